Context: an optimization exercise on an open-source flow, tuned for small area. The choices shown serve that exercise and are no tape-out recipe.
At most, simulation tests tie the RTL to the original design; equivalence was not proved.
Order is by start time. A run may have started before the one above it ended, and the first run may already hold edits.
Not every run is shown, and edits may drop behaviour that the tests do not exercise.
For run 13, only the layout was checked, not whether the RTL still works.
The flow treats the clock pin as an ideal source, which a real chip does not have.
Power and IR drop assume default switching activity.

File: flow/config.mk
export PLATFORM = sky130hd
export DESIGN_NAME = lc4_cpu
export DESIGN_NICKNAME = lc4_cpu
export VERILOG_FILES = /design/flow/design.v
export SDC_FILE = /design/flow/constraint.sdc
export NUM_CORES = 4
export LEC_CHECK = 0
export CAP_MARGIN = 20
export CORE_MARGIN = 2
export CORE_UTILIZATION = 40
export PLACE_DENSITY = 0.6
export SLEW_MARGIN = 20
File: flow/constraint.sdc
create_clock -name core_clock -period 5.2 [get_ports {gwe}]
set_input_delay 1.0400 -clock core_clock [delete_from_list [all_inputs] [get_ports {gwe}]]
set_output_delay 1.0400 -clock core_clock [all_outputs]
set_load 0.01 [all_outputs]
File: flow/design.v
`timescale 1ns/100ps
package lc4_pkg;
   localparam int LC4_XLEN = 16;
   localparam int LC4_NREG = 8;
   typedef logic [LC4_XLEN-1:0]         word_t;
   typedef logic [LC4_XLEN-1:0]         insn_t;
   typedef logic [$clog2(LC4_NREG)-1:0] rsel_t;
   typedef logic [2:0]                  nzp_t;    
   localparam word_t LC4_RESET_PC = 16'h8200;
   localparam logic [3:0] OP_BR    = 4'b0000;
   localparam logic [3:0] OP_ARITH = 4'b0001;
   localparam logic [3:0] OP_LOGIC = 4'b0101;
   localparam logic [3:0] OP_LDR   = 4'b0110;
   localparam logic [3:0] OP_STR   = 4'b0111;
   localparam logic [3:0] OP_CONST = 4'b1001;
   localparam logic [3:0] OP_JMP   = 4'b1100;
   typedef enum logic [2:0] {
      ADD, SUB, AND, OR, XOR, NOT, PASS_IMM, ADDR
   } alu_op_e;
   typedef struct packed {
      rsel_t   r1sel;
      logic    r1re;
      rsel_t   r2sel;
      logic    r2re;
      rsel_t   wsel;
      logic    regfile_we;
      logic    nzp_we;
      logic    is_load;
      logic    is_store;
      logic    is_branch;
      logic    is_jump;
      alu_op_e alu_op;
      word_t   imm;         
   } ctrl_t;
   typedef struct packed {logic valid; word_t pc; insn_t insn;} fd_t;
   typedef struct packed {
      logic  valid;
      word_t pc;
      insn_t insn;
      ctrl_t ctrl;
      word_t rs_data;
      word_t rt_data;
   } dx_t;
   typedef struct packed {
      logic  valid;
      word_t pc;
      insn_t insn;
      ctrl_t ctrl;
      word_t alu;
      word_t rt_data;    
   } xm_t;
   typedef struct packed {
      logic  valid;
      word_t pc;
      insn_t insn;
      rsel_t wsel;
      logic  regfile_we;
      word_t result;
   } mw_t;
   typedef struct packed {logic taken; word_t target;} redirect_t;
   typedef struct packed {logic we; rsel_t wsel; word_t data;} wb_t;
   typedef struct packed {word_t addr; logic we; word_t wdata;} dmem_req_t;
   typedef struct packed {
      logic  valid;
      word_t pc;
      insn_t insn;
      logic  regfile_we;
      rsel_t wsel;
      word_t data;
   } retire_t;
endpackage
`timescale 1ns/100ps
module pipe_reg #(
   parameter int W = 1
) (
   input  logic         gwe,
   input  logic         i_arst_n,
   input  logic         i_hold,      
   input  logic         i_bubble,    
   input  logic [W-1:0] i_d,
   output logic [W-1:0] o_q
);
   always_ff @(posedge gwe or negedge i_arst_n) begin
      if (!i_arst_n) begin
         o_q <= '0;
      end else if (i_bubble) begin
         o_q <= '0;
      end else if (!i_hold) begin
         o_q <= i_d;
      end
   end
endmodule
`timescale 1ns/100ps
module lc4_regfile (
   input  logic  gwe,
   input  logic  i_arst_n,
   input  lc4_pkg::rsel_t i_rs,
   input  lc4_pkg::rsel_t i_rt,
   output lc4_pkg::word_t o_rs_data,
   output lc4_pkg::word_t o_rt_data,
   input  lc4_pkg::wb_t   i_wb
);
   lc4_pkg::word_t regs [lc4_pkg::LC4_NREG];
   always_ff @(posedge gwe or negedge i_arst_n) begin
      if (!i_arst_n) begin
         for (int i = 0; i < lc4_pkg::LC4_NREG; i++) begin
            regs[i] <= '0;
         end
      end else if (i_wb.we) begin
         regs[i_wb.wsel] <= i_wb.data;
      end
   end
   assign o_rs_data = (i_wb.we && i_wb.wsel == i_rs) ? i_wb.data : regs[i_rs];
   assign o_rt_data = (i_wb.we && i_wb.wsel == i_rt) ? i_wb.data : regs[i_rt];
endmodule
`timescale 1ns/100ps
module lc4_fetch (
   input  logic      gwe,
   input  logic      i_arst_n,
   input  logic      i_stall,
   input  lc4_pkg::redirect_t i_redirect,
   input  lc4_pkg::insn_t     i_imem_insn,
   output lc4_pkg::word_t     o_imem_addr,
   output lc4_pkg::fd_t       o_fd
);
   lc4_pkg::word_t pc_q;
   lc4_pkg::word_t pc_next;
   lc4_pkg::fd_t   fd_d;
   always_comb begin
      if (i_redirect.taken)
         pc_next = i_redirect.target;
      else if (i_stall)
         pc_next = pc_q;
      else
         pc_next = pc_q + lc4_pkg::word_t'(1);
   end
   always_ff @(posedge gwe or negedge i_arst_n) begin
      if (!i_arst_n)
         pc_q <= lc4_pkg::LC4_RESET_PC;
      else
         pc_q <= pc_next;
   end
   assign o_imem_addr = pc_q;
   assign fd_d.valid = 1'b1;
   assign fd_d.pc    = pc_q;
   assign fd_d.insn  = i_imem_insn;    
   pipe_reg #(.W(33)) u_fd_reg (
      .gwe      (gwe),
      .i_arst_n (i_arst_n),
      .i_hold   (i_stall),
      .i_bubble (i_redirect.taken),    
      .i_d      (fd_d),
      .o_q      (o_fd)
   );
endmodule
`timescale 1ns/100ps
module lc4_decoder (
   input  logic gwe,
   input  logic i_arst_n,
   input  lc4_pkg::fd_t  i_fd,
   input  logic i_flush,
   input  lc4_pkg::wb_t  i_wb,
   output logic o_stall,
   output lc4_pkg::dx_t  o_dx
);
   lc4_pkg::ctrl_t ctrl;
   lc4_pkg::word_t rs_data;
   lc4_pkg::word_t rt_data;
   lc4_pkg::word_t imm5;
   lc4_pkg::word_t imm6;
   lc4_pkg::word_t imm9;
   lc4_pkg::word_t imm11;
   lc4_pkg::dx_t   dx_d;
   assign imm5  = {{(lc4_pkg::LC4_XLEN-5){i_fd.insn[4]}}, i_fd.insn[4:0]};
   assign imm6  = {{(lc4_pkg::LC4_XLEN-6){i_fd.insn[5]}}, i_fd.insn[5:0]};
   assign imm9  = {{(lc4_pkg::LC4_XLEN-9){i_fd.insn[8]}}, i_fd.insn[8:0]};
   assign imm11 = {{(lc4_pkg::LC4_XLEN-11){i_fd.insn[10]}}, i_fd.insn[10:0]};
   always_comb begin
      ctrl       = '0;
      ctrl.r1sel = i_fd.insn[8:6];
      ctrl.wsel  = i_fd.insn[11:9];
      if (i_fd.valid) begin
         unique case (i_fd.insn[15:12])
            lc4_pkg::OP_ARITH: begin
               ctrl.regfile_we = i_fd.insn[5] || !i_fd.insn[3];
               ctrl.r1re       = ctrl.regfile_we;
               ctrl.r2sel      = i_fd.insn[2:0];
               ctrl.r2re       = ctrl.regfile_we && !i_fd.insn[5];
               ctrl.alu_op     = (!i_fd.insn[5] && i_fd.insn[4]) ? lc4_pkg::SUB : lc4_pkg::ADD;
               ctrl.imm        = imm5;
            end
            lc4_pkg::OP_LOGIC: begin
               ctrl.regfile_we = 1'b1;
               ctrl.r1re       = 1'b1;
               ctrl.r2sel      = i_fd.insn[2:0];
               ctrl.r2re       = !i_fd.insn[5] && i_fd.insn[4:3] != 2'b01;    
               ctrl.imm        = imm5;
               if (i_fd.insn[5])
                  ctrl.alu_op = lc4_pkg::AND;
               else begin
                  unique case (i_fd.insn[4:3])
                     2'b00:   ctrl.alu_op = lc4_pkg::AND;
                     2'b01:   ctrl.alu_op = lc4_pkg::NOT;
                     2'b10:   ctrl.alu_op = lc4_pkg::OR;
                     default: ctrl.alu_op = lc4_pkg::XOR;
                  endcase
               end
            end
            lc4_pkg::OP_LDR: begin
               ctrl.regfile_we = 1'b1;
               ctrl.r1re       = 1'b1;
               ctrl.is_load    = 1'b1;
               ctrl.alu_op     = lc4_pkg::ADDR;
               ctrl.imm        = imm6;
            end
            lc4_pkg::OP_STR: begin
               ctrl.r1re     = 1'b1;
               ctrl.r2sel    = i_fd.insn[11:9];    
               ctrl.r2re     = 1'b1;
               ctrl.is_store = 1'b1;
               ctrl.alu_op   = lc4_pkg::ADDR;
               ctrl.imm      = imm6;
            end
            lc4_pkg::OP_CONST: begin
               ctrl.regfile_we = 1'b1;
               ctrl.alu_op     = lc4_pkg::PASS_IMM;
               ctrl.imm        = imm9;
            end
            lc4_pkg::OP_BR: begin
               ctrl.is_branch = 1'b1;    
               ctrl.alu_op    = lc4_pkg::ADDR;
               ctrl.imm       = imm9;
            end
            lc4_pkg::OP_JMP: begin
               ctrl.is_jump = 1'b1;
               ctrl.alu_op  = lc4_pkg::ADDR;
               ctrl.r1re    = !i_fd.insn[11];    
               ctrl.imm     = i_fd.insn[11] ? imm11 : '0;
            end
            default: ;
         endcase
      end
      ctrl.nzp_we = ctrl.regfile_we;
   end
   lc4_regfile u_regfile (
      .gwe       (gwe),
      .i_arst_n  (i_arst_n),
      .i_rs      (ctrl.r1sel),
      .i_rt      (ctrl.r2sel),
      .o_rs_data (rs_data),
      .o_rt_data (rt_data),
      .i_wb      (i_wb)
   );
   assign o_stall = o_dx.valid && o_dx.ctrl.is_load &&
                    ((ctrl.r1re && ctrl.r1sel == o_dx.ctrl.wsel) ||
                     (ctrl.r2re && !ctrl.is_store && ctrl.r2sel == o_dx.ctrl.wsel));
   assign dx_d.valid   = i_fd.valid;
   assign dx_d.pc      = i_fd.pc;
   assign dx_d.insn    = i_fd.insn;
   assign dx_d.ctrl    = ctrl;
   assign dx_d.rs_data = rs_data;
   assign dx_d.rt_data = rt_data;
   pipe_reg #(.W(101)) u_dx_reg (
      .gwe      (gwe),
      .i_arst_n (i_arst_n),
      .i_hold   (1'b0),
      .i_bubble (i_flush || o_stall),
      .i_d      (dx_d),
      .o_q      (o_dx)
   );
endmodule
`timescale 1ns/100ps
module lc4_execute (
   input  logic      gwe,
   input  logic      i_arst_n,
   input  lc4_pkg::dx_t       i_dx,
   input  lc4_pkg::wb_t       i_wb,
   input  lc4_pkg::nzp_t      i_cond,
   output lc4_pkg::redirect_t o_redirect,
   output lc4_pkg::xm_t       o_xm
);
   logic  m_fwd;
   lc4_pkg::word_t rs_fwd;
   lc4_pkg::word_t rt_fwd;
   lc4_pkg::word_t op_b;
   lc4_pkg::word_t base;
   lc4_pkg::word_t pc_plus1;
   lc4_pkg::word_t alu;
   logic  cond_hit;
   lc4_pkg::xm_t   xm_d;
   assign m_fwd = o_xm.valid && o_xm.ctrl.regfile_we && !o_xm.ctrl.is_load;
   always_comb begin
      if (m_fwd && o_xm.ctrl.wsel == i_dx.ctrl.r1sel)
         rs_fwd = o_xm.alu;
      else if (i_wb.we && i_wb.wsel == i_dx.ctrl.r1sel)
         rs_fwd = i_wb.data;
      else
         rs_fwd = i_dx.rs_data;
   end
   always_comb begin
      if (m_fwd && o_xm.ctrl.wsel == i_dx.ctrl.r2sel)
         rt_fwd = o_xm.alu;
      else if (i_wb.we && i_wb.wsel == i_dx.ctrl.r2sel)
         rt_fwd = i_wb.data;
      else
         rt_fwd = i_dx.rt_data;
   end
   assign pc_plus1 = i_dx.pc + lc4_pkg::word_t'(1);
   assign op_b     = i_dx.ctrl.r2re ? rt_fwd : i_dx.ctrl.imm;
   assign base     = i_dx.ctrl.r1re ? rs_fwd : pc_plus1;    
   always_comb begin
      unique case (i_dx.ctrl.alu_op)
         lc4_pkg::ADD:      alu = rs_fwd + op_b;
         lc4_pkg::SUB:      alu = rs_fwd - op_b;
         lc4_pkg::AND:      alu = rs_fwd & op_b;
         lc4_pkg::OR:       alu = rs_fwd | op_b;
         lc4_pkg::XOR:      alu = rs_fwd ^ op_b;
         lc4_pkg::NOT:      alu = ~rs_fwd;
         lc4_pkg::PASS_IMM: alu = i_dx.ctrl.imm;
         lc4_pkg::ADDR:     alu = base + i_dx.ctrl.imm;
      endcase
   end
   assign cond_hit = |(i_dx.insn[11:9] & i_cond);
   assign o_redirect.taken  = i_dx.ctrl.is_jump || (i_dx.ctrl.is_branch && cond_hit);
   assign o_redirect.target = alu;
   assign xm_d.valid   = i_dx.valid;
   assign xm_d.pc      = i_dx.pc;
   assign xm_d.insn    = i_dx.insn;
   assign xm_d.ctrl    = i_dx.ctrl;
   assign xm_d.alu     = alu;
   assign xm_d.rt_data = rt_fwd;
   pipe_reg #(.W(101)) u_xm_reg (
      .gwe      (gwe),
      .i_arst_n (i_arst_n),
      .i_hold   (1'b0),
      .i_bubble (1'b0),    
      .i_d      (xm_d),
      .o_q      (o_xm)
   );
endmodule
`timescale 1ns/100ps
module lc4_result (
   input  logic      gwe,
   input  logic      i_arst_n,
   input  lc4_pkg::xm_t       i_xm,
   input  lc4_pkg::word_t     i_dmem_data,
   output lc4_pkg::dmem_req_t o_dmem,
   output lc4_pkg::nzp_t      o_cond,
   output lc4_pkg::wb_t       o_wb,
   output lc4_pkg::retire_t   o_retire
);
   function automatic lc4_pkg::nzp_t flags_of(input lc4_pkg::word_t w);
      flags_of = {w[lc4_pkg::LC4_XLEN-1], w == '0, !w[lc4_pkg::LC4_XLEN-1] && w != '0};
   endfunction
   lc4_pkg::word_t st_data;
   lc4_pkg::word_t result;
   lc4_pkg::nzp_t  m_flags;
   lc4_pkg::nzp_t  nzp_q;
   lc4_pkg::mw_t   mw_d;
   lc4_pkg::mw_t   mw_q;
   assign st_data = (o_wb.we && o_wb.wsel == i_xm.ctrl.r2sel) ? o_wb.data : i_xm.rt_data;
   assign o_dmem.addr  = i_xm.alu;
   assign o_dmem.we    = i_xm.ctrl.is_store;
   assign o_dmem.wdata = st_data;
   assign result  = i_xm.ctrl.is_load ? i_dmem_data : i_xm.alu;
   assign m_flags = flags_of(result);
   always_ff @(posedge gwe or negedge i_arst_n) begin
      if (!i_arst_n)
         nzp_q <= 3'b010;    
      else if (i_xm.ctrl.nzp_we)
         nzp_q <= m_flags;
   end
   assign o_cond = i_xm.ctrl.nzp_we ? m_flags : nzp_q;    
   assign mw_d.valid      = i_xm.valid;
   assign mw_d.pc         = i_xm.pc;
   assign mw_d.insn       = i_xm.insn;
   assign mw_d.wsel       = i_xm.ctrl.wsel;
   assign mw_d.regfile_we = i_xm.ctrl.regfile_we;
   assign mw_d.result     = result;
   pipe_reg #(.W(53)) u_mw_reg (
      .gwe      (gwe),
      .i_arst_n (i_arst_n),
      .i_hold   (1'b0),
      .i_bubble (1'b0),
      .i_d      (mw_d),
      .o_q      (mw_q)
   );
   assign o_wb.we   = mw_q.valid && mw_q.regfile_we;
   assign o_wb.wsel = mw_q.wsel;
   assign o_wb.data = mw_q.result;
   assign o_retire.valid      = mw_q.valid;
   assign o_retire.pc         = mw_q.pc;
   assign o_retire.insn       = mw_q.insn;
   assign o_retire.regfile_we = o_wb.we;
   assign o_retire.wsel       = mw_q.wsel;
   assign o_retire.data       = o_wb.we ? mw_q.result : '0;
endmodule
`timescale 1ns/100ps
module lc4_core (
   input  logic      gwe,
   input  logic      i_arst_n,
   input  lc4_pkg::insn_t     i_imem_insn,
   output lc4_pkg::word_t     o_imem_addr,
   input  lc4_pkg::word_t     i_dmem_data,
   output lc4_pkg::dmem_req_t o_dmem,
   output lc4_pkg::retire_t   o_retire
);
   lc4_pkg::fd_t       fd;
   lc4_pkg::dx_t       dx;
   lc4_pkg::xm_t       xm;
   logic      stall;       
   lc4_pkg::redirect_t redirect;    
   lc4_pkg::wb_t       wb;
   lc4_pkg::nzp_t      cond;
   lc4_fetch u_fetch (
      .gwe         (gwe),
      .i_arst_n    (i_arst_n),
      .i_stall     (stall),
      .i_redirect  (redirect),
      .i_imem_insn (i_imem_insn),
      .o_imem_addr (o_imem_addr),
      .o_fd        (fd)
   );
   lc4_decoder u_decoder (
      .gwe      (gwe),
      .i_arst_n (i_arst_n),
      .i_fd     (fd),
      .i_flush  (redirect.taken),
      .i_wb     (wb),
      .o_stall  (stall),
      .o_dx     (dx)
   );
   lc4_execute u_execute (
      .gwe        (gwe),
      .i_arst_n   (i_arst_n),
      .i_dx       (dx),
      .i_wb       (wb),
      .i_cond     (cond),
      .o_redirect (redirect),
      .o_xm       (xm)
   );
   lc4_result u_result (
      .gwe         (gwe),
      .i_arst_n    (i_arst_n),
      .i_xm        (xm),
      .i_dmem_data (i_dmem_data),
      .o_dmem      (o_dmem),
      .o_cond      (cond),
      .o_wb        (wb),
      .o_retire    (o_retire)
   );
endmodule
`timescale 1ns/100ps
module lc4_cpu (
   input  logic        gwe,
   input  logic        i_arst_n,
   input  logic [15:0] i_imem_insn,
   output logic [15:0] o_imem_addr,
   input  logic [15:0] i_dmem_data,
   output logic [15:0] o_dmem_addr,
   output logic        o_dmem_we,
   output logic [15:0] o_dmem_wdata,
   output logic        o_retire_valid,
   output logic [15:0] o_retire_pc,
   output logic [15:0] o_retire_insn,
   output logic        o_retire_we,
   output logic [2:0]  o_retire_wsel,
   output logic [15:0] o_retire_data
);
   lc4_pkg::dmem_req_t dmem;
   lc4_pkg::retire_t   retire;
   lc4_core u_core (
      .gwe         (gwe),
      .i_arst_n    (i_arst_n),
      .i_imem_insn (i_imem_insn),
      .o_imem_addr (o_imem_addr),
      .i_dmem_data (i_dmem_data),
      .o_dmem      (dmem),
      .o_retire    (retire)
   );
   assign o_dmem_addr    = dmem.addr;
   assign o_dmem_we      = dmem.we;
   assign o_dmem_wdata   = dmem.wdata;
   assign o_retire_valid = retire.valid;
   assign o_retire_pc    = retire.pc;
   assign o_retire_insn  = retire.insn;
   assign o_retire_we    = retire.regfile_we;
   assign o_retire_wsel  = retire.wsel;
   assign o_retire_data  = retire.data;
endmodule
File: flow/run.sh
#!/bin/bash
# synth_recipe.tcl (not shown) runs the flow's synth.tcl, then flattens the netlist and writes it again
# the make line also repeats each setting of config.mk as NAME=value (left out here)
make -C /OpenROAD-flow-scripts/flow DESIGN_CONFIG=/design/flow/config.mk WORK_HOME=/design/flow/orfs CLKGATE_MAP_FILE= SYNTH_SCRIPT=/design/flow/synth_recipe.tcl finish
==> impl_metrics.env, run 1 <==
export IMPL_tns_ns=0
export IMPL_required_ns=5.67
export IMPL_clkLatencyLatePin_ns=0.59
export IMPL_synth_area_leaders="dfrtp_1 (45%), mux2_2 (8.7%), nor2_1 (4.4%)"
export IMPL_wl_per_cell_um=24.5
export IMPL_dpl_instance_area_um2=23400
export IMPL_clockBufferDepth=3
export IMPL_relSlewSlack_pct=28.7
export IMPL_fin_ws_ns=0.133
export IMPL_die_h_um=236
export IMPL_synthCells=2178
export IMPL_grt_usage_pct=25.9
export IMPL_drt_first_iter_violations=1942
export IMPL_fin_crit_ns=5.07
export IMPL_htree_levels=2
export IMPL_tightest_slew_ns=1.06
export IMPL_yosys_warnings=9
export IMPL_status="complete, no violations"
export IMPL_die_area_um2=55500
export IMPL_synth_edff_count=0
export IMPL_antenna_found_initial=0
export IMPL_cp_slowest_stage_delay_ns=0.61
export IMPL_met2_usage_pct=37.8
export IMPL_rsz0062_at_grt="true"
export IMPL_layout_common_cells="dfrtp_1 (383), nor2_1 (249), nand2_1 (166), mux2_2 (166), a21oi_1 (157)"
export IMPL_fin_area_um2=25000
export IMPL_r2r_cells=16
export IMPL_grt_pass1_vias=17100
export IMPL_synthDistinctLibCells=81
export IMPL_mostFrequentLayoutCell="dfrtp_1"
export IMPL_crit_buf_inv=1
export IMPL_cts_reportedPaths_clkPinSlew_ns=0.06
export IMPL_pin_count=136
export IMPL_vdd_drop_max_mv=0.322
export IMPL_dpl_worst_slack_ns=-0.0944
export IMPL_synth_async_reset_ratio_pct=100
export IMPL_grt_overflow=0
export IMPL_start_kind="register"
export IMPL_core_um2=52800
export IMPL_synth_top_area_cell="dfrtp_1"
export IMPL_fmax_mhz=197
export IMPL_crit_fanout=5
export IMPL_met1_usage_pct=38.1
export IMPL_maxSlewViolCount=0
export IMPL_root_buffer="clkbuf_16"
export IMPL_drv_cap=0
export IMPL_power_density_nw_per_um2=602
export IMPL_routabilityCongestion=1.00
export IMPL_drtAntennaViolNets=0
export IMPL_syn_nets=2287
export IMPL_synthToLayoutAreaGrowth_pct=16.7
export IMPL_hold_depth=0
export IMPL_cts_inserted_buffers=45
export IMPL_end_kind="register"
export IMPL_finalCritPeriodShare_pct=97.4
export IMPL_antennaDiodeCount=0
export IMPL_cts_tree="done"
export IMPL_clock_skew_ns=0.0265
export IMPL_rows=84
export IMPL_grt_busiest_layer="met1"
export IMPL_synth_top_area_share_pct=45.2
export IMPL_routed_wl_um=72700
export IMPL_gr_usage_met3_pct=5.46
export IMPL_clock_sinks=390
export IMPL_cp_slowest_cell="or4_4"
export IMPL_avgSynthCellArea_um2=9.84
export IMPL_min_path_type="reg -> reg"
export IMPL_cp_top_family="compound AO/OA/AOI/OAI gates"
export IMPL_grt_start_max_net_pins=116
export IMPL_synth_seq_cells=390
export IMPL_worst_path_most_repeated_cell="xnor2_1"
export IMPL_layout_nets=2358
export IMPL_drc_errors=0
export IMPL_first_pass_iters=5
export IMPL_start_util_pct=40.6
export IMPL_dp_hpwl_um=50800
export IMPL_path_depth=16
export IMPL_path_class="reg -> reg"
export IMPL_die_w_um=236
export IMPL_arrival_ns=5.54
export IMPL_synthFlopType="dfrtp_1"
export IMPL_via_per_inst=5.87
export IMPL_hold_viol_final=0
export IMPL_ys_seq_area_share_pct=45.5
export IMPL_path_cells="xor2_2 > or4_4 > a221oi_2 > o22a_2 > inv_1 > nor3_4 > a21oi_1 > xnor2_1 > ha_1 > a2111o_1 > o2111ai_1 > a31oi_1 > o41ai_2 > xnor2_1 > a221o_1 > mux2_2"
export IMPL_grt_first_pass_wirelength_um=109000
export IMPL_vias=17400
export IMPL_synth_cell_area_um2=21400
export IMPL_io_buffers=135
export IMPL_hold_buffers=0
export IMPL_drive_gt1_share_pct=16.5
export IMPL_setup_violations=0
export IMPL_p_leak_uw=0.0109
Yosys cell counts, types with 36 or more instances:
master / instances
o21ai_0: 123
nand2_1: 166
inv_1: 74
dfrtp_1: 387
nand3_1: 36
xnor2_1: 60
nor2_1: 250
buf_4: 51
and2_1: 51
ha_1: 73
clkbuf_1: 113
mux2i_1: 77
a21oi_1: 158
mux2_2: 166
worst register-to-register path: cells and delay by family (launching register included):
family | cells | cell delay, ns
AOI/OAI and AO/OA | 8 | 2.31
buffers and inverters | 1 | 0.12
adders and majority gates | 1 | 0.30
muxes | 1 | 0.27
and+or+nand+nor | 2 | 0.91
DFF | 1 | 0.42
xor gates and xnor gates | 3 | 0.66
flip-flops by register name, indices dropped and copies added, names as in the netlist:
register                         count
u_core.u_decoder.u_regfile.regs    128
u_core.u_result.u_mw_reg.o_q        50
u_core.u_execute.u_xm_reg.o_q       71
u_core.u_fetch.pc_q                 16
u_core.u_result.nzp_q                3
u_core.u_decoder.u_dx_reg.o_q       89
u_core.u_fetch.u_fd_reg.o_q         33
final timing paths:
kind	startpoint	endpoint	slack (ns)
setup / recovery	u_core.u_decoder.u_dx_reg.o_q[63]	u_core.u_fetch.pc_q[14]	0.13
hold / removal	u_core.u_execute.u_xm_reg.o_q[94]	u_core.u_result.u_mw_reg.o_q[46]	0.35
setup reg to reg	u_core.u_decoder.u_dx_reg.o_q[63]	u_core.u_fetch.pc_q[14]	0.13
hold reg to reg	u_core.u_execute.u_xm_reg.o_q[94]	u_core.u_result.u_mw_reg.o_q[46]	0.35
max in group asynchronous	i_arst_n	u_core.u_execute.u_xm_reg.o_q[5]	3.49
min in group asynchronous	i_arst_n	u_core.u_execute.u_xm_reg.o_q[70]	0.55
metal layers:
metal / wire length, µm / vias to the layer above
met5: 0 / -
met3: 6670 / 120
met2: 31100 / 868
met1: 32800 / 8730
met4: 2080 / 0
li1: - / 7716
what timing repair did:
action | in CTS | in global routing
endpoints found under the setup margin | 2 | 5
gates resized for setup | 2 | 10
setup buffers | 0 | 1
pin swaps | 0 | 3
cloned | 0 | 1
metrics by stage:
stage	std cells	power (µW)	hold slack (ns)	util, %
floorplan	2178	9010	0.331	-
global placement	2888	11500	0.333	44.4
detailed placement	2888	11600	0.336	44.4
CTS	2966	15000	0.349	47.3
global route	2968	15900	0.351	47.4
finish	2968	15100	0.348	47.4
cell type report:
type | count | area (µm²)
Tap cell | 688 | 861
Timing Repair Buffer | 214 | 1970
Inverter | 81 | 304
Fill cell | 4916 | 27700
Clock inverter | 16 | 272
Sequential cell | 390 | 9770
Multi-Input combinational cell | 1517 | 10600
Clock buffer | 62 | 1260
logic make-up (layout without fill, tap and decap cells):
kind of cell,count (synthesis),count (layout),share of synthesized area [%]
simple gates,635,636,13.7
buf+inv,272,373,5.83
mux,252,252,13.3
fa+ha+maj,75,75,4.45
xor+xnor,94,94,3.87
compound gates,460,460,13.4
flops,390,390,45.5
power breakdown:
part / switching, µW / leakage (µW) / internal (µW)
Combinational: 3540 / 0.00532 / 2840
Clock: 1300 / 0.000742 / 2000
Sequential: 1200 / 0.00487 / 4200
==> inputs of run 2 (changes only) <==
==> flow/design.v (replaced) <==
`timescale 1ns/100ps
`timescale 1ns/100ps
`timescale 1ns/100ps
`timescale 1ns/100ps
`timescale 1ns/100ps
`timescale 1ns/100ps
`timescale 1ns/100ps
`timescale 1ns/100ps
`timescale 1ns/100ps
module lc4_cpu (
   input  logic        gwe,
   input  logic        i_arst_n,
   input  logic [15:0] i_imem_insn,
   output logic [15:0] o_imem_addr,
   input  logic [15:0] i_dmem_data,
   output logic [15:0] o_dmem_addr,
   output logic        o_dmem_we,
   output logic [15:0] o_dmem_wdata,
   output logic        o_retire_valid,
   output logic [15:0] o_retire_pc,
   output logic [15:0] o_retire_insn,
   output logic        o_retire_we,
   output logic [2:0]  o_retire_wsel,
   output logic [15:0] o_retire_data
);
   logic       init;     
   logic [2:0] ph;       
   logic       rot;      
   logic       last;
   assign last = (ph == 3'd7);
   always_ff @(posedge gwe or negedge i_arst_n) begin
      if (!i_arst_n) begin
         init <= 1'b1;
         ph   <= 3'd0;
         rot  <= 1'b0;
      end else begin
         ph <= ph + 3'd1;
         if (last) begin
            init <= 1'b0;
            rot  <= ~rot & ~init;
         end
      end
   end
   logic [15:0] insn;
   logic [3:0]  op;
   logic        is_br, is_arith, is_logic, is_ldr, is_str, is_const, is_jmp, is_jmpr;
   logic        regwe, cond, taken_rel;
   logic        nf, zf;    
   assign insn     = i_imem_insn;
   assign op       = insn[15:12];
   assign is_br    = (op == 4'b0000);
   assign is_arith = (op == 4'b0001);
   assign is_logic = (op == 4'b0101);
   assign is_ldr   = (op == 4'b0110);
   assign is_str   = (op == 4'b0111);
   assign is_const = (op == 4'b1001);
   assign is_jmp   = (op == 4'b1100);
   assign is_jmpr  = is_jmp & ~insn[11];
   assign regwe = (is_arith & (insn[5] | ~insn[3])) | is_logic | is_ldr | is_const;
   assign cond      = (insn[11] & nf) | (insn[10] & zf) | (insn[9] & ~nf & ~zf);
   assign taken_rel = (is_br & cond) | (is_jmp & insn[11]);
   logic        w5, w6, w9, sgn;
   logic [15:0] imm;
   assign w5  = is_arith | is_logic;
   assign w6  = is_ldr | is_str;
   assign w9  = is_br | is_const;
   assign sgn = w5 ? insn[4] : w6 ? insn[5] : w9 ? insn[8] : insn[10];
   always_comb begin
      imm        = {16{sgn}};
      imm[4:0]   = insn[4:0];
      if (!w5)        imm[5]    = insn[5];
      if (!w5 && !w6) imm[8:6]  = insn[8:6];
      if (!w5 && !w6 && !w9) imm[10:9] = insn[10:9];
      if (rot && !taken_rel) imm = 16'd0;
   end
   logic [15:0] rf [8];    
   logic [15:0] pc_q;      
   logic [13:0] a_q;       
   logic [15:0] b_q;       
   logic [1:0]  rs_dig, rt_dig, pc_dig, imm_dig;
   logic [2:0]  rt_sel;
   assign rt_sel  = is_str ? insn[11:9] : insn[2:0];
   assign rs_dig  = rf[insn[8:6]][1:0];
   assign rt_dig  = rf[rt_sel][1:0];
   assign pc_dig  = pc_q[{ph, 1'b0} +: 2];
   assign imm_dig = imm[{ph, 1'b0} +: 2];
   logic       sub, cin0, c_in, c_q, use_rt;
   logic [1:0] opa, opb;
   logic [2:0] sum;
   assign use_rt = ~rot & w5 & ~insn[5];
   assign sub    = ~rot & is_arith & ~insn[5] & insn[4];
   assign cin0   = rot ? ~is_jmpr : sub;
   assign c_in   = (ph == 3'd0) ? cin0 : c_q;
   assign opa    = (rot & ~is_jmpr) ? pc_dig : rs_dig;
   assign opb    = (use_rt ? rt_dig : imm_dig) ^ {2{sub}};
   assign sum    = {1'b0, opa} + {1'b0, opb} + {2'b00, c_in};
   always_ff @(posedge gwe) c_q <= sum[2];
   logic [1:0] alu, b_in, a_in;
   always_comb begin
      if (is_logic) begin
         if (insn[5])
            alu = rs_dig & opb;
         else begin
            case (insn[4:3])
               2'b00:   alu = rs_dig & opb;
               2'b01:   alu = ~rs_dig;
               2'b10:   alu = rs_dig | opb;
               default: alu = rs_dig ^ opb;
            endcase
         end
      end else if (is_const)
         alu = imm_dig;
      else if (is_str)
         alu = rt_dig;
      else
         alu = sum[1:0];
   end
   assign b_in = rot ? b_q[1:0] : alu;
   assign a_in = init ? {(ph == 3'd4) | (ph == 3'd7), 1'b0} : sum[1:0];
   always_ff @(posedge gwe) begin
      a_q <= {a_in, a_q[13:2]};
      if (~rot & last & is_ldr)
         b_q <= i_dmem_data;
      else
         b_q <= {b_in, b_q[15:2]};
      if (last & (rot | init))
         pc_q <= {a_in, a_q};
   end
   always_ff @(posedge gwe) begin
      if (last & (init | (rot & regwe))) begin
         nf <= b_q[1] & ~init;
         zf <= (b_q == 16'd0) | init;
      end
   end
   logic [1:0] w_dig;
   assign w_dig = b_q[1:0] & {2{~init}};
   always_ff @(posedge gwe) begin
      for (int k = 0; k < 8; k++) begin
         if (init | (rot & regwe & (insn[11:9] == 3'(k))))
            rf[k] <= {w_dig, rf[k][15:2]};
         else
            rf[k] <= {rf[k][1:0], rf[k][15:2]};
      end
   end
   assign o_imem_addr    = pc_q;
   assign o_dmem_addr    = {a_in, a_q};
   assign o_dmem_wdata   = {b_in, b_q[15:2]};
   assign o_dmem_we      = ~init & ~rot & last & is_str;
   assign o_retire_valid = ~init & rot & last;
   assign o_retire_pc    = pc_q;
   assign o_retire_insn  = insn;
   assign o_retire_we    = regwe;
   assign o_retire_wsel  = insn[11:9];
   assign o_retire_data  = {b_q[1:0], b_q[15:2]};
endmodule
==> impl_metrics.env, run 2 <==
export IMPL_status="failed layout checks"
export IMPL_violations="negative setup slack"
export IMPL_yosys_warnings=2
export IMPL_synth_async_reset_ratio_pct=2.75
export IMPL_tightest_slew_ns=0.744
export IMPL_path_class="in -> out"
export IMPL_dp_hpwl_um=12300
export IMPL_rsz0062_at_grt="true"
export IMPL_grt_overflow=0
export IMPL_clkLatencyLatePin_ns=0.43
export IMPL_synth_edff_count=18
export IMPL_drt_first_iter_violations=328
export IMPL_cp_slowest_stage_delay_ns=0.54
export IMPL_synth_area_leaders="dfxtp_1 (49%), edfxtp_1 (8.3%), buf_4 (5.7%)"
export IMPL_ys_seq_area_share_pct=59.5
export IMPL_arrival_ns=4.26
export IMPL_core_um2=15800
export IMPL_finalCritPeriodShare_pct=102
export IMPL_htree_levels=4
export IMPL_synthCells=565
export IMPL_worst_path_most_repeated_cell="buf_4"
export IMPL_routed_wl_um=17600
export IMPL_clockBufferDepth=2
export IMPL_via_per_inst=4.94
export IMPL_die_w_um=131
export IMPL_synthTopCellsByCount="dfxtp_1 (159), nand2_1 (57), buf_4 (49)"
export IMPL_setup_violations=1
export IMPL_min_path_type="reg -> reg"
export IMPL_drive_gt1_share_pct=24.9
export IMPL_mostFrequentLayoutCell="dfxtp_1"
export IMPL_fillers=1357
export IMPL_pin_count=136
export IMPL_required_ns=4.16
export IMPL_synthFlopType="dfxtp_1"
export IMPL_start_util_pct=40.9
export IMPL_fin_area_um2=9140
export IMPL_dpl_instance_area_um2=8160
export IMPL_cts_inserted_buffers=17
export IMPL_largest_register="rf"
export IMPL_relSlewSlack_pct=50.4
export IMPL_synthDistinctLibCells=70
export IMPL_die_area_um2=17200
export IMPL_grt_usage_pct=20.6
export IMPL_cp_top_family="simple AND/OR/NAND/NOR gates"
export IMPL_finalNonFillerCells=968
export IMPL_yosysMostFrequentCell="dfxtp_1"
export IMPL_io_buffers=135
export IMPL_fin_ws_ns=-0.104
export IMPL_synthToLayoutAreaGrowth_pct=41.1
export IMPL_vdd_drop_max_mv=0.292
export IMPL_cts_tree="done"
export IMPL_synth_top_area_cell="dfxtp_1"
export IMPL_fin_crit_ns=5.30
export IMPL_r2r_slack_ns=1.43
export IMPL_drtAntennaViolNets=0
export IMPL_crit_fanout=4
export IMPL_synth_cell_area_um2=6470
export IMPL_cts_reportedPaths_clkPinSlew_ns=0.08
export IMPL_grt_first_pass_wirelength_um=27400
export IMPL_synth_top_area_share_pct=49.2
export IMPL_layout_nets=782
export IMPL_p_leak_uw=0.00385
export IMPL_avgSynthCellArea_um2=11.5
export IMPL_crit_buf_inv=6
export IMPL_cp_slowest_cell="fa_2"
export IMPL_antennaDiodeCount=0
export IMPL_grt_pass1_vias=4823
export IMPL_drv_cap=0
export IMPL_fmax_mhz=189
export IMPL_maxSlewViolCount=0
export IMPL_wl_per_cell_um=18.2
export IMPL_rows=46
export IMPL_vias=4781
export IMPL_drc_errors=0
export IMPL_path_cells="buf_2 > buf_4 > or2_4 > o311ai_4 > o211ai_1 > and4_1 > or3_4 > nand3_2 > fa_2 > inv_2 > fa_2 > o22ai_2 > buf_4 > buf_4 > o211ai_4 > nand2_1 > buf_6"
export IMPL_hold_viol_final=0
export IMPL_layout_common_cells="dfxtp_1 (159), clkdlybuf4s50_1 (121), buf_4 (91)"
export IMPL_root_buffer="clkbuf_16"
export IMPL_clock_skew_ns=0.0156
export IMPL_placedCellCount=908
export IMPL_reg_top3="rf: 128 flops, b_q: 16 flops, pc_q: 16 flops"
export IMPL_clock_sinks=182
export IMPL_end_kind="output port"
export IMPL_die_h_um=131
export IMPL_routabilityCongestion=0.891
export IMPL_largest_reg_flops=128
export IMPL_syn_nets=608
export IMPL_hold_ws_ns=0.316
export IMPL_first_pass_iters=5
export IMPL_grt_start_max_net_pins=24
export IMPL_synth_seq_cells=182
export IMPL_start_kind="input pin"
export IMPL_antenna_found_initial=0
export IMPL_power_density_nw_per_um2=359
[run 2: cell count changes after synthesis, moves of 65 or more]
cell,change
dfrtp_1,-383
nor2_1,-217
mux2_2,-160
dfxtp_1,+159
a21oi_1,-147
o21ai_0,-112
nand2_1,-109
clkbuf_1,-89
ha_1,-66
inv_1,-65
[run 2: cell type report]
type	instances	area (µm²)	share of cell area, %
clock inverter	15	141	1.55
inverter	9	33.8	0.370
tap	216	270	2.96
clock buffer	17	425	4.66
timing repair buffer	234	2140	23.4
sequential	182	3850	42.1
multi-input combinational	295	2280	24.9
[run 2: worst paths after layout]
kind | startpoint | depth (start not counted) | to
hold / removal | rf[6][2] | 0 | rf[6][0]
max in group asynchronous | i_arst_n | 1 | init
hold reg to reg | rf[6][2] | 0 | rf[6][0]
setup / recovery | i_imem_insn[14] | 17 | o_dmem_wdata[15]
setup reg to reg | ph[0] | 14 | b_q[15]
min in group asynchronous | i_arst_n | 1 | rot
[run 2: cell families after synthesis]
kind of cell / count (synthesis) / synth area share (%)
muxes: 43 / 8.12
adders and majority gates: 9 / 1.97
AOI/OAI and AO/OA: 67 / 7.57
and+or+nand+nor: 174 / 14.4
buffers and inverters: 88 / 8.21
DFF: 182 / 59.5
xor gates and xnor gates: 2 / 0.271
[run 2: report_power, final]
part / total (µW) / internal (µW) / switching [µW]
logic: 484 / 282 / 202
clock network: 1220 / 632 / 586
registers: 1580 / 1500 / 75.2
[run 2: per-stage QoR]
| stage | total power (µW) | util [%] | setup TNS (ns) | worst slack [ns] |
|---|---|---|---|---|
| after floorplan | 1800 | - | 0 | 0.0335 |
| after global placement | 2050 | 51.6 | -2.57 | -0.995 |
| after detailed placement | 2060 | 51.6 | -2.86 | -1.17 |
| after CTS | 3310 | 57.5 | -0.0863 | -0.0863 |
| after global routing | 3410 | 57.7 | -0.203 | -0.203 |
| final | 3280 | 57.7 | -0.104 | -0.104 |
[run 2: metal layers]
metal	global-route usage, %	share of wire, %	vias to the layer above
li1	-	-	2276
met1	25.8	43	2345
met2	35.5	50	133
met3	4.32	4.3	27
met4	7.07	2.0	0
met5	0	0	-
[run 2: timing repair]
action,4_1_cts,5_1_grt
setup buffers,26,1
hold buffers,0,0
gates cloned,1,0
endpoints found under the setup margin,4,3
pin swaps,18,7
gates resized for setup,69,11
[run 2: worst register-to-register path: cells and delay by family, from the launching register on]
family | cells | cell delay [ns]
AOI/OAI and AO/OA | 7 | 1.17
adders and majority gates | 2 | 0.82
buffers and inverters | 4 | 0.54
DFF | 1 | 0.66
muxes | 1 | 0.49
==> inputs of run 3 (changes only) <==
--- a/flow/design.v
+++ b/flow/design.v
@@ -77,3 +77,3 @@
    logic [15:0] pc_q;      
-   logic [13:0] a_q;       
+   logic [15:0] a_q;       
    logic [15:0] b_q;       
@@ -119,6 +119,8 @@
    assign a_in = init ? {(ph == 3'd4) | (ph == 3'd7), 1'b0} : sum[1:0];
+   logic ld_now;
+   assign ld_now = rot & (ph == 3'd0) & is_ldr;
    always_ff @(posedge gwe) begin
-      a_q <= {a_in, a_q[13:2]};
-      if (~rot & last & is_ldr)
-         b_q <= i_dmem_data;
+      a_q <= {a_in, a_q[15:2]};
+      if (ld_now)
+         b_q <= {i_dmem_data[1:0], i_dmem_data[15:2]};
       else
@@ -126,3 +128,3 @@
       if (last & (rot | init))
-         pc_q <= {a_in, a_q};
+         pc_q <= {a_in, a_q[15:2]};
    end
@@ -135,3 +137,3 @@
    logic [1:0] w_dig;
-   assign w_dig = b_q[1:0] & {2{~init}};
+   assign w_dig = (ld_now ? i_dmem_data[1:0] : b_q[1:0]) & {2{~init}};
    always_ff @(posedge gwe) begin
@@ -145,5 +147,5 @@
    assign o_imem_addr    = pc_q;
-   assign o_dmem_addr    = {a_in, a_q};
-   assign o_dmem_wdata   = {b_in, b_q[15:2]};
-   assign o_dmem_we      = ~init & ~rot & last & is_str;
+   assign o_dmem_addr    = a_q;
+   assign o_dmem_wdata   = b_q;
+   assign o_dmem_we      = ~init & rot & (ph == 3'd0) & is_str;
    assign o_retire_valid = ~init & rot & last;
==> impl_metrics.env, run 3 <==
export IMPL_status="complete, no violations"
export IMPL_yosys_warnings=2
export IMPL_ys_seq_area_share_pct=59.7
export IMPL_grt_start_max_net_pins=26
export IMPL_synthTopCellsByCount="dfxtp_1 (161), buf_4 (55), mux2i_1 (31)"
export IMPL_synth_cell_area_um2=6520
export IMPL_root_buffer="clkbuf_16"
export IMPL_mostFrequentLayoutCell="dfxtp_1"
export IMPL_cp_top_family="compound AO/OA/AOI/OAI gates"
export IMPL_synthToLayoutAreaGrowth_pct=28.1
export IMPL_via_per_inst=5.02
export IMPL_start_util_pct=41.0
export IMPL_antennaDiodeCount=0
export IMPL_clock_skew_ns=0.0232
export IMPL_synth_top_area_cell="dfxtp_1"
export IMPL_cts_tree="done"
export IMPL_fin_crit_ns=4.36
export IMPL_grt_pass1_vias=4193
export IMPL_grt_first_pass_wirelength_um=23400
export IMPL_drt_first_iter_violations=407
export IMPL_finalCritPeriodShare_pct=83.9
export IMPL_routed_wl_um=14800
export IMPL_synth_edff_count=18
export IMPL_grt_usage_pct=17.5
export IMPL_cp_slowest_cell="clkdlybuf4s50_1"
export IMPL_required_ns=5.53
export IMPL_dp_hpwl_um=10900
export IMPL_clockBufferDepth=2
export IMPL_core_um2=15900
export IMPL_power_density_nw_per_um2=396
export IMPL_largest_reg_flops=128
export IMPL_clkLatencyLatePin_ns=0.43
export IMPL_io_buffers=135
export IMPL_fin_ws_ns=0.839
export IMPL_vdd_drop_max_mv=0.295
export IMPL_routabilityCongestion=0.911
export IMPL_path_cells="clkdlybuf4s50_1 > nand2b_1 > a2bb2oi_1 > o21ai_0 > a221oi_2 > xor2_1 > o21ai_0 > fa_1 > inv_1 > fa_1 > o21ai_0 > a2bb2oi_1 > o221ai_1"
export IMPL_crit_fanout=16
export IMPL_p_leak_uw=0.00334
export IMPL_synthCells=534
export IMPL_rows=46
export IMPL_avgSynthCellArea_um2=12.2
export IMPL_vias=4264
export IMPL_finalNonFillerCells=850
export IMPL_arrival_ns=4.69
export IMPL_die_area_um2=17300
export IMPL_cts_setup_buffers=0
export IMPL_synth_top_area_share_pct=49.4
export IMPL_grt_overflow=0
export IMPL_synth_async_reset_ratio_pct=2.72
export IMPL_synthFlopType="dfxtp_1"
export IMPL_antenna_found_initial=0
export IMPL_fmax_mhz=229
export IMPL_cts_inserted_buffers=17
export IMPL_wl_per_cell_um=17.4
export IMPL_clock_sinks=184
export IMPL_relSlewSlack_pct=48.8
export IMPL_synthDistinctLibCells=70
export IMPL_min_path_type="reg -> reg"
export IMPL_die_w_um=132
export IMPL_first_pass_iters=5
export IMPL_cts_reportedPaths_clkPinSlew_ns=0.07
export IMPL_synth_seq_cells=184
export IMPL_rsz0062_at_grt="false"
export IMPL_hold_buffers=0
export IMPL_dpl_worst_slack_ns=0.427
export IMPL_syn_nets=577
export IMPL_setup_violations=0
export IMPL_hold_viol_final=0
export IMPL_tns_ns=0
export IMPL_die_h_um=132
export IMPL_cp_slowest_stage_delay_ns=0.84
export IMPL_synth_area_leaders="dfxtp_1 (49%), edfxtp_1 (8.3%), buf_4 (6.3%)"
export IMPL_pin_count=136
export IMPL_maxSlewViolCount=0
export IMPL_path_class="in -> reg"
export IMPL_tightest_slew_ns=0.768
export IMPL_yosysMostFrequentCell="dfxtp_1"
export IMPL_drtAntennaViolNets=0
export IMPL_drv_cap=0
export IMPL_cts_resized=0
export IMPL_placedCellCount=818
export IMPL_worst_path_most_repeated_cell="o21ai_0"
export IMPL_end_kind="register"
export IMPL_layout_common_cells="dfxtp_1 (161), clkdlybuf4s50_1 (135), mux2i_1 (31)"
export IMPL_start_kind="input pin"
export IMPL_layout_nets=664
export IMPL_drive_gt1_share_pct=12.3
export IMPL_largest_register="rf"
export IMPL_drc_errors=0
export IMPL_crit_buf_inv=2
export IMPL_htree_levels=4
-- run 3: cell count changes after synthesis, sizes merged, moves of 3 or more --
cell and change:
mux2 +13, nand2 -34, buf +10, and3 -5, a31o -3, o211ai +3
nand3b -9, nor3b +4, a2bb2oi +4, clkbuf -11, nor2 -5, a21oi -3
-- run 3: path summary, 6_finish.rpt --
kind | startpoint | end | slack (ns) | depth (start not counted)
hold reg to reg | rf[5][7] | rf[5][5] | 0.32 | 0
min in group asynchronous | i_arst_n | rot | 0.85 | 1
max in group asynchronous | i_arst_n | init | 4.09 | 1
setup / recovery | i_imem_insn[10] | b_q[15] | 0.84 | 13
hold / removal | rf[5][7] | rf[5][5] | 0.32 | 0
setup reg to reg | ph[0] | b_q[15] | 1.71 | 12
-- run 3: cells by family after synthesis --
kind of cell    after synthesis  synth area share, %
xor+xnor                      2                0.269
compound gates               74                 8.54
buf+inv                      88                 8.62
flops                       184                 59.7
fa+ha+maj                     9                 1.96
simple gates                120                 10.7
mux                          57                 10.3
-- run 3: metrics by stage --
| step | util [%] | cell area, µm² | hold WS [ns] | power, µW |
|---|---|---|---|---|
| finish | 52.6 | 8350 | 0.321 | 3300 |
| global route | 52.6 | 8350 | 0.327 | 3430 |
| CTS | 52.6 | 8350 | 0.323 | 3340 |
| detailed placement | 48.5 | 7700 | 0.312 | 1990 |
| global placement | 48.5 | 7700 | 0.310 | 1980 |
| floorplan | - | 6520 | 0.310 | 1800 |
-- run 3: power breakdown --
| part | total (µW) | switching, µW | internal, µW | leakage, µW |
|---|---|---|---|---|
| logic | 381 | 166 | 216 | 0.00149 |
| registers | 1570 | 54.3 | 1520 | 0.00154 |
| clock network | 1350 | 564 | 788 | 0.000312 |
-- run 3: area by class of cell --
class                   count  area, µm²
fillers                  1423       7530
flip-flops and latches    184       3890
multi-input cells         262       2070
repair buffers            146       1430
clock buffers              19        475
well taps                 216        270
clock inverters            13        179
inverters                  10       37.5
-- run 3: worst reg2reg max path: cells and delay by family, from the launching register on --
family | cells | cell delay [ns]
buffers and inverters | 1 | 0.05
flip-flops | 1 | 0.73
AO/OA/AOI/OAI | 7 | 1.45
adder cells (fa/ha/maj) | 2 | 0.75
AND/OR/NAND/NOR | 2 | 0.40
-- run 3: metal layers --
layer  part of all wire [%]  global-route usage (%)
met4                    1.6                    6.40
met1                     45                    22.7
met3                    4.3                    4.55
met2                     49                    28.1
met5                      0                       0
==> inputs of run 4 (changes only) <==
==> flow/flow/run.sh (new file) <==
#!/bin/bash
# Standard layout, with single-drive buffers on the ports.
export BUFFER_PORTS_ARGS="-buffer_cell sky130_fd_sc_hd__buf_1"
export RECOVER_POWER=100
bash standard.sh > standard.log 2>&1
==> flow/standard.sh (new file) <==
#!/bin/bash
# synth_recipe.tcl (not shown) runs the flow's synth.tcl, then flattens the netlist and writes it again
# the make line also repeats each setting of config.mk as NAME=value (left out here)
make -C /OpenROAD-flow-scripts/flow DESIGN_CONFIG=/design/flow/config.mk WORK_HOME=/design/flow/orfs CLKGATE_MAP_FILE= SYNTH_SCRIPT=/design/flow/synth_recipe.tcl "${@:-finish}"
--- a/flow/config.mk
+++ b/flow/config.mk
@@ -7,6 +7,8 @@
 export LEC_CHECK = 0
+export ABC_AREA = 1
 export CAP_MARGIN = 20
 export CORE_MARGIN = 2
-export CORE_UTILIZATION = 40
-export PLACE_DENSITY = 0.6
+export CORE_UTILIZATION = 70
+export CTS_BUF_LIST = sky130_fd_sc_hd__clkbuf_8
+export PLACE_DENSITY = 0.8
 export SLEW_MARGIN = 20
removed: flow/run.sh
==> impl_metrics.env, run 4 <==
export IMPL_status="failed layout checks"
export IMPL_violations="max-capacitance violations, max-slew violations"
export IMPL_clkLatencyLatePin_ns=0.46
export IMPL_clock_sinks=184
export IMPL_clockBufferDepth=2
export IMPL_drive_gt1_share_pct=6.89
export IMPL_relSlewSlack_pct=-10.4
export IMPL_required_ns=5.59
export IMPL_wl_per_cell_um=18.4
export IMPL_cts_tree="done"
export IMPL_cts_reportedPaths_clkPinSlew_ns=0.10
export IMPL_start_util_pct=72.4
export IMPL_power_switching_uw=869
export IMPL_setup_violations=0
export IMPL_r2r_cells=8
export IMPL_largest_reg_flops=128
export IMPL_tightest_slew_ns=1.66
export IMPL_pin_count=136
export IMPL_vdd_drop_max_mv=0.340
export IMPL_fillers=524
export IMPL_grt_start_max_net_pins=24
export IMPL_hold_ws_ns=0.325
export IMPL_end_kind="register"
export IMPL_fmax_mhz=239
export IMPL_synth_edff_count=18
export IMPL_synthDistinctLibCells=43
export IMPL_hold_depth=0
export IMPL_drc_errors=0
export IMPL_synthTopCellsByCount="dfxtp_1 (161), nand2_1 (143), inv_1 (53)"
export IMPL_mostFrequentLayoutCell="dfxtp_1"
export IMPL_layout_nets=785
export IMPL_synth_area_leaders="dfxtp_1 (51%), edfxtp_1 (8.6%), nand2_1 (8.5%)"
export IMPL_hold_viol_final=0
export IMPL_crit_fanout=12
export IMPL_synth_cell_area_um2=6310
export IMPL_ys_seq_area_share_pct=61.6
export IMPL_synth_top_area_cell="dfxtp_1"
export IMPL_htree_levels=4
export IMPL_p_comb_share_pct=11.0
export IMPL_clock_skew_ns=0.0144
export IMPL_synth_comb_area_leader="simple AND/OR/NAND/NOR gates"
export IMPL_antennaDiodeCount=0
export IMPL_path_class="in -> reg"
export IMPL_synth_async_reset_ratio_pct=2.72
export IMPL_layout_common_cells="dfxtp_1 (161), nand2_1 (145), buf_1 (122)"
export IMPL_fin_crit_ns=4.18
export IMPL_synth_seq_cells=184
export IMPL_start_kind="input pin"
export IMPL_die_w_um=98.9
export IMPL_p_leak_uw=0.00299
export IMPL_path_cells="clkbuf_1 > inv_1 > nor2_8 > nand2_1 > o21ai_4 > nor2_1 > nand2_1 > nand2_1 > nor2_1 > nand3_2 > xor2_1 > nand2_1 > nand2_1 > fa_1 > inv_1 > fa_1 > a21oi_1 > nand2_1 > nand2_1 > nand2_1 > a21oi_1"
export IMPL_synth_compound_area_share_pct=6.68
export IMPL_via_per_inst=5.64
export IMPL_yosys_warnings=2
export IMPL_drv_cap=1
export IMPL_core_um2=8720
export IMPL_routed_wl_um=15900
export IMPL_io_buffers=135
export IMPL_avgSynthCellArea_um2=9.69
export IMPL_dp_hpwl_um=11200
export IMPL_synthFlopType="dfxtp_1"
export IMPL_largest_register="rf"
export IMPL_synthAdderAreaFrac_pct=2.02
export IMPL_finalCritPeriodShare_pct=80.3
export IMPL_cp_slowest_cell="fa_1"
export IMPL_cts_setup_buffers=0
export IMPL_cp_slowest_stage_delay_ns=0.43
export IMPL_grt_pass1_vias=4767
export IMPL_synth_mux_area_share_pct=0
export IMPL_power_density_nw_per_um2=423
export IMPL_grt_overflow=0
export IMPL_rows=34
export IMPL_yosysMostFrequentCell="dfxtp_1"
export IMPL_synthCells=651
export IMPL_r2r_slack_ns=1.72
export IMPL_die_area_um2=9790
export IMPL_arrival_ns=4.56
export IMPL_grt_usage_pct=33.7
export IMPL_synthXorXnorAreaFrac_pct=0.416
export IMPL_worst_path_most_repeated_cell="nand2_1"
export IMPL_min_path_type="reg -> reg"
export IMPL_root_buffer="clkbuf_8"
export IMPL_sw_frac_of_total_pct=29.8
export IMPL_syn_nets=694
export IMPL_antenna_found_initial=0
export IMPL_vias=4869
export IMPL_routabilityCongestion=0.996
export IMPL_first_pass_iters=8
export IMPL_synth_simple_area_share_pct=18.9
export IMPL_tns_ns=0
export IMPL_rsz0062_at_grt="false"
export IMPL_drt_first_iter_violations=408
export IMPL_p_int_uw=2050
export IMPL_p_clk_share_pct=33.4
export IMPL_seqPwrFrac_pct=55.5
export IMPL_cts_inserted_buffers=17
export IMPL_synthToLayoutAreaGrowth_pct=9.38
export IMPL_drtAntennaViolNets=0
export IMPL_hold_buffers=0
export IMPL_synth_top_area_share_pct=51.1
export IMPL_grt_first_pass_wirelength_um=24900
export IMPL_maxSlewViolCount=18
export IMPL_die_h_um=98.9
export IMPL_cts_resized=0
## run 4: cell count changes in the layout (fill, tap and decap cells not counted), moves of 23 or more
cell,delta
clkdlybuf4s50_1,-135
buf_1,+122
nand2_1,+122
inv_1,+45
mux2i_1,-31
nand3_1,+29
o21ai_0,+23
## run 4: layout make-up
type                            count  area (µm²)  share of cell area, %
Timing Repair Buffer              135         507                   7.34
Clock inverter                     15         178                   2.57
Tap cell                          108         135                   1.96
Sequential cell                   184        3890                   56.4
Multi-Input combinational cell    348        1750                   25.3
Clock buffer                       17         234                   3.39
Inverter                           56         210                   3.05
## run 4: critical path, delay by kind of cell
kind | cells | cell delay [ns]
buf+inv | 3 | 0.44
compound gates | 3 | 0.66
xor+xnor | 1 | 0.14
fa+ha+maj | 2 | 0.86
simple gates | 12 | 1.39
## run 4: stage by stage
stage                     instance area, µm²  worst slack, ns  total power, µW  cells  util, %
after floorplan                         6310             1.64             1860    651        -
after global placement                  6510             1.21             1930    831     74.7
after detailed placement                6510             1.07             1960    831     74.7
after CTS                               6930             1.53             2920    863     79.4
after global routing                    6900            0.680             3010    863     79.1
final                                   6900             1.02             2920    863     79.1
## run 4: power by group through the flow
stage | clock (µW) | combinational, µW | sequential, µW
2_1_floorplan | 0 | 217 | 1640
3_3_place_gp | 0 | 298 | 1630
3_5_place_dp | 0 | 312 | 1640
4_1_cts | 981 | 321 | 1620
5_1_grt | 1030 | 352 | 1630
6_report | 975 | 322 | 1620
## run 4: cells by family (layout without fill, tap and decap cells)
kind of cell	Yosys count	count (layout)
adder cells (fa/ha/maj)	9	9
AND/OR/NAND/NOR	263	263
flip-flops	184	184
buffers and inverters	119	223
XOR/XNOR	3	3
AO/OA/AOI/OAI	73	73
## run 4: routing by layer
layer  GRT usage [%]  share of wire, %  up-vias
met1            40.5                37     2239
met2            56.0                50      322
met3            8.72               8.5       78
met4            17.4               4.4        0
li1                -                 -     2230
met5               0                 0        -
## run 4: worst paths after layout
path,startpoint,to
worst min-delay path,rf[6][6],rf[6][4]
min in group asynchronous,i_arst_n,rot
worst min register to register,rf[6][6],rf[6][4]
max in group asynchronous,i_arst_n,init
worst max-delay path,i_imem_insn[14],b_q[15]
worst max register to register,ph[0],rf[4][15]
==> inputs of run 5 (changes only) <==
==> flow/flow/run.sh (replaced) <==
#!/bin/bash
# Standard layout, with single-drive buffers on the ports.
export BUFFER_PORTS_ARGS="-buffer_cell sky130_fd_sc_hd__buf_1"

bash standard.sh > standard.log 2>&1
--- a/flow/config.mk
+++ b/flow/config.mk
@@ -7,8 +7,8 @@
 export LEC_CHECK = 0
-export ABC_AREA = 1
+export ABC_AREA = 0
 export CAP_MARGIN = 20
 export CORE_MARGIN = 2
-export CORE_UTILIZATION = 70
+export CORE_UTILIZATION = 40
 export CTS_BUF_LIST = sky130_fd_sc_hd__clkbuf_8
-export PLACE_DENSITY = 0.8
+export PLACE_DENSITY = 0.6
 export SLEW_MARGIN = 20
==> impl_metrics.env, run 5 <==
export IMPL_gr_usage_met3_pct=5.13
export IMPL_met1_usage_pct=22.0
export IMPL_die_h_um=132
export IMPL_synthCells=534
export IMPL_clkLatencyLatePin_ns=0.45
export IMPL_synth_top_area_cell="dfxtp_1"
export IMPL_r2r_cells=12
export IMPL_path_cells="buf_1 > and4b_1 > o211ai_1 > a222oi_1 > a221oi_2 > xor2_1 > o21ai_0 > fa_1 > inv_1 > fa_1 > o21ai_0 > a2bb2oi_1 > o221ai_1"
export IMPL_pin_count=136
export IMPL_synthDistinctLibCells=70
export IMPL_cp_top_family="compound AO/OA/AOI/OAI gates"
export IMPL_synthFlopType="dfxtp_1"
export IMPL_finalCritPeriodShare_pct=80.4
export IMPL_layout_nets=663
export IMPL_drtAntennaViolNets=0
export IMPL_synth_top_area_share_pct=49.4
export IMPL_drv_cap=0
export IMPL_synth_async_reset_ratio_pct=2.72
export IMPL_cts_reportedPaths_clkPinSlew_ns=0.11
export IMPL_yosys_warnings=2
export IMPL_synthTopCellsByCount="dfxtp_1 (161), buf_4 (55), mux2i_1 (31)"
export IMPL_synth_edff_count=18
export IMPL_yosysMostFrequentCell="dfxtp_1"
export IMPL_drive_gt1_share_pct=12.2
export IMPL_syn_nets=577
export IMPL_antennaDiodeCount=0
export IMPL_sw_frac_of_total_pct=26.8
export IMPL_cts_tree="done"
export IMPL_reg2reg_to="b_q[15]"
export IMPL_p_clk_share_pct=35.3
export IMPL_grt_busiest_layer="met2"
export IMPL_r2r_slack_ns=1.74
export IMPL_required_ns=5.54
export IMPL_drt_first_iter_violations=255
export IMPL_largest_reg_flops=128
export IMPL_cp_endpoint="b_q[15]"
export IMPL_cp_slowest_cell="and4b_1"
export IMPL_first_pass_iters=6
export IMPL_path_depth=13
export IMPL_arrival_ns=4.52
export IMPL_cp_slowest_stage_delay_ns=0.56
export IMPL_io_buffers=135
export IMPL_avgSynthCellArea_um2=12.2
export IMPL_layout_area_seq_um2=3890
export IMPL_power_switching_uw=761
export IMPL_core_um2=15900
export IMPL_p_leak_uw=0.00288
export IMPL_antenna_found_initial=0
export IMPL_vdd_drop_max_mv=0.221
export IMPL_fmax_mhz=239
export IMPL_tightest_slew_ns=0.689
export IMPL_p_comb_share_pct=9.4
export IMPL_htree_levels=4
export IMPL_die_area_um2=17300
export IMPL_met2_usage_pct=27.5
export IMPL_root_buffer="clkbuf_8"
export IMPL_crit_buf_inv=2
export IMPL_cts_resized=0
export IMPL_wl_per_cell_um=17.1
export IMPL_fillers=1541
export IMPL_dp_hpwl_um=10700
export IMPL_status="complete, no violations"
export IMPL_grt_start_max_net_pins=26
export IMPL_die_w_um=132
export IMPL_clock_sinks=184
export IMPL_mostFrequentLayoutCell="dfxtp_1"
export IMPL_rsz0062_at_grt="false"
export IMPL_hold_viol_final=0
export IMPL_grt_usage_pct=17.1
export IMPL_maxSlewViolCount=0
export IMPL_fin_ws_ns=1.02
export IMPL_r2r_start="ph[0]"
export IMPL_via_per_inst=4.91
export IMPL_hold_ws_ns=0.326
export IMPL_synth_cell_area_um2=6520
export IMPL_grt_overflow=0
export IMPL_dpl_worst_slack_ns=0.511
export IMPL_hold_depth=0
export IMPL_start_util_pct=41.0
export IMPL_vias=4166
export IMPL_layout_common_cells="dfxtp_1 (161), buf_1 (135), mux2i_1 (31)"
export IMPL_cts_inserted_buffers=17
export IMPL_hold_buffers=0
export IMPL_routabilityCongestion=0.867
export IMPL_crit_path_start="i_imem_insn[13]"
export IMPL_synth_seq_cells=184
export IMPL_synthToLayoutAreaGrowth_pct=11.8
export IMPL_min_path_type="reg -> reg"
export IMPL_fin_area_um2=7290
export IMPL_dpl_instance_area_um2=6850
export IMPL_cts_setup_buffers=0
export IMPL_relSlewSlack_pct=54.1
export IMPL_hold_start="rf[2][2]"
export IMPL_grt_pass1_vias=4179
export IMPL_p_int_uw=2080
export IMPL_largest_register="rf"
export IMPL_rows=46
export IMPL_end_kind="register"
export IMPL_tns_ns=0
export IMPL_start_kind="input pin"
export IMPL_clock_skew_ns=0.0170
export IMPL_seqPwrFrac_pct=55.3
export IMPL_crit_fanout=16
export IMPL_grt_first_pass_wirelength_um=22900
export IMPL_multi_input_area_um2=2070
export IMPL_synth_area_leaders="dfxtp_1 (49%), edfxtp_1 (8.3%), buf_4 (6.3%)"
export IMPL_fin_crit_ns=4.18
export IMPL_drc_errors=0
export IMPL_setup_violations=0
export IMPL_path_class="in -> reg"
export IMPL_routed_wl_um=14500
export IMPL_clockBufferDepth=2
export IMPL_power_density_nw_per_um2=389
export IMPL_ys_seq_area_share_pct=59.7
[run 5: cell count changes in the layout (fill, tap and decap cells not counted), moves of 19 or more]
cell | previous run | this run
mux2_2 | 0 | 19
o21ai_0 | 36 | 13
nand3_1 | 36 | 7
inv_1 | 55 | 10
nand2_1 | 145 | 23
mux2i_1 | 0 | 31
[run 5: worst reg2reg max path, delay by kind of cell, from the launching register on]
family | cells | cell delay, ns
flops | 1 | 0.73
buf+inv | 1 | 0.05
fa+ha+maj | 2 | 0.76
compound gates | 7 | 1.39
simple gates | 2 | 0.43
[run 5: through the flow]
step	instances	utilization [%]	power [µW]
floorplan	534	-	1800
global placement	817	43.1	1870
detailed placement	817	43.1	1870
CTS	849	45.9	2870
global route	849	45.9	2960
finish	849	45.9	2840
[run 5: cells by family after synthesis]
logic type / synth area share [%]
AOI/OAI and AO/OA: 8.54
muxes: 10.3
DFF: 59.7
adders and majority gates: 1.96
and+or+nand+nor: 10.7
xor gates and xnor gates: 0.269
buffers and inverters: 8.62
[run 5: power by group through the flow]
| stage | clock, µW | combinational [µW] | sequential [µW] |
|---|---|---|---|
| after floorplan | 0 | 194 | 1610 |
| after global placement | 0 | 270 | 1600 |
| after detailed placement | 0 | 270 | 1600 |
| after CTS | 1030 | 271 | 1570 |
| after global routing | 1090 | 292 | 1580 |
| final | 1000 | 268 | 1570 |
[run 5: how the worst min path moves through the flow]
stage,endpoint
2_1_floorplan,rf[0][0]
3_5_place_dp,rf[3][1]
5_1_grt,rf[7][2]
6_report,rf[2][0]
3_3_place_gp,rf[2][11]
4_1_cts,rf[2][2]
[run 5: layer usage]
metal / routed length (µm) / vias to the layer above
met1: 6650 / 2024
met3: 711 / 15
li1: - / 2026
met2: 6900 / 101
met4: 229 / 0
met5: 0 / -
[run 5: final cells by class]
class / count / share of cell area [%]
Clock inverter: 15 / 2.87
Multi-Input combinational cell: 262 / 28.4
Inverter: 10 / 0.515
Clock buffer: 17 / 3.21
Sequential cell: 184 / 53.4
Timing Repair Buffer: 145 / 7.98
Tap cell: 216 / 3.71
==> inputs of run 6 (changes only) <==
--- a/flow/config.mk
+++ b/flow/config.mk
@@ -8,2 +8,3 @@
 export ABC_AREA = 0
+export ABC_CLOCK_PERIOD_IN_PS = 100000
 export CAP_MARGIN = 20
==> impl_metrics.env, run 6 <==
export IMPL_largest_register="rf"
export IMPL_fin_crit_ns=4.18
export IMPL_clkLatencyLatePin_ns=0.45
export IMPL_avgSynthCellArea_um2=12.2
export IMPL_synth_async_reset_ratio_pct=2.72
export IMPL_dp_hpwl_um=10700
export IMPL_cts_tree="done"
export IMPL_hold_buffers=0
export IMPL_drv_cap=0
export IMPL_antenna_found_initial=0
export IMPL_synth_edff_count=18
export IMPL_syn_nets=577
export IMPL_min_path_type="reg -> reg"
export IMPL_required_ns=5.54
export IMPL_power_switching_uw=761
export IMPL_routabilityCongestion=0.867
export IMPL_cts_reportedPaths_clkPinSlew_ns=0.11
export IMPL_synthDistinctLibCells=70
export IMPL_fillers=1541
export IMPL_synthToLayoutAreaGrowth_pct=11.8
export IMPL_reg2reg_to="b_q[15]"
export IMPL_drt_first_iter_violations=255
export IMPL_cts_setup_buffers=0
export IMPL_htree_levels=4
export IMPL_r2r_start="ph[0]"
export IMPL_utilization_pct=45.9
export IMPL_grt_pass1_vias=4179
export IMPL_synthFlopType="dfxtp_1"
export IMPL_synth_top_area_cell="dfxtp_1"
export IMPL_end_kind="register"
export IMPL_die_w_um=132
export IMPL_r2r_slack_ns=1.74
export IMPL_clockBufferDepth=2
export IMPL_synth_cell_area_um2=6520
export IMPL_rows=46
export IMPL_synth_seq_cells=184
export IMPL_grt_overflow=0
export IMPL_first_pass_iters=6
export IMPL_status="complete, no violations"
export IMPL_die_area_um2=17300
export IMPL_crit_fanout=16
export IMPL_synthCells=534
export IMPL_power_density_nw_per_um2=389
export IMPL_vias=4166
export IMPL_drc_errors=0
export IMPL_grt_start_max_net_pins=26
export IMPL_cts_inserted_buffers=17
export IMPL_ys_seq_area_share_pct=59.7
export IMPL_tns_ns=0
export IMPL_p_int_uw=2080
export IMPL_wl_per_cell_um=17.1
export IMPL_p_comb_share_pct=9.4
export IMPL_rsz0062_at_grt="false"
export IMPL_cts_resized=0
export IMPL_finalCritPeriodShare_pct=80.4
export IMPL_tightest_slew_ns=0.689
export IMPL_p_leak_uw=0.00288
export IMPL_relSlewSlack_pct=54.1
export IMPL_seqPwrFrac_pct=55.3
export IMPL_p_clk_share_pct=35.3
export IMPL_start_util_pct=41.0
export IMPL_core_um2=15900
export IMPL_fmax_mhz=239
export IMPL_grt_usage_pct=17.1
export IMPL_clock_sinks=184
export IMPL_vdd_drop_max_mv=0.221
export IMPL_hold_viol_final=0
export IMPL_largest_reg_flops=128
export IMPL_die_h_um=132
export IMPL_r2r_cells=12
export IMPL_sw_frac_of_total_pct=26.8
export IMPL_io_buffers=135
export IMPL_arrival_ns=4.52
export IMPL_start_kind="input pin"
export IMPL_via_per_inst=4.91
export IMPL_synth_top_area_share_pct=49.4
export IMPL_pin_count=136
export IMPL_maxSlewViolCount=0
export IMPL_yosysMostFrequentCell="dfxtp_1"
export IMPL_grt_first_pass_wirelength_um=22900
export IMPL_root_buffer="clkbuf_8"
export IMPL_crit_path_start="i_imem_insn[13]"
export IMPL_setup_violations=0
export IMPL_drtAntennaViolNets=0
export IMPL_path_class="in -> reg"
export IMPL_layout_nets=663
export IMPL_yosys_warnings=2
export IMPL_drive_gt1_share_pct=12.2
export IMPL_routed_wl_um=14500
export IMPL_synthTopCellsByCount="dfxtp_1 (161), buf_4 (55), mux2i_1 (31)"
export IMPL_mostFrequentLayoutCell="dfxtp_1"
export IMPL_cp_endpoint="b_q[15]"
export IMPL_antennaDiodeCount=0
export IMPL_clock_skew_ns=0.0170
export IMPL_synth_area_leaders="dfxtp_1 (49%), edfxtp_1 (8.3%), buf_4 (6.3%)"
export IMPL_layout_common_cells="dfxtp_1 (161), buf_1 (135), mux2i_1 (31)"
[run 6: power groups by stage]
stage / Clock [µW] / Sequential (µW) / Combinational [µW]
final: 1000 / 1570 / 268
after global routing: 1090 / 1580 / 292
after CTS: 1030 / 1570 / 271
after detailed placement: 0 / 1600 / 270
after global placement: 0 / 1600 / 270
after floorplan: 0 / 1610 / 194
[run 6: through the flow]
| stage | instances | total power [µW] | instance area (µm²) | hold slack, ns | setup WS, ns |
|---|---|---|---|---|---|
| after floorplan | 534 | 1800 | 6520 | 0.310 | 1.41 |
| after global placement | 817 | 1870 | 6850 | 0.310 | 0.618 |
| after detailed placement | 817 | 1870 | 6850 | 0.312 | 0.511 |
| after CTS | 849 | 2870 | 7290 | 0.329 | 1.04 |
| after global routing | 849 | 2960 | 7290 | 0.333 | 0.713 |
| final | 849 | 2840 | 7290 | 0.326 | 1.02 |
[run 6: layout make-up]
type / count / area [µm²] / area share (%)
clock buffer: 17 / 234 / 3.21
clock inverter: 15 / 209 / 2.87
timing repair buffer: 145 / 582 / 7.98
inverter: 10 / 37.5 / 0.515
sequential: 184 / 3890 / 53.4
tap: 216 / 270 / 3.71
multi-input combinational: 262 / 2070 / 28.4
[run 6: worst min-delay path by stage]
stage | end | startpoint | cells past startpoint
2_1_floorplan | rf[0][0] | rf[0][2] | 0
6_report | rf[2][0] | rf[2][2] | 0
3_5_place_dp | rf[3][1] | rf[3][3] | 0
4_1_cts | rf[2][2] | rf[2][4] | 0
5_1_grt | rf[7][2] | rf[7][4] | 0
3_3_place_gp | rf[2][11] | rf[2][13] | 0
[run 6: routing by layer]
| metal | GRT usage (%) | vias to the layer above | routed length [µm] |
|---|---|---|---|
| li1 | - | 2026 | - |
| met1 | 22.0 | 2024 | 6650 |
| met2 | 27.5 | 101 | 6900 |
| met3 | 5.13 | 15 | 711 |
| met4 | 5.37 | 0 | 229 |
| met5 | 0 | - | 0 |
[run 6: logic make-up (layout without fill, tap and decap cells)]
kind of cell / Yosys count / after routing / synth area share, %
mux: 57 / 57 / 10.3
buf+inv: 88 / 187 / 8.62
xor+xnor: 2 / 2 / 0.269
flops: 184 / 184 / 59.7
simple gates: 120 / 120 / 10.7
compound gates: 74 / 74 / 8.54
fa+ha+maj: 9 / 9 / 1.96
[run 6: worst max-delay path, cell delays in order]
cell and delay, ns:
buf_1 0.49, and4b_1 0.56, o211ai_1 0.15, a222oi_1 0.45, a221oi_2 0.07, xor2_1 0.19, o21ai_0 0.37, fa_1 0.25
inv_1 0.05, fa_1 0.51, o21ai_0 0.11, a2bb2oi_1 0.18, o221ai_1 0.11
==> inputs of run 7 (changes only) <==
==> flow/flow/run.sh (replaced) <==
#!/bin/bash
# Layout: the standard flow (standard.sh) with two changes:
#  - the port buffers are sky130_fd_sc_hd__buf_1 (BUFFER_PORTS_ARGS);
#  - synthesis maps the logic with flow/abc.script in place of ORFS's abc
#    script. It is synth_recipe.tcl with a wrapper around yosys abc that swaps
#    the -script argument; everything else in synthesis, registers included,
#    is as synth_recipe.tcl makes it.
# Each tool's output goes to a log in this folder: synth_tcl.log (the script),
# standard.log (make and every ORFS step; ORFS's own per-step logs are under orfs/logs).
set -euo pipefail
here=$(pwd)
export BUFFER_PORTS_ARGS="-buffer_cell sky130_fd_sc_hd__buf_1"
export MY_ABC_SCRIPT="$here/flow/abc.script"
{
  head -n 1 synth_recipe.tcl
  cat <<'TCL'
proc abc {args} {
  set i [lsearch -exact $args -script]
  if {$i >= 0} {
    set args [lreplace $args $i [expr {$i + 1}] -script $::env(MY_ABC_SCRIPT)]
  }
  yosys abc {*}$args
}
TCL
  tail -n +2 synth_recipe.tcl
} > my_synth.tcl
cp my_synth.tcl synth_tcl.log
sed "s#SYNTH_SCRIPT=[^ ]*#SYNTH_SCRIPT=$here/my_synth.tcl#" standard.sh > my_standard.sh
grep -q "SYNTH_SCRIPT=$here/my_synth.tcl" my_standard.sh
bash my_standard.sh > standard.log 2>&1
==> flow/flow/abc.script (new file) <==
strash; dch; amap; topo; stime -c
--- a/flow/config.mk
+++ b/flow/config.mk
@@ -7,4 +7,3 @@
 export LEC_CHECK = 0
-export ABC_AREA = 0
-export ABC_CLOCK_PERIOD_IN_PS = 100000
+export ABC_AREA = 1
 export CAP_MARGIN = 20
==> impl_metrics.env, run 7 <==
export IMPL_utilization_pct=46.9
export IMPL_setup_violations=0
export IMPL_antenna_found_initial=0
export IMPL_p_comb_share_pct=12.2
export IMPL_hold_depth=0
export IMPL_synth_simple_area_share_pct=8.20
export IMPL_tns_ns=0
export IMPL_grt_start_max_net_pins=18
export IMPL_seqPwrFrac_pct=54.1
export IMPL_avgSynthCellArea_um2=11.2
export IMPL_required_ns=5.60
export IMPL_tightest_slew_ns=0.936
export IMPL_root_buffer="clkbuf_8"
export IMPL_sw_frac_of_total_pct=25.4
export IMPL_clock_sinks=184
export IMPL_path_class="in -> reg"
export IMPL_synthXorXnorAreaFrac_pct=0
export IMPL_clock_skew_ns=0.00934
export IMPL_hold_buffers=0
export IMPL_multi_input_area_um2=1350
export IMPL_synthCells=523
export IMPL_arrival_ns=4.98
export IMPL_maxSlewViolCount=0
export IMPL_grt_pass1_vias=3797
export IMPL_synthAdderAreaFrac_pct=2.18
export IMPL_synth_cell_area_um2=5860
export IMPL_wl_per_cell_um=14.9
export IMPL_synth_mux_area_share_pct=0
export IMPL_grt_usage_pct=16.2
export IMPL_cts_resized=0
export IMPL_min_path_type="reg -> reg"
export IMPL_htree_levels=4
export IMPL_grt_first_pass_wirelength_um=19400
export IMPL_routed_wl_um=12500
export IMPL_synth_top_area_share_pct=55.0
export IMPL_clkLatencyLatePin_ns=0.45
export IMPL_drc_errors=0
export IMPL_status="complete, no violations"
export IMPL_fillers=1392
export IMPL_synth_area_leaders="dfxtp_1 (55%), edfxtp_1 (9.2%), buf_4 (6.5%)"
export IMPL_p_int_uw=2240
export IMPL_r2r_cells=15
export IMPL_synth_comb_area_leader="compound AO/OA/AOI/OAI gates"
export IMPL_io_buffers=135
export IMPL_die_area_um2=15600
export IMPL_drive_gt1_share_pct=6.90
export IMPL_relSlewSlack_pct=37.6
export IMPL_layout_nets=683
export IMPL_drtAntennaViolNets=0
export IMPL_mostFrequentLayoutCell="dfxtp_1"
export IMPL_synth_compound_area_share_pct=12.6
export IMPL_power_density_nw_per_um2=445
export IMPL_layout_area_seq_um2=3890
export IMPL_crit_fanout=6
export IMPL_power_switching_uw=765
export IMPL_yosys_warnings=2
export IMPL_fin_crit_ns=4.58
export IMPL_r2r_start="nf"
export IMPL_synthDistinctLibCells=34
export IMPL_fmax_mhz=219
export IMPL_drt_first_iter_violations=161
export IMPL_p_clk_share_pct=33.8
export IMPL_dp_hpwl_um=9500
export IMPL_cts_reportedPaths_clkPinSlew_ns=0.09
export IMPL_hold_start="rf[3][12]"
export IMPL_cts_inserted_buffers=17
export IMPL_yosysMostFrequentCell="dfxtp_1"
export IMPL_largest_register="rf"
export IMPL_start_kind="input pin"
export IMPL_via_per_inst=4.78
export IMPL_routabilityCongestion=0.885
export IMPL_rsz0062_at_grt="false"
export IMPL_synth_edff_count=18
export IMPL_core_um2=14400
export IMPL_synth_seq_cells=184
export IMPL_first_pass_iters=4
export IMPL_layout_common_cells="dfxtp_1 (161), buf_1 (135), clkinv_1 (64)"
export IMPL_vias=3998
export IMPL_die_h_um=125
export IMPL_start_util_pct=40.6
export IMPL_ys_seq_area_share_pct=66.4
export IMPL_clockBufferDepth=2
export IMPL_synthToLayoutAreaGrowth_pct=15.4
export IMPL_die_w_um=125
export IMPL_antennaDiodeCount=0
export IMPL_synthTopCellsByCount="dfxtp_1 (161), clkinv_1 (64), buf_4 (51)"
export IMPL_grt_overflow=0
export IMPL_drv_cap=0
export IMPL_cts_tree="done"
export IMPL_p_leak_uw=0.00258
export IMPL_hold_viol_final=0
export IMPL_crit_path_start="i_imem_insn[13]"
export IMPL_cts_setup_buffers=0
export IMPL_synthFlopType="dfxtp_1"
export IMPL_synth_async_reset_ratio_pct=2.72
export IMPL_rows=44
export IMPL_synth_top_area_cell="dfxtp_1"
export IMPL_syn_nets=566
export IMPL_vdd_drop_max_mv=0.292
export IMPL_pin_count=136
export IMPL_end_kind="register"
export IMPL_largest_reg_flops=128
export IMPL_finalCritPeriodShare_pct=88.0
[run 7: layout make-up]
class | count | area share (%)
flip-flops and latches | 184 | 57.5
multi-input cells | 224 | 20.0
repair buffers | 149 | 9.05
clock buffers | 19 | 3.87
inverters | 64 | 3.55
well taps | 184 | 3.41
clock inverters | 12 | 2.61
[run 7: power groups by stage]
| stage | combinational, µW | sequential (µW) | clock, µW |
|---|---|---|---|
| after floorplan | 255 | 1670 | 0 |
| after global placement | 369 | 1650 | 0 |
| after detailed placement | 366 | 1660 | 0 |
| after CTS | 369 | 1630 | 1050 |
| after global routing | 398 | 1640 | 1110 |
| final | 366 | 1630 | 1020 |
[run 7: kinds of logic (layout without fill, tap and decap cells)]
logic type / after synthesis / count (layout)
fa+ha+maj: 9 / 9
simple gates: 106 / 106
flops: 184 / 184
buf+inv: 115 / 244
compound gates: 109 / 109
[run 7: per-layer routing]
metal  global-route usage, %  routed length (µm)  vias to the layer above
met5                       0                   0                        -
met4                    5.82                 221                        0
met3                    5.65                 605                       19
met2                    26.6                6060                      105
met1                    19.8                5560                     1866
li1                        -                   -                     2008
[run 7: path summary, 6_finish.rpt]
| path | slack [ns] | end |
|---|---|---|
| max | 0.62 | b_q[15] |
| min | 0.33 | rf[3][10] |
| max reg2reg | 1.57 | b_q[15] |
| min reg2reg | 0.33 | rf[3][10] |
| max in group asynchronous | 4.50 | init |
| min in group asynchronous | 0.43 | rot |
[run 7: critical path, cell delays in order]
cell,delay (ns)
buf_1,0.12
clkinv_1,0.12
nor2_1,0.16
clkinv_1,0.10
nor2_1,0.14
clkinv_1,0.20
o22ai_1,0.31
clkinv_1,0.23
nand3_1,0.14
nor2_1,0.05
nor4_1,0.23
nand3_1,0.13
a21oi_1,0.19
o22ai_1,0.12
nor2_1,0.10
a21oi_1,0.09
fa_1,0.45
clkinv_1,0.06
fa_1,0.42
a211oi_1,0.21
a21oi_1,0.06
o21ai_0,0.15
o31a_1,0.14
[run 7: per-stage QoR]
step	total power [µW]	hold WS, ns	cell area (µm²)	instances	worst slack (ns)
2_1_floorplan	1930	0.310	5860	523	0.509
3_3_place_gp	2020	0.310	6320	805	0.219
3_5_place_dp	2030	0.312	6320	805	0.183
4_1_cts	3050	0.327	6760	836	0.650
5_1_grt	3150	0.328	6760	836	0.0483
6_report	3010	0.327	6760	836	0.623
==> inputs of run 8 (changes only) <==
--- a/flow/design.v
+++ b/flow/design.v
@@ -98,21 +98,23 @@
    logic [1:0] alu, b_in, a_in;
+   logic [3:0] tt;
+   logic [1:0] y;
+   logic       use_sum;
+   assign y       = is_str ? rt_dig : opb;
+   assign use_sum = ~(is_logic | is_const | is_str | is_ldr);
    always_comb begin
-      if (is_logic) begin
-         if (insn[5])
-            alu = rs_dig & opb;
-         else begin
-            case (insn[4:3])
-               2'b00:   alu = rs_dig & opb;
-               2'b01:   alu = ~rs_dig;
-               2'b10:   alu = rs_dig | opb;
-               default: alu = rs_dig ^ opb;
-            endcase
-         end
-      end else if (is_const)
-         alu = imm_dig;
-      else if (is_str)
-         alu = rt_dig;
+      if (is_logic & ~insn[5]) begin
+         case (insn[4:3])
+            2'b00:   tt = 4'b1000;    
+            2'b01:   tt = 4'b0011;    
+            2'b10:   tt = 4'b1110;    
+            default: tt = 4'b0110;    
+         endcase
+      end else if (is_logic)
+         tt = 4'b1000;                
+      else if (is_ldr)
+         tt = 4'b0000;                
       else
-         alu = sum[1:0];
+         tt = 4'b1010;                
    end
+   assign alu = use_sum ? sum[1:0] : {tt[{rs_dig[1], y[1]}], tt[{rs_dig[0], y[0]}]};
    assign b_in = rot ? b_q[1:0] : alu;
@@ -123,6 +125,3 @@
       a_q <= {a_in, a_q[15:2]};
-      if (ld_now)
-         b_q <= {i_dmem_data[1:0], i_dmem_data[15:2]};
-      else
-         b_q <= {b_in, b_q[15:2]};
+      b_q <= {b_in, b_q[15:2]} | ({i_dmem_data[1:0], i_dmem_data[15:2]} & {16{ld_now}});
       if (last & (rot | init))
--- a/flow/flow/run.sh
+++ b/flow/flow/run.sh
@@ -3,2 +3,3 @@
 #  - the port buffers are sky130_fd_sc_hd__buf_1 (BUFFER_PORTS_ARGS);
+#  - clock tree synthesis inserts no dummy loads (CTS_ARGS);
 #  - synthesis maps the logic with flow/abc.script in place of ORFS's abc
@@ -13,2 +14,3 @@
 export MY_ABC_SCRIPT="$here/flow/abc.script"
+export CTS_ARGS="-sink_clustering_enable -repair_clock_nets -buf_list sky130_fd_sc_hd__clkbuf_8 -dont_use_dummy_load"
 {
==> impl_metrics.env, run 8 <==
export IMPL_synth_area_leaders="dfxtp_1 (56%), edfxtp_1 (9.3%), buf_4 (6.6%)"
export IMPL_clock_sinks=184
export IMPL_finalNonFillerCells=800
export IMPL_io_buffers=135
export IMPL_seqPwrFrac_pct=61.4
export IMPL_crit_buf_inv=6
export IMPL_p_int_uw=1980
export IMPL_cts_setup_buffers=0
export IMPL_dp_hpwl_um=9150
export IMPL_layout_nets=661
export IMPL_status="complete, no violations"
export IMPL_yosysMostFrequentCell="dfxtp_1"
export IMPL_ys_seq_area_share_pct=67.3
export IMPL_rows=43
export IMPL_die_h_um=124
export IMPL_drt_first_iter_violations=322
export IMPL_root_buffer="clkbuf_8"
export IMPL_vdd_drop_max_mv=0.309
export IMPL_placedCellCount=783
export IMPL_largest_register="rf"
export IMPL_clockBufferDepth=2
export IMPL_finalCritPeriodShare_pct=90.7
export IMPL_drtAntennaViolNets=0
export IMPL_routabilityCongestion=0.893
export IMPL_core_um2=14000
export IMPL_start_kind="input pin"
export IMPL_required_ns=5.54
export IMPL_fin_crit_ns=4.72
export IMPL_drive_gt1_share_pct=4.03
export IMPL_syn_nets=552
export IMPL_yosys_warnings=2
export IMPL_layout_common_cells="dfxtp_1 (161), buf_1 (135), clkinv_1 (59)"
export IMPL_clock_skew_ns=0.0261
export IMPL_relSlewSlack_pct=36.5
export IMPL_maxSlewViolCount=0
export IMPL_mostFrequentLayoutCell="dfxtp_1"
export IMPL_hold_buffers=0
export IMPL_hold_viol_final=0
export IMPL_drc_errors=0
export IMPL_synth_async_reset_ratio_pct=2.72
export IMPL_wl_per_cell_um=15.1
export IMPL_pin_count=136
export IMPL_cts_inserted_buffers=17
export IMPL_path_cells="buf_1 > clkinv_1 > nor2_1 > clkinv_1 > nor2_1 > clkinv_1 > o22ai_1 > clkinv_1 > nand3_1 > o22ai_1 > or4_1 > o22ai_1 > o22ai_1 > nor2_1 > a21oi_1 > fa_1 > clkinv_1 > fa_1 > nor2_1 > a21oi_1 > o221ai_1"
export IMPL_rsz0062_at_grt="false"
export IMPL_synthTopCellsByCount="dfxtp_1 (161), clkinv_1 (59), buf_4 (51)"
export IMPL_synth_cell_area_um2=5780
export IMPL_setup_violations=0
export IMPL_cp_slowest_cell="or4_1"
export IMPL_r2r_slack_ns=1.67
export IMPL_drv_cap=0
export IMPL_antennaDiodeCount=0
export IMPL_avgSynthCellArea_um2=11.3
export IMPL_htree_levels=4
export IMPL_tightest_slew_ns=0.952
export IMPL_synthFlopType="dfxtp_1"
export IMPL_synthToLayoutAreaGrowth_pct=10.9
export IMPL_sw_frac_of_total_pct=25.8
export IMPL_synth_top_area_cell="dfxtp_1"
export IMPL_grt_start_max_net_pins=18
export IMPL_p_comb_share_pct=13.2
export IMPL_first_pass_iters=5
export IMPL_dpl_instance_area_um2=6180
export IMPL_power_switching_uw=689
export IMPL_cts_resized=0
export IMPL_arrival_ns=5.05
export IMPL_grt_pass1_vias=3689
export IMPL_worst_path_most_repeated_cell="clkinv_1"
export IMPL_grt_first_pass_wirelength_um=18800
export IMPL_grt_usage_pct=15.9
export IMPL_synth_edff_count=18
export IMPL_synthCells=513
export IMPL_clkLatencyLatePin_ns=0.44
export IMPL_grt_overflow=0
export IMPL_synthDistinctLibCells=35
export IMPL_cts_reportedPaths_clkPinSlew_ns=0.08
export IMPL_via_per_inst=4.95
export IMPL_synth_top_area_share_pct=55.7
export IMPL_min_path_type="reg -> reg"
export IMPL_die_area_um2=15400
export IMPL_antenna_found_initial=0
export IMPL_cp_top_family="simple AND/OR/NAND/NOR gates"
export IMPL_die_w_um=124
export IMPL_p_leak_uw=0.00246
export IMPL_cts_tree="done"
export IMPL_cp_slowest_stage_delay_ns=0.53
export IMPL_crit_fanout=5
export IMPL_routed_wl_um=12100
export IMPL_vias=3963
export IMPL_largest_reg_flops=128
export IMPL_tns_ns=0
export IMPL_end_kind="register"
export IMPL_fin_area_um2=6410
export IMPL_path_class="in -> reg"
export IMPL_start_util_pct=41.3
export IMPL_p_clk_share_pct=25.4
export IMPL_synth_seq_cells=184
export IMPL_fmax_mhz=212
export IMPL_power_density_nw_per_um2=416
run 8: cell types whose count changed after synthesis, sizes merged, moves of 7 or more:
cell and delta:
a21o +14, a22o -14, a22oi +9, a21oi -7
run 8: final timing paths:
kind	from	end	cells after the start
max in group asynchronous	i_arst_n	init	1
max	i_imem_insn[13]	b_q[15]	21
max reg2reg	ph[0]	b_q[15]	13
min in group asynchronous	i_arst_n	ph[1]	1
min reg2reg	rf[0][3]	rf[0][1]	0
min	rf[0][3]	rf[0][1]	0
run 8: cells by family (layout without fill, tap and decap cells):
group / Yosys count / in the layout / share of synthesized area, %
fa+ha+maj: 5 / 5 / 1.34
simple gates: 110 / 110 / 8.48
compound gates: 104 / 104 / 12.4
buf+inv: 110 / 217 / 10.5
flops: 184 / 184 / 67.3
run 8: stage by stage:
| stage | setup slack, ns | hold slack (ns) | total power, µW | util [%] |
|---|---|---|---|---|
| 6_report | 0.484 | 0.308 | 2670 | 45.8 |
| 5_1_grt | 0.0930 | 0.310 | 2810 | 45.8 |
| 4_1_cts | 0.596 | 0.309 | 2700 | 45.8 |
| 3_5_place_dp | 0.164 | 0.312 | 2020 | 44.2 |
| 3_3_place_gp | 0.291 | 0.310 | 2020 | 44.2 |
| 2_1_floorplan | 0.529 | 0.310 | 1930 | - |
run 8: area by class of cell:
class                      count  area [µm²]
inverter                      59         221
clock buffer                  17         234
tap                          180         225
timing repair buffer         141         552
multi-input combinational    219        1290
fill                        1345        7570
sequential                   184        3890
run 8: per-layer routing:
layer	global-route usage (%)	vias up	wire (µm)
li1	-	1926	-
met1	19.6	1863	5290
met2	25.9	160	5780
met3	6.15	14	883
met4	4.63	0	150
met5	0	-	0
run 8: power by group through the flow:
| stage | registers, µW | logic [µW] | clock network [µW] |
|---|---|---|---|
| final | 1640 | 351 | 678 |
| after global routing | 1660 | 383 | 768 |
| after CTS | 1640 | 352 | 708 |
| after detailed placement | 1670 | 349 | 0 |
| after global placement | 1670 | 353 | 0 |
| after floorplan | 1680 | 245 | 0 |
==> inputs of run 9 (changes only) <==
--- a/flow/flow/run.sh
+++ b/flow/flow/run.sh
@@ -3,3 +3,2 @@
 #  - the port buffers are sky130_fd_sc_hd__buf_1 (BUFFER_PORTS_ARGS);
-#  - clock tree synthesis inserts no dummy loads (CTS_ARGS);
 #  - synthesis maps the logic with flow/abc.script in place of ORFS's abc
@@ -14,3 +13,2 @@
 export MY_ABC_SCRIPT="$here/flow/abc.script"
-export CTS_ARGS="-sink_clustering_enable -repair_clock_nets -buf_list sky130_fd_sc_hd__clkbuf_8 -dont_use_dummy_load"
 {
==> impl_metrics.env, run 9 <==
export IMPL_layout_nets=661
export IMPL_ys_seq_area_share_pct=67.3
export IMPL_cts_reportedPaths_clkPinSlew_ns=0.09
export IMPL_root_buffer="clkbuf_8"
export IMPL_drive_gt1_share_pct=6.14
export IMPL_synth_compound_area_share_pct=12.4
export IMPL_routed_wl_um=12200
export IMPL_rsz0062_at_grt="false"
export IMPL_synth_mux_area_share_pct=0
export IMPL_htree_levels=4
export IMPL_yosysMostFrequentCell="dfxtp_1"
export IMPL_vias=3963
export IMPL_cts_resized=0
export IMPL_tightest_slew_ns=0.945
export IMPL_layout_common_cells="dfxtp_1 (161), buf_1 (135), clkinv_1 (59)"
export IMPL_tns_ns=0
export IMPL_die_area_um2=15400
export IMPL_fmax_mhz=213
export IMPL_power_density_nw_per_um2=439
export IMPL_relSlewSlack_pct=37.0
export IMPL_largest_reg_flops=128
export IMPL_avgSynthCellArea_um2=11.3
export IMPL_status="complete, no violations"
export IMPL_cts_inserted_buffers=17
export IMPL_synthDistinctLibCells=35
export IMPL_clkLatencyLatePin_ns=0.45
export IMPL_clock_sinks=184
export IMPL_synth_area_leaders="dfxtp_1 (56%), edfxtp_1 (9.3%), buf_4 (6.6%)"
export IMPL_rows=43
export IMPL_synth_simple_area_share_pct=8.48
export IMPL_drt_first_iter_violations=305
export IMPL_synthTopCellsByCount="dfxtp_1 (161), clkinv_1 (59), buf_4 (51)"
export IMPL_synth_edff_count=18
export IMPL_grt_start_max_net_pins=18
export IMPL_synthXorXnorAreaFrac_pct=0
export IMPL_finalCritPeriodShare_pct=90.1
export IMPL_crit_fanout=5
export IMPL_wl_per_cell_um=14.9
export IMPL_drv_cap=0
export IMPL_met2_usage_pct=26.0
export IMPL_min_path_type="reg -> reg"
export IMPL_die_h_um=124
export IMPL_core_um2=14000
export IMPL_drc_errors=0
export IMPL_synth_top_area_share_pct=55.7
export IMPL_antennaDiodeCount=0
export IMPL_synthToLayoutAreaGrowth_pct=13.4
export IMPL_clockBufferDepth=2
export IMPL_synth_seq_cells=184
export IMPL_syn_nets=552
export IMPL_met1_usage_pct=19.7
export IMPL_synth_cell_area_um2=5780
export IMPL_start_kind="input pin"
export IMPL_layout_area_seq_um2=3890
export IMPL_dp_hpwl_um=9150
export IMPL_synthFlopType="dfxtp_1"
export IMPL_arrival_ns=5.05
export IMPL_cts_setup_buffers=0
export IMPL_drtAntennaViolNets=0
export IMPL_hold_viol_final=0
export IMPL_synth_top_area_cell="dfxtp_1"
export IMPL_hold_ws_ns=0.326
export IMPL_io_buffers=135
export IMPL_clock_skew_ns=0.0100
export IMPL_first_pass_iters=5
export IMPL_pin_count=136
export IMPL_routabilityCongestion=0.893
export IMPL_die_w_um=124
export IMPL_p_leak_uw=0.00253
export IMPL_synth_async_reset_ratio_pct=2.72
export IMPL_path_class="in -> reg"
export IMPL_largest_register="rf"
export IMPL_setup_violations=0
export IMPL_required_ns=5.56
export IMPL_vdd_drop_max_mv=0.342
export IMPL_gr_usage_met3_pct=5.64
export IMPL_antenna_found_initial=0
export IMPL_fin_crit_ns=4.69
export IMPL_yosys_warnings=2
export IMPL_multi_input_area_um2=1290
export IMPL_grt_busiest_layer="met2"
export IMPL_grt_pass1_vias=3716
export IMPL_via_per_inst=4.86
export IMPL_hold_buffers=0
export IMPL_synth_comb_area_leader="compound AO/OA/AOI/OAI gates"
export IMPL_mostFrequentLayoutCell="dfxtp_1"
export IMPL_start_util_pct=41.3
export IMPL_maxSlewViolCount=0
export IMPL_grt_usage_pct=16.0
export IMPL_fillers=1330
export IMPL_grt_overflow=0
export IMPL_synthCells=513
export IMPL_cts_tree="done"
export IMPL_synthAdderAreaFrac_pct=1.34
export IMPL_grt_first_pass_wirelength_um=18900
export IMPL_end_kind="register"
[run 9: cell counts after synthesis]
No cell type changed its count.
[run 9: cells by family after synthesis]
logic type | count (synthesis)
buffers and inverters | 110
AO/OA/AOI/OAI | 104
adder cells (fa/ha/maj) | 5
AND/OR/NAND/NOR | 110
flip-flops | 184
[run 9: routing by layer]
metal	share of wire [%]	vias up
li1	-	1936
met1	44	1860
met2	48	151
met3	7.1	16
met4	1.3	0
met5	0	-
[run 9: path summary, 6_finish.rpt]
kind	cells past startpoint	slack, ns	from	end
max in group asynchronous	1	4.50	i_arst_n	init
max	21	0.51	i_imem_insn[13]	b_q[15]
min in group asynchronous	1	0.43	i_arst_n	ph[1]
max reg2reg	13	1.69	ph[0]	b_q[15]
min	0	0.33	rf[4][9]	rf[4][7]
min reg2reg	0	0.33	rf[4][9]	rf[4][7]
[run 9: critical path, cell delays in order]
cell and delay, ns:
buf_1 0.14, clkinv_1 0.12, nor2_1 0.21, clkinv_1 0.11
nor2_1 0.16, clkinv_1 0.19, o22ai_1 0.33, clkinv_1 0.23
nand3_1 0.14, o22ai_1 0.08, or4_1 0.53, o22ai_1 0.21
o22ai_1 0.12, nor2_1 0.10, a21oi_1 0.07, fa_1 0.43
clkinv_1 0.06, fa_1 0.42, nor2_1 0.12, a21oi_1 0.05
o221ai_1 0.19
[run 9: through the flow]
step / total power (µW) / util (%) / area, µm² / instances / setup WS, ns
final: 2880 / 46.9 / 6560 / 815 / 0.515
after global routing: 3020 / 46.9 / 6560 / 815 / 0.115
after CTS: 2910 / 46.9 / 6560 / 815 / 0.621
after detailed placement: 2020 / 44.2 / 6180 / 783 / 0.164
after global placement: 2020 / 44.2 / 6180 / 783 / 0.291
after floorplan: 1930 / - / 5780 / 513 / 0.529
[run 9: area by class of cell]
class,instances,area share [%]
tap,180,3.43
multi-input combinational,219,19.7
clock buffer,19,3.99
sequential,184,59.3
timing repair buffer,141,8.41
clock inverter,13,1.77
inverter,59,3.38
[run 9: where the power goes]
part / total [µW] / leakage [µW] / switching [µW] / internal [µW]
Sequential: 1640 / 0.00157 / 81.1 / 1560
Combinational: 351 / 0.000769 / 219 / 132
Clock: 887 / 0.000191 / 479 / 408
==> inputs of run 10 (changes only) <==
--- a/flow/flow/run.sh
+++ b/flow/flow/run.sh
@@ -1,4 +1,5 @@
 #!/bin/bash
-# Layout: the standard flow (standard.sh) with two changes:
+# Layout: the standard flow (standard.sh) with these changes:
 #  - the port buffers are sky130_fd_sc_hd__buf_1 (BUFFER_PORTS_ARGS);
+#  - clock tree synthesis inserts no dummy loads (CTS_ARGS);
 #  - synthesis maps the logic with flow/abc.script in place of ORFS's abc
@@ -13,2 +14,3 @@
 export MY_ABC_SCRIPT="$here/flow/abc.script"
+export CTS_ARGS="-sink_clustering_enable -repair_clock_nets -buf_list sky130_fd_sc_hd__clkbuf_8 -dont_use_dummy_load"
 {
==> impl_metrics.env, run 10 <==
export IMPL_fin_area_um2=6410
export IMPL_grt_first_pass_wirelength_um=18800
export IMPL_clock_skew_ns=0.0261
export IMPL_dp_hpwl_um=9150
export IMPL_antennaDiodeCount=0
export IMPL_seqPwrFrac_pct=61.4
export IMPL_synthCells=513
export IMPL_synth_cell_area_um2=5780
export IMPL_synthToLayoutAreaGrowth_pct=10.9
export IMPL_die_area_um2=15400
export IMPL_tightest_slew_ns=0.952
export IMPL_setup_violations=0
export IMPL_synth_seq_cells=184
export IMPL_io_buffers=135
export IMPL_synth_edff_count=18
export IMPL_fin_crit_ns=4.72
export IMPL_p_leak_uw=0.00246
export IMPL_synth_async_reset_ratio_pct=2.72
export IMPL_status="complete, no violations"
export IMPL_largest_register="rf"
export IMPL_grt_pass1_vias=3689
export IMPL_routed_wl_um=12100
export IMPL_antenna_found_initial=0
export IMPL_ys_seq_area_share_pct=67.3
export IMPL_clockBufferDepth=2
export IMPL_p_int_uw=1980
export IMPL_grt_start_max_net_pins=18
export IMPL_cts_resized=0
export IMPL_cts_inserted_buffers=17
export IMPL_drtAntennaViolNets=0
export IMPL_synth_top_area_cell="dfxtp_1"
export IMPL_yosysMostFrequentCell="dfxtp_1"
export IMPL_r2r_start="ph[0]"
export IMPL_grt_usage_pct=15.9
export IMPL_p_comb_share_pct=13.2
export IMPL_pin_count=136
export IMPL_relSlewSlack_pct=36.5
export IMPL_yosys_warnings=2
export IMPL_first_pass_iters=5
export IMPL_finalCritPeriodShare_pct=90.7
export IMPL_clock_sinks=184
export IMPL_hold_viol_final=0
export IMPL_synth_area_leaders="dfxtp_1 (56%), edfxtp_1 (9.3%), buf_4 (6.6%)"
export IMPL_mostFrequentLayoutCell="dfxtp_1"
export IMPL_grt_overflow=0
export IMPL_synth_top_area_share_pct=55.7
export IMPL_synthDistinctLibCells=35
export IMPL_root_buffer="clkbuf_8"
export IMPL_die_w_um=124
export IMPL_maxSlewViolCount=0
export IMPL_end_kind="register"
export IMPL_cts_tree="done"
export IMPL_rows=43
export IMPL_syn_nets=552
export IMPL_tns_ns=0
export IMPL_clkLatencyLatePin_ns=0.44
export IMPL_vias=3963
export IMPL_cts_reportedPaths_clkPinSlew_ns=0.08
export IMPL_r2r_slack_ns=1.67
export IMPL_cts_setup_buffers=0
export IMPL_crit_path_start="i_imem_insn[13]"
export IMPL_fmax_mhz=212
export IMPL_routabilityCongestion=0.893
export IMPL_avgSynthCellArea_um2=11.3
export IMPL_rsz0062_at_grt="false"
export IMPL_arrival_ns=5.05
export IMPL_core_um2=14000
export IMPL_hold_buffers=0
export IMPL_required_ns=5.54
export IMPL_layout_nets=661
export IMPL_die_h_um=124
export IMPL_min_path_type="reg -> reg"
export IMPL_dpl_instance_area_um2=6180
export IMPL_vdd_drop_max_mv=0.309
export IMPL_hold_start="rf[0][3]"
export IMPL_drive_gt1_share_pct=4.03
export IMPL_power_density_nw_per_um2=416
export IMPL_drv_cap=0
export IMPL_synthFlopType="dfxtp_1"
export IMPL_largest_reg_flops=128
export IMPL_start_util_pct=41.3
export IMPL_start_kind="input pin"
export IMPL_power_switching_uw=689
export IMPL_htree_levels=4
export IMPL_drt_first_iter_violations=322
export IMPL_synthTopCellsByCount="dfxtp_1 (161), clkinv_1 (59), buf_4 (51)"
export IMPL_wl_per_cell_um=15.1
export IMPL_path_class="in -> reg"
export IMPL_crit_fanout=5
export IMPL_via_per_inst=4.95
export IMPL_sw_frac_of_total_pct=25.8
export IMPL_drc_errors=0
export IMPL_p_clk_share_pct=25.4
export IMPL_layout_common_cells="dfxtp_1 (161), buf_1 (135), clkinv_1 (59)"
-- run 10: layout make-up --
| class | count | area, µm² |
|---|---|---|
| Fill cell | 1345 | 7570 |
| Sequential cell | 184 | 3890 |
| Multi-Input combinational cell | 219 | 1290 |
| Timing Repair Buffer | 141 | 552 |
| Clock buffer | 17 | 234 |
| Tap cell | 180 | 225 |
| Inverter | 59 | 221 |
-- run 10: final timing paths --
check,cells after the start,endpoint
worst max-delay path,21,b_q[15]
worst min-delay path,0,rf[0][1]
worst max register to register,13,b_q[15]
worst min register to register,0,rf[0][1]
max in group asynchronous,1,init
min in group asynchronous,1,ph[1]
-- run 10: critical path, stage by stage --
cell and delay, ns:
buf_1 0.15, clkinv_1 0.13, nor2_1 0.21, clkinv_1 0.11, nor2_1 0.14, clkinv_1 0.18, o22ai_1 0.31, clkinv_1 0.23
nand3_1 0.16, o22ai_1 0.09, or4_1 0.53, o22ai_1 0.21, o22ai_1 0.12, nor2_1 0.10, a21oi_1 0.07, fa_1 0.42
clkinv_1 0.06, fa_1 0.42, nor2_1 0.12, a21oi_1 0.05, o221ai_1 0.19
-- run 10: power by group through the flow --
| stage | Clock, µW | Combinational, µW | Sequential (µW) |
|---|---|---|---|
| 5_1_grt | 768 | 383 | 1660 |
| 4_1_cts | 708 | 352 | 1640 |
| 6_report | 678 | 351 | 1640 |
| 2_1_floorplan | 0 | 245 | 1680 |
| 3_5_place_dp | 0 | 349 | 1670 |
| 3_3_place_gp | 0 | 353 | 1670 |
-- run 10: per-stage QoR --
step	cells	util [%]	hold WS (ns)	setup WS, ns	total power (µW)
2_1_floorplan	513	-	0.310	0.529	1930
3_3_place_gp	783	44.2	0.310	0.291	2020
3_5_place_dp	783	44.2	0.312	0.164	2020
4_1_cts	800	45.8	0.309	0.596	2700
5_1_grt	800	45.8	0.310	0.0930	2810
6_report	800	45.8	0.308	0.484	2670
-- run 10: cell families (layout without fill, tap and decap cells) --
logic type      after synthesis  in the layout  synth area share, %
fa+ha+maj                     5              5                 1.34
compound gates              104            104                 12.4
simple gates                110            110                 8.48
flops                       184            184                 67.3
buf+inv                     110            217                 10.5
-- run 10: per-layer routing --
metal	GRT usage, %	routed length [µm]	up-vias
li1	-	-	1926
met1	19.6	5290	1863
met2	25.9	5780	160
met3	6.15	883	14
met4	4.63	150	0
met5	0	0	-
==> inputs of run 11 (changes only) <==
--- a/flow/flow/run.sh
+++ b/flow/flow/run.sh
@@ -14,3 +14,3 @@
 export MY_ABC_SCRIPT="$here/flow/abc.script"
-export CTS_ARGS="-sink_clustering_enable -repair_clock_nets -buf_list sky130_fd_sc_hd__clkbuf_8 -dont_use_dummy_load"
+export CTS_ARGS="-sink_clustering_enable -repair_clock_nets -buf_list sky130_fd_sc_hd__clkbuf_8 -sink_clustering_size 25 -dont_use_dummy_load"
 {
==> impl_metrics.env, run 11 <==
export IMPL_fin_area_um2=6410
export IMPL_fin_ws_ns=0.484
export IMPL_drt_first_iter_violations=322
export IMPL_dpl_instance_area_um2=6180
export IMPL_crit_fanout=5
export IMPL_setup_violations=0
export IMPL_grt_start_max_net_pins=18
export IMPL_reg2reg_to="b_q[15]"
export IMPL_synthFlopType="dfxtp_1"
export IMPL_drv_cap=0
export IMPL_hold_start="rf[0][3]"
export IMPL_routabilityCongestion=0.893
export IMPL_synth_edff_count=18
export IMPL_cts_reportedPaths_clkPinSlew_ns=0.08
export IMPL_fillers=1345
export IMPL_synthAdderAreaFrac_pct=1.34
export IMPL_grt_usage_pct=15.9
export IMPL_synth_async_reset_ratio_pct=2.72
export IMPL_arrival_ns=5.05
export IMPL_ys_seq_area_share_pct=67.3
export IMPL_rsz0062_at_grt="false"
export IMPL_avgSynthCellArea_um2=11.3
export IMPL_yosysMostFrequentCell="dfxtp_1"
export IMPL_core_um2=14000
export IMPL_clock_sinks=184
export IMPL_largest_register="rf"
export IMPL_clock_skew_ns=0.0261
export IMPL_grt_first_pass_wirelength_um=18800
export IMPL_drtAntennaViolNets=0
export IMPL_first_pass_iters=5
export IMPL_required_ns=5.54
export IMPL_end_kind="register"
export IMPL_synth_mux_area_share_pct=0
export IMPL_rows=43
export IMPL_mostFrequentLayoutCell="dfxtp_1"
export IMPL_finalCritPeriodShare_pct=90.7
export IMPL_synth_seq_cells=184
export IMPL_hold_buffers=0
export IMPL_sw_frac_of_total_pct=25.8
export IMPL_start_kind="input pin"
export IMPL_synthXorXnorAreaFrac_pct=0
export IMPL_synthToLayoutAreaGrowth_pct=10.9
export IMPL_cts_setup_buffers=0
export IMPL_routed_wl_um=12100
export IMPL_root_buffer="clkbuf_8"
export IMPL_p_int_uw=1980
export IMPL_cts_resized=0
export IMPL_tns_ns=0
export IMPL_via_per_inst=4.95
export IMPL_synth_comb_area_leader="compound AO/OA/AOI/OAI gates"
export IMPL_p_comb_share_pct=13.2
export IMPL_hold_depth=0
export IMPL_vdd_drop_max_mv=0.309
export IMPL_maxSlewViolCount=0
export IMPL_die_area_um2=15400
export IMPL_cts_inserted_buffers=17
export IMPL_fin_crit_ns=4.72
export IMPL_grt_pass1_vias=3689
export IMPL_r2r_start="ph[0]"
export IMPL_die_w_um=124
export IMPL_relSlewSlack_pct=36.5
export IMPL_start_util_pct=41.3
export IMPL_power_switching_uw=689
export IMPL_syn_nets=552
export IMPL_grt_overflow=0
export IMPL_tightest_slew_ns=0.952
export IMPL_hold_viol_final=0
export IMPL_layout_nets=661
export IMPL_largest_reg_flops=128
export IMPL_r2r_slack_ns=1.67
export IMPL_synth_compound_area_share_pct=12.4
export IMPL_layout_area_seq_um2=3890
export IMPL_drc_errors=0
export IMPL_r2r_cells=13
export IMPL_utilization_pct=45.8
export IMPL_fmax_mhz=212
export IMPL_layout_common_cells="dfxtp_1 (161), buf_1 (135), clkinv_1 (59)"
export IMPL_synthCells=513
export IMPL_dpl_worst_slack_ns=0.164
export IMPL_pin_count=136
export IMPL_synthDistinctLibCells=35
export IMPL_synthTopCellsByCount="dfxtp_1 (161), clkinv_1 (59), buf_4 (51)"
export IMPL_synth_simple_area_share_pct=8.48
export IMPL_io_buffers=135
export IMPL_min_path_type="reg -> reg"
export IMPL_power_density_nw_per_um2=416
export IMPL_clockBufferDepth=2
export IMPL_hold_ws_ns=0.308
export IMPL_clkLatencyLatePin_ns=0.44
export IMPL_hold_path_end="rf[0][1]"
export IMPL_synth_top_area_cell="dfxtp_1"
export IMPL_htree_levels=4
export IMPL_path_class="in -> reg"
export IMPL_status="complete, no violations"
export IMPL_synth_area_leaders="dfxtp_1 (56%), edfxtp_1 (9.3%), buf_4 (6.6%)"
export IMPL_antennaDiodeCount=0
export IMPL_multi_input_area_um2=1290
export IMPL_synth_cell_area_um2=5780
export IMPL_synth_top_area_share_pct=55.7
export IMPL_p_leak_uw=0.00246
export IMPL_yosys_warnings=2
export IMPL_p_clk_share_pct=25.4
export IMPL_wl_per_cell_um=15.1
export IMPL_cts_tree="done"
export IMPL_die_h_um=124
export IMPL_vias=3963
export IMPL_dp_hpwl_um=9150
export IMPL_antenna_found_initial=0
export IMPL_seqPwrFrac_pct=61.4
export IMPL_drive_gt1_share_pct=4.03
-- run 11: cell counts in the layout (fill, tap and decap cells not counted) --
No cell type changed its count.
-- run 11: through the flow --
stage | instances | total power (µW)
2_1_floorplan | 513 | 1930
3_3_place_gp | 783 | 2020
3_5_place_dp | 783 | 2020
4_1_cts | 800 | 2700
5_1_grt | 800 | 2810
6_report | 800 | 2670
-- run 11: critical path, cell delays in order --
cell and delay (ns):
buf_1 0.15, clkinv_1 0.13, nor2_1 0.21, clkinv_1 0.11
nor2_1 0.14, clkinv_1 0.18, o22ai_1 0.31, clkinv_1 0.23
nand3_1 0.16, o22ai_1 0.09, or4_1 0.53, o22ai_1 0.21
o22ai_1 0.12, nor2_1 0.10, a21oi_1 0.07, fa_1 0.42
clkinv_1 0.06, fa_1 0.42, nor2_1 0.12, a21oi_1 0.05
o221ai_1 0.19
-- run 11: how the worst max path moves through the flow --
stage	from	endpoint	slack, ns	cells past startpoint
floorplan	i_imem_insn[15]	b_q[15]	0.53	21
global placement	i_imem_insn[13]	b_q[15]	0.29	21
detailed placement	i_imem_insn[13]	b_q[15]	0.16	21
CTS	i_imem_insn[13]	b_q[15]	0.60	21
global route	i_imem_insn[13]	b_q[15]	0.09	21
finish	i_imem_insn[13]	b_q[15]	0.48	21
-- run 11: power by group through the flow --
stage	sequential (µW)	combinational, µW	clock (µW)
4_1_cts	1640	352	708
3_3_place_gp	1670	353	0
3_5_place_dp	1670	349	0
6_report	1640	351	678
2_1_floorplan	1680	245	0
5_1_grt	1660	383	768
-- run 11: final cells by class --
type	count	share of cell area [%]
inverters	59	3.45
clock buffers	17	3.65
multi-input cells	219	20.1
well taps	180	3.51
flip-flops and latches	184	60.7
repair buffers	141	8.60
-- run 11: routing by layer --
layer / wire length (µm) / vias up / part of all wire (%) / GRT usage (%)
met1: 5290 / 1863 / 44 / 19.6
met3: 883 / 14 / 7.3 / 6.15
li1: - / 1926 / - / -
met4: 150 / 0 / 1.2 / 4.63
met2: 5780 / 160 / 48 / 25.9
met5: 0 / - / 0 / 0
-- run 11: cell families after synthesis --
family | Yosys count
AND/OR/NAND/NOR | 110
buffers and inverters | 110
adder cells (fa/ha/maj) | 5
flip-flops | 184
AO/OA/AOI/OAI | 104
==> inputs of run 12 (changes only) <==
--- a/flow/flow/run.sh
+++ b/flow/flow/run.sh
@@ -14,3 +14,3 @@
 export MY_ABC_SCRIPT="$here/flow/abc.script"
-export CTS_ARGS="-sink_clustering_enable -repair_clock_nets -buf_list sky130_fd_sc_hd__clkbuf_8 -sink_clustering_size 25 -dont_use_dummy_load"
+export CTS_ARGS="-sink_clustering_enable -repair_clock_nets -buf_list sky130_fd_sc_hd__clkbuf_16 -sink_clustering_size 30 -dont_use_dummy_load"
 {
==> impl_metrics.env, run 12 <==
export IMPL_largest_register="rf"
export IMPL_syn_nets=552
export IMPL_min_path_type="reg -> reg"
export IMPL_path_cells="buf_1 > clkinv_1 > nor2_1 > clkinv_1 > nor2_1 > clkinv_1 > o22ai_1 > clkinv_1 > nand3_1 > o22ai_1 > or4_1 > o22ai_1 > o22ai_1 > nor2_1 > a21oi_1 > fa_1 > clkinv_1 > fa_1 > nor2_1 > a21oi_1 > o221ai_1"
export IMPL_drc_errors=0
export IMPL_seqPwrFrac_pct=55.0
export IMPL_drive_gt1_share_pct=4.03
export IMPL_mostFrequentLayoutCell="dfxtp_1"
export IMPL_yosysMostFrequentCell="dfxtp_1"
export IMPL_layout_nets=661
export IMPL_layout_common_cells="dfxtp_1 (161), buf_1 (135), clkinv_1 (59)"
export IMPL_die_w_um=124
export IMPL_yosys_warnings=2
export IMPL_synth_area_leaders="dfxtp_1 (56%), edfxtp_1 (9.3%), buf_4 (6.6%)"
export IMPL_antennaDiodeCount=0
export IMPL_reg2reg_to="b_q[15]"
export IMPL_end_kind="register"
export IMPL_required_ns=5.52
export IMPL_hold_buffers=0
export IMPL_antenna_found_initial=0
export IMPL_pin_count=136
export IMPL_cp_slowest_cell="or4_1"
export IMPL_clkLatencyLatePin_ns=0.42
export IMPL_htree_levels=4
export IMPL_synth_edff_count=18
export IMPL_hold_depth=0
export IMPL_p_comb_share_pct=11.8
export IMPL_setup_violations=0
export IMPL_wl_per_cell_um=15.2
export IMPL_drv_cap=0
export IMPL_routed_wl_um=12100
export IMPL_r2r_slack_ns=1.70
export IMPL_hold_path_end="rf[0][1]"
export IMPL_status="complete, no violations"
export IMPL_relSlewSlack_pct=37.2
export IMPL_cts_tree="done"
export IMPL_synthToLayoutAreaGrowth_pct=14.2
export IMPL_tightest_slew_ns=0.942
export IMPL_synth_top_area_share_pct=55.7
export IMPL_power_switching_uw=727
export IMPL_grt_usage_pct=15.9
export IMPL_cts_resized=0
export IMPL_tns_ns=0
export IMPL_start_util_pct=41.3
export IMPL_fillers=1318
export IMPL_path_class="in -> reg"
export IMPL_start_kind="input pin"
export IMPL_cts_setup_buffers=0
export IMPL_fmax_mhz=210
export IMPL_dp_hpwl_um=9150
export IMPL_clock_skew_ns=0.0124
export IMPL_synthDistinctLibCells=35
export IMPL_synth_async_reset_ratio_pct=2.72
export IMPL_r2r_cells=13
export IMPL_ys_seq_area_share_pct=67.3
export IMPL_via_per_inst=4.97
export IMPL_synthFlopType="dfxtp_1"
export IMPL_finalCritPeriodShare_pct=91.4
export IMPL_grt_first_pass_wirelength_um=18900
export IMPL_die_h_um=124
export IMPL_synthCells=513
export IMPL_rsz0062_at_grt="false"
export IMPL_fin_crit_ns=4.75
export IMPL_crit_fanout=5
export IMPL_p_leak_uw=0.00254
export IMPL_synthTopCellsByCount="dfxtp_1 (161), clkinv_1 (59), buf_4 (51)"
export IMPL_synth_top_area_cell="dfxtp_1"
export IMPL_hold_start="rf[0][3]"
export IMPL_vdd_drop_max_mv=0.330
export IMPL_clock_sinks=184
export IMPL_sw_frac_of_total_pct=24.3
export IMPL_first_pass_iters=5
export IMPL_routabilityCongestion=0.893
export IMPL_worst_path_most_repeated_cell="clkinv_1"
export IMPL_maxSlewViolCount=0
export IMPL_synth_cell_area_um2=5780
export IMPL_drt_first_iter_violations=340
export IMPL_io_buffers=135
export IMPL_synth_seq_cells=184
export IMPL_core_um2=14000
export IMPL_arrival_ns=5.07
export IMPL_cp_top_family="simple AND/OR/NAND/NOR gates"
export IMPL_root_buffer="clkbuf_16"
export IMPL_p_clk_share_pct=33.2
export IMPL_dpl_instance_area_um2=6180
export IMPL_die_area_um2=15400
export IMPL_largest_reg_flops=128
export IMPL_power_density_nw_per_um2=452
export IMPL_fin_area_um2=6610
export IMPL_cp_slowest_stage_delay_ns=0.54
export IMPL_vias=3976
export IMPL_avgSynthCellArea_um2=11.3
export IMPL_crit_buf_inv=6
export IMPL_drtAntennaViolNets=0
export IMPL_p_int_uw=2260
export IMPL_cts_inserted_buffers=17
export IMPL_hold_viol_final=0
export IMPL_grt_overflow=0
export IMPL_grt_start_max_net_pins=18
export IMPL_grt_pass1_vias=3693
export IMPL_r2r_start="ph[0]"
export IMPL_clockBufferDepth=2
export IMPL_cts_reportedPaths_clkPinSlew_ns=0.06
export IMPL_rows=43
==> run 12: cell counts after synthesis <==
Identical to the previous run, type by type.
==> run 12: worst max-delay path by stage <==
stage / cells after the start / end / startpoint / slack, ns
finish: 21 / b_q[15] / i_imem_insn[13] / 0.45
global placement: 21 / b_q[15] / i_imem_insn[13] / 0.29
floorplan: 21 / b_q[15] / i_imem_insn[15] / 0.53
CTS: 21 / b_q[15] / i_imem_insn[13] / 0.56
detailed placement: 21 / b_q[15] / i_imem_insn[13] / 0.16
global route: 21 / b_q[15] / i_imem_insn[13] / 0.05
==> run 12: kinds of logic (layout without fill, tap and decap cells) <==
group	Yosys count	in the layout	share of synthesized area, %
adder cells (fa/ha/maj)	5	5	1.34
AND/OR/NAND/NOR	110	110	8.48
flip-flops	184	184	67.3
buffers and inverters	110	217	10.5
AO/OA/AOI/OAI	104	104	12.4
==> run 12: through the flow <==
stage / setup WS, ns / power, µW / util [%] / std cells / hold WS (ns)
floorplan: 0.529 / 1930 / - / 513 / 0.310
global placement: 0.291 / 2020 / 44.2 / 783 / 0.310
detailed placement: 0.164 / 2020 / 44.2 / 783 / 0.312
CTS: 0.564 / 3020 / 47.2 / 800 / 0.314
global route: 0.0453 / 3130 / 47.2 / 800 / 0.316
finish: 0.448 / 2990 / 47.2 / 800 / 0.315
==> run 12: final cells by class <==
cell class / instances / area [µm²] / share of cell area, %
clock buffer: 17 / 425 / 6.44
inverter: 59 / 221 / 3.35
multi-input combinational: 219 / 1290 / 19.5
sequential: 184 / 3890 / 58.9
tap: 180 / 225 / 3.41
timing repair buffer: 141 / 552 / 8.35
==> run 12: metal layers <==
layer  global-route usage, %  up-vias  share of wire, %
met5                       0        -                 0
met4                    6.21        0               2.0
met3                    4.48       26               5.8
met2                    26.1      151                47
met1                    19.9     1873                45
li1                        -     1926                 -
==> run 12: power by group through the flow <==
stage                     Sequential (µW)  Clock (µW)  Combinational, µW
after global routing                 1660        1080                383
final                                1640         992                352
after floorplan                      1680           0                245
after detailed placement             1670           0                349
after global placement               1670           0                353
after CTS                            1650        1030                352
==> inputs of run 13 (changes only) <==
--- a/flow/design.v
+++ b/flow/design.v
@@ -77,3 +77,3 @@
    logic [15:0] pc_q;      
-   logic [15:0] a_q;       
+   logic [13:0] a_q;       
    logic [15:0] b_q;       
@@ -121,9 +121,9 @@
    assign a_in = init ? {(ph == 3'd4) | (ph == 3'd7), 1'b0} : sum[1:0];
-   logic ld_now;
-   assign ld_now = rot & (ph == 3'd0) & is_ldr;
+   logic ld_now;    
+   assign ld_now = ~rot & last & is_ldr;
    always_ff @(posedge gwe) begin
-      a_q <= {a_in, a_q[15:2]};
-      b_q <= {b_in, b_q[15:2]} | ({i_dmem_data[1:0], i_dmem_data[15:2]} & {16{ld_now}});
+      a_q <= {a_in, a_q[13:2]};
+      b_q <= {b_in, b_q[15:2]} | (i_dmem_data & {16{ld_now}});
       if (last & (rot | init))
-         pc_q <= {a_in, a_q[15:2]};
+         pc_q <= {a_in, a_q};
    end
@@ -136,3 +136,3 @@
    logic [1:0] w_dig;
-   assign w_dig = (ld_now ? i_dmem_data[1:0] : b_q[1:0]) & {2{~init}};
+   assign w_dig = b_q[1:0] & {2{~init}};
    always_ff @(posedge gwe) begin
@@ -146,5 +146,5 @@
    assign o_imem_addr    = pc_q;
-   assign o_dmem_addr    = a_q;
-   assign o_dmem_wdata   = b_q;
-   assign o_dmem_we      = ~init & rot & (ph == 3'd0) & is_str;
+   assign o_dmem_addr    = {a_in, a_q};
+   assign o_dmem_wdata   = {b_in, b_q[15:2]};
+   assign o_dmem_we      = ~init & ~rot & last & is_str;
    assign o_retire_valid = ~init & rot & last;
--- a/flow/flow/run.sh
+++ b/flow/flow/run.sh
@@ -14,3 +14,3 @@
 export MY_ABC_SCRIPT="$here/flow/abc.script"
-export CTS_ARGS="-sink_clustering_enable -repair_clock_nets -buf_list sky130_fd_sc_hd__clkbuf_16 -sink_clustering_size 30 -dont_use_dummy_load"
+export CTS_ARGS="-sink_clustering_enable -repair_clock_nets -buf_list sky130_fd_sc_hd__clkbuf_8 -dont_use_dummy_load"
 {
==> impl_metrics.env, run 13 <==
export IMPL_multi_input_area_um2=1450
export IMPL_finalCritPeriodShare_pct=112
export IMPL_hold_ws_ns=0.303
export IMPL_relSlewSlack_pct=47.4
export IMPL_dpl_worst_slack_ns=-0.699
export IMPL_maxSlewViolCount=0
export IMPL_io_buffers=135
export IMPL_setup_violations=4
export IMPL_grt_pass1_vias=4169
export IMPL_tightest_slew_ns=0.789
export IMPL_syn_nets=558
export IMPL_ys_seq_area_share_pct=66.5
export IMPL_r2r_start="ph[0]"
export IMPL_synth_seq_cells=182
export IMPL_min_path_type="reg -> reg"
export IMPL_r2r_cells=16
export IMPL_r2r_slack_ns=1.80
export IMPL_layout_area_seq_um2=3850
export IMPL_rsz0062_at_grt="true"
export IMPL_drv_cap=0
export IMPL_yosys_warnings=2
export IMPL_vias=4296
export IMPL_largest_register="rf"
export IMPL_synthFlopType="dfxtp_1"
export IMPL_largest_reg_flops=128
export IMPL_fmax_mhz=171
export IMPL_reg_top3="rf: 128 flops, b_q: 16 flops, pc_q: 16 flops"
export IMPL_end_kind="output port"
export IMPL_synthCells=519
export IMPL_die_h_um=124
export IMPL_layout_nets=723
export IMPL_pin_count=136
export IMPL_hold_viol_final=0
export IMPL_synth_area_leaders="dfxtp_1 (55%), edfxtp_1 (9.3%), buf_4 (6.4%)"
export IMPL_avgSynthCellArea_um2=11.2
export IMPL_p_leak_uw=0.00276
export IMPL_antennaDiodeCount=0
export IMPL_clockBufferDepth=2
export IMPL_status="failed layout checks"
export IMPL_required_ns=4.16
export IMPL_via_per_inst=4.98
export IMPL_grt_first_pass_wirelength_um=20400
export IMPL_reg2reg_to="b_q[14]"
export IMPL_synthDistinctLibCells=33
export IMPL_cts_inserted_buffers=17
export IMPL_clock_skew_ns=0.0292
export IMPL_htree_levels=4
export IMPL_vdd_drop_max_mv=0.237
export IMPL_mostFrequentLayoutCell="dfxtp_1"
export IMPL_fillers=1274
export IMPL_synthToLayoutAreaGrowth_pct=20.6
export IMPL_antenna_found_initial=0
export IMPL_synth_async_reset_ratio_pct=2.75
export IMPL_grt_overflow=0
export IMPL_arrival_ns=4.80
export IMPL_crit_fanout=4
export IMPL_drc_errors=0
export IMPL_synthTopCellsByCount="dfxtp_1 (159), clkinv_1 (60), buf_4 (49)"
export IMPL_die_w_um=124
export IMPL_clock_sinks=182
export IMPL_layout_common_cells="dfxtp_1 (159), buf_1 (131), buf_4 (59)"
export IMPL_yosysMostFrequentCell="dfxtp_1"
export IMPL_synth_edff_count=18
export IMPL_synth_top_area_share_pct=55.0
export IMPL_start_kind="input pin"
export IMPL_cts_reportedPaths_clkPinSlew_ns=0.08
export IMPL_hold_buffers=0
export IMPL_first_pass_iters=4
export IMPL_grt_usage_pct=16.9
export IMPL_utilization_pct=49.9
export IMPL_synth_cell_area_um2=5790
export IMPL_drive_gt1_share_pct=15.1
export IMPL_grt_start_max_net_pins=24
export IMPL_cts_tree="done"
export IMPL_crit_path_start="i_imem_insn[12]"
export IMPL_drtAntennaViolNets=0
export IMPL_power_density_nw_per_um2=395
export IMPL_cp_endpoint="o_dmem_wdata[15]"
export IMPL_drt_first_iter_violations=234
export IMPL_rows=43
export IMPL_routed_wl_um=13000
export IMPL_routabilityCongestion=0.890
export IMPL_fin_crit_ns=5.84
export IMPL_violations="negative setup slack"
export IMPL_root_buffer="clkbuf_8"
export IMPL_dp_hpwl_um=9740
export IMPL_clkLatencyLatePin_ns=0.46
export IMPL_wl_per_cell_um=15.1
export IMPL_fin_ws_ns=-0.636
export IMPL_synth_top_area_cell="dfxtp_1"
export IMPL_core_um2=14000
export IMPL_start_util_pct=41.4
export IMPL_path_class="in -> out"
export IMPL_die_area_um2=15400
-- run 13: cell types whose count changed in the layout (fill, tap and decap cells not counted), sizes merged, moves of 3 or more --
cell / before / now
a31oi: 2 / 5
buf: 141 / 195
or2: 3 / 6
o221ai: 9 / 5
nand2: 26 / 29
a21o: 14 / 0
o22ai: 28 / 33
a41o: 0 / 16
-- run 13: worst min path at each step --
stage / from / cells past startpoint / end
after floorplan: rf[0][2] / 0 / rf[0][0]
after global placement: rf[5][12] / 0 / rf[5][10]
after detailed placement: rf[1][15] / 0 / rf[1][13]
after CTS: rf[5][5] / 0 / rf[5][3]
after global routing: rf[5][5] / 0 / rf[5][3]
final: rf[5][5] / 0 / rf[5][3]
-- run 13: cell type report --
cell class,count,area share [%]
multi-input combinational,228,20.8
clock buffer,17,3.35
tap,180,3.23
sequential,182,55.2
timing repair buffer,195,14.0
inverter,60,3.48
-- run 13: report_power, final --
group	switching (µW)	total (µW)	leakage, µW	internal, µW
Sequential	78.5	1620	0.00153	1540
Combinational	248	449	0.00110	201
Clock	395	683	0.000122	289
Total	722	2760	0.00276	2030
-- run 13: stage by stage --
step	cells	instance area (µm²)	setup TNS, ns	total power, µW
final	862	6980	-1.82	2760
after global routing	862	6980	-2.49	2900
after CTS	860	6940	-1.78	2770
after detailed placement	841	6650	-2.16	2070
after global placement	841	6650	-1.70	2070
after floorplan	519	5870	-0.0791	1930
-- run 13: logic make-up (layout without fill, tap and decap cells) --
logic type      after synthesis  count (layout)  share of synthesized area [%]
buf+inv                     109             272                           10.2
compound gates              104             104                           12.7
fa+ha+maj                     5               5                           1.34
simple gates                119             119                           9.17
flops                       182             182                           66.5
-- run 13: repair_timing --
action	CTS	global route
setup buffers	2	2
pin swaps	2	2
resized for setup	10	9
endpoints found under the hold margin	0	0
endpoints found under the setup margin	4	4
-- run 13: worst max-delay path: stages --
cell and delay [ns]:
buf_1 0.08, buf_6 0.13, clkinv_8 0.04, or2_4 0.26
nor3_4 0.20, nor2_2 0.06, buf_4 0.14, nor2_2 0.08
o32ai_2 0.10, or2_1 0.27, o21a_1 0.12, o221a_1 0.21
a31oi_1 0.19, o32a_1 0.18, o32a_1 0.20, nand2_1 0.08
o21ai_2 0.07, fa_2 0.22, clkinv_2 0.06, fa_1 0.51
nor2b_4 0.15, o32ai_4 0.21, buf_2 0.17
-- run 13: per-layer routing --
metal	GRT usage, %	up-vias	wire length (µm)
li1	-	2093	-
met1	20.0	1992	5730
met2	27.7	171	6120
met3	4.55	40	659
met4	9.65	0	470
met5	0	-	0
==> inputs of run 14 (changes only) <==
--- a/flow/design.v
+++ b/flow/design.v
@@ -77,3 +77,3 @@
    logic [15:0] pc_q;      
-   logic [13:0] a_q;       
+   logic [15:0] a_q;       
    logic [15:0] b_q;       
@@ -121,9 +121,9 @@
    assign a_in = init ? {(ph == 3'd4) | (ph == 3'd7), 1'b0} : sum[1:0];
-   logic ld_now;    
-   assign ld_now = ~rot & last & is_ldr;
+   logic ld_now;
+   assign ld_now = rot & (ph == 3'd0) & is_ldr;
    always_ff @(posedge gwe) begin
-      a_q <= {a_in, a_q[13:2]};
-      b_q <= {b_in, b_q[15:2]} | (i_dmem_data & {16{ld_now}});
+      a_q <= {a_in, a_q[15:2]};
+      b_q <= {b_in, b_q[15:2]} | ({i_dmem_data[1:0], i_dmem_data[15:2]} & {16{ld_now}});
       if (last & (rot | init))
-         pc_q <= {a_in, a_q};
+         pc_q <= {a_in, a_q[15:2]};
    end
@@ -136,3 +136,3 @@
    logic [1:0] w_dig;
-   assign w_dig = b_q[1:0] & {2{~init}};
+   assign w_dig = (ld_now ? i_dmem_data[1:0] : b_q[1:0]) & {2{~init}};
    always_ff @(posedge gwe) begin
@@ -146,5 +146,5 @@
    assign o_imem_addr    = pc_q;
-   assign o_dmem_addr    = {a_in, a_q};
-   assign o_dmem_wdata   = {b_in, b_q[15:2]};
-   assign o_dmem_we      = ~init & ~rot & last & is_str;
+   assign o_dmem_addr    = a_q;
+   assign o_dmem_wdata   = b_q;
+   assign o_dmem_we      = ~init & rot & (ph == 3'd0) & is_str;
    assign o_retire_valid = ~init & rot & last;
--- a/flow/flow/run.sh
+++ b/flow/flow/run.sh
@@ -14,3 +14,3 @@
 export MY_ABC_SCRIPT="$here/flow/abc.script"
-export CTS_ARGS="-sink_clustering_enable -repair_clock_nets -buf_list sky130_fd_sc_hd__clkbuf_8 -dont_use_dummy_load"
+export CTS_ARGS="-sink_clustering_enable -repair_clock_nets -buf_list {sky130_fd_sc_hd__clkbuf_4 sky130_fd_sc_hd__clkbuf_8} -root_buf sky130_fd_sc_hd__clkbuf_8 -sink_clustering_buffer sky130_fd_sc_hd__clkbuf_4 -sink_buffer_max_cap_derate 0.5 -dont_use_dummy_load"
 {
==> impl_metrics.env, run 14 <==
export IMPL_io_buffers=135
export IMPL_clkLatencyLatePin_ns=0.44
export IMPL_cts_tree="done"
export IMPL_hold_viol_final=0
export IMPL_routabilityCongestion=0.893
export IMPL_path_depth=21
export IMPL_start_util_pct=41.3
export IMPL_cts_resized=0
export IMPL_crit_fanout=5
export IMPL_cp_slowest_stage_delay_ns=0.53
export IMPL_synthCells=513
export IMPL_r2r_start="ph[0]"
export IMPL_status="complete, no violations"
export IMPL_required_ns=5.54
export IMPL_synth_cell_area_um2=5780
export IMPL_synth_top_area_cell="dfxtp_1"
export IMPL_mostFrequentLayoutCell="dfxtp_1"
export IMPL_core_um2=14000
export IMPL_vias=3963
export IMPL_tns_ns=0
export IMPL_yosysMostFrequentCell="dfxtp_1"
export IMPL_drc_errors=0
export IMPL_hold_start="rf[0][3]"
export IMPL_rows=43
export IMPL_fmax_mhz=212
export IMPL_p_leak_uw=0.00246
export IMPL_clockBufferDepth=2
export IMPL_synth_top_area_share_pct=55.7
export IMPL_avgSynthCellArea_um2=11.3
export IMPL_antennaDiodeCount=0
export IMPL_maxSlewViolCount=0
export IMPL_synthToLayoutAreaGrowth_pct=10.9
export IMPL_crit_path_start="i_imem_insn[13]"
export IMPL_synthDistinctLibCells=35
export IMPL_die_h_um=124
export IMPL_routed_wl_um=12100
export IMPL_rsz0062_at_grt="false"
export IMPL_grt_usage_pct=15.9
export IMPL_syn_nets=552
export IMPL_grt_overflow=0
export IMPL_hold_buffers=0
export IMPL_cts_setup_buffers=0
export IMPL_finalCritPeriodShare_pct=90.7
export IMPL_largest_register="rf"
export IMPL_yosys_warnings=2
export IMPL_cp_top_family="simple AND/OR/NAND/NOR gates"
export IMPL_relSlewSlack_pct=36.5
export IMPL_drive_gt1_share_pct=4.03
export IMPL_synth_seq_cells=184
export IMPL_root_buffer="clkbuf_8"
export IMPL_finalNonFillerCells=800
export IMPL_die_area_um2=15400
export IMPL_arrival_ns=5.05
export IMPL_antenna_found_initial=0
export IMPL_pin_count=136
export IMPL_power_density_nw_per_um2=416
export IMPL_drt_first_iter_violations=322
export IMPL_dpl_worst_slack_ns=0.164
export IMPL_r2r_cells=13
export IMPL_min_path_type="reg -> reg"
export IMPL_synth_area_leaders="dfxtp_1 (56%), edfxtp_1 (9.3%), buf_4 (6.6%)"
export IMPL_dp_hpwl_um=9150
export IMPL_grt_start_max_net_pins=18
export IMPL_htree_levels=4
export IMPL_first_pass_iters=5
export IMPL_synthFlopType="dfxtp_1"
export IMPL_end_kind="register"
export IMPL_path_cells="buf_1 > clkinv_1 > nor2_1 > clkinv_1 > nor2_1 > clkinv_1 > o22ai_1 > clkinv_1 > nand3_1 > o22ai_1 > or4_1 > o22ai_1 > o22ai_1 > nor2_1 > a21oi_1 > fa_1 > clkinv_1 > fa_1 > nor2_1 > a21oi_1 > o221ai_1"
export IMPL_wl_per_cell_um=15.1
export IMPL_fin_ws_ns=0.484
export IMPL_ys_seq_area_share_pct=67.3
export IMPL_layout_nets=661
export IMPL_synthTopCellsByCount="dfxtp_1 (161), clkinv_1 (59), buf_4 (51)"
export IMPL_tightest_slew_ns=0.952
export IMPL_drtAntennaViolNets=0
export IMPL_largest_reg_flops=128
export IMPL_utilization_pct=45.8
export IMPL_layout_common_cells="dfxtp_1 (161), buf_1 (135), clkinv_1 (59)"
export IMPL_drv_cap=0
export IMPL_cts_reportedPaths_clkPinSlew_ns=0.08
export IMPL_synth_async_reset_ratio_pct=2.72
export IMPL_setup_violations=0
export IMPL_die_w_um=124
export IMPL_hold_depth=0
export IMPL_fin_crit_ns=4.72
export IMPL_cp_slowest_cell="or4_1"
export IMPL_start_kind="input pin"
export IMPL_grt_pass1_vias=3689
export IMPL_via_per_inst=4.95
export IMPL_crit_buf_inv=6
export IMPL_vdd_drop_max_mv=0.309
export IMPL_synth_edff_count=18
export IMPL_clock_sinks=184
export IMPL_grt_first_pass_wirelength_um=18800
export IMPL_clock_skew_ns=0.0261
export IMPL_cts_inserted_buffers=17
export IMPL_placedCellCount=783
export IMPL_worst_path_most_repeated_cell="clkinv_1"
export IMPL_path_class="in -> reg"
==> run 14: final cells by class <==
class / instances / area [µm²]
fill: 1345 / 7570
sequential: 184 / 3890
multi-input combinational: 219 / 1290
timing repair buffer: 141 / 552
clock buffer: 17 / 234
tap: 180 / 225
inverter: 59 / 221
==> run 14: metal layers <==
metal	GRT usage [%]	routed length [µm]
met1	19.6	5290
met2	25.9	5780
met3	6.15	883
met4	4.63	150
met5	0	0
==> run 14: per-stage QoR <==
stage	total power, µW	area (µm²)	hold slack [ns]
after floorplan	1930	5780	0.310
after global placement	2020	6180	0.310
after detailed placement	2020	6180	0.312
after CTS	2700	6410	0.309
after global routing	2810	6410	0.310
final	2670	6410	0.308
==> run 14: cell families (layout without fill, tap and decap cells) <==
kind of cell,after synthesis,count (layout),share of synthesized area (%)
compound gates,104,104,12.4
fa+ha+maj,5,5,1.34
buf+inv,110,217,10.5
flops,184,184,67.3
simple gates,110,110,8.48
==> run 14: worst paths after layout <==
kind	slack, ns	endpoint
max	0.48	b_q[15]
min	0.31	rf[0][1]
max reg2reg	1.67	b_q[15]
max in group asynchronous	4.47	init
min reg2reg	0.31	rf[0][1]
min in group asynchronous	0.44	ph[1]
==> run 14: report_power, final <==
part	internal [µW]	switching, µW
combinational	132	219
sequential	1560	80.8
clock	289	389
==> inputs of run 15 (changes only) <==
--- a/flow/flow/run.sh
+++ b/flow/flow/run.sh
@@ -14,3 +14,3 @@
 export MY_ABC_SCRIPT="$here/flow/abc.script"
-export CTS_ARGS="-sink_clustering_enable -repair_clock_nets -buf_list {sky130_fd_sc_hd__clkbuf_4 sky130_fd_sc_hd__clkbuf_8} -root_buf sky130_fd_sc_hd__clkbuf_8 -sink_clustering_buffer sky130_fd_sc_hd__clkbuf_4 -sink_buffer_max_cap_derate 0.5 -dont_use_dummy_load"
+export CTS_ARGS="-sink_clustering_enable -repair_clock_nets -buf_list sky130_fd_sc_hd__clkbuf_8 -dont_use_dummy_load"
 {
--- a/flow/config.mk
+++ b/flow/config.mk
@@ -10,5 +10,5 @@
 export CORE_MARGIN = 2
-export CORE_UTILIZATION = 40
+export CORE_UTILIZATION = 60
 export CTS_BUF_LIST = sky130_fd_sc_hd__clkbuf_8
-export PLACE_DENSITY = 0.6
+export PLACE_DENSITY = 0.75
 export SLEW_MARGIN = 20
==> impl_metrics.env, run 15 <==
export IMPL_status="complete, no violations"
export IMPL_power_switching_uw=678
export IMPL_cp_slowest_stage_delay_ns=0.50
export IMPL_layout_area_seq_um2=3890
export IMPL_finalNonFillerCells=747
export IMPL_largest_reg_flops=128
export IMPL_root_buffer="clkbuf_8"
export IMPL_antennaDiodeCount=0
export IMPL_clock_sinks=184
export IMPL_synthTopCellsByCount="dfxtp_1 (161), clkinv_1 (59), buf_4 (51)"
export IMPL_min_path_type="reg -> reg"
export IMPL_utilization_pct=68.4
export IMPL_hold_depth=0
export IMPL_synth_top_area_share_pct=55.7
export IMPL_worst_path_most_repeated_cell="clkinv_1"
export IMPL_dp_hpwl_um=8630
export IMPL_drc_errors=0
export IMPL_crit_buf_inv=6
export IMPL_r2r_cells=13
export IMPL_die_w_um=102
export IMPL_syn_nets=552
export IMPL_wl_per_cell_um=15.3
export IMPL_first_pass_iters=5
export IMPL_layout_nets=659
export IMPL_tns_ns=0
export IMPL_synthCells=513
export IMPL_ys_seq_area_share_pct=67.3
export IMPL_avgSynthCellArea_um2=11.3
export IMPL_p_leak_uw=0.00245
export IMPL_synthDistinctLibCells=35
export IMPL_yosys_warnings=2
export IMPL_synth_edff_count=18
export IMPL_cts_setup_buffers=0
export IMPL_drive_gt1_share_pct=4.05
export IMPL_p_clk_share_pct=25.3
export IMPL_r2r_start="ph[0]"
export IMPL_start_kind="input pin"
export IMPL_drv_cap=0
export IMPL_path_class="in -> reg"
export IMPL_grt_start_max_net_pins=18
export IMPL_power_density_nw_per_um2=418
export IMPL_end_kind="register"
export IMPL_largest_register="rf"
export IMPL_cts_inserted_buffers=17
export IMPL_finalCritPeriodShare_pct=91.0
export IMPL_antenna_found_initial=0
export IMPL_routed_wl_um=11400
export IMPL_synth_cell_area_um2=5780
export IMPL_sw_frac_of_total_pct=25.5
export IMPL_pin_count=136
export IMPL_cts_reportedPaths_clkPinSlew_ns=0.09
export IMPL_die_h_um=102
export IMPL_layout_common_cells="dfxtp_1 (161), buf_1 (135), clkinv_1 (59)"
export IMPL_die_area_um2=10400
export IMPL_setup_violations=0
export IMPL_hold_start="rf[7][14]"
export IMPL_p_total_uw=2650
export IMPL_drtAntennaViolNets=0
export IMPL_p_comb_share_pct=13.0
export IMPL_vdd_drop_max_mv=0.277
export IMPL_mostFrequentLayoutCell="dfxtp_1"
export IMPL_clockBufferDepth=2
export IMPL_required_ns=5.54
export IMPL_clock_skew_ns=0.0233
export IMPL_drt_first_iter_violations=418
export IMPL_cts_resized=0
export IMPL_tightest_slew_ns=0.999
export IMPL_hold_viol_final=0
export IMPL_arrival_ns=5.07
export IMPL_fin_crit_ns=4.73
export IMPL_seqPwrFrac_pct=61.6
export IMPL_fmax_mhz=211
export IMPL_p_int_uw=1980
export IMPL_start_util_pct=62.3
export IMPL_synthToLayoutAreaGrowth_pct=9.82
export IMPL_htree_levels=4
export IMPL_io_buffers=135
export IMPL_maxSlewViolCount=0
export IMPL_placedCellCount=730
export IMPL_routabilityCongestion=0.923
export IMPL_hold_buffers=0
export IMPL_relSlewSlack_pct=32.7
export IMPL_multi_input_area_um2=1310
export IMPL_hold_path_end="rf[7][12]"
export IMPL_cts_tree="done"
export IMPL_path_cells="buf_1 > clkinv_1 > nor2_1 > clkinv_1 > nor2_1 > clkinv_1 > o22ai_2 > clkinv_1 > nand3_1 > o22ai_1 > or4_1 > o22ai_1 > o22ai_1 > nor2_1 > a21oi_1 > fa_1 > clkinv_1 > fa_1 > nor2_1 > a21oi_1 > o221ai_1"
export IMPL_rows=35
export IMPL_synthFlopType="dfxtp_1"
export IMPL_synth_seq_cells=184
export IMPL_crit_fanout=5
export IMPL_core_um2=9280
export IMPL_yosysMostFrequentCell="dfxtp_1"
export IMPL_synth_top_area_cell="dfxtp_1"
export IMPL_cp_slowest_cell="or4_1"
export IMPL_grt_usage_pct=22.7
export IMPL_cp_top_family="simple AND/OR/NAND/NOR gates"
export IMPL_synth_area_leaders="dfxtp_1 (56%), edfxtp_1 (9.3%), buf_4 (6.6%)"
export IMPL_grt_pass1_vias=3606
export IMPL_grt_first_pass_wirelength_um=17800
export IMPL_synth_async_reset_ratio_pct=2.72
export IMPL_r2r_slack_ns=1.63
export IMPL_fillers=743
export IMPL_reg2reg_to="b_q[15]"
export IMPL_grt_overflow=0
export IMPL_vias=4019
export IMPL_via_per_inst=5.38
export IMPL_rsz0062_at_grt="false"
export IMPL_clkLatencyLatePin_ns=0.44
## run 15: cell counts after synthesis
Identical to the previous run, type by type.
## run 15: logic make-up after synthesis
family / synth area share, %
AOI/OAI and AO/OA: 12.4
adders and majority gates: 1.34
buffers and inverters: 10.5
DFF: 67.3
and+or+nand+nor: 8.48
## run 15: worst register-to-register path, cell delays in order, from the launching register on
cell	delay, ns
dfrtp_1	0.67
clkinv_1	0.54
or2_0	0.36
a31oi_1	0.19
o32a_1	0.18
o22ai_1	0.09
nor2_1	0.12
a21oi_1	0.08
fa_1	0.42
clkinv_1	0.06
fa_1	0.43
nor2_1	0.12
a21oi_1	0.05
o221ai_1	0.17
## run 15: layout make-up
cell class                 instances  share of cell area (%)
tap                              129                    2.54
multi-input combinational        219                    20.6
sequential                       184                    61.3
inverter                          59                    3.49
clock buffer                      17                    3.68
timing repair buffer             139                    8.45
## run 15: metrics by stage
stage               setup slack [ns]  hold slack [ns]  instance area [µm²]
floorplan                      0.529            0.310                 5780
global placement               0.356            0.310                 6100
detailed placement            0.0720            0.312                 6100
CTS                            0.531            0.310                 6330
global route                  0.0753            0.303                 6350
finish                         0.469            0.307                 6350
## run 15: worst max-delay path by stage
stage                    start      end  cells after the start
2_1_floorplan  i_imem_insn[15]  b_q[15]                     21
3_3_place_gp   i_imem_insn[13]  b_q[15]                     21
3_5_place_dp   i_imem_insn[13]  b_q[15]                     21
4_1_cts        i_imem_insn[13]  b_q[15]                     21
5_1_grt        i_imem_insn[13]  b_q[15]                     21
6_report       i_imem_insn[13]  b_q[15]                     21
## run 15: layer usage
layer	vias to the layer above	track usage [%]	routed length (µm)
met4	0	8.10	189
met1	1850	32.1	5270
met5	-	0	0
li1	1925	-	-
met3	28	6.57	960
met2	216	33.7	5000
## run 15: power groups by stage
stage	logic, µW	registers [µW]	clock network, µW
6_report	346	1640	673
5_1_grt	383	1650	752
4_1_cts	344	1640	696
3_5_place_dp	342	1670	0
3_3_place_gp	339	1660	0
2_1_floorplan	245	1680	0
==> inputs of run 16 (changes only) <==
==> flow/flow/abc.script (replaced) <==
strash; dch -f; amap -m; topo; stime -c
--- a/flow/config.mk
+++ b/flow/config.mk
@@ -10,5 +10,5 @@
 export CORE_MARGIN = 2
-export CORE_UTILIZATION = 60
+export CORE_UTILIZATION = 40
 export CTS_BUF_LIST = sky130_fd_sc_hd__clkbuf_8
-export PLACE_DENSITY = 0.75
+export PLACE_DENSITY = 0.6
 export SLEW_MARGIN = 20
==> impl_metrics.env, run 16 <==
export IMPL_largest_reg_flops=128
export IMPL_synth_top_area_share_pct=55.9
export IMPL_avgSynthCellArea_um2=11.2
export IMPL_clock_sinks=184
export IMPL_power_density_nw_per_um2=413
export IMPL_routed_wl_um=11800
export IMPL_synth_top_area_cell="dfxtp_1"
export IMPL_synthDistinctLibCells=33
export IMPL_synthFlopType="dfxtp_1"
export IMPL_cts_tree="done"
export IMPL_largest_register="rf"
export IMPL_clock_skew_ns=0.0351
export IMPL_pin_count=136
export IMPL_status="complete, no violations"
export IMPL_yosysMostFrequentCell="dfxtp_1"
export IMPL_start_kind="input pin"
export IMPL_rsz0062_at_grt="false"
export IMPL_crit_path_start="i_imem_insn[14]"
export IMPL_first_pass_iters=5
export IMPL_r2r_start="ph[0]"
export IMPL_htree_levels=4
export IMPL_start_util_pct=41.2
export IMPL_mostFrequentLayoutCell="dfxtp_1"
export IMPL_grt_start_max_net_pins=18
export IMPL_routabilityCongestion=0.889
export IMPL_via_per_inst=4.80
export IMPL_highest_layer="met4"
export IMPL_grt_pass1_vias=3649
export IMPL_drt_met1_wl_um=5150
export IMPL_drt_first_iter_violations=214
export IMPL_synthTopCellsByCount="dfxtp_1 (161), clkinv_1 (57), buf_4 (51)"
export IMPL_synth_async_reset_ratio_pct=2.72
export IMPL_cts_reportedPaths_clkPinSlew_ns=0.08
export IMPL_drive_gt1_share_pct=4.51
export IMPL_vias=3847
export IMPL_fmax_mhz=211
export IMPL_path_class="in -> reg"
export IMPL_arrival_ns=5.08
export IMPL_core_um2=14000
export IMPL_hold_start="rf[7][14]"
export IMPL_syn_nets=553
export IMPL_tns_ns=0
export IMPL_r2r_cells=13
export IMPL_clockBufferDepth=2
export IMPL_die_area_um2=15400
export IMPL_fin_crit_ns=4.75
export IMPL_fillers=1334
export IMPL_die_h_um=124
export IMPL_hold_depth=0
export IMPL_antenna_found_initial=0
export IMPL_dp_hpwl_um=8950
export IMPL_crit_fanout=5
export IMPL_finalNonFillerCells=801
export IMPL_drv_cap=0
export IMPL_layout_common_cells="dfxtp_1 (161), buf_1 (135), clkinv_1 (57)"
export IMPL_maxSlewViolCount=0
export IMPL_die_w_um=124
export IMPL_reg2reg_to="b_q[15]"
export IMPL_antennaDiodeCount=0
export IMPL_synth_cell_area_um2=5760
export IMPL_relSlewSlack_pct=39.1
export IMPL_synth_seq_cells=184
export IMPL_cts_inserted_buffers=17
export IMPL_r2r_slack_ns=1.50
export IMPL_grt_usage_pct=15.7
export IMPL_fin_ws_ns=0.455
export IMPL_placedCellCount=784
export IMPL_synthToLayoutAreaGrowth_pct=11.3
export IMPL_drc_errors=0
export IMPL_vdd_drop_max_mv=0.217
export IMPL_wl_per_cell_um=14.8
export IMPL_hold_viol_final=0
export IMPL_rows=43
export IMPL_p_leak_uw=0.00243
export IMPL_grt_first_pass_wirelength_um=18000
export IMPL_grt_overflow=0
export IMPL_tightest_slew_ns=0.913
export IMPL_setup_violations=0
export IMPL_min_path_type="reg -> reg"
export IMPL_clkLatencyLatePin_ns=0.44
export IMPL_synth_area_leaders="dfxtp_1 (56%), edfxtp_1 (9.4%), buf_4 (6.6%)"
export IMPL_met2WireLength_um=5900
export IMPL_root_buffer="clkbuf_8"
export IMPL_synth_edff_count=18
export IMPL_wl_met3_um=552
export IMPL_yosys_warnings=2
export IMPL_finalCritPeriodShare_pct=91.3
export IMPL_synthCells=514
export IMPL_required_ns=5.53
export IMPL_layout_nets=662
export IMPL_end_kind="register"
export IMPL_ys_seq_area_share_pct=67.5
export IMPL_drtAntennaViolNets=0
export IMPL_hold_path_end="rf[7][12]"
export IMPL_dpl_worst_slack_ns=0.0483
export IMPL_io_buffers=135
-- run 16: critical path: stages --
cell and delay [ns]:
buf_1 0.14, clkinv_1 0.16, nor3_1 0.31, clkinv_1 0.20
nor2_1 0.17, clkinv_1 0.21, o22ai_2 0.29, clkinv_1 0.18
nand3_1 0.13, o22ai_1 0.09, nor4_1 0.31, o21ai_0 0.18
a21oi_1 0.21, o21ai_0 0.17, fa_1 0.44, clkinv_1 0.06
fa_1 0.42, nor2_1 0.12, a21oi_1 0.05, o221ai_1 0.17
-- run 16: worst max-delay path by stage --
stage | end | slack [ns] | cells after the start
finish | b_q[15] | 0.45 | 20
global route | b_q[15] | 0.004 | 20
CTS | b_q[15] | 0.48 | 20
detailed placement | b_q[15] | 0.05 | 20
global placement | b_q[15] | 0.26 | 20
floorplan | b_q[15] | 0.53 | 19
-- run 16: cells by family after synthesis --
group / after synthesis / synth area share (%)
buffers and inverters: 108 / 10.4
AND/OR/NAND/NOR: 99 / 7.68
adder cells (fa/ha/maj): 5 / 1.35
AO/OA/AOI/OAI: 118 / 13.1
flip-flops: 184 / 67.5
-- run 16: area by class of cell --
| class | count | area, µm² | area share [%] |
|---|---|---|---|
| well taps | 180 | 225 | 3.51 |
| repair buffers | 141 | 552 | 8.60 |
| inverters | 57 | 214 | 3.34 |
| multi-input cells | 222 | 1300 | 20.3 |
| clock buffers | 17 | 234 | 3.65 |
| flip-flops and latches | 184 | 3890 | 60.6 |
-- run 16: per-stage QoR --
stage | instance area (µm²) | hold WS [ns] | total power, µW | utilization [%]
after CTS | 6400 | 0.299 | 2680 | 45.7
after global placement | 6160 | 0.310 | 2000 | 44.1
final | 6410 | 0.299 | 2650 | 45.9
after detailed placement | 6160 | 0.312 | 2000 | 44.1
after floorplan | 5760 | 0.310 | 1910 | -
after global routing | 6410 | 0.299 | 2790 | 45.9
-- run 16: power breakdown --
group / total, µW / internal [µW] / switching [µW] / leakage (µW)
Sequential: 1630 / 1560 / 75.5 / 0.00157
Combinational: 337 / 125 / 211 / 0.000745
Clock: 679 / 289 / 390 / 0.000122
-- run 16: repair_timing --
action	in CTS	in global routing
endpoints found under the setup margin	0	2
resized for setup	0	3
hold endpoints to repair	0	0
hold buffers	0	0
setup buffers	0	0
-- run 16: layer usage --
metal	up-vias	global-route usage, %
met5	-	0
met4	0	6.81
met3	20	4.26
li1	1929	-
met2	125	26.0
met1	1773	19.3
==> inputs of run 17 (changes only) <==
--- a/flow/flow/run.sh
+++ b/flow/flow/run.sh
@@ -3,3 +3,5 @@
 #  - the port buffers are sky130_fd_sc_hd__buf_1 (BUFFER_PORTS_ARGS);
-#  - clock tree synthesis inserts no dummy loads (CTS_ARGS);
+#  - clock tree synthesis inserts no dummy loads (CTS_ARGS), and after it
+#    flow/post_cts.tcl swaps clock buffers for smaller ones where the clock
+#    slew stays low (POST_CTS_TCL);
 #  - synthesis maps the logic with flow/abc.script in place of ORFS's abc
@@ -14,2 +16,3 @@
 export MY_ABC_SCRIPT="$here/flow/abc.script"
+export POST_CTS_TCL="$here/flow/post_cts.tcl"
 export CTS_ARGS="-sink_clustering_enable -repair_clock_nets -buf_list sky130_fd_sc_hd__clkbuf_8 -dont_use_dummy_load"
==> flow/flow/abc.script (replaced) <==
strash; dch; amap; topo; stime -c
==> flow/flow/post_cts.tcl (new file) <==
set small_cell sky130_fd_sc_hd__clkbuf_4
set slew_cap_ps 100.0

proc clk_load_slew_ps { inst } {
  set worst 0.0
  set net [get_nets -of_objects [get_pins [get_full_name $inst]/X]]
  foreach pin [get_pins -of_objects $net] {
    if { [get_property $pin direction] ne "input" } { continue }
    foreach prop {slew_max_rise slew_max_fall} {
      set s [sta::time_sta_ui [get_property $pin $prop]]
      if { $s > $worst } { set worst $s }
    }
  }
  return $worst
}

estimate_parasitics -placement
set swapped 0
foreach inst [get_cells *] {
  set master [get_property $inst ref_name]
  if { $master ne "sky130_fd_sc_hd__clkbuf_8" } { continue }
  set name [get_full_name $inst]
  replace_cell $name $small_cell
  estimate_parasitics -placement
  set s [clk_load_slew_ps $inst]
  if { $s > $slew_cap_ps } {
    replace_cell $name $master
    estimate_parasitics -placement
    puts "post_cts: keep $name ($master): [format %.1f $s] ps with $small_cell"
  } else {
    incr swapped
    puts "post_cts: $name -> $small_cell: [format %.1f $s] ps"
  }
}
puts "post_cts: swapped $swapped clock buffers"
detailed_placement
check_placement -verbose
==> impl_metrics.env, run 17 <==
export IMPL_status="complete, no violations"
export IMPL_sw_frac_of_total_pct=25.8
export IMPL_relSlewSlack_pct=36.5
export IMPL_worst_path_most_repeated_cell="clkinv_1"
export IMPL_power_switching_uw=689
export IMPL_largest_reg_flops=128
export IMPL_path_cells="buf_1 > clkinv_1 > nor2_1 > clkinv_1 > nor2_1 > clkinv_1 > o22ai_1 > clkinv_1 > nand3_1 > o22ai_1 > or4_1 > o22ai_1 > o22ai_1 > nor2_1 > a21oi_1 > fa_1 > clkinv_1 > fa_1 > nor2_1 > a21oi_1 > o221ai_1"
export IMPL_r2r_slack_ns=1.67
export IMPL_pin_count=136
export IMPL_dpl_worst_slack_ns=0.164
export IMPL_required_ns=5.54
export IMPL_synthCells=513
export IMPL_hold_start="rf[0][3]"
export IMPL_synth_edff_count=18
export IMPL_highest_layer="met4"
export IMPL_grt_start_max_net_pins=18
export IMPL_hold_viol_final=0
export IMPL_die_area_um2=15400
export IMPL_core_um2=14000
export IMPL_io_buffers=135
export IMPL_crit_buf_inv=6
export IMPL_cts_tree="done"
export IMPL_p_int_uw=1980
export IMPL_start_util_pct=41.3
export IMPL_antennaDiodeCount=0
export IMPL_largest_register="rf"
export IMPL_path_class="in -> reg"
export IMPL_antenna_found_initial=0
export IMPL_drc_errors=0
export IMPL_grt_usage_pct=15.9
export IMPL_synth_seq_cells=184
export IMPL_fillers=1345
export IMPL_drtAntennaViolNets=0
export IMPL_crit_path_start="i_imem_insn[13]"
export IMPL_r2r_cells=13
export IMPL_via_per_inst=4.95
export IMPL_grt_first_pass_wirelength_um=18800
export IMPL_start_kind="input pin"
export IMPL_cts_reportedPaths_clkPinSlew_ns=0.08
export IMPL_finalCritPeriodShare_pct=90.7
export IMPL_p_total_uw=2670
export IMPL_first_pass_iters=5
export IMPL_vias=3963
export IMPL_fin_ws_ns=0.484
export IMPL_clock_sinks=184
export IMPL_power_density_nw_per_um2=416
export IMPL_layout_nets=661
export IMPL_cp_slowest_stage_delay_ns=0.53
export IMPL_maxSlewViolCount=0
export IMPL_routabilityCongestion=0.893
export IMPL_synth_top_area_cell="dfxtp_1"
export IMPL_synth_cell_area_um2=5780
export IMPL_rows=43
export IMPL_crit_fanout=5
export IMPL_synth_area_leaders="dfxtp_1 (56%), edfxtp_1 (9.3%), buf_4 (6.6%)"
export IMPL_synthFlopType="dfxtp_1"
export IMPL_drt_first_iter_violations=322
export IMPL_min_path_type="reg -> reg"
export IMPL_fin_crit_ns=4.72
export IMPL_drv_cap=0
export IMPL_met2WireLength_um=5780
export IMPL_seqPwrFrac_pct=61.4
export IMPL_r2r_start="ph[0]"
export IMPL_layout_common_cells="dfxtp_1 (161), buf_1 (135), clkinv_1 (59)"
export IMPL_yosysMostFrequentCell="dfxtp_1"
export IMPL_fmax_mhz=212
export IMPL_p_leak_uw=0.00246
export IMPL_cp_slowest_cell="or4_1"
export IMPL_synthToLayoutAreaGrowth_pct=10.9
export IMPL_drt_met1_wl_um=5290
export IMPL_yosys_warnings=2
export IMPL_p_comb_share_pct=13.2
export IMPL_ys_seq_area_share_pct=67.3
export IMPL_setup_violations=0
export IMPL_avgSynthCellArea_um2=11.3
export IMPL_routed_wl_um=12100
export IMPL_drive_gt1_share_pct=4.03
export IMPL_wl_met3_um=883
export IMPL_reg2reg_to="b_q[15]"
export IMPL_vdd_drop_max_mv=0.309
export IMPL_synthTopCellsByCount="dfxtp_1 (161), clkinv_1 (59), buf_4 (51)"
export IMPL_wl_per_cell_um=15.1
export IMPL_synthDistinctLibCells=35
export IMPL_mostFrequentLayoutCell="dfxtp_1"
export IMPL_hold_path_end="rf[0][1]"
export IMPL_hold_ws_ns=0.308
export IMPL_rsz0062_at_grt="false"
export IMPL_dp_hpwl_um=9150
export IMPL_clock_skew_ns=0.0261
export IMPL_synth_top_area_share_pct=55.7
export IMPL_arrival_ns=5.05
export IMPL_p_clk_share_pct=25.4
export IMPL_end_kind="register"
export IMPL_synth_async_reset_ratio_pct=2.72
export IMPL_tightest_slew_ns=0.952
export IMPL_grt_overflow=0
export IMPL_cp_top_family="simple AND/OR/NAND/NOR gates"
export IMPL_grt_pass1_vias=3689
export IMPL_hold_depth=0
export IMPL_syn_nets=552
export IMPL_clkLatencyLatePin_ns=0.44
export IMPL_tns_ns=0
export IMPL_die_w_um=124
export IMPL_die_h_um=124
## run 17: kinds of logic (layout without fill, tap and decap cells)
kind of cell / after synthesis / after routing / share of synthesized area [%]
AOI/OAI and AO/OA: 104 / 104 / 12.4
adders and majority gates: 5 / 5 / 1.34
and+or+nand+nor: 110 / 110 / 8.48
buffers and inverters: 110 / 217 / 10.5
DFF: 184 / 184 / 67.3
## run 17: layer usage
layer  up-vias  GRT usage [%]
met2       160           25.9
met5         -              0
met4         0           4.63
met1      1863           19.6
li1       1926              -
met3        14           6.15
## run 17: area by class of cell
type | instances | area [µm²] | area share [%]
Clock buffer | 17 | 234 | 3.65
Inverter | 59 | 221 | 3.45
Multi-Input combinational cell | 219 | 1290 | 20.1
Sequential cell | 184 | 3890 | 60.7
Tap cell | 180 | 225 | 3.51
Timing Repair Buffer | 141 | 552 | 8.60
## run 17: power by group through the flow
stage                     clock network, µW  logic, µW  registers, µW
final                                   678        351           1640
after global routing                    768        383           1660
after detailed placement                  0        349           1670
after global placement                    0        353           1670
after floorplan                           0        245           1680
## run 17: worst max-delay path by stage
stage               slack, ns      end  cells after the start
floorplan                0.53  b_q[15]                     21
global placement         0.29  b_q[15]                     21
detailed placement       0.16  b_q[15]                     21
global route             0.09  b_q[15]                     21
finish                   0.48  b_q[15]                     21
## run 17: per-stage QoR
step                instance area, µm²  std cells  utilization, %
floorplan                         5780        513               -
global route                      6410        800            45.8
detailed placement                6180        783            44.2
finish                            6410        800            45.8
global placement                  6180        783            44.2
==> inputs of run 18 (changes only) <==
--- a/flow/flow/post_cts.tcl
+++ b/flow/flow/post_cts.tcl
@@ -1,3 +1,3 @@
 set small_cell sky130_fd_sc_hd__clkbuf_4
-set slew_cap_ps 100.0
+set slew_cap_ps 105.0
 
@@ -9,3 +9,3 @@
     foreach prop {slew_max_rise slew_max_fall} {
-      set s [sta::time_sta_ui [get_property $pin $prop]]
+      set s [expr {1000.0 * [get_property $pin $prop]}]
       if { $s > $worst } { set worst $s }
==> impl_metrics.env, run 18 <==
export IMPL_synthCells=513
export IMPL_clkLatencyLatePin_ns=0.44
export IMPL_tightest_slew_ns=0.941
export IMPL_crit_fanout=5
export IMPL_cp_slowest_stage_delay_ns=0.53
export IMPL_synth_edff_count=18
export IMPL_hold_ws_ns=0.312
export IMPL_via_per_inst=4.96
export IMPL_finalCritPeriodShare_pct=90.2
export IMPL_fin_crit_ns=4.69
export IMPL_worst_path_most_repeated_cell="clkinv_1"
export IMPL_grt_start_max_net_pins=18
export IMPL_synth_cell_area_um2=5780
export IMPL_drt_first_iter_violations=300
export IMPL_dpl_instance_area_um2=6180
export IMPL_io_buffers=135
export IMPL_first_pass_iters=5
export IMPL_wl_per_cell_um=15.1
export IMPL_die_area_um2=15400
export IMPL_dp_hpwl_um=9150
export IMPL_arrival_ns=5.04
export IMPL_routed_wl_um=12100
export IMPL_yosysMostFrequentCell="dfxtp_1"
export IMPL_status="complete, no violations"
export IMPL_avgSynthCellArea_um2=11.3
export IMPL_grt_pass1_vias=3686
export IMPL_synth_seq_cells=184
export IMPL_antennaDiodeCount=0
export IMPL_required_ns=5.55
export IMPL_grt_first_pass_wirelength_um=18800
export IMPL_core_um2=14000
export IMPL_fmax_mhz=213
export IMPL_rows=43
export IMPL_start_kind="input pin"
export IMPL_antenna_found_initial=0
export IMPL_fin_area_um2=6380
export IMPL_drive_gt1_share_pct=4.03
export IMPL_cts_reportedPaths_clkPinSlew_ns=0.09
export IMPL_min_path_type="reg -> reg"
export IMPL_drtAntennaViolNets=0
export IMPL_synth_area_leaders="dfxtp_1 (56%), edfxtp_1 (9.3%), buf_4 (6.6%)"
export IMPL_synth_top_area_share_pct=55.7
export IMPL_synthTopCellsByCount="dfxtp_1 (161), clkinv_1 (59), buf_4 (51)"
export IMPL_fillers=1349
export IMPL_relSlewSlack_pct=37.2
export IMPL_layout_common_cells="dfxtp_1 (161), buf_1 (135), clkinv_1 (59)"
export IMPL_hold_viol_final=0
export IMPL_path_cells="buf_1 > clkinv_1 > nor2_1 > clkinv_1 > nor2_1 > clkinv_1 > o22ai_1 > clkinv_1 > nand3_1 > o22ai_1 > or4_1 > o22ai_1 > o22ai_1 > nor2_1 > a21oi_1 > fa_1 > clkinv_1 > fa_1 > nor2_1 > a21oi_1 > o221ai_1"
export IMPL_cp_slowest_cell="or4_1"
export IMPL_vdd_drop_max_mv=0.276
export IMPL_path_class="in -> reg"
export IMPL_layout_nets=661
export IMPL_p_leak_uw=0.00244
export IMPL_synth_top_area_cell="dfxtp_1"
export IMPL_synthFlopType="dfxtp_1"
export IMPL_largest_register="rf"
export IMPL_vias=3965
export IMPL_die_w_um=124
export IMPL_clock_skew_ns=0.0322
export IMPL_power_density_nw_per_um2=410
export IMPL_mostFrequentLayoutCell="dfxtp_1"
export IMPL_syn_nets=552
export IMPL_pin_count=136
export IMPL_routabilityCongestion=0.893
export IMPL_yosys_warnings=2
export IMPL_maxSlewViolCount=0
export IMPL_clock_sinks=184
export IMPL_setup_violations=0
export IMPL_largest_reg_flops=128
export IMPL_grt_overflow=0
export IMPL_rsz0062_at_grt="false"
export IMPL_end_kind="register"
export IMPL_synth_async_reset_ratio_pct=2.72
export IMPL_synthDistinctLibCells=35
export IMPL_start_util_pct=41.3
export IMPL_tns_ns=0
export IMPL_utilization_pct=45.6
export IMPL_cts_tree="done"
export IMPL_drc_errors=0
export IMPL_drv_cap=0
export IMPL_ys_seq_area_share_pct=67.3
export IMPL_synthToLayoutAreaGrowth_pct=10.3
export IMPL_die_h_um=124
export IMPL_grt_usage_pct=15.9
run 18: cell counts after synthesis:
Identical to the previous run, type by type.
run 18: layout make-up:
type	instances	area (µm²)	area share, %
timing repair buffer	141	552	8.65
clock buffer	17	196	3.08
tap	180	225	3.53
multi-input combinational	219	1290	20.3
inverter	59	221	3.47
sequential	184	3890	61.0
run 18: power breakdown:
part	leakage (µW)	total (µW)	switching, µW	internal, µW
Clock	0.000107	621	380	241
Sequential	0.00157	1640	80.7	1560
Combinational	0.000769	351	219	132
run 18: worst paths after layout:
check	cells after the start	end	slack [ns]	start
setup / recovery	21	b_q[15]	0.51	i_imem_insn[13]
hold / removal	0	rf[4][7]	0.31	rf[4][9]
setup reg to reg	13	b_q[15]	1.73	ph[0]
hold reg to reg	0	rf[4][7]	0.31	rf[4][9]
max in group asynchronous	1	init	4.49	i_arst_n
min in group asynchronous	1	rot	0.44	i_arst_n
run 18: cell families after synthesis:
kind of cell / after synthesis / synth area share (%)
compound gates: 104 / 12.4
flops: 184 / 67.3
fa+ha+maj: 5 / 1.34
buf+inv: 110 / 10.5
simple gates: 110 / 8.48
run 18: critical path, delay by kind of cell:
family                   cells  cell delay [ns]
AO/OA/AOI/OAI                7             1.04
buffers and inverters        6             0.86
AND/OR/NAND/NOR              6             1.24
adder cells (fa/ha/maj)      2             0.84
run 18: per-layer routing:
metal | global-route usage [%] | vias to the layer above | wire [µm]
li1 | - | 1925 | -
met1 | 19.6 | 1867 | 5260
met2 | 25.9 | 160 | 5780
met3 | 6.15 | 13 | 883
met4 | 4.63 | 0 | 134
met5 | 0 | - | 0
run 18: through the flow:
| step | setup WS (ns) | instances | power [µW] |
|---|---|---|---|
| final | 0.510 | 800 | 2610 |
| after global routing | 0.113 | 800 | 2750 |
| after detailed placement | 0.164 | 783 | 2020 |
| after global placement | 0.291 | 783 | 2020 |
| after floorplan | 0.529 | 513 | 1930 |
==> inputs of run 19 (changes only) <==
--- a/flow/flow/post_cts.tcl
+++ b/flow/flow/post_cts.tcl
@@ -1,3 +1,3 @@
 set small_cell sky130_fd_sc_hd__clkbuf_4
-set slew_cap_ps 105.0
+set slew_cap_ps 120.0
 
==> impl_metrics.env, run 19 <==
export IMPL_crit_buf_inv=6
export IMPL_largest_register="rf"
export IMPL_p_clk_share_pct=22.4
export IMPL_cts_tree="done"
export IMPL_grt_pass1_vias=3684
export IMPL_p_int_uw=1890
export IMPL_tns_ns=0
export IMPL_fin_area_um2=6340
export IMPL_grt_usage_pct=15.8
export IMPL_cp_slowest_cell="or4_1"
export IMPL_min_path_type="reg -> reg"
export IMPL_antennaDiodeCount=0
export IMPL_synthDistinctLibCells=35
export IMPL_layout_common_cells="dfxtp_1 (161), buf_1 (135), clkinv_1 (59)"
export IMPL_synth_cell_area_um2=5780
export IMPL_fmax_mhz=212
export IMPL_yosys_warnings=2
export IMPL_hold_viol_final=0
export IMPL_relSlewSlack_pct=37.5
export IMPL_synth_top_area_share_pct=55.7
export IMPL_syn_nets=552
export IMPL_layout_area_seq_um2=3890
export IMPL_end_kind="register"
export IMPL_synth_async_reset_ratio_pct=2.72
export IMPL_die_h_um=124
export IMPL_drt_first_iter_violations=307
export IMPL_drtAntennaViolNets=0
export IMPL_antenna_found_initial=0
export IMPL_cp_slowest_stage_delay_ns=0.54
export IMPL_synth_top_area_cell="dfxtp_1"
export IMPL_die_area_um2=15400
export IMPL_maxSlewViolCount=0
export IMPL_dp_hpwl_um=9150
export IMPL_rows=43
export IMPL_fillers=1354
export IMPL_pin_count=136
export IMPL_mostFrequentLayoutCell="dfxtp_1"
export IMPL_seqPwrFrac_pct=63.9
export IMPL_arrival_ns=5.06
export IMPL_status="complete, no violations"
export IMPL_synthToLayoutAreaGrowth_pct=9.74
export IMPL_sw_frac_of_total_pct=26.3
export IMPL_dpl_instance_area_um2=6180
export IMPL_drv_cap=0
export IMPL_layout_nets=661
export IMPL_core_um2=14000
export IMPL_yosysMostFrequentCell="dfxtp_1"
export IMPL_worst_path_most_repeated_cell="clkinv_1"
export IMPL_drive_gt1_share_pct=4.03
export IMPL_start_util_pct=41.3
export IMPL_path_class="in -> reg"
export IMPL_dpl_worst_slack_ns=0.164
export IMPL_avgSynthCellArea_um2=11.3
export IMPL_synthTopCellsByCount="dfxtp_1 (161), clkinv_1 (59), buf_4 (51)"
export IMPL_die_w_um=124
export IMPL_multi_input_area_um2=1290
export IMPL_path_cells="buf_1 > clkinv_1 > nor2_1 > clkinv_1 > nor2_1 > clkinv_1 > o22ai_1 > clkinv_1 > nand3_1 > o22ai_1 > or4_1 > o22ai_1 > o22ai_1 > nor2_1 > a21oi_1 > fa_1 > clkinv_1 > fa_1 > nor2_1 > a21oi_1 > o221ai_1"
export IMPL_synth_edff_count=18
export IMPL_synth_seq_cells=184
export IMPL_start_kind="input pin"
export IMPL_drc_errors=0
export IMPL_synthFlopType="dfxtp_1"
export IMPL_crit_fanout=5
export IMPL_synthCells=513
export IMPL_grt_first_pass_wirelength_um=18800
export IMPL_clock_sinks=184
export IMPL_wl_per_cell_um=15.1
export IMPL_vias=3943
export IMPL_p_leak_uw=0.00243
export IMPL_via_per_inst=4.93
export IMPL_p_total_uw=2570
export IMPL_clkLatencyLatePin_ns=0.43
export IMPL_vdd_drop_max_mv=0.275
export IMPL_finalCritPeriodShare_pct=90.8
export IMPL_p_comb_share_pct=13.7
export IMPL_io_buffers=135
export IMPL_grt_overflow=0
export IMPL_ys_seq_area_share_pct=67.3
export IMPL_first_pass_iters=5
export IMPL_tightest_slew_ns=0.938
export IMPL_rsz0062_at_grt="false"
export IMPL_setup_violations=0
export IMPL_cts_reportedPaths_clkPinSlew_ns=0.11
export IMPL_fin_crit_ns=4.72
export IMPL_largest_reg_flops=128
export IMPL_power_switching_uw=675
export IMPL_required_ns=5.53
export IMPL_fin_ws_ns=0.476
export IMPL_cp_top_family="simple AND/OR/NAND/NOR gates"
export IMPL_clock_skew_ns=0.0358
export IMPL_utilization_pct=45.4
export IMPL_routabilityCongestion=0.893
export IMPL_grt_start_max_net_pins=18
export IMPL_routed_wl_um=12100
export IMPL_synth_area_leaders="dfxtp_1 (56%), edfxtp_1 (9.3%), buf_4 (6.6%)"
export IMPL_power_density_nw_per_um2=404
[run 19: cell count changes in the layout (fill, tap and decap cells not counted)]
cell	delta
clkbuf_8	-5
clkbuf_4	+5
[run 19: area by class of cell]
cell class	count	area share (%)
Sequential cell	184	61.3
Inverter	59	3.49
Multi-Input combinational cell	219	20.4
Timing Repair Buffer	141	8.70
Clock buffer	17	2.60
Tap cell	180	3.55
[run 19: power groups by stage]
stage          registers [µW]  logic (µW)  clock network (µW)
2_1_floorplan            1680         245                   0
3_3_place_gp             1670         353                   0
3_5_place_dp             1670         349                   0
5_1_grt                  1660         383                 664
6_report                 1640         351                 576
[run 19: worst paths after layout]
kind / slack [ns] / cells after the start / end / start
worst max-delay path: 0.48 / 21 / b_q[15] / i_imem_insn[13]
worst min-delay path: 0.30 / 0 / rf[2][9] / rf[2][11]
worst max register to register: 1.67 / 13 / b_q[15] / ph[0]
worst min register to register: 0.30 / 0 / rf[2][9] / rf[2][11]
max in group asynchronous: 4.47 / 1 / init / i_arst_n
min in group asynchronous: 0.43 / 1 / ph[1] / i_arst_n
[run 19: per-layer routing]
layer / vias up / track usage, % / part of all wire (%)
li1: 1929 / - / -
met1: 1850 / 19.6 / 44
met2: 144 / 25.8 / 48
met3: 20 / 5.77 / 6.5
met4: 0 / 4.82 / 1.3
met5: - / 0 / 0
[run 19: cell families after synthesis]
kind of cell    count (synthesis)  share of synthesized area (%)
flops                         184                           67.3
buf+inv                       110                           10.5
simple gates                  110                           8.48
compound gates                104                           12.4
fa+ha+maj                       5                           1.34
[run 19: metrics by stage]
step | cells | hold slack, ns
after floorplan | 513 | 0.310
after global placement | 783 | 0.310
after detailed placement | 783 | 0.312
after global routing | 800 | 0.287
final | 800 | 0.298
==> inputs of run 20 (changes only) <==
--- a/flow/config.mk
+++ b/flow/config.mk
@@ -8,3 +8,3 @@
 export ABC_AREA = 1
-export CAP_MARGIN = 20
+export CAP_MARGIN = 0
 export CORE_MARGIN = 2
@@ -13,2 +13,2 @@
 export PLACE_DENSITY = 0.6
-export SLEW_MARGIN = 20
+export SLEW_MARGIN = 0
==> impl_metrics.env, run 20 <==
export IMPL_power_density_nw_per_um2=404
export IMPL_syn_nets=552
export IMPL_status="complete, no violations"
export IMPL_grt_usage_pct=15.8
export IMPL_relSlewSlack_pct=37.5
export IMPL_maxSlewViolCount=0
export IMPL_synth_seq_cells=184
export IMPL_tns_ns=0
export IMPL_cts_tree="done"
export IMPL_fmax_mhz=212
export IMPL_layout_nets=661
export IMPL_antenna_found_initial=0
export IMPL_synth_cell_area_um2=5780
export IMPL_avgSynthCellArea_um2=11.3
export IMPL_synth_async_reset_ratio_pct=2.72
export IMPL_yosys_warnings=2
export IMPL_end_kind="register"
export IMPL_crit_fanout=5
export IMPL_drive_gt1_share_pct=4.03
export IMPL_required_ns=5.53
export IMPL_largest_reg_flops=128
export IMPL_first_pass_iters=5
export IMPL_finalCritPeriodShare_pct=90.8
export IMPL_dpl_instance_area_um2=6180
export IMPL_grt_overflow=0
export IMPL_die_w_um=124
export IMPL_io_buffers=135
export IMPL_gr_usage_met3_pct=5.77
export IMPL_synth_area_leaders="dfxtp_1 (56%), edfxtp_1 (9.3%), buf_4 (6.6%)"
export IMPL_synth_top_area_cell="dfxtp_1"
export IMPL_cp_slowest_cell="or4_1"
export IMPL_vias=3943
export IMPL_path_class="in -> reg"
export IMPL_ys_seq_area_share_pct=67.3
export IMPL_rows=43
export IMPL_routed_wl_um=12100
export IMPL_met1_usage_pct=19.6
export IMPL_synthToLayoutAreaGrowth_pct=9.74
export IMPL_cp_slowest_stage_delay_ns=0.54
export IMPL_fin_crit_ns=4.72
export IMPL_start_util_pct=41.3
export IMPL_worst_path_most_repeated_cell="clkinv_1"
export IMPL_setup_violations=0
export IMPL_grt_busiest_layer="met2"
export IMPL_drc_errors=0
export IMPL_synthFlopType="dfxtp_1"
export IMPL_vdd_drop_max_mv=0.275
export IMPL_p_leak_uw=0.00243
export IMPL_clock_sinks=184
export IMPL_die_h_um=124
export IMPL_fin_area_um2=6340
export IMPL_start_kind="input pin"
export IMPL_pin_count=136
export IMPL_arrival_ns=5.06
export IMPL_core_um2=14000
export IMPL_mostFrequentLayoutCell="dfxtp_1"
export IMPL_hold_viol_final=0
export IMPL_layout_common_cells="dfxtp_1 (161), buf_1 (135), clkinv_1 (59)"
export IMPL_die_area_um2=15400
export IMPL_grt_pass1_vias=3684
export IMPL_dp_hpwl_um=9150
export IMPL_wl_per_cell_um=15.1
export IMPL_largest_register="rf"
export IMPL_min_path_type="reg -> reg"
export IMPL_cts_reportedPaths_clkPinSlew_ns=0.11
export IMPL_clkLatencyLatePin_ns=0.43
export IMPL_synthTopCellsByCount="dfxtp_1 (161), clkinv_1 (59), buf_4 (51)"
export IMPL_grt_start_max_net_pins=18
export IMPL_synth_top_area_share_pct=55.7
export IMPL_p_total_uw=2570
export IMPL_fillers=1354
export IMPL_synthDistinctLibCells=35
export IMPL_utilization_pct=45.4
export IMPL_yosysMostFrequentCell="dfxtp_1"
export IMPL_met2_usage_pct=25.8
export IMPL_grt_first_pass_wirelength_um=18800
export IMPL_synth_edff_count=18
export IMPL_drv_cap=0
export IMPL_path_cells="buf_1 > clkinv_1 > nor2_1 > clkinv_1 > nor2_1 > clkinv_1 > o22ai_1 > clkinv_1 > nand3_1 > o22ai_1 > or4_1 > o22ai_1 > o22ai_1 > nor2_1 > a21oi_1 > fa_1 > clkinv_1 > fa_1 > nor2_1 > a21oi_1 > o221ai_1"
export IMPL_via_per_inst=4.93
export IMPL_routabilityCongestion=0.893
export IMPL_drtAntennaViolNets=0
export IMPL_rsz0062_at_grt="false"
export IMPL_antennaDiodeCount=0
export IMPL_synthCells=513
export IMPL_clock_skew_ns=0.0358
export IMPL_tightest_slew_ns=0.938
export IMPL_drt_first_iter_violations=307
## run 20: cell counts after synthesis
Identical to the previous run, type by type.
## run 20: kinds of logic (layout without fill, tap and decap cells)
logic type | after synthesis | after routing | synth area share, %
AOI/OAI and AO/OA | 104 | 104 | 12.4
buffers and inverters | 110 | 217 | 10.5
adders and majority gates | 5 | 5 | 1.34
DFF | 184 | 184 | 67.3
and+or+nand+nor | 110 | 110 | 8.48
## run 20: power breakdown
| part | switching [µW] | total, µW | internal [µW] |
|---|---|---|---|
| combinational | 219 | 351 | 132 |
| clock | 375 | 576 | 201 |
| sequential | 80.9 | 1640 | 1560 |
| total | 675 | 2570 | 1890 |
## run 20: cell type report
class                           count  area, µm²  area share [%]
Tap cell                          180        225            3.55
Inverter                           59        221            3.49
Multi-Input combinational cell    219       1290            20.4
Sequential cell                   184       3890            61.3
Timing Repair Buffer              141        552            8.70
Clock buffer                       17        165            2.60
## run 20: routing by layer
| metal | routed length (µm) | part of all wire, % | up-vias |
|---|---|---|---|
| met4 | 162 | 1.3 | 0 |
| met1 | 5380 | 44 | 1850 |
| met5 | 0 | 0 | - |
| met3 | 793 | 6.5 | 20 |
| met2 | 5780 | 48 | 144 |
| li1 | - | - | 1929 |
## run 20: worst max-delay path, delay by kind of cell
family / cells / cell delay, ns
simple gates: 6 / 1.25
compound gates: 7 / 1.06
buf+inv: 6 / 0.87
fa+ha+maj: 2 / 0.85
## run 20: final timing paths
kind,from,endpoint,slack (ns),depth (start not counted)
setup / recovery,i_imem_insn[13],b_q[15],0.48,21
hold / removal,rf[2][11],rf[2][9],0.30,0
setup reg to reg,ph[0],b_q[15],1.67,13
hold reg to reg,rf[2][11],rf[2][9],0.30,0
max in group asynchronous,i_arst_n,init,4.47,1
min in group asynchronous,i_arst_n,ph[1],0.43,1
## run 20: through the flow
step           setup WS, ns  hold WS, ns  cells
2_1_floorplan         0.529        0.310    513
3_3_place_gp          0.291        0.310    783
3_5_place_dp          0.164        0.312    783
5_1_grt              0.0913        0.287    800
6_report              0.476        0.298    800
==> inputs of run 21 (changes only) <==
--- a/flow/config.mk
+++ b/flow/config.mk
@@ -8,3 +8,3 @@
 export ABC_AREA = 1
-export CAP_MARGIN = 0
+export CAP_MARGIN = 20
 export CORE_MARGIN = 2
@@ -12,3 +12,4 @@
 export CTS_BUF_LIST = sky130_fd_sc_hd__clkbuf_8
+export GPL_TIMING_DRIVEN = 0
 export PLACE_DENSITY = 0.6
-export SLEW_MARGIN = 0
+export SLEW_MARGIN = 20
==> impl_metrics.env, run 21 <==
export IMPL_synth_area_leaders="dfxtp_1 (56%), edfxtp_1 (9.3%), buf_4 (6.6%)"
export IMPL_p_clk_share_pct=21.9
export IMPL_wl_per_cell_um=14.2
export IMPL_start_kind="input pin"
export IMPL_vdd_drop_max_mv=0.302
export IMPL_fin_area_um2=6710
export IMPL_status="complete, no violations"
export IMPL_start_util_pct=41.3
export IMPL_fillers=1325
export IMPL_synthToLayoutAreaGrowth_pct=16.1
export IMPL_dp_hpwl_um=9040
export IMPL_clkLatencyLatePin_ns=0.42
export IMPL_ys_seq_area_share_pct=67.3
export IMPL_dpl_worst_slack_ns=-0.361
export IMPL_p_total_uw=2640
export IMPL_hold_start="rf[2][2]"
export IMPL_via_per_inst=4.90
export IMPL_die_w_um=124
export IMPL_relSlewSlack_pct=54.1
export IMPL_cts_tree="done"
export IMPL_synthFlopType="dfxtp_1"
export IMPL_power_switching_uw=688
export IMPL_yosys_warnings=2
export IMPL_pin_count=136
export IMPL_synthTopCellsByCount="dfxtp_1 (161), clkinv_1 (59), buf_4 (51)"
export IMPL_tightest_slew_ns=0.684
export IMPL_end_kind="register"
export IMPL_largest_reg_flops=128
export IMPL_grt_start_max_net_pins=19
export IMPL_crit_fanout=7
export IMPL_hold_viol_final=0
export IMPL_antenna_found_initial=0
export IMPL_antennaDiodeCount=0
export IMPL_clock_sinks=184
export IMPL_sw_frac_of_total_pct=26.0
export IMPL_clock_skew_ns=0.0314
export IMPL_routed_wl_um=12000
export IMPL_io_buffers=135
export IMPL_p_comb_share_pct=16.0
export IMPL_drt_first_iter_violations=270
export IMPL_finalNonFillerCells=846
export IMPL_rows=43
export IMPL_grt_first_pass_wirelength_um=18900
export IMPL_required_ns=5.55
export IMPL_layout_nets=707
export IMPL_synth_top_area_cell="dfxtp_1"
export IMPL_setup_violations=0
export IMPL_arrival_ns=5.23
export IMPL_routabilityCongestion=0.916
export IMPL_largest_register="rf"
export IMPL_synth_async_reset_ratio_pct=2.72
export IMPL_syn_nets=552
export IMPL_placedCellCount=829
export IMPL_grt_usage_pct=15.6
export IMPL_grt_pass1_vias=3874
export IMPL_die_area_um2=15400
export IMPL_synth_top_area_share_pct=55.7
export IMPL_fin_crit_ns=4.88
export IMPL_p_leak_uw=0.00266
export IMPL_drc_errors=0
export IMPL_fin_ws_ns=0.323
export IMPL_power_density_nw_per_um2=393
export IMPL_dpl_instance_area_um2=6530
export IMPL_drive_gt1_share_pct=11.3
export IMPL_synth_cell_area_um2=5780
export IMPL_mostFrequentLayoutCell="dfxtp_1"
export IMPL_synth_seq_cells=184
export IMPL_yosysMostFrequentCell="dfxtp_1"
export IMPL_finalCritPeriodShare_pct=93.8
export IMPL_die_h_um=124
export IMPL_vias=4147
export IMPL_first_pass_iters=5
export IMPL_maxSlewViolCount=0
export IMPL_crit_path_start="i_imem_insn[14]"
export IMPL_path_class="in -> reg"
export IMPL_layout_common_cells="dfxtp_1 (161), buf_1 (135), clkinv_1 (58)"
export IMPL_synthCells=513
export IMPL_p_int_uw=1950
export IMPL_fmax_mhz=205
export IMPL_min_path_type="reg -> reg"
export IMPL_drv_cap=0
export IMPL_drtAntennaViolNets=0
export IMPL_avgSynthCellArea_um2=11.3
export IMPL_grt_overflow=0
export IMPL_synth_edff_count=18
export IMPL_cts_reportedPaths_clkPinSlew_ns=0.11
export IMPL_r2r_start="ph[0]"
export IMPL_seqPwrFrac_pct=62.1
export IMPL_core_um2=14000
export IMPL_rsz0062_at_grt="false"
export IMPL_synthDistinctLibCells=35
[run 21: cell counts after synthesis]
No cell type changed its count.
[run 21: path summary, 6_finish.rpt]
kind                             to  slack (ns)  cells past startpoint
setup / recovery            b_q[15]        0.32                     21
hold / removal             rf[2][0]        0.31                      0
setup reg to reg            b_q[15]        1.74                     13
hold reg to reg            rf[2][0]        0.31                      0
max in group asynchronous      init        4.48                      1
min in group asynchronous       rot        0.46                      1
[run 21: cell families after synthesis]
logic type | Yosys count | share of synthesized area [%]
adder cells (fa/ha/maj) | 5 | 1.34
buffers and inverters | 110 | 10.5
AO/OA/AOI/OAI | 104 | 12.4
flip-flops | 184 | 67.3
AND/OR/NAND/NOR | 110 | 8.48
[run 21: layout make-up]
type	count	area [µm²]	area share [%]
inverters	59	221	3.30
clock buffers	17	165	2.46
well taps	180	225	3.35
multi-input cells	219	1310	19.5
repair buffers	136	518	7.72
plain buffers	51	383	5.70
flip-flops and latches	184	3890	57.9
[run 21: power by group through the flow]
| stage | registers, µW | clock network (µW) | logic, µW |
|---|---|---|---|
| 2_1_floorplan | 1680 | 0 | 245 |
| 5_1_grt | 1660 | 666 | 458 |
| 3_5_place_dp | 1670 | 0 | 421 |
| 6_report | 1640 | 577 | 424 |
| 3_3_place_gp | 1670 | 0 | 421 |
[run 21: critical path, stage by stage]
cell	delay, ns
buf_1	0.26
nand2_1	0.16
nor2_1	0.23
clkinv_1	0.17
nor2_4	0.21
inv_2	0.11
o22ai_1	0.26
clkinv_1	0.22
nand3_1	0.15
o22ai_1	0.09
or4_1	0.53
o22ai_1	0.25
o22ai_1	0.13
nor2_1	0.10
a21oi_1	0.07
fa_1	0.43
clkinv_1	0.06
fa_1	0.43
nor2_1	0.12
a21oi_1	0.05
o221ai_1	0.17
[run 21: per-stage QoR]
stage	TNS (ns)	utilization [%]	hold WS, ns
2_1_floorplan	0	-	0.310
3_3_place_gp	-0.769	46.6	0.310
3_5_place_dp	-1.12	46.7	0.312
5_1_grt	0	48.0	0.309
6_report	0	48.0	0.310
[run 21: per-layer routing]
metal / part of all wire, % / vias to the layer above / global-route usage (%)
met5: 0 / - / 0
met4: 1.4 / 0 / 5.88
met3: 7.9 / 14 / 5.81
met2: 49 / 169 / 25.7
met1: 42 / 1939 / 18.5
li1: - / 2025 / -
==> inputs of run 22 (changes only) <==
--- a/flow/config.mk
+++ b/flow/config.mk
@@ -10,6 +10,5 @@
 export CORE_MARGIN = 2
-export CORE_UTILIZATION = 40
+export CORE_UTILIZATION = 55
 export CTS_BUF_LIST = sky130_fd_sc_hd__clkbuf_8
-export GPL_TIMING_DRIVEN = 0
-export PLACE_DENSITY = 0.6
+export PLACE_DENSITY = 0.7000000000000001
 export SLEW_MARGIN = 20
==> impl_metrics.env, run 22 <==
export IMPL_layout_area_seq_um2=3890
export IMPL_synth_top_area_share_pct=55.7
export IMPL_pin_count=136
export IMPL_first_pass_iters=5
export IMPL_drtAntennaViolNets=0
export IMPL_rsz0062_at_grt="false"
export IMPL_grt_overflow=0
export IMPL_fmax_mhz=211
export IMPL_utilization_pct=61.0
export IMPL_layout_common_cells="dfxtp_1 (161), buf_1 (135), clkinv_1 (59)"
export IMPL_vdd_drop_max_mv=0.258
export IMPL_drt_first_iter_violations=169
export IMPL_synth_async_reset_ratio_pct=2.72
export IMPL_vias=3978
export IMPL_die_h_um=107
export IMPL_start_util_pct=56.3
export IMPL_min_path_type="reg -> reg"
export IMPL_synth_cell_area_um2=5780
export IMPL_maxSlewViolCount=0
export IMPL_relSlewSlack_pct=48.6
export IMPL_grt_usage_pct=21.8
export IMPL_end_kind="register"
export IMPL_clock_sinks=184
export IMPL_wl_per_cell_um=15.6
export IMPL_multi_input_area_um2=1290
export IMPL_p_clk_share_pct=22.8
export IMPL_p_int_uw=1880
export IMPL_seqPwrFrac_pct=63.8
export IMPL_synthDistinctLibCells=35
export IMPL_fin_crit_ns=4.73
export IMPL_mostFrequentLayoutCell="dfxtp_1"
export IMPL_clkLatencyLatePin_ns=0.44
export IMPL_power_density_nw_per_um2=408
export IMPL_routabilityCongestion=0.999
export IMPL_p_leak_uw=0.00242
export IMPL_synth_area_leaders="dfxtp_1 (56%), edfxtp_1 (9.3%), buf_4 (6.6%)"
export IMPL_die_w_um=107
export IMPL_cts_reportedPaths_clkPinSlew_ns=0.12
export IMPL_power_switching_uw=681
export IMPL_grt_first_pass_wirelength_um=18400
export IMPL_required_ns=5.43
export IMPL_drc_errors=0
export IMPL_antenna_found_initial=0
export IMPL_dp_hpwl_um=8760
export IMPL_syn_nets=552
export IMPL_p_comb_share_pct=13.4
export IMPL_tightest_slew_ns=0.769
export IMPL_avgSynthCellArea_um2=11.3
export IMPL_start_kind="input pin"
export IMPL_fin_ws_ns=0.471
export IMPL_routed_wl_um=11700
export IMPL_drv_cap=0
export IMPL_io_buffers=135
export IMPL_via_per_inst=5.27
export IMPL_tns_ns=0
export IMPL_fillers=920
export IMPL_crit_fanout=5
export IMPL_synth_seq_cells=184
export IMPL_status="complete, no violations"
export IMPL_largest_register="rf"
export IMPL_largest_reg_flops=128
export IMPL_arrival_ns=4.96
export IMPL_clock_skew_ns=0.0420
export IMPL_hold_viol_final=0
export IMPL_core_um2=10300
export IMPL_synthFlopType="dfxtp_1"
export IMPL_synth_top_area_cell="dfxtp_1"
export IMPL_grt_start_max_net_pins=21
export IMPL_path_class="in -> reg"
export IMPL_finalCritPeriodShare_pct=90.9
export IMPL_die_area_um2=11300
export IMPL_antennaDiodeCount=0
export IMPL_layout_nets=660
export IMPL_drive_gt1_share_pct=3.72
export IMPL_grt_pass1_vias=3768
export IMPL_synthToLayoutAreaGrowth_pct=8.48
export IMPL_dpl_worst_slack_ns=0.130
export IMPL_synthCells=513
export IMPL_cts_tree="done"
export IMPL_rows=37
export IMPL_yosys_warnings=2
export IMPL_synthTopCellsByCount="dfxtp_1 (161), clkinv_1 (59), buf_4 (51)"
export IMPL_r2r_slack_ns=1.76
export IMPL_ys_seq_area_share_pct=67.3
export IMPL_yosysMostFrequentCell="dfxtp_1"
export IMPL_synth_edff_count=18
export IMPL_hold_ws_ns=0.297
export IMPL_sw_frac_of_total_pct=26.6
export IMPL_setup_violations=0
run 22: path summary, 6_finish.rpt:
kind / from / depth (start not counted) / endpoint
setup / recovery: i_imem_insn[15] / 20 / pc_q[15]
hold / removal: rf[3][9] / 0 / rf[3][7]
setup reg to reg: ph[0] / 11 / pc_q[15]
hold reg to reg: rf[3][9] / 0 / rf[3][7]
max in group asynchronous: i_arst_n / 1 / init
min in group asynchronous: i_arst_n / 1 / ph[0]
run 22: final cells by class:
class	count	share of cell area [%]
Sequential cell	184	62.0
Inverter	59	3.53
Multi-Input combinational cell	219	20.5
Tap cell	136	2.71
Clock buffer	17	2.53
Timing Repair Buffer	140	8.68
run 22: kinds of logic (layout without fill, tap and decap cells):
family | after synthesis | after routing | synth area share [%]
DFF | 184 | 184 | 67.3
AOI/OAI and AO/OA | 104 | 104 | 12.4
adders and majority gates | 5 | 5 | 1.34
and+or+nand+nor | 110 | 110 | 8.48
buffers and inverters | 110 | 216 | 10.5
run 22: power by group through the flow:
stage | Sequential [µW] | Clock [µW] | Combinational (µW)
after detailed placement | 1670 | 0 | 343
after global routing | 1650 | 660 | 378
final | 1630 | 583 | 344
after global placement | 1660 | 0 | 342
after floorplan | 1680 | 0 | 245
run 22: critical path, stage by stage:
cell and delay (ns):
buf_1 0.14, clkinv_1 0.08, nand2_1 0.08, nor2_1 0.20, clkinv_1 0.11, nor2_1 0.15
clkinv_1 0.17, o22ai_1 0.30, clkinv_1 0.22, nand3_1 0.17, o22ai_1 0.09, or4_1 0.52
o22ai_1 0.25, o22ai_1 0.13, nor2_1 0.09, a21oi_1 0.07, fa_1 0.42, clkinv_1 0.06
fa_1 0.42, o22ai_1 0.24
run 22: metal layers:
| metal | wire length [µm] | GRT usage, % |
|---|---|---|
| met1 | 4860 | 26.2 |
| met2 | 5900 | 36.1 |
| met3 | 717 | 6.50 |
| met4 | 269 | 10.4 |
| met5 | 0 | 0 |
run 22: stage by stage:
step           instances  power (µW)  area [µm²]
6_report             755        2560        6270
5_1_grt              755        2690        6270
3_5_place_dp         738        2010        6110
3_3_place_gp         738        2000        6110
2_1_floorplan        513        1930        5780
==> inputs of run 23 (changes only) <==
--- a/flow/config.mk
+++ b/flow/config.mk
@@ -10,5 +10,5 @@
 export CORE_MARGIN = 2
-export CORE_UTILIZATION = 55
+export CORE_UTILIZATION = 70
 export CTS_BUF_LIST = sky130_fd_sc_hd__clkbuf_8
-export PLACE_DENSITY = 0.7000000000000001
+export PLACE_DENSITY = 0.85
 export SLEW_MARGIN = 20
==> impl_metrics.env, run 23 <==
export IMPL_status="complete, no violations"
export IMPL_synth_simple_area_share_pct=8.48
export IMPL_synth_compound_area_share_pct=12.4
export IMPL_routabilityCongestion=0.922
export IMPL_first_pass_iters=6
export IMPL_reg2reg_to="b_q[15]"
export IMPL_vias=4275
export IMPL_synthAdderAreaFrac_pct=1.34
export IMPL_drtAntennaViolNets=0
export IMPL_hold_viol_final=0
export IMPL_hold_depth=0
export IMPL_synth_cell_area_um2=5780
export IMPL_hold_start="rf[6][8]"
export IMPL_synthFlopType="dfxtp_1"
export IMPL_synthToLayoutAreaGrowth_pct=8.33
export IMPL_routed_wl_um=14000
export IMPL_cts_reportedPaths_clkPinSlew_ns=0.11
export IMPL_clock_sinks=184
export IMPL_end_kind="register"
export IMPL_synthXorXnorAreaFrac_pct=0
export IMPL_setup_violations=0
export IMPL_wl_per_cell_um=19.3
export IMPL_avgSynthCellArea_um2=11.3
export IMPL_yosysMostFrequentCell="dfxtp_1"
export IMPL_path_class="in -> reg"
export IMPL_p_leak_uw=0.00243
export IMPL_largest_reg_flops=128
export IMPL_r2r_cells=13
export IMPL_arrival_ns=5.11
export IMPL_die_h_um=94.9
export IMPL_io_buffers=135
export IMPL_fin_crit_ns=4.76
export IMPL_grt_usage_pct=32.1
export IMPL_cts_tree="done"
export IMPL_drv_cap=0
export IMPL_finalCritPeriodShare_pct=91.6
export IMPL_start_util_pct=71.4
export IMPL_synth_comb_area_leader="compound AO/OA/AOI/OAI gates"
export IMPL_largest_register="rf"
export IMPL_placedCellCount=706
export IMPL_synth_top_area_cell="dfxtp_1"
export IMPL_p_int_uw=1910
export IMPL_required_ns=5.55
export IMPL_crit_fanout=5
export IMPL_synth_area_leaders="dfxtp_1 (56%), edfxtp_1 (9.3%), buf_4 (6.6%)"
export IMPL_grt_overflow=0
export IMPL_antenna_found_initial=0
export IMPL_vdd_drop_max_mv=0.318
export IMPL_min_path_type="reg -> reg"
export IMPL_synth_edff_count=18
export IMPL_antennaDiodeCount=0
export IMPL_die_w_um=94.9
export IMPL_seqPwrFrac_pct=62.4
export IMPL_synthDistinctLibCells=35
export IMPL_core_um2=8090
export IMPL_start_kind="input pin"
export IMPL_tns_ns=0
export IMPL_grt_start_max_net_pins=19
export IMPL_power_switching_uw=721
export IMPL_synth_async_reset_ratio_pct=2.72
export IMPL_die_area_um2=9000
export IMPL_grt_pass1_vias=4143
export IMPL_ys_seq_area_share_pct=67.3
export IMPL_relSlewSlack_pct=45.1
export IMPL_r2r_slack_ns=1.68
export IMPL_sw_frac_of_total_pct=27.5
export IMPL_synth_top_area_share_pct=55.7
export IMPL_drt_first_iter_violations=339
export IMPL_fillers=554
export IMPL_layout_nets=659
export IMPL_synth_mux_area_share_pct=0
export IMPL_fmax_mhz=210
export IMPL_rows=33
export IMPL_pin_count=136
export IMPL_drc_errors=0
export IMPL_p_clk_share_pct=24.0
export IMPL_mostFrequentLayoutCell="dfxtp_1"
export IMPL_drive_gt1_share_pct=4.05
export IMPL_r2r_start="ph[0]"
export IMPL_dp_hpwl_um=9590
export IMPL_power_density_nw_per_um2=419
export IMPL_yosys_warnings=2
export IMPL_p_comb_share_pct=13.6
export IMPL_hold_ws_ns=0.304
export IMPL_via_per_inst=5.91
export IMPL_layout_common_cells="dfxtp_1 (161), buf_1 (135), clkinv_1 (59)"
export IMPL_synthCells=513
export IMPL_hold_path_end="rf[6][6]"
export IMPL_synth_seq_cells=184
export IMPL_synthTopCellsByCount="dfxtp_1 (161), clkinv_1 (59), buf_4 (51)"
export IMPL_clkLatencyLatePin_ns=0.43
export IMPL_syn_nets=552
export IMPL_clock_skew_ns=0.0307
export IMPL_grt_first_pass_wirelength_um=21100
export IMPL_finalNonFillerCells=723
export IMPL_tightest_slew_ns=0.818
export IMPL_maxSlewViolCount=0
[run 23: cell counts after synthesis]
No cell type changed its count.
[run 23: logic make-up (layout without fill, tap and decap cells)]
group / count (synthesis) / after routing
buffers and inverters: 110 / 215
AND/OR/NAND/NOR: 110 / 110
flip-flops: 184 / 184
adder cells (fa/ha/maj): 5 / 5
AO/OA/AOI/OAI: 104 / 104
[run 23: power groups by stage]
stage / Combinational [µW] / Sequential (µW) / Clock, µW
after floorplan: 245 / 1680 / 0
after global placement: 338 / 1660 / 0
after detailed placement: 346 / 1670 / 0
after global routing: 385 / 1650 / 686
final: 357 / 1640 / 630
[run 23: worst max-delay path, stage by stage]
cell      delay (ns)
buf_1           0.12
clkinv_1        0.08
nand2_1         0.09
nor2_1          0.21
clkinv_1        0.12
nor2_1          0.18
clkinv_1        0.23
o22ai_2         0.22
clkinv_1        0.21
nand3_1         0.19
o22ai_1         0.12
or4_1           0.52
o22ai_1         0.22
o22ai_1         0.12
nor2_1          0.09
a21oi_1         0.07
fa_1            0.42
clkinv_1        0.06
fa_1            0.43
nor2_1          0.12
a21oi_1         0.05
o221ai_1        0.19
[run 23: final cells by class]
| type | instances | area (µm²) | area share (%) |
|---|---|---|---|
| sequential | 184 | 3890 | 62.1 |
| multi-input combinational | 219 | 1310 | 20.9 |
| timing repair buffer | 139 | 537 | 8.57 |
| inverter | 59 | 221 | 3.54 |
| clock buffer | 17 | 178 | 2.84 |
| tap | 105 | 131 | 2.10 |
[run 23: worst max-delay path by stage]
stage	start	end	slack, ns	depth (start not counted)
after floorplan	i_imem_insn[15]	b_q[15]	0.53	21
after global placement	i_imem_insn[15]	b_q[15]	0.36	22
after detailed placement	i_imem_insn[15]	b_q[15]	0.06	22
after global routing	i_imem_insn[15]	b_q[15]	-0.001	22
final	i_imem_insn[15]	b_q[15]	0.44	22
[run 23: through the flow]
step	setup WS (ns)	power, µW	area (µm²)	utilization (%)
3_3_place_gp	0.358	2000	6070	75.0
5_1_grt	-0.00133	2730	6260	77.4
3_5_place_dp	0.0646	2020	6070	75.0
6_report	0.438	2630	6260	77.4
2_1_floorplan	0.529	1930	5780	-
[run 23: per-layer routing]
layer	up-vias	share of wire, %	global-route usage (%)
met2	251	51	55.4
met4	0	3.8	15.0
met3	58	6.9	8.54
li1	1918	-	-
met5	-	0	0
met1	2048	38	37.2

re-timing with driven ports:
No port has a modelled driver above. Below, the same layouts with a new extraction and two added sets of constraints. Step 1 (the two cells are an assumption about what drives the block):
set clk [get_ports {gwe}]
set_driving_cell -lib_cell sky130_fd_sc_hd__clkbuf_16 $clk
set_driving_cell -lib_cell sky130_fd_sc_hd__buf_2 [delete_from_list [all_inputs] $clk]
Step 2, shift: input delay + t, output delay - t, t = (earliest + latest rising clock arrival at the registers) / 2. This alone moves slack from input paths to output paths. Three values: ideal, step 1, step 2; two values: the first two.
run | t, ns | setup slack, ns | worst slew at a driven data input, ns
run 1 | 0.632 | 0.133 / 0.133 / 0.133 | 0.05
run 2 | 0.461 | -0.104 / -0.129 / -0.129 | 0.05
run 3 | 0.461 | 0.839 / 0.836 / 0.375 | 0.05
run 4 | 0.495 | 1.024 / 1.042 / 0.547 | 0.05
run 5 | 0.484 | 1.018 / 1.029 / 0.545 | 0.05
run 6 | 0.484 | 1.018 / 1.029 / 0.545 | 0.05
run 7 | 0.481 | 0.623 / 0.637 / 0.156 | 0.05
run 8 | 0.470 | 0.484 / 0.499 / 0.029 | 0.05
run 9 | 0.482 | 0.515 / 0.529 / 0.047 | 0.04
run 10 | 0.470 | 0.484 / 0.499 / 0.029 | 0.05
run 11 | 0.470 | 0.484 / 0.499 / 0.029 | 0.05
run 12 | 0.452 | 0.448 / 0.466 / 0.015 | 0.05
run 13 | 0.479 | -0.636 / -0.663 / -0.663 | 0.03
run 14 | 0.470 | 0.484 / 0.499 / 0.029 | 0.05
run 15 | 0.452 | 0.469 / 0.479 / 0.027 | 0.05
run 16 | 0.450 | 0.455 / 0.446 / -0.003 | 0.04
run 17 | 0.470 | 0.484 / 0.499 / 0.029 | 0.05
run 18 | 0.462 | 0.510 / 0.525 / 0.063 | 0.05
run 19 | 0.453 | 0.476 / 0.490 / 0.037 | 0.05
run 20 | 0.453 | 0.476 / 0.490 / 0.037 | 0.05
run 21 | 0.448 | 0.323 / 0.306 / -0.142 | 0.05
run 22 | 0.458 | 0.471 / 0.465 / 0.007 | 0.05
run 23 | 0.450 | 0.438 / 0.452 / 0.002 | 0.06
With both steps, setup timing fails in run 16 and run 21, where it was met with ideal ports. The setup slack of run 4, which loses most, moves by +0.018 ns with the drivers and by -0.477 ns with both steps.
